Context: an optimization exercise on an open-source flow, tuned for small area. The choices shown serve that exercise and are no tape-out recipe.
RTL that was checked went through simulation tests only; none was proved equivalent to the original.
Order is by start time. A run may have started before the one above it ended, and the first run may already hold edits.
Some runs may be left out. An edit can pass the tests and still lose a function that they never use.
For runs 5 to 9, only the layout was checked, not whether the RTL still works.
Power figures rest on the tool's default switching activity, not on a simulated workload.

## flow/config.mk

```make
export PLATFORM = sky130hd
export DESIGN_NAME = four_channel_rate_limited_averager_top
export DESIGN_NICKNAME = four_channel_rate_limited_averager_top
export VERILOG_FILES = /design/flow/design.v
export SDC_FILE = /design/flow/constraint.sdc
export NUM_CORES = 4
export LEC_CHECK = 0
export CAP_MARGIN = 20
export CORE_MARGIN = 2
export CORE_UTILIZATION = 40
export SLEW_MARGIN = 20
```

## flow/constraint.sdc

```tcl
create_clock -name core_clock -period 10.0 [get_ports {clk}]
set_input_delay 2.0000 -clock core_clock [delete_from_list [all_inputs] [get_ports {clk}]]
set_output_delay 2.0000 -clock core_clock [all_outputs]
set_load 0.01 [all_outputs]
```

## flow/design.v

```verilog
package fcrla_pkg;
	localparam int MAX_SAMPLES = 4096;
	localparam int SAMPLE_BITS = 16;
	localparam int LANES    = 4;
	localparam int RAW_W    = 16;
	localparam int AVG_W    = 16;
	localparam int COUNT_W  = 13;
	localparam int TIME_W   = 32;
	localparam int IVAL_W   = 16;
	localparam int TALLY_W  = $clog2(MAX_SAMPLES + 1);
	localparam int SUM_W    = SAMPLE_BITS + $clog2(MAX_SAMPLES);
	localparam int STEP_W   = $clog2(SUM_W);
	localparam int IN_W     = 104;
	localparam int OUT_W    = 80;
	localparam logic [IVAL_W-1:0] EMIT_INTERVAL_RESET = IVAL_W'(1000);
	typedef enum logic [1:0] {
		FUNC_SAMPLE = 2'd0,
		FUNC_START  = 2'd1,
		FUNC_STOP   = 2'd2
	} func_t;
	typedef enum logic [1:0] {
		ST_IDLE,
		ST_LOAD,
		ST_DIV,
		ST_DONE
	} state_t;
	typedef struct packed {
		logic clear;
		logic add;
		logic load;
		logic step;
	} lane_ctrl_t;
endpackage
module fcrla_lane (
	input  logic                             clk,
	input  logic                             arst_n,
	input  fcrla_pkg::lane_ctrl_t            ctrl,
	input  logic [fcrla_pkg::SAMPLE_BITS-1:0] sample,
	input  logic [fcrla_pkg::TALLY_W-1:0]     divisor,
	output logic [fcrla_pkg::AVG_W-1:0]       avg
);
	logic [fcrla_pkg::SUM_W-1:0]   sum_q;
	logic [fcrla_pkg::SUM_W-1:0]   quo_q;
	logic [fcrla_pkg::TALLY_W-1:0] rem_q;
	logic [fcrla_pkg::TALLY_W:0]   trial;
	logic [fcrla_pkg::TALLY_W:0]   diff;
	logic               ge;
	assign trial = {rem_q, quo_q[fcrla_pkg::SUM_W-1]};
	assign ge    = trial >= {1'b0, divisor};
	assign diff  = trial - {1'b0, divisor};
	always_ff @(posedge clk or negedge arst_n) begin
		if (!arst_n) begin
			sum_q <= '0;
		end else if (ctrl.clear || ctrl.load) begin
			sum_q <= '0;
		end else if (ctrl.add) begin
			sum_q <= sum_q + fcrla_pkg::SUM_W'(sample);
		end
	end
	always_ff @(posedge clk) begin
		if (ctrl.load) begin
			quo_q <= sum_q;
			rem_q <= '0;
		end else if (ctrl.step) begin
			quo_q <= {quo_q[fcrla_pkg::SUM_W-2:0], ge};
			rem_q <= ge ? diff[fcrla_pkg::TALLY_W-1:0] : trial[fcrla_pkg::TALLY_W-1:0];
		end
	end
	assign avg = fcrla_pkg::AVG_W'(quo_q[fcrla_pkg::SAMPLE_BITS-1:0]);
endmodule
module four_channel_rate_limited_averager_top (
	input  logic                          clk,
	input  logic                          arst_n,
	input  logic                          s_tvalid,
	output logic                          s_tready,
	input  logic [fcrla_pkg::IN_W-1:0]    s_tdata,
	input  logic [1:0]                    s_tuser,
	output logic                          m_tvalid,
	input  logic                          m_tready,
	output logic [fcrla_pkg::OUT_W-1:0]   m_tdata,
	input  logic                          cfg_we,
	input  logic [fcrla_pkg::IVAL_W-1:0]  cfg_data
);
	fcrla_pkg::state_t             state_q, state_d;
	logic [fcrla_pkg::IVAL_W-1:0]  ival_q;
	logic               stream_q;
	logic [fcrla_pkg::TIME_W-1:0]  last_q;
	logic [fcrla_pkg::TALLY_W-1:0] tally_q;
	logic [fcrla_pkg::TALLY_W-1:0] tally_inc;
	logic [fcrla_pkg::TALLY_W-1:0] div_q;
	logic [fcrla_pkg::STEP_W-1:0]  cnt_q;
	logic               out_valid_q;
	logic [fcrla_pkg::AVG_W-1:0]   avg_q [fcrla_pkg::LANES];
	logic [fcrla_pkg::TALLY_W-1:0] count_q;
	fcrla_pkg::func_t              func;
	logic               accept;
	logic               sample_ok;
	logic               room;
	logic               hit;
	logic [fcrla_pkg::TIME_W-1:0]  elapsed;
	logic               emit;
	logic               out_load;
	fcrla_pkg::lane_ctrl_t         lctrl;
	logic [fcrla_pkg::SAMPLE_BITS-1:0] samp [fcrla_pkg::LANES];
	logic [fcrla_pkg::AVG_W-1:0]   avg [fcrla_pkg::LANES];
	assign func      = fcrla_pkg::func_t'(s_tuser);
	assign accept    = s_tvalid && s_tready;
	assign sample_ok = (func == fcrla_pkg::FUNC_SAMPLE) && stream_q && s_tdata[0];
	assign room      = tally_q < fcrla_pkg::TALLY_W'(fcrla_pkg::MAX_SAMPLES);
	assign tally_inc = room ? tally_q + fcrla_pkg::TALLY_W'(1) : tally_q;
	assign elapsed   = s_tdata[32:1] - last_q;
	assign hit       = elapsed >= fcrla_pkg::TIME_W'(ival_q);
	assign emit      = accept && sample_ok && hit && (tally_inc != '0);
	assign samp[0] = s_tdata[33 +: fcrla_pkg::SAMPLE_BITS];
	assign samp[1] = s_tdata[49 +: fcrla_pkg::SAMPLE_BITS];
	assign samp[2] = s_tdata[65 +: fcrla_pkg::SAMPLE_BITS];
	assign samp[3] = s_tdata[81 +: fcrla_pkg::SAMPLE_BITS];
	genvar g;
	generate
		for (g = 0; g < fcrla_pkg::LANES; g++) begin : g_lane
			fcrla_lane u_lane (
				.clk     (clk),
				.arst_n  (arst_n),
				.ctrl    (lctrl),
				.sample  (samp[g]),
				.divisor (div_q),
				.avg     (avg[g])
			);
		end
	endgenerate
	always_comb begin
		state_d     = state_q;
		s_tready    = 1'b0;
		out_load    = 1'b0;
		lctrl       = '0;
		unique case (state_q)
			fcrla_pkg::ST_IDLE: begin
				s_tready   = 1'b1;
				lctrl.clear = accept && (func == fcrla_pkg::FUNC_START);
				lctrl.add   = accept && sample_ok && room;
				if (emit) begin
					state_d = fcrla_pkg::ST_LOAD;
				end
			end
			fcrla_pkg::ST_LOAD: begin
				lctrl.load = 1'b1;
				state_d    = fcrla_pkg::ST_DIV;
			end
			fcrla_pkg::ST_DIV: begin
				lctrl.step = 1'b1;
				if (cnt_q == fcrla_pkg::STEP_W'(fcrla_pkg::SUM_W - 1)) begin
					state_d = fcrla_pkg::ST_DONE;
				end
			end
			fcrla_pkg::ST_DONE: begin
				if (!out_valid_q || m_tready) begin
					out_load = 1'b1;
					state_d  = fcrla_pkg::ST_IDLE;
				end
			end
			default: state_d = fcrla_pkg::ST_IDLE;
		endcase
	end
	always_ff @(posedge clk or negedge arst_n) begin
		if (!arst_n) begin
			state_q <= fcrla_pkg::ST_IDLE;
		end else begin
			state_q <= state_d;
		end
	end
	always_ff @(posedge clk or negedge arst_n) begin
		if (!arst_n) begin
			ival_q <= fcrla_pkg::EMIT_INTERVAL_RESET;
		end else if (cfg_we) begin
			ival_q <= cfg_data;
		end
	end
	always_ff @(posedge clk or negedge arst_n) begin
		if (!arst_n) begin
			stream_q <= 1'b0;
			last_q   <= '0;
			tally_q  <= '0;
		end else if (state_q == fcrla_pkg::ST_LOAD) begin
			tally_q <= '0;
		end else if (accept) begin
			unique case (func)
				fcrla_pkg::FUNC_START: begin
					stream_q <= 1'b1;
					tally_q  <= '0;
				end
				fcrla_pkg::FUNC_STOP: stream_q <= 1'b0;
				fcrla_pkg::FUNC_SAMPLE: begin
					if (sample_ok) begin
						tally_q <= tally_inc;
						if (hit) begin
							last_q <= s_tdata[32:1];
						end
					end
				end
				default: ;
			endcase
		end
	end
	always_ff @(posedge clk) begin
		if (state_q == fcrla_pkg::ST_LOAD) begin
			div_q <= tally_q;
		end
	end
	always_ff @(posedge clk or negedge arst_n) begin
		if (!arst_n) begin
			cnt_q <= '0;
		end else if (state_q == fcrla_pkg::ST_DIV) begin
			cnt_q <= cnt_q + fcrla_pkg::STEP_W'(1);
		end else begin
			cnt_q <= '0;
		end
	end
	always_ff @(posedge clk) begin
		if (out_load) begin
			for (int i = 0; i < fcrla_pkg::LANES; i++) begin
				avg_q[i] <= avg[i];
			end
			count_q <= div_q;
		end
	end
	always_ff @(posedge clk or negedge arst_n) begin
		if (!arst_n) begin
			out_valid_q <= 1'b0;
		end else if (out_load) begin
			out_valid_q <= 1'b1;
		end else if (m_tready) begin
			out_valid_q <= 1'b0;
		end
	end
	assign m_tvalid = out_valid_q;
	assign m_tdata  = {3'b000, fcrla_pkg::COUNT_W'(count_q), avg_q[3], avg_q[2], avg_q[1], avg_q[0]};
endmodule
```

## flow/run.sh

```bash
#!/bin/bash
# synth_recipe.tcl (not shown) runs the flow's synth.tcl, then flattens the netlist and writes it again
# the make line also repeats each setting of config.mk as NAME=value (left out here)
make -C /OpenROAD-flow-scripts/flow DESIGN_CONFIG=/design/flow/config.mk WORK_HOME=/design/flow/orfs CLKGATE_MAP_FILE= SYNTH_SCRIPT=/design/flow/synth_recipe.tcl finish
```

==> results of run 1 <==
registers in the layout (all words and copies together), names as in the netlist, 16 cells and up:
| name | flops |
|---|---|
| g_lane.u_lane.quo_q | 112 |
| g_lane.u_lane.rem_q | 52 |
| last_q | 32 |
| g_lane.u_lane.sum_q | 112 |
| avg_q | 64 |
| ival_q | 16 |
through the flow:
| stage | hold slack, ns | power [mW] |
|---|---|---|
| global route | 0.457 | 8.98 |
| global placement | 0.430 | 6.35 |
| finish | 0.448 | 8.39 |
| CTS | 0.448 | 8.46 |
| floorplan | 0.422 | 5.49 |
| detailed placement | 0.436 | 6.47 |
Yosys cell counts (28+ instances only):
| master | count | area share (%) |
|---|---|---|
| mux2_2 | 118 | 5.3 |
| dfxtp_1 | 52 | 4.1 |
| inv_1 | 121 | 1.8 |
| edfxtp_1 | 202 | 24 |
| clkbuf_1 | 75 | 1.1 |
| o21ai_0 | 99 | 2.0 |
| a21oi_1 | 172 | 3.4 |
| nor2_1 | 188 | 2.8 |
| nor2b_1 | 28 | 0.70 |
| nand3_1 | 60 | 1.2 |
| nand2_1 | 210 | 3.1 |
| xor2_1 | 59 | 2.1 |
| ha_1 | 173 | 8.6 |
| mux2_4 | 29 | 1.7 |
| a21o_1 | 44 | 1.3 |
| nand4_1 | 31 | 0.77 |
| dfrtp_1 | 176 | 18 |
| a211oi_1 | 65 | 1.9 |
| mux2i_1 | 47 | 1.9 |
| xnor2_1 | 92 | 3.2 |
worst max-delay path by stage:
stage | startpoint | to | slack, ns | cells past startpoint
final | s_tdata[9] | last_q[0] | 3.07 | 20
after global routing | s_tdata[9] | last_q[0] | 2.66 | 20
after CTS | s_tdata[9] | last_q[0] | 3.07 | 20
after detailed placement | s_tdata[9] | last_q[0] | 2.41 | 20
after global placement | s_tdata[9] | last_q[0] | 2.49 | 20
after floorplan | s_tdata[6] | last_q[10] | 4.01 | 21
area by class of cell:
class                   instances  area [um2]
fillers                      5691       32200
inverters                     121         454
clock inverters                33         382
repair buffers                213        2130
diodes                          3        7.51
flip-flops and latches        436       11700
clock buffers                  63        1370
multi-input cells            1743       12700
well taps                     837        1050
where the power goes:
part / internal (mW) / total, mW / switching (mW)
sequential: 2.66 / 2.94 / 0.275
combinational: 1.57 / 3.51 / 1.94
clock: 1.16 / 1.94 / 0.781
total: 5.40 / 8.39 / 2.99
critical path, cell delays in order:
cell	delay [ns]
clkdlybuf4s50_1	0.45
ha_1	0.40
a21oi_1	0.13
o21ai_0	0.50
o21ba_2	0.27
or2_1	0.27
nand2_1	0.09
xor2_1	0.17
ha_1	0.26
a21oi_1	0.16
nor2_1	0.05
a2111oi_0	0.52
o21ai_0	0.18
nor3_1	0.21
nand3_1	0.09
and4b_1	0.26
nand4_1	0.11
nor3_2	0.25
nand2b_4	0.61
mux2_2	0.41
cell families (layout without fill, tap and decap cells):
group                    count (synthesis)  count (layout)
AND/OR/NAND/NOR                        679             679
multiplexers                           194             194
buffers and inverters                  213             430
other                                    1               6
adder cells (fa/ha/maj)                182             182
XOR/XNOR                               151             151
flip-flops                             436             436
AO/OA/AOI/OAI                          534             534
metal layers:
| layer | up-vias | track usage (%) |
|---|---|---|
| met5 | - | 0 |
| met3 | 102 | 2.77 |
| met1 | 9037 | 23.2 |
| met2 | 276 | 33.2 |
| li1 | 9030 | - |
| met4 | 6 | 6.03 |
==> flow_metrics.py, run 1 <==
metrics = {
    "worst_setup_path": {
        "cp_max_fo": 32,
        "reg2reg_depth": 20,
        "r2r-end": "last_q[0]",
        "arrival_ns": 7.42,
        "reg2reg_from": "last_q[10]",
        "worstPathRequired_ns": 10.49,
        "cp-start-kind": "input port",
        "critPathKind": "input port to flip-flop",
        "end_kind": "flip-flop",
        "rrSetupSlack_ns": 4.57,
    },
    "placement": {
        "post-dp-hpwl_mm": 41.5,
        "numPortBuffers": 198,
        "dp.cells": 3348,
        "pre_cts_slack_ns": 2.41,
        "post_dp_cell_area_um2": 27900,
        "gp_congestion": 0.857,
    },
    "logic_synthesis": {
        "synth_compound_gate_area_share_pct": 13.6,
        "synth_seq_area_share_pct": 46.4,
        "synth_fa_ha_area_share_pct": 9.32,
        "avgSynthCellArea_um2": 10.5,
        "async_flop_share_pct": 41.7,
        "synth_cells": 2390,
        "synth_xor_area_share_pct": 5.26,
        "yosys_warnings": 7,
        "synthDistinctLibCells": 90,
        "synth-simple-area-share_pct": 13.0,
        "synth_edf_count": 202,
        "synth.area.mux_share_pct": 8.88,
        "synth_comb_area_leader": "compound AO/OA/AOI/OAI gates",
        "syn_area_um2": 25200,
        "synth_ff_type": "edfxtp_1",
        "postSynthRegisterBits": 436,
    },
    "final_layout": {
        "utilization_pct": 48.0,
        "final_common_cell": "nand2_1",
        "layout_common_cells": "210 x nand2_1, 202 x edfxtp_1, 197 x clkdlybuf4s50_1",
        "syn2layout_area_growth_pct": 18.2,
        "nets": 2875,
        "fin_area_um2": 29700,
        "fin_cells": 3449,
        "drive_above_1_share_pct": 11.2,
    },
    "min_path": {
        "hold_start": "g_lane[1].u_lane.quo_q[11]",
        "min_path_type": "flip-flop to flip-flop",
        "holdPathEnd": "avg_q[1][11]",
        "worstHoldPathCells": 0,
    },
    "power": {
        "p_leak_nw": 12.3,
        "ir_drop_v": 0.000173,
        "pwr_density_cell_nw_per_um2": 282,
    },
    "floorplanning": {
        "io_pins": 209,
        "rows": 91,
        "die-width_um": 255,
        "fp.dieH_um": 255,
        "die_area_um2": 64900,
        "coreArea_um2": 61900,
        "start_util_pct": 40.6,
    },
    "status": {
        "outcome": "complete, no violations",
    },
    "detailed_routing": {
        "firstDrtPassIters": 5,
        "avgViaCountPerCell": 5.35,
        "drt-total-wl_mm": 59.7,
        "wl_per_cell_um": 17.3,
        "vias": 18451,
        "wl_met1_mm": 26.4,
        "drtIter0Drc": 1079,
        "wl_met3_mm": 2.04,
        "ant_nets": 0,
        "highest_layer": "met5",
        "drc": 0,
        "wl_met2_mm": 29.6,
    },
    "clocking": {
        "clock-sinks": 436,
        "clock-root-buffer": "clkbuf_16",
        "clkTransAtPathRegs_ns": 0.06,
        "insertion_delay_ns": 0.60,
        "cts_tree": "built",
        "clockBufferDepth": 3,
        "htree_levels": 2,
        "cts_setup_buffers": 0,
        "cts_made_buffers": 51,
        "holdBufCountCts": 0,
        "cts_resized": 0,
    },
    "timing": {
        "finalClockSkew_ns": 0.0213,
        "period_needed_ns": 6.93,
        "max_freq_mhz": 144,
        "setup_ws_ns": 3.07,
        "maxSlewViolCount": 0,
        "timing.final.crit_share_pct": 69.3,
        "setup_tns_ns": 0,
        "worst_slew_pin_slew_ns": 1.01,
        "hold_violations": 0,
        "setup_viol": 0,
        "timing.slew.headroom_pct": 32.5,
        "rsz0062_at_grt": "no",
    },
    "global_routing": {
        "grt-ovfl-total": 0,
        "grtUsageTotal_pct": 18.7,
        "grt_max_degree": 108,
        "grt_pass1_vias": 19026,
        "antenna_found_initial": 6,
        "grt_pass1_wl_mm": 98.2,
    },
    "run": {
        "drv_cap": 0,
    },
}
==> inputs of run 2 (changes only) <==
==> flow/design.v (replaced) <==
package fcrla_pkg;
	localparam int MAX_SAMPLES = 4096;
	localparam int SAMPLE_BITS = 16;
	localparam int LANES       = 4;
	localparam int COUNT_W     = 13;
	localparam int TIME_W      = 32;
	localparam int IVAL_W      = 16;
	localparam int TALLY_W     = 13;
	localparam int SUM_W       = 28;
	localparam int IN_W        = 104;
	localparam int OUT_W       = 80;
	localparam logic [IVAL_W-1:0] EMIT_INTERVAL_RESET = IVAL_W'(1000);
	typedef enum logic [1:0] {
		ST_IDLE = 2'd0,
		ST_ACC  = 2'd1,
		ST_DIV  = 2'd2,
		ST_OUT  = 2'd3
	} state_t;
endpackage
module fcrla_lane (
	input  logic        clk,
	input  logic        shift,
	input  logic        div,
	input  logic        clr,
	input  logic [15:0] pad,
	input  logic [12:0] divisor,
	output logic [63:0] avg
);
	logic [27:0] w [4];
	logic [27:0] acc;
	logic [12:0] trial;
	logic [13:0] diff;
	logic        ge;
	logic [27:0] dstep;
	assign acc   = (clr ? 28'd0 : w[0]) + {12'd0, pad};
	assign trial = {w[0][27:16], w[0][15]};
	assign diff  = {1'b0, trial} - {1'b0, divisor};
	assign ge    = !diff[13];
	assign dstep = {ge ? diff[11:0] : trial[11:0], w[0][14:0], ge};
	always_ff @(posedge clk) begin
		if (shift) begin
			w[3] <= div ? dstep : acc;
			w[2] <= w[3];
			w[1] <= w[2];
			w[0] <= w[1];
		end
	end
	assign avg = {w[3][15:0], w[2][15:0], w[1][15:0], w[0][15:0]};
endmodule
module four_channel_rate_limited_averager_top (
	input  logic                          clk,
	input  logic                          arst_n,
	input  logic                          s_tvalid,
	output logic                          s_tready,
	input  logic [fcrla_pkg::IN_W-1:0]    s_tdata,
	input  logic [1:0]                    s_tuser,
	output logic                          m_tvalid,
	input  logic                          m_tready,
	output logic [fcrla_pkg::OUT_W-1:0]   m_tdata,
	input  logic                          cfg_we,
	input  logic [fcrla_pkg::IVAL_W-1:0]  cfg_data
);
	fcrla_pkg::state_t state_q;
	logic [5:0]  cnt_q;
	logic [15:0] ival_q;
	logic        stream_q;
	logic [31:0] last_q;
	logic [12:0] tally_q;
	logic        clrp_q;
	logic        smp;
	logic        room;
	logic        need_acc;
	logic        accept;
	logic [31:0] elapsed;
	logic        hit;
	logic        acc_last;
	logic [15:0] pad;
	logic [63:0] avg;
	assign smp      = (s_tuser == 2'd0) && stream_q && s_tdata[0];
	assign room     = !tally_q[12];
	assign need_acc = smp && room;
	assign acc_last = (state_q == fcrla_pkg::ST_ACC) && (cnt_q[1:0] == 2'd3);
	assign s_tready = ((state_q == fcrla_pkg::ST_IDLE) && !need_acc) || acc_last;
	assign accept   = s_tvalid && s_tready;
	assign elapsed  = s_tdata[32:1] - last_q;
	assign hit      = (elapsed[31:16] != 16'd0) || (elapsed[15:0] >= ival_q);
	always_comb begin
		case (cnt_q[1:0])
			2'd0:    pad = s_tdata[48:33];
			2'd1:    pad = s_tdata[64:49];
			2'd2:    pad = s_tdata[80:65];
			default: pad = s_tdata[96:81];
		endcase
	end
	fcrla_lane u_ring (
		.clk     (clk),
		.shift   ((state_q == fcrla_pkg::ST_ACC) || (state_q == fcrla_pkg::ST_DIV)),
		.div     (state_q == fcrla_pkg::ST_DIV),
		.clr     (clrp_q),
		.pad     (pad),
		.divisor (tally_q),
		.avg     (avg)
	);
	always_ff @(posedge clk or negedge arst_n) begin
		if (!arst_n) begin
			state_q <= fcrla_pkg::ST_IDLE;
			cnt_q   <= '0;
		end else begin
			cnt_q <= '0;
			unique case (state_q)
				fcrla_pkg::ST_IDLE: begin
					if (s_tvalid && need_acc) begin
						state_q <= fcrla_pkg::ST_ACC;
					end else if (accept && smp && hit) begin
						state_q <= fcrla_pkg::ST_DIV;
					end
				end
				fcrla_pkg::ST_ACC: begin
					cnt_q <= cnt_q + 6'd1;
					if (acc_last) begin
						cnt_q   <= '0;
						state_q <= hit ? fcrla_pkg::ST_DIV : fcrla_pkg::ST_IDLE;
					end
				end
				fcrla_pkg::ST_DIV: begin
					cnt_q <= cnt_q + 6'd1;
					if (cnt_q == 6'd63) begin
						state_q <= fcrla_pkg::ST_OUT;
					end
				end
				default: begin
					if (m_tready) begin
						state_q <= fcrla_pkg::ST_IDLE;
					end
				end
			endcase
		end
	end
	always_ff @(posedge clk or negedge arst_n) begin
		if (!arst_n) begin
			ival_q <= fcrla_pkg::EMIT_INTERVAL_RESET;
		end else if (cfg_we) begin
			ival_q <= cfg_data;
		end
	end
	always_ff @(posedge clk or negedge arst_n) begin
		if (!arst_n) begin
			stream_q <= 1'b0;
			last_q   <= '0;
			tally_q  <= '0;
			clrp_q   <= 1'b1;
		end else if ((state_q == fcrla_pkg::ST_OUT) && m_tready) begin
			tally_q <= '0;
			clrp_q  <= 1'b1;
		end else if (accept) begin
			unique case (s_tuser)
				2'd1: begin
					stream_q <= 1'b1;
					tally_q  <= '0;
					clrp_q   <= 1'b1;
				end
				2'd2: stream_q <= 1'b0;
				2'd0: begin
					if (smp) begin
						if (room) begin
							tally_q <= tally_q + 13'd1;
							clrp_q  <= 1'b0;
						end
						if (hit) begin
							last_q <= s_tdata[32:1];
						end
					end
				end
				default: ;
			endcase
		end
	end
	assign m_tvalid = (state_q == fcrla_pkg::ST_OUT);
	assign m_tdata  = {3'b000, tally_q, avg};
endmodule
==> run 2 against run 1 <==
  * Still clean on timing, DRC and antenna
  * Area after synthesis fell by 53%
  * Register-to-register slack lost 0.74 ns
  * Cell area shrank 51%
  * Utilization increased by 1.4 points
  * Power fell by 52%
  * First-iteration DRC count down 37%
  * Count of clock-buffer cells in the layout shrank 46
  * Maximum frequency down 12%
==> flow_metrics.py, run 2 <==
metrics = {
    "status": {
        "outcome": "complete, no violations",
    },
    "logic_synthesis": {
        "synth_most_common_cell": "edfxtp_1",
        "ys_top_cells_by_area": "edfxtp_1 28%, dfrtp_1 13%, ha_1 9.3%",
        "async_flop_share_pct": 38.8,
        "synth_seq_area_share_pct": 43.1,
        "synthDistinctLibCells": 70,
        "syn_area_um2": 11900,
        "synth_edf_count": 112,
        "yosys_warnings": 3,
        "yosysTopAreaCell": "edfxtp_1",
        "yosys.area.top_type_share_pct": 28.2,
        "synth_common_cells": "112 x edfxtp_1, 103 x inv_1, 92 x o21ai_0",
        "avgSynthCellArea_um2": 9.98,
        "synth_ff_type": "edfxtp_1",
        "synth_cells": 1196,
        "postSynthRegisterBits": 183,
    },
    "global_routing": {
        "grt_max_degree": 72,
        "grtUsageTotal_pct": 18.3,
        "grt_pass1_vias": 8656,
        "grt-ovfl-total": 0,
        "grt_pass1_wl_mm": 45.3,
        "antenna_found_initial": 0,
    },
    "power": {
        "internal_power_mw": 2.46,
        "clkPwrFrac_pct": 17.5,
        "pwr_density_cell_nw_per_um2": 277,
        "p_switching_mw": 1.57,
        "p_seq_share_pct": 36.5,
        "netSwitchingFraction_pct": 39.0,
        "p_leak_nw": 5.74,
        "finalPower_mw": 4.03,
        "ir_drop_v": 0.000154,
        "comb_power_share_pct": 45.9,
    },
    "placement": {
        "dp.cells": 1705,
        "post_dp_cell_area_um2": 13900,
        "pre_cts_slack_ns": 1.83,
        "post-dp-hpwl_mm": 21.4,
        "numPortBuffers": 198,
        "gp_congestion": 0.869,
    },
    "clocking": {
        "cts_setup_buffers": 0,
        "clockBufferDepth": 2,
        "cts_tree": "built",
        "clkTransAtPathRegs_ns": 0.08,
        "clock-root-buffer": "clkbuf_16",
        "cts_resized": 0,
        "insertion_delay_ns": 0.44,
        "clock-sinks": 183,
        "holdBufCountCts": 0,
        "cts_made_buffers": 17,
        "htree_levels": 4,
    },
    "timing": {
        "worst_slew_pin_slew_ns": 0.937,
        "hold_violations": 0,
        "hold_slack_ns": 0.413,
        "setup_tns_ns": 0,
        "timing.slew.headroom_pct": 37.5,
        "maxSlewViolCount": 0,
        "period_needed_ns": 7.87,
        "max_freq_mhz": 127,
        "setup_ws_ns": 2.13,
        "rsz0062_at_grt": "no",
        "setup_viol": 0,
        "timing.final.crit_share_pct": 78.7,
        "finalClockSkew_ns": 0.0188,
    },
    "worst_setup_path": {
        "reg2reg_from": "last_q[0]",
        "critPathKind": "input port to flip-flop",
        "max_stage_delay_ns": 0.60,
        "cp_num_buf_inv": 3,
        "worstPathRequired_ns": 10.31,
        "cp_max_fo": 17,
        "cp-start-kind": "input port",
        "arrival_ns": 8.18,
        "end_kind": "flip-flop",
        "cp_cell_sequence": "clkdlybuf4s50_1 -> inv_1 -> ha_1 -> fa_1 -> nand2b_1 -> a21o_1 -> a21oi_1 -> a221o_1 -> a21o_1 -> a21oi_1 -> xnor2_1 -> ha_1 -> a21oi_1 -> a21boi_0 -> nor4_1 -> nand4_1 -> a2111oi_0 -> nand4_1 -> nor4_1 -> nand4_1 -> o21ai_4 -> buf_4 -> mux2_2",
        "cp_top_family": "compound AO/OA/AOI/OAI gates",
        "slowest_stage": "o21ai_4",
        "crit_start": "s_tdata[1]",
    },
    "final_layout": {
        "layout_common_cells": "197 x clkdlybuf4s50_1, 112 x edfxtp_1, 103 x inv_1",
        "nets": 1553,
        "top_regs": "u_ring.w (112), last_q (32), ival_q (16)",
        "largest_reg_flops": 112,
        "syn2layout_area_growth_pct": 22.0,
        "fin_cells": 1737,
        "max_flop_register": "u_ring.w",
        "utilization_pct": 49.4,
        "drive_above_1_share_pct": 7.42,
        "final_common_cell": "clkdlybuf4s50_1",
        "fin_area_um2": 14600,
        "diodes": 0,
    },
    "detailed_routing": {
        "avgViaCountPerCell": 5.31,
        "drtIter0Drc": 675,
        "drt-total-wl_mm": 28.9,
        "ant_nets": 0,
        "wl_per_cell_um": 16.6,
        "drc": 0,
        "firstDrtPassIters": 7,
        "vias": 9227,
    },
    "floorplanning": {
        "coreArea_um2": 29500,
        "die_area_um2": 31200,
        "io_pins": 209,
        "rows": 63,
        "start_util_pct": 40.5,
        "fp.dieH_um": 177,
        "die-width_um": 177,
    },
    "min_path": {
        "min_path_type": "flip-flop to flip-flop",
        "hold_start": "u_ring.w[2][26]",
    },
    "run": {
        "drv_cap": 0,
    },
}
[run 2: cell count changes in the layout (fill, tap and decap cells not counted), sizes merged, moves of 58 or more]
| cell | previous run | this run |
|---|---|---|
| edfxtp | 202 | 112 |
| dfrtp | 176 | 64 |
| mux2 | 147 | 43 |
| nor2 | 188 | 64 |
| ha | 173 | 89 |
| nand2 | 210 | 91 |
| a211oi | 65 | 7 |
| a21oi | 174 | 60 |
[run 2: power groups by stage]
stage | clock network (mW) | registers [mW] | logic (mW)
6_report | 0.706 | 1.47 | 1.85
5_1_grt | 0.752 | 1.51 | 2.05
4_1_cts | 0.726 | 1.47 | 1.87
3_5_place_dp | 0 | 1.48 | 1.85
3_3_place_gp | 0 | 1.47 | 1.84
2_1_floorplan | 0 | 1.46 | 1.31
[run 2: routing by layer]
layer  vias to the layer above  global-route usage [%]  share of wire [%]
li1                       4553                       -                  -
met1                      4423                    25.9                 49
met2                       232                    28.8                 44
met3                        19                    4.25                5.9
met4                         0                    3.51               0.85
met5                         -                       0                  0
[run 2: final cells by class]
cell class	instances	area, um2
clock buffers	17	425
inverters	103	387
well taps	390	488
flip-flops and latches	183	5150
multi-input cells	822	5870
clock inverters	15	200
repair buffers	207	2050
fillers	2758	14900
[run 2: worst reg2reg max path, stage by stage, from the launching register on]
cell and delay [ns]:
dfrtp_1 0.39, ha_1 0.21, fa_1 0.41, nand2b_1 0.18, a21o_1 0.19, a21oi_1 0.21
a221o_1 0.34, a21o_1 0.16, a21oi_1 0.07, xnor2_1 0.13, ha_1 0.32, a21oi_1 0.16
a21boi_0 0.23, nor4_1 0.46, nand4_1 0.20, a2111oi_0 0.45, nand4_1 0.15, nor4_1 0.23
nand4_1 0.20, o21ai_4 0.60, buf_4 0.39, mux2_2 0.37
[run 2: cell families (layout without fill, tap and decap cells)]
group,after synthesis,after routing,share of synthesized area [%]
DFF,183,183,43.1
and+or+nand+nor,324,324,13.6
adders and majority gates,92,92,9.83
AOI/OAI and AO/OA,277,277,15.1
buffers and inverters,193,342,7.90
muxes,68,68,6.15
xor gates and xnor gates,58,58,4.26
other,1,3,0.0314
[run 2: worst paths after layout]
path                                   endpoint  cells after the start  slack (ns)
min in group asynchronous             ival_q[2]                      1        1.69
worst max register to register        last_q[5]                     21        3.83
max in group asynchronous              stream_q                      1        7.68
worst max-delay path                  last_q[5]                     23        2.13
worst min-delay path            u_ring.w[1][26]                      0        0.41
worst min register to register  u_ring.w[1][26]                      0        0.41
==> inputs of run 3 (changes only) <==
--- a/flow/config.mk
+++ b/flow/config.mk
@@ -7,5 +7,6 @@
 export LEC_CHECK = 0
+export ABC_AREA = 1
 export CAP_MARGIN = 20
 export CORE_MARGIN = 2
-export CORE_UTILIZATION = 40
+export CORE_UTILIZATION = 60
 export SLEW_MARGIN = 20
==> run 3 against run 2 <==
  * Still clean
  * Maximum frequency rose by 36%
  * Area after synthesis rose by 4.3%
  * Critical path depth fell by 14
  * Clock power fell by 1%
  * Die area fell by 30%
  * Register-to-register slack improved by 1.2 ns
  * First-iteration DRC count rose by 46%
  * Largest power group unchanged
  * Highest routed layer unchanged
==> flow_metrics.py, run 3 <==
metrics = {
    "clocking": {
        "cts_setup_buffers": 0,
        "holdBufCountCts": 0,
        "cts_tree": "built",
        "clock-root-buffer": "clkbuf_16",
        "clockBufferDepth": 2,
        "clock-sinks": 183,
        "clkTransAtPathRegs_ns": 0.08,
        "insertion_delay_ns": 0.45,
        "cts_made_buffers": 17,
        "cts_resized": 0,
        "htree_levels": 4,
    },
    "detailed_routing": {
        "drtIter0Drc": 985,
        "drt-total-wl_mm": 31.4,
        "ant_nets": 0,
        "vias": 10738,
        "drc": 0,
        "wl_per_cell_um": 15.4,
        "firstDrtPassIters": 8,
        "avgViaCountPerCell": 5.27,
    },
    "timing": {
        "timing.final.crit_share_pct": 58.0,
        "setup_viol": 0,
        "worst_slew_pin_slew_ns": 0.937,
        "rsz0062_at_grt": "no",
        "timing.slew.headroom_pct": 37.5,
        "setup_tns_ns": 0,
        "period_needed_ns": 5.80,
        "finalClockSkew_ns": 0.0142,
        "maxSlewViolCount": 0,
        "max_freq_mhz": 172,
        "hold_violations": 0,
    },
    "final_layout": {
        "syn2layout_area_growth_pct": 19.5,
        "largest_reg_flops": 112,
        "drive_above_1_share_pct": 5.44,
        "max_flop_register": "u_ring.w",
        "top_regs": "u_ring.w (112), last_q (32), ival_q (16)",
        "diodes": 0,
        "layout_common_cells": "420 x nand2_1, 272 x inv_1, 197 x clkdlybuf4s50_1",
        "nets": 1972,
        "final_common_cell": "nand2_1",
    },
    "global_routing": {
        "grt_max_degree": 72,
        "grt_pass1_wl_mm": 50.5,
        "grtUsageTotal_pct": 28.9,
        "antenna_found_initial": 0,
        "grt-ovfl-total": 0,
        "grt_pass1_vias": 10176,
    },
    "logic_synthesis": {
        "yosysTopAreaCell": "edfxtp_1",
        "synth_compound_gate_area_share_pct": 10.9,
        "postSynthRegisterBits": 183,
        "synth-simple-area-share_pct": 23.5,
        "synth_ff_type": "edfxtp_1",
        "synth_comb_area_leader": "simple AND/OR/NAND/NOR gates",
        "synth_xor_area_share_pct": 1.90,
        "ys_top_cells_by_area": "edfxtp_1 27%, dfrtp_1 13%, nand2_1 13%",
        "synthDistinctLibCells": 46,
        "yosys_warnings": 3,
        "synth_fa_ha_area_share_pct": 9.43,
        "synth_seq_area_share_pct": 41.4,
        "synth.area.mux_share_pct": 0.0904,
        "synth_cells": 1613,
        "synth_edf_count": 112,
        "async_flop_share_pct": 38.8,
        "syn_area_um2": 12500,
        "synth_common_cells": "420 x nand2_1, 272 x inv_1, 162 x nor2_1",
        "synth_most_common_cell": "nand2_1",
        "avgSynthCellArea_um2": 7.72,
        "yosys.area.top_type_share_pct": 27.0,
    },
    "worst_setup_path": {
        "end_kind": "output port",
        "arrival_ns": 3.80,
        "critPathKind": "input port to output port",
        "cp_max_fo": 3,
        "cp-start-kind": "input port",
        "worstPathRequired_ns": 8.00,
    },
    "run": {
        "drv_cap": 0,
    },
    "power": {
        "finalPower_mw": 4.05,
        "pwr_density_cell_nw_per_um2": 272,
        "p_leak_nw": 7.06,
        "ir_drop_v": 0.000202,
    },
    "placement": {
        "numPortBuffers": 198,
        "post-dp-hpwl_mm": 23.6,
        "gp_congestion": 0.912,
    },
    "floorplanning": {
        "coreArea_um2": 20300,
        "die_area_um2": 21900,
        "die-width_um": 148,
        "rows": 52,
        "io_pins": 209,
        "fp.dieH_um": 148,
        "start_util_pct": 61.3,
    },
    "status": {
        "outcome": "complete, no violations",
    },
    "min_path": {
        "min_path_type": "flip-flop to flip-flop",
    },
}
[run 3: cell types whose count changed in the layout (fill, tap and decap cells not counted), sizes merged, moves of 27 or more]
cell and delta:
a21oi +58, nor2b -27, xnor2 -33, nor2 +101, nand2 +330, nand3 +37, inv +175, mux2 -42
[run 3: power breakdown]
| group | total (mW) | leakage (nW) | switching [mW] | internal [mW] |
|---|---|---|---|---|
| sequential | 1.46 | 1.90 | 0.172 | 1.29 |
| clock | 0.697 | 0.297 | 0.353 | 0.344 |
| combinational | 1.90 | 4.86 | 1.16 | 0.743 |
[run 3: final cells by class]
cell class / count / area (um2)
clock buffers: 17 / 425
well taps: 270 / 338
inverters: 279 / 1050
multi-input cells: 1072 / 5730
repair buffers: 200 / 1990
clock inverters: 15 / 195
fillers: 1600 / 5420
flip-flops and latches: 183 / 5150
[run 3: path summary, 6_finish.rpt]
kind                                       from         endpoint  slack (ns)  cells past startpoint
worst max-delay path                 s_tuser[0]         s_tready        4.20                      9
worst min-delay path            u_ring.w[2][21]  u_ring.w[1][21]        0.42                      0
worst max register to register         cnt_q[0]  u_ring.w[3][21]        5.00                     17
worst min register to register  u_ring.w[2][21]  u_ring.w[1][21]        0.42                      0
max in group asynchronous                arst_n         cnt_q[1]        7.71                      1
min in group asynchronous                arst_n        ival_q[2]        1.68                      1
[run 3: logic make-up (layout without fill, tap and decap cells)]
logic type / count (synthesis) / count (layout)
AO/OA/AOI/OAI: 237 / 237
XOR/XNOR: 27 / 27
adder cells (fa/ha/maj): 92 / 92
buffers and inverters: 360 / 511
flip-flops: 183 / 183
multiplexers: 1 / 1
other: 1 / 3
AND/OR/NAND/NOR: 712 / 712
[run 3: critical path: stages]
cell	delay, ns
clkdlybuf4s50_1	0.43
inv_1	0.09
ha_1	0.18
nand2_1	0.06
nor2_1	0.19
nand2_1	0.14
nand2_1	0.11
nand2_1	0.10
clkdlybuf4s50_1	0.49
[run 3: through the flow]
stage	cell area (um2)	util, %	worst slack, ns	std cells	hold WS, ns
after floorplan	12500	-	5.35	1615	0.400
after global placement	14300	70.2	3.92	2004	0.401
after detailed placement	14300	70.2	3.81	2004	0.405
after CTS	14900	73.3	4.21	2036	0.419
after global routing	14900	73.3	3.84	2036	0.424
final	14900	73.3	4.20	2036	0.415
[run 3: per-layer routing]
layer  up-vias  GRT usage (%)  part of all wire, %
met5         -              0                    0
met4         0           5.43                  1.1
met3        32           6.35                  7.6
met2       386           45.8                   45
met1      4907           41.3                   46
li1       5413              -                    -
==> inputs of run 4 (changes only) <==
--- a/flow/design.v
+++ b/flow/design.v
@@ -19,32 +19,2 @@
 endpackage
-module fcrla_lane (
-	input  logic        clk,
-	input  logic        shift,
-	input  logic        div,
-	input  logic        clr,
-	input  logic [15:0] pad,
-	input  logic [12:0] divisor,
-	output logic [63:0] avg
-);
-	logic [27:0] w [4];
-	logic [27:0] acc;
-	logic [12:0] trial;
-	logic [13:0] diff;
-	logic        ge;
-	logic [27:0] dstep;
-	assign acc   = (clr ? 28'd0 : w[0]) + {12'd0, pad};
-	assign trial = {w[0][27:16], w[0][15]};
-	assign diff  = {1'b0, trial} - {1'b0, divisor};
-	assign ge    = !diff[13];
-	assign dstep = {ge ? diff[11:0] : trial[11:0], w[0][14:0], ge};
-	always_ff @(posedge clk) begin
-		if (shift) begin
-			w[3] <= div ? dstep : acc;
-			w[2] <= w[3];
-			w[1] <= w[2];
-			w[0] <= w[1];
-		end
-	end
-	assign avg = {w[3][15:0], w[2][15:0], w[1][15:0], w[0][15:0]};
-endmodule
 module four_channel_rate_limited_averager_top (
@@ -67,4 +37,5 @@
 	logic [31:0] last_q;
-	logic [12:0] tally_q;
+	logic        fresh_q;    
 	logic        clrp_q;
+	logic [11:0] w0h_q, w1h_q, w2h_q, w3h_q;
 	logic        smp;
@@ -73,9 +44,13 @@
 	logic        accept;
-	logic [31:0] elapsed;
 	logic        hit;
 	logic        acc_last;
+	logic        shift;
 	logic [15:0] pad;
-	logic [63:0] avg;
+	logic [27:0] acc;
+	logic [27:0] dstep;
+	logic [27:0] alu;
+	logic [12:0] tally_inc;
+	logic [5:0]  cnt_inc;
 	assign smp      = (s_tuser == 2'd0) && stream_q && s_tdata[0];
-	assign room     = !tally_q[12];
+	assign room     = !m_tdata[76];
 	assign need_acc = smp && room;
@@ -84,4 +59,23 @@
 	assign accept   = s_tvalid && s_tready;
-	assign elapsed  = s_tdata[32:1] - last_q;
-	assign hit      = (elapsed[31:16] != 16'd0) || (elapsed[15:0] >= ival_q);
+	assign shift    = (state_q == fcrla_pkg::ST_ACC) || (state_q == fcrla_pkg::ST_DIV);
+	always_comb begin
+		logic [31:0] t;
+		logic [31:0] e;
+		logic        c;
+		logic        hi;
+		logic        nl;
+		t = s_tdata[32:1];
+		c = 1'b1;
+		for (int i = 0; i < 32; i++) begin
+			nl   = !(last_q[i] && !fresh_q);
+			e[i] = t[i] ^ nl ^ c;
+			c    = (t[i] & nl) | (c & (t[i] ^ nl));
+		end
+		c = 1'b1;
+		for (int i = 0; i < 16; i++) begin
+			c = (e[i] & !ival_q[i]) | (c & (e[i] ^ !ival_q[i]));
+		end
+		hi  = |e[31:16];
+		hit = hi || c;
+	end
 	always_comb begin
@@ -94,11 +88,59 @@
 	end
-	fcrla_lane u_ring (
-		.clk     (clk),
-		.shift   ((state_q == fcrla_pkg::ST_ACC) || (state_q == fcrla_pkg::ST_DIV)),
-		.div     (state_q == fcrla_pkg::ST_DIV),
-		.clr     (clrp_q),
-		.pad     (pad),
-		.divisor (tally_q),
-		.avg     (avg)
-	);
+	always_comb begin
+		logic [27:0] a;
+		logic        c;
+		a = clrp_q ? 28'd0 : {w0h_q, m_tdata[15:0]};
+		c = 1'b0;
+		for (int i = 0; i < 16; i++) begin
+			acc[i] = a[i] ^ pad[i] ^ c;
+			c      = (a[i] & pad[i]) | (c & (a[i] ^ pad[i]));
+		end
+		for (int i = 16; i < 28; i++) begin
+			acc[i] = a[i] ^ c;
+			c      = a[i] & c;
+		end
+	end
+	always_comb begin
+		logic [12:0] tr;
+		logic [12:0] d;
+		logic        c;
+		tr = {w0h_q, m_tdata[15]};
+		c  = 1'b1;
+		for (int i = 0; i < 13; i++) begin
+			d[i] = tr[i] ^ !m_tdata[64+i] ^ c;
+			c    = (tr[i] & !m_tdata[64+i]) | (c & (tr[i] ^ !m_tdata[64+i]));
+		end
+		dstep = {c ? d[11:0] : tr[11:0], m_tdata[14:0], c};
+	end
+	assign alu = (state_q == fcrla_pkg::ST_DIV) ? dstep : acc;
+	always_ff @(posedge clk) begin
+		if (shift) begin
+			{w3h_q, m_tdata[63:48]} <= alu;
+			{w2h_q, m_tdata[47:32]} <= {w3h_q, m_tdata[63:48]};
+			{w1h_q, m_tdata[31:16]} <= {w2h_q, m_tdata[47:32]};
+			{w0h_q, m_tdata[15:0]}  <= {w1h_q, m_tdata[31:16]};
+		end
+	end
+	always_comb begin
+		logic c;
+		c = 1'b1;
+		for (int i = 0; i < 13; i++) begin
+			tally_inc[i] = m_tdata[64+i] ^ c;
+			c            = m_tdata[64+i] & c;
+		end
+		c = 1'b1;
+		for (int i = 0; i < 6; i++) begin
+			cnt_inc[i] = cnt_q[i] ^ c;
+			c          = cnt_q[i] & c;
+		end
+	end
+	always_ff @(posedge clk) begin
+		cnt_q <= '0;
+		if ((state_q == fcrla_pkg::ST_ACC) && !acc_last) begin
+			cnt_q <= cnt_inc;
+		end
+		if (state_q == fcrla_pkg::ST_DIV) begin
+			cnt_q <= cnt_inc;
+		end
+	end
 	always_ff @(posedge clk or negedge arst_n) begin
@@ -106,5 +148,3 @@
 			state_q <= fcrla_pkg::ST_IDLE;
-			cnt_q   <= '0;
 		end else begin
-			cnt_q <= '0;
 			unique case (state_q)
@@ -118,5 +158,3 @@
 				fcrla_pkg::ST_ACC: begin
-					cnt_q <= cnt_q + 6'd1;
 					if (acc_last) begin
-						cnt_q   <= '0;
 						state_q <= hit ? fcrla_pkg::ST_DIV : fcrla_pkg::ST_IDLE;
@@ -125,3 +163,2 @@
 				fcrla_pkg::ST_DIV: begin
-					cnt_q <= cnt_q + 6'd1;
 					if (cnt_q == 6'd63) begin
@@ -148,7 +185,7 @@
 			stream_q <= 1'b0;
-			last_q   <= '0;
-			tally_q  <= '0;
+			fresh_q  <= 1'b1;
+			m_tdata[76:64] <= '0;
 			clrp_q   <= 1'b1;
 		end else if ((state_q == fcrla_pkg::ST_OUT) && m_tready) begin
-			tally_q <= '0;
+			m_tdata[76:64] <= '0;
 			clrp_q  <= 1'b1;
@@ -158,3 +195,3 @@
 					stream_q <= 1'b1;
-					tally_q  <= '0;
+					m_tdata[76:64] <= '0;
 					clrp_q   <= 1'b1;
@@ -165,3 +202,3 @@
 						if (room) begin
-							tally_q <= tally_q + 13'd1;
+							m_tdata[76:64] <= tally_inc;
 							clrp_q  <= 1'b0;
@@ -169,3 +206,3 @@
 						if (hit) begin
-							last_q <= s_tdata[32:1];
+							fresh_q <= 1'b0;
 						end
@@ -177,4 +214,9 @@
 	end
+	always_ff @(posedge clk) begin
+		if (accept && smp && hit) begin
+			last_q <= s_tdata[32:1];
+		end
+	end
 	assign m_tvalid = (state_q == fcrla_pkg::ST_OUT);
-	assign m_tdata  = {3'b000, tally_q, avg};
+	assign m_tdata[79:77] = 3'b000;
 endmodule
--- a/flow/config.mk
+++ b/flow/config.mk
@@ -7,6 +7,5 @@
 export LEC_CHECK = 0
-export ABC_AREA = 1
 export CAP_MARGIN = 20
 export CORE_MARGIN = 2
-export CORE_UTILIZATION = 60
+export CORE_UTILIZATION = 40
 export SLEW_MARGIN = 20
==> run 4 against run 3 <==
  * The layout now fails its checks (negative setup slack)
  * Critical endpoint is now state_q[0]
  * Largest power group is now sequential cells
  * Non-clock buffer count is 23 higher
  * Critical path depth up 35
  * Die area rose by 11%
  * Cell count decreased by 41%
==> flow_metrics.py, run 4 <==
metrics = {
    "final_layout": {
        "layout_common_cells": "188 x clkdlybuf4s50_1, 144 x edfxtp_1, 72 x nand2_1",
        "top_regs": "m_tdata (77), last_q (32), ival_q (16)",
        "drive_above_1_share_pct": 17.8,
        "max_flop_register": "m_tdata",
        "final_common_cell": "clkdlybuf4s50_1",
        "n_fill_cell": 1828,
        "utilization_pct": 55.9,
        "largest_reg_flops": 77,
        "nets": 1138,
        "syn2layout_area_growth_pct": 37.2,
    },
    "worst_setup_path": {
        "r2r-end": "state_q[0]",
        "crit_start": "s_tdata[1]",
        "end_kind": "flip-flop",
        "cp_max_fo": 3,
        "worst_path_most_repeated_cell": "fa_2",
        "crit_end": "state_q[0]",
        "rrSetupSlack_ns": -1.18,
        "reg2reg_depth": 41,
        "arrival_ns": 12.63,
        "critPathKind": "input port to flip-flop",
        "max_stage_delay_ns": 0.54,
        "slowest_stage": "fa_1",
        "worstPathRequired_ns": 10.31,
        "reg2reg_from": "fresh_q",
        "cp-start-kind": "input port",
    },
    "clocking": {
        "cts_made_buffers": 17,
        "cts_tree": "built",
        "htree_levels": 4,
        "clock-sinks": 184,
        "clockBufferDepth": 2,
        "insertion_delay_ns": 0.43,
        "holdBufCountCts": 0,
        "clkTransAtPathRegs_ns": 0.07,
        "clock-root-buffer": "clkbuf_16",
    },
    "power": {
        "pwr_density_cell_nw_per_um2": 253,
        "internal_power_mw": 2.14,
        "netSwitchingFraction_pct": 33.4,
        "p_leak_nw": 4.94,
        "p_switching_mw": 1.07,
        "ir_drop_v": 0.000201,
        "clkPwrFrac_pct": 20.0,
        "p_seq_share_pct": 44.5,
        "finalPower_mw": 3.21,
        "comb_power_share_pct": 35.5,
    },
    "detailed_routing": {
        "vias": 6055,
        "firstDrtPassIters": 6,
        "avgViaCountPerCell": 5.05,
        "ant_nets": 0,
        "drt-total-wl_mm": 21.7,
        "drc": 0,
        "drtIter0Drc": 434,
        "wl_per_cell_um": 18.1,
    },
    "timing": {
        "timing.final.crit_share_pct": 123,
        "hold_violations": 0,
        "max_freq_mhz": 81.2,
        "timing.slew.headroom_pct": 34.6,
        "worst_slew_pin_slew_ns": 0.978,
        "period_needed_ns": 12.32,
        "setup_viol": 35,
        "rsz0062_at_grt": "yes",
        "setup_ws_ns": -2.32,
        "maxSlewViolCount": 0,
        "finalClockSkew_ns": 0.0114,
        "hold_slack_ns": 0.416,
    },
    "logic_synthesis": {
        "synth_most_common_cell": "edfxtp_1",
        "syn_area_um2": 9260,
        "synth_edf_count": 144,
        "ys_top_cells_by_area": "edfxtp_1 47%, fa_1 12%, ha_1 7.6%",
        "yosys.area.top_type_share_pct": 46.7,
        "synth_cells": 680,
        "synth_xor_area_share_pct": 0.378,
        "synth_fa_ha_area_share_pct": 19.7,
        "postSynthRegisterBits": 184,
        "synth_comb_area_leader": "adder cells",
        "synthDistinctLibCells": 51,
        "synth_seq_area_share_pct": 57.3,
        "synth_ff_type": "edfxtp_1",
        "avgSynthCellArea_um2": 13.6,
        "async_flop_share_pct": 18.5,
        "synth_compound_gate_area_share_pct": 8.15,
        "yosysTopAreaCell": "edfxtp_1",
        "synth-simple-area-share_pct": 7.76,
        "yosys_warnings": 2,
        "synth_common_cells": "144 x edfxtp_1, 72 x inv_1, 72 x nand2_1",
        "synth.area.mux_share_pct": 2.57,
    },
    "global_routing": {
        "grt_pass1_vias": 6371,
        "grtUsageTotal_pct": 18.2,
        "grt_max_degree": 90,
        "grt_pass1_wl_mm": 33.9,
        "antenna_found_initial": 1,
        "grt-ovfl-total": 0,
    },
    "floorplanning": {
        "die_area_um2": 24400,
        "io_pins": 209,
        "coreArea_um2": 22700,
        "start_util_pct": 40.8,
        "rows": 55,
        "die-width_um": 156,
        "fp.dieH_um": 156,
    },
    "placement": {
        "post-dp-hpwl_mm": 15.9,
        "numPortBuffers": 198,
        "gp_congestion": 0.919,
    },
    "min_path": {
        "hold_start": "w1h_q[8]",
        "min_path_type": "flip-flop to flip-flop",
    },
    "status": {
        "failed_checks": "negative setup slack",
        "outcome": "failed layout checks",
    },
    "run": {
        "drv_cap": 0,
    },
}
run 4: final cells by class:
class	instances	area, um2	share of cell area, %
inverters	72	285	2.25
flip-flops and latches	184	5310	41.8
clock inverters	13	125	0.985
repair buffers	223	2260	17.8
multi-input cells	401	3930	31.0
well taps	285	357	2.81
diodes	1	2.50	0.0197
clock buffers	19	433	3.41
run 4: how the worst min path moves through the flow:
stage,to,slack (ns),depth (start not counted)
finish,w0h_q[8],0.42,0
global route,w0h_q[8],0.42,0
detailed placement,w0h_q[2],0.40,0
global placement,w2h_q[5],0.40,0
floorplan,w0h_q[0],0.40,0
CTS,w0h_q[2],0.42,0
run 4: cells by family (layout without fill, tap and decap cells):
group	after synthesis	in the layout
compound gates	108	108
xor+xnor	4	4
fa+ha+maj	112	112
buf+inv	98	327
flops	184	184
mux	22	22
other cells	1	4
simple gates	151	152
run 4: per-layer routing:
layer  wire (um)  share of wire (%)  vias up  GRT usage [%]
met2       10800                 50      168           30.1
li1            -                  -     2829              -
met3         979                4.5       30           3.69
met1        9410                 43     3028           23.8
met4         488                2.3        0           6.64
met5           0                  0        -              0
run 4: power groups by stage:
| stage | clock [mW] | combinational (mW) | sequential, mW |
|---|---|---|---|
| 6_report | 0.642 | 1.14 | 1.43 |
| 5_1_grt | 0.687 | 1.26 | 1.46 |
| 4_1_cts | 0.659 | 1.15 | 1.43 |
| 3_5_place_dp | 0 | 1.13 | 1.44 |
| 3_3_place_gp | 0 | 1.11 | 1.43 |
| 2_1_floorplan | 0 | 0.515 | 1.49 |
run 4: through the flow:
stage / setup TNS, ns / cells / instance area, um2 / setup WS (ns)
finish: -78.49 / 1198 / 12700 / -2.32
global route: -90.33 / 1198 / 12700 / -2.67
CTS: -86.13 / 1196 / 12600 / -2.55
detailed placement: -131.56 / 1155 / 11800 / -3.64
global placement: -124.45 / 1155 / 11800 / -3.44
floorplan: -82.10 / 682 / 9410 / -2.37
run 4: worst max-delay path: cells and delay by family:
kind                       cells  cell delay (ns)
adders and majority gates     31             8.91
and+or+nand+nor                4             0.89
buffers and inverters          8             0.56
AOI/OAI and AO/OA              1             0.23
run 4: what timing repair did:
action                     in CTS  in global routing
setup buffers                   7                  0
setup endpoints to repair      40                 38
pin swaps                      58                 42
gates resized for setup        53                 21
cloned                          2                  1
==> inputs of run 5 (changes only) <==
--- a/flow/design.v
+++ b/flow/design.v
@@ -62,9 +62,12 @@
 		logic [31:0] t;
-		logic [31:0] e;
+		logic [15:0] e;
+		logic [15:0] s;
 		logic        c;
-		logic        hi;
+		logic        ch;
+		logic        ge;
 		logic        nl;
+		logic        hz;
 		t = s_tdata[32:1];
 		c = 1'b1;
-		for (int i = 0; i < 32; i++) begin
+		for (int i = 0; i < 16; i++) begin
 			nl   = !(last_q[i] && !fresh_q);
@@ -73,8 +76,14 @@
 		end
-		c = 1'b1;
-		for (int i = 0; i < 16; i++) begin
-			c = (e[i] & !ival_q[i]) | (c & (e[i] ^ !ival_q[i]));
-		end
-		hi  = |e[31:16];
-		hit = hi || c;
+		ch = 1'b0;
+		for (int i = 0; i < 16; i++) begin
+			nl   = !(last_q[16+i] && !fresh_q);
+			s[i] = t[16+i] ^ nl ^ ch;
+			ch   = (t[16+i] & nl) | (ch & (t[16+i] ^ nl));
+		end
+		ge = 1'b1;
+		for (int i = 0; i < 16; i++) begin
+			ge = (e[i] & !ival_q[i]) | (ge & (e[i] ^ !ival_q[i]));
+		end
+		hz  = c ? (&s) : !(|s);
+		hit = !hz || ge;
 	end
@@ -91,2 +100,3 @@
 		logic        c;
+		logic        p;
 		a = clrp_q ? 28'd0 : {w0h_q, m_tdata[15:0]};
@@ -97,5 +107,6 @@
 		end
+		p = 1'b1;
 		for (int i = 16; i < 28; i++) begin
-			acc[i] = a[i] ^ c;
-			c      = a[i] & c;
+			acc[i] = a[i] ^ (c & p);
+			p      = p & a[i];
 		end
==> run 5 against run 4 <==
  * Now clean on timing, DRC and antenna
  * Critical path depth is 17 lower
  * Combinational power grew 46%
  * Worst hold slack improved by 0.0064 ns
  * Routed wire length is 1.3% higher
  * Sequential share of layout area rose by 0.93 points
  * Maximum frequency rose by 26%
  * Critical endpoint is now w3h_q[8]
  * Highest routed layer unchanged
==> flow_metrics.py, run 5 <==
metrics = {
    "status": {
        "outcome": "complete, no violations",
    },
    "floorplanning": {
        "rows": 55,
        "io_pins": 209,
        "die-width_um": 156,
        "coreArea_um2": 22700,
        "die_area_um2": 24500,
        "fp.dieH_um": 156,
        "start_util_pct": 40.9,
    },
    "detailed_routing": {
        "ant_nets": 0,
        "wl_per_cell_um": 18.5,
        "avgViaCountPerCell": 5.12,
        "vias": 6088,
        "drc": 0,
        "drtIter0Drc": 503,
        "drt-total-wl_mm": 22.0,
        "firstDrtPassIters": 6,
    },
    "final_layout": {
        "max_flop_register": "m_tdata",
        "n_fill_cell": 1885,
        "fin_area_um2": 12400,
        "utilization_pct": 54.7,
        "top_regs": "m_tdata (77), last_q (32), ival_q (16)",
        "layout_common_cells": "198 x clkdlybuf4s50_1, 144 x edfxtp_1, 86 x nand2_1",
        "syn2layout_area_growth_pct": 33.8,
        "diodes": 0,
        "largest_reg_flops": 77,
        "nets": 1121,
        "drive_above_1_share_pct": 12.8,
        "final_common_cell": "clkdlybuf4s50_1",
    },
    "worst_setup_path": {
        "cp-start-kind": "input port",
        "max_stage_delay_ns": 0.50,
        "cp_max_fo": 2,
        "arrival_ns": 9.91,
        "reg2reg_depth": 24,
        "worstPathRequired_ns": 10.14,
        "rrSetupSlack_ns": 1.34,
        "cp_num_buf_inv": 3,
        "reg2reg_from": "fresh_q",
        "critPathKind": "input port to flip-flop",
        "worst_path_most_repeated_cell": "fa_2",
        "end_kind": "flip-flop",
        "slowest_stage": "clkdlybuf4s50_1",
        "r2r-end": "state_q[1]",
        "cp_top_family": "adder cells",
    },
    "global_routing": {
        "antenna_found_initial": 0,
        "grt_pass1_wl_mm": 34.5,
        "grt_pass1_vias": 6490,
        "grtUsageTotal_pct": 18.5,
        "grt-ovfl-total": 0,
        "grt_max_degree": 86,
    },
    "min_path": {
        "holdPathEnd": "w1h_q[2]",
        "worstHoldPathCells": 0,
        "hold_start": "w2h_q[2]",
        "min_path_type": "flip-flop to flip-flop",
    },
    "timing": {
        "max_freq_mhz": 102,
        "finalClockSkew_ns": 0.0126,
        "period_needed_ns": 9.78,
        "hold_violations": 0,
        "setup_viol": 0,
        "rsz0062_at_grt": "no",
        "timing.slew.headroom_pct": 36.2,
        "worst_slew_pin_slew_ns": 0.957,
        "timing.final.crit_share_pct": 97.8,
        "maxSlewViolCount": 0,
    },
    "logic_synthesis": {
        "synth_common_cells": "144 x edfxtp_1, 86 x nand2_1, 59 x inv_1",
        "synth_cells": 679,
        "yosys.area.top_type_share_pct": 46.6,
        "syn_area_um2": 9290,
        "synth_ff_type": "edfxtp_1",
        "synth_edf_count": 144,
        "yosys_warnings": 2,
        "synth_most_common_cell": "edfxtp_1",
        "postSynthRegisterBits": 184,
        "yosysTopAreaCell": "edfxtp_1",
        "avgSynthCellArea_um2": 13.7,
        "ys_top_cells_by_area": "edfxtp_1 47%, fa_1 12%, dfrtp_1 7.0%",
        "synthDistinctLibCells": 62,
        "async_flop_share_pct": 18.5,
        "synth_seq_area_share_pct": 57.1,
    },
    "placement": {
        "numPortBuffers": 198,
        "post_dp_cell_area_um2": 11700,
        "post-dp-hpwl_mm": 16.4,
        "gp_congestion": 0.887,
    },
    "clocking": {
        "cts_made_buffers": 17,
        "htree_levels": 4,
        "clock-sinks": 184,
        "clkTransAtPathRegs_ns": 0.07,
        "clockBufferDepth": 2,
        "insertion_delay_ns": 0.43,
        "holdBufCountCts": 0,
        "cts_tree": "built",
        "clock-root-buffer": "clkbuf_16",
    },
    "power": {
        "ir_drop_v": 0.000187,
        "pwr_density_cell_nw_per_um2": 308,
        "p_leak_nw": 4.72,
    },
    "run": {
        "drv_cap": 0,
    },
}
## run 5: cell count changes after synthesis, moves of 5 or more
cell      previous run  this run
xnor2_1              4        11
mux2_2              14         5
mux2i_1              8        16
o21ai_0             51        18
nor2b_1             23         7
nand2_1             72        86
ha_1                56        47
o21ai_1              1        25
inv_1               72        59
o211ai_1             1        10
nor2_1              19        14
## run 5: timing repair
item | in CTS | in global routing
gates resized for setup | 15 | 7
setup buffers | 1 | 0
pin swaps | 5 | 13
endpoints found under the setup margin | 43 | 41
## run 5: layout make-up
class / instances / area (um2) / share of cell area [%]
multi-input cells: 407 / 3750 / 30.2
flip-flops and latches: 184 / 5310 / 42.7
inverters: 62 / 233 / 1.87
clock inverters: 15 / 155 / 1.25
clock buffers: 17 / 425 / 3.42
repair buffers: 220 / 2200 / 17.7
well taps: 285 / 357 / 2.87
## run 5: worst max path at each step
stage / slack, ns / from / cells past startpoint / to
floorplan: 0.02 / s_tdata[65] / 25 / w3h_q[11]
global placement: -0.92 / s_tdata[65] / 26 / w3h_q[11]
detailed placement: -0.98 / s_tdata[65] / 26 / w3h_q[11]
CTS: 0.008 / s_tdata[65] / 27 / w3h_q[8]
global route: 0.01 / s_tdata[65] / 27 / w3h_q[8]
finish: 0.22 / s_tdata[65] / 27 / w3h_q[8]
## run 5: per-layer routing
layer	vias to the layer above	global-route usage (%)	wire length, um
met5	-	0	0
met2	135	31.7	11400
met3	30	3.71	794
met4	0	5.59	409
met1	3063	23.9	9320
li1	2860	-	-
## run 5: cell families (layout without fill, tap and decap cells)
family                   Yosys count  after routing  share of synthesized area (%)
buffers and inverters             90            314                           3.80
flip-flops                       184            184                           57.1
AO/OA/AOI/OAI                    115            115                           9.15
XOR/XNOR                          14             14                           1.32
AND/OR/NAND/NOR                  151            151                           7.83
other                              1              3                         0.0404
multiplexers                      22             22                           2.57
adder cells (fa/ha/maj)          102            102                           18.2
## run 5: worst register-to-register path: stages (launching register included)
cell and delay (ns):
dfstp_2 0.39, inv_1 0.42, nand2_1 0.13, ha_1 0.23, fa_1 0.42, fa_2 0.39, fa_2 0.38, fa_1 0.42
fa_1 0.43, fa_2 0.38, fa_1 0.42, fa_1 0.44, fa_2 0.40, fa_1 0.43, fa_1 0.43, fa_1 0.43
fa_1 0.44, fa_1 0.55, nand4_1 0.10, or4_4 0.55, mux2i_4 0.21, o211ai_4 0.10, buf_4 0.15, o31a_1 0.27
o41ai_1 0.06
## run 5: per-stage QoR
stage,power (mW),setup TNS (ns),setup slack [ns],hold slack (ns),cells
4_1_cts,3.85,0,0.00839,0.423,1189
3_3_place_gp,3.09,-28.78,-0.919,0.402,1156
2_1_floorplan,2.44,0,0.0185,0.400,681
3_5_place_dp,3.15,-32.79,-0.979,0.405,1156
6_report,3.83,0,0.222,0.423,1190
5_1_grt,4.10,0,0.00964,0.426,1190
## run 5: power by group
group	internal [mW]	total, mW	switching, mW	leakage [nW]
registers	1.33	1.49	0.166	1.86
clock network	0.355	0.668	0.314	0.281
logic	0.754	1.67	0.914	2.58
total	2.43	3.83	1.39	4.72
==> inputs of run 6 (changes only) <==
==> flow/flow/run.sh (new file) <==
#!/bin/bash
# The standard layout, with the port buffers made of the smallest buffer cell
# instead of the default choice. Every port still gets its own buffer.
set -euo pipefail
bash standard.sh BUFFER_PORTS_ARGS="-buffer_cell sky130_fd_sc_hd__buf_1" finish > make_finish.log 2>&1
==> flow/standard.sh (new file) <==
#!/bin/bash
# synth_recipe.tcl (not shown) runs the flow's synth.tcl, then flattens the netlist and writes it again
# the make line also repeats each setting of config.mk as NAME=value (left out here)
make -C /OpenROAD-flow-scripts/flow DESIGN_CONFIG=/design/flow/config.mk WORK_HOME=/design/flow/orfs CLKGATE_MAP_FILE= SYNTH_SCRIPT=/design/flow/synth_recipe.tcl "${@:-finish}"
removed: flow/run.sh
==> run 6 against run 5 <==
  * Die area stayed put
  * First-iteration DRC count is 14% lower
  * Utilization is 5.7 points lower
  * Clock power is 0.7% lower
  * Synthesized cell count stayed put
  * Combinational power is 18% lower
  * Routed wire length is 9.5% lower
  * Maximum frequency is 1.3% higher
  * Worst hold slack worse by 0.0062 ns
  * Worst setup slack better by 0.13 ns
  * Highest routed layer unchanged
==> flow_metrics.py, run 6 <==
metrics = {
    "status": {
        "outcome": "complete, no violations",
    },
    "run": {
        "drv_cap": 0,
    },
    "logic_synthesis": {
        "synth_ff_type": "edfxtp_1",
        "yosys_warnings": 2,
        "synth_cells": 679,
        "yosys.area.top_type_share_pct": 46.6,
        "avgSynthCellArea_um2": 13.7,
        "synthDistinctLibCells": 62,
        "syn_area_um2": 9290,
        "postSynthRegisterBits": 184,
        "async_flop_share_pct": 18.5,
        "yosysTopAreaCell": "edfxtp_1",
        "synth_common_cells": "144 x edfxtp_1, 86 x nand2_1, 59 x inv_1",
        "ys_top_cells_by_area": "edfxtp_1 47%, fa_1 12%, dfrtp_1 7.0%",
        "synth_seq_area_share_pct": 57.1,
        "synth_edf_count": 144,
        "synth_most_common_cell": "edfxtp_1",
    },
    "placement": {
        "post-dp-hpwl_mm": 14.7,
        "pre_cts_slack_ns": -0.553,
        "numPortBuffers": 198,
        "gp_congestion": 0.800,
        "dp.cells": 1155,
    },
    "min_path": {
        "min_path_type": "flip-flop to flip-flop",
        "worstHoldPathCells": 0,
        "holdPathEnd": "w1h_q[9]",
        "hold_start": "w2h_q[9]",
    },
    "floorplanning": {
        "die-width_um": 156,
        "coreArea_um2": 22700,
        "fp.dieH_um": 156,
        "die_area_um2": 24500,
        "start_util_pct": 40.9,
        "io_pins": 209,
        "rows": 55,
    },
    "timing": {
        "worst_slew_pin_slew_ns": 1.06,
        "timing.final.crit_share_pct": 96.5,
        "setup_viol": 0,
        "maxSlewViolCount": 0,
        "setup_ws_ns": 0.348,
        "finalClockSkew_ns": 0.0162,
        "hold_violations": 0,
        "max_freq_mhz": 104,
        "period_needed_ns": 9.65,
        "timing.slew.headroom_pct": 29.3,
    },
    "global_routing": {
        "grtUsageTotal_pct": 16.6,
        "grt_pass1_vias": 5942,
        "antenna_found_initial": 0,
        "grt_max_degree": 85,
        "grt-ovfl-total": 0,
        "grt_pass1_wl_mm": 31.0,
    },
    "detailed_routing": {
        "vias": 5993,
        "firstDrtPassIters": 6,
        "drtIter0Drc": 433,
        "drc": 0,
        "drt-total-wl_mm": 19.9,
        "ant_nets": 0,
        "avgViaCountPerCell": 5.04,
        "wl_per_cell_um": 16.7,
    },
    "clocking": {
        "clock-root-buffer": "clkbuf_16",
        "cts_tree": "built",
        "clockBufferDepth": 2,
        "clock-sinks": 184,
        "htree_levels": 4,
        "clkTransAtPathRegs_ns": 0.07,
        "cts_made_buffers": 17,
        "holdBufCountCts": 0,
        "insertion_delay_ns": 0.44,
    },
    "final_layout": {
        "n_fill_cell": 2061,
        "top_regs": "m_tdata (77), last_q (32), ival_q (16)",
        "utilization_pct": 49.0,
        "final_common_cell": "buf_1",
        "seq_area_um2": 5310,
        "diodes": 0,
        "drive_above_1_share_pct": 11.4,
        "multi_input_area_um2": 3730,
        "max_flop_register": "m_tdata",
        "fin_cells": 1188,
        "nets": 1119,
        "syn2layout_area_growth_pct": 19.7,
        "layout_common_cells": "197 x buf_1, 144 x edfxtp_1, 86 x nand2_1",
        "largest_reg_flops": 77,
    },
    "worst_setup_path": {
        "arrival_ns": 9.81,
        "cp_max_fo": 3,
        "r2r-end": "last_q[21]",
        "rrSetupSlack_ns": 1.16,
        "cp-start-kind": "input port",
        "reg2reg_depth": 23,
        "end_kind": "flip-flop",
        "critPathKind": "input port to flip-flop",
        "worstPathRequired_ns": 10.16,
        "reg2reg_from": "fresh_q",
    },
    "power": {
        "p_leak_nw": 4.17,
        "finalPower_mw": 3.55,
        "pwr_density_cell_nw_per_um2": 319,
        "ir_drop_v": 0.000167,
    },
}
[run 6: worst max path at each step]
| stage | startpoint | to | slack (ns) | cells past startpoint |
|---|---|---|---|---|
| finish | s_tdata[33] | w3h_q[11] | 0.35 | 26 |
| global route | s_tdata[65] | w3h_q[8] | -0.004 | 27 |
| CTS | s_tdata[65] | w3h_q[11] | 0.02 | 26 |
| detailed placement | s_tdata[65] | w3h_q[11] | -0.55 | 26 |
| global placement | s_tdata[33] | w3h_q[11] | -0.51 | 26 |
| floorplan | s_tdata[65] | w3h_q[11] | 0.02 | 25 |
[run 6: area by class of cell]
cell class	instances	share of cell area, %
repair buffers	218	8.38
multi-input cells	407	33.5
inverters	62	2.09
well taps	285	3.21
clock inverters	14	1.26
flip-flops and latches	184	47.7
clock buffers	18	3.86
[run 6: cells by family (layout without fill, tap and decap cells)]
family                     after synthesis  in the layout  synth area share, %
adders and majority gates              102            102                 18.2
other                                    1              3               0.0404
buffers and inverters                   90            312                 3.80
xor gates and xnor gates                14             14                 1.32
DFF                                    184            184                 57.1
muxes                                   22             22                 2.57
AOI/OAI and AO/OA                      115            115                 9.15
and+or+nand+nor                        151            151                 7.83
[run 6: per-layer routing]
layer,up-vias,track usage [%],routed length [um]
li1,2853,-,-
met1,2986,22.5,8970
met2,131,26.6,9800
met3,23,3.82,843
met4,0,4.98,274
met5,-,0,0
[run 6: repair_timing]
| item | 4_1_cts | 5_1_grt |
|---|---|---|
| setup buffers | 0 | 1 |
| endpoints found under the setup margin | 3 | 38 |
| resized for setup | 0 | 10 |
| pin swaps | 1 | 2 |
| cloned | 0 | 0 |
[run 6: metrics by stage]
stage / setup TNS (ns) / cell area (um2) / hold slack, ns
after floorplan: 0 / 9340 / 0.400
after global routing: -0.00417 / 11100 / 0.430
after CTS: 0 / 11100 / 0.415
final: 0 / 11100 / 0.417
after global placement: -10.41 / 10500 / 0.401
after detailed placement: -10.73 / 10500 / 0.405
[run 6: critical path: stages]
cell and delay [ns]:
buf_1 0.11, a222oi_1 0.10, a21oi_1 0.18, ha_1 0.18
inv_1 0.06, fa_2 0.37, fa_2 0.40, fa_2 0.41
fa_2 0.40, fa_2 0.40, fa_2 0.42, fa_2 0.42
fa_2 0.41, fa_2 0.43, fa_2 0.42, fa_2 0.41
fa_2 0.40, fa_2 0.41, fa_2 0.41, fa_2 0.40
and4b_2 0.33, nand4_4 0.12, nor4_4 0.26, nand3_1 0.14
xor2_1 0.14, o21ai_1 0.07
[run 6: where the power goes]
group	switching, mW	total (mW)	internal, mW
clock network	0.312	0.663	0.351
registers	0.176	1.51	1.33
logic	0.861	1.37	0.513
==> inputs of run 7 (changes only) <==
--- a/flow/design.v
+++ b/flow/design.v
@@ -33,3 +33,4 @@
 	fcrla_pkg::state_t state_q;
-	logic [5:0]  cnt_q;
+	logic [1:0]  ph_q;
+	logic [3:0]  step_q;
 	logic [15:0] ival_q;
@@ -42,3 +43,2 @@
 	logic        room;
-	logic        need_acc;
 	logic        accept;
@@ -46,3 +46,3 @@
 	logic        acc_last;
-	logic        shift;
+	logic        div;
 	logic [15:0] pad;
@@ -52,10 +52,9 @@
 	logic [12:0] tally_inc;
-	logic [5:0]  cnt_inc;
+	logic [3:0]  step_inc;
 	assign smp      = (s_tuser == 2'd0) && stream_q && s_tdata[0];
 	assign room     = !m_tdata[76];
-	assign need_acc = smp && room;
-	assign acc_last = (state_q == fcrla_pkg::ST_ACC) && (cnt_q[1:0] == 2'd3);
-	assign s_tready = ((state_q == fcrla_pkg::ST_IDLE) && !need_acc) || acc_last;
+	assign acc_last = (state_q == fcrla_pkg::ST_ACC) && (ph_q == 2'd3);
+	assign s_tready = ((state_q == fcrla_pkg::ST_IDLE) && !smp) || acc_last;
 	assign accept   = s_tvalid && s_tready;
-	assign shift    = (state_q == fcrla_pkg::ST_ACC) || (state_q == fcrla_pkg::ST_DIV);
+	assign div      = (state_q == fcrla_pkg::ST_DIV);
 	always_comb begin
@@ -90,8 +89,11 @@
 	always_comb begin
-		case (cnt_q[1:0])
-			2'd0:    pad = s_tdata[48:33];
-			2'd1:    pad = s_tdata[64:49];
-			2'd2:    pad = s_tdata[80:65];
-			default: pad = s_tdata[96:81];
-		endcase
+		pad = '0;
+		if ((state_q == fcrla_pkg::ST_ACC) && room) begin
+			case (ph_q)
+				2'd0:    pad = s_tdata[48:33];
+				2'd1:    pad = s_tdata[64:49];
+				2'd2:    pad = s_tdata[80:65];
+				default: pad = s_tdata[96:81];
+			endcase
+		end
 	end
@@ -125,9 +127,15 @@
 	end
-	assign alu = (state_q == fcrla_pkg::ST_DIV) ? dstep : acc;
-	always_ff @(posedge clk) begin
-		if (shift) begin
-			{w3h_q, m_tdata[63:48]} <= alu;
-			{w2h_q, m_tdata[47:32]} <= {w3h_q, m_tdata[63:48]};
-			{w1h_q, m_tdata[31:16]} <= {w2h_q, m_tdata[47:32]};
-			{w0h_q, m_tdata[15:0]}  <= {w1h_q, m_tdata[31:16]};
+	assign alu = div ? dstep : acc;
+	always_ff @(posedge clk) begin
+		w3h_q <= alu[27:16];
+		w2h_q <= w3h_q;
+		w1h_q <= w2h_q;
+		w0h_q <= w1h_q;
+	end
+	always_ff @(posedge clk) begin
+		if (state_q != fcrla_pkg::ST_OUT) begin
+			m_tdata[63:48] <= alu[15:0];
+			m_tdata[47:32] <= m_tdata[63:48];
+			m_tdata[31:16] <= m_tdata[47:32];
+			m_tdata[15:0]  <= m_tdata[31:16];
 		end
@@ -142,14 +150,18 @@
 		c = 1'b1;
-		for (int i = 0; i < 6; i++) begin
-			cnt_inc[i] = cnt_q[i] ^ c;
-			c          = cnt_q[i] & c;
-		end
-	end
-	always_ff @(posedge clk) begin
-		cnt_q <= '0;
-		if ((state_q == fcrla_pkg::ST_ACC) && !acc_last) begin
-			cnt_q <= cnt_inc;
-		end
-		if (state_q == fcrla_pkg::ST_DIV) begin
-			cnt_q <= cnt_inc;
+		for (int i = 0; i < 4; i++) begin
+			step_inc[i] = step_q[i] ^ c;
+			c           = step_q[i] & c;
+		end
+	end
+	always_ff @(posedge clk or negedge arst_n) begin
+		if (!arst_n) begin
+			ph_q <= '0;
+		end else begin
+			ph_q <= ph_q + 2'd1;
+		end
+	end
+	always_ff @(posedge clk) begin
+		step_q <= '0;
+		if (div) begin
+			step_q <= (ph_q == 2'd3) ? step_inc : step_q;
 		end
@@ -162,6 +174,4 @@
 				fcrla_pkg::ST_IDLE: begin
-					if (s_tvalid && need_acc) begin
+					if (s_tvalid && smp && (ph_q == 2'd3)) begin
 						state_q <= fcrla_pkg::ST_ACC;
-					end else if (accept && smp && hit) begin
-						state_q <= fcrla_pkg::ST_DIV;
 					end
@@ -174,3 +184,3 @@
 				fcrla_pkg::ST_DIV: begin
-					if (cnt_q == 6'd63) begin
+					if ((step_q == 4'd15) && (ph_q == 2'd3)) begin
 						state_q <= fcrla_pkg::ST_OUT;
@@ -195,9 +205,9 @@
 		if (!arst_n) begin
-			stream_q <= 1'b0;
-			fresh_q  <= 1'b1;
+			stream_q       <= 1'b0;
+			fresh_q        <= 1'b1;
 			m_tdata[76:64] <= '0;
-			clrp_q   <= 1'b1;
+			clrp_q         <= 1'b1;
 		end else if ((state_q == fcrla_pkg::ST_OUT) && m_tready) begin
 			m_tdata[76:64] <= '0;
-			clrp_q  <= 1'b1;
+			clrp_q         <= 1'b1;
 		end else if (accept) begin
@@ -205,5 +215,5 @@
 				2'd1: begin
-					stream_q <= 1'b1;
+					stream_q       <= 1'b1;
 					m_tdata[76:64] <= '0;
-					clrp_q   <= 1'b1;
+					clrp_q         <= 1'b1;
 				end
@@ -214,3 +224,3 @@
 							m_tdata[76:64] <= tally_inc;
-							clrp_q  <= 1'b0;
+							clrp_q         <= 1'b0;
 						end
@@ -230,3 +240,3 @@
 	end
-	assign m_tvalid = (state_q == fcrla_pkg::ST_OUT);
+	assign m_tvalid       = (state_q == fcrla_pkg::ST_OUT);
 	assign m_tdata[79:77] = 3'b000;
--- a/flow/config.mk
+++ b/flow/config.mk
@@ -10,2 +10,3 @@
 export CORE_UTILIZATION = 40
+export CTS_BUF_LIST = sky130_fd_sc_hd__clkbuf_8
 export SLEW_MARGIN = 20
==> run 7 against run 6 <==
  * Still clean
  * Area after synthesis fell by 4.7%
  * Die area shrank 4.6%
  * Sequential cell count unchanged
  * Worst hold slack worse by 0.085 ns
  * Clock skew grew 0.0043 ns
  * Clock power down 17%
  * Sequential power is 23% lower
  * Utilization fell by 1.1 points
  * Combinational power fell by 57%
  * Count of clock-buffer cells in the layout down 1
  * Critical path type unchanged
  * Largest power group unchanged
==> flow_metrics.py, run 7 <==
metrics = {
    "status": {
        "outcome": "complete, no violations",
    },
    "logic_synthesis": {
        "syn_area_um2": 8850,
        "yosysTopAreaCell": "edfxtp_1",
        "ys_top_cells_by_area": "edfxtp_1 33%, fa_1 12%, dfxtp_1 12%",
        "avgSynthCellArea_um2": 12.4,
        "yosys_warnings": 2,
        "synth_cells": 716,
        "async_flop_share_pct": 19.6,
        "synth_most_common_cell": "edfxtp_1",
        "synth_edf_count": 96,
        "yosys.area.top_type_share_pct": 32.6,
        "synth_ff_type": "edfxtp_1",
        "synth_common_cells": "96 x edfxtp_1, 73 x nand2_1, 55 x fa_1",
        "postSynthRegisterBits": 184,
        "synthDistinctLibCells": 55,
        "synth_seq_area_share_pct": 54.6,
    },
    "placement": {
        "post-dp-hpwl_mm": 14.4,
        "numPortBuffers": 198,
        "gp_congestion": 0.792,
    },
    "final_layout": {
        "max_flop_register": "m_tdata",
        "diodes": 0,
        "utilization_pct": 47.9,
        "drive_above_1_share_pct": 8.15,
        "largest_reg_flops": 77,
        "layout_common_cells": "196 x buf_1, 96 x edfxtp_1, 72 x nand2_1",
        "final_common_cell": "buf_1",
        "syn2layout_area_growth_pct": 17.8,
        "nets": 1142,
        "top_regs": "m_tdata (77), last_q (32), ival_q (16)",
    },
    "clocking": {
        "clock-sinks": 184,
        "htree_levels": 4,
        "clockBufferDepth": 2,
        "holdBufCountCts": 0,
        "cts_made_buffers": 17,
        "insertion_delay_ns": 0.47,
        "clock-root-buffer": "clkbuf_8",
        "cts_tree": "built",
        "cts_resized": 0,
        "clkTransAtPathRegs_ns": 0.10,
        "cts_setup_buffers": 0,
    },
    "power": {
        "p_seq_share_pct": 50.4,
        "comb_power_share_pct": 25.6,
        "p_switching_mw": 0.785,
        "p_leak_nw": 4.22,
        "clkPwrFrac_pct": 23.9,
        "ir_drop_v": 0.0000896,
        "pwr_density_cell_nw_per_um2": 221,
        "finalPower_mw": 2.30,
        "netSwitchingFraction_pct": 34.1,
        "internal_power_mw": 1.52,
    },
    "floorplanning": {
        "die-width_um": 153,
        "die_area_um2": 23300,
        "start_util_pct": 40.7,
        "fp.dieH_um": 153,
        "coreArea_um2": 21800,
        "io_pins": 209,
        "rows": 54,
    },
    "global_routing": {
        "grt_pass1_wl_mm": 31.1,
        "grt_use_met3_pct": 3.61,
        "grt_max_degree": 67,
        "grtUsageTotal_pct": 16.9,
        "antenna_found_initial": 0,
        "met1_usage_pct": 22.2,
        "grt_pass1_vias": 6037,
        "grt_busiest_layer": "met2",
        "grt_use_met2_pct": 28.3,
        "grt-ovfl-total": 0,
    },
    "timing": {
        "timing.slew.headroom_pct": 40.2,
        "max_freq_mhz": 104,
        "setup_viol": 0,
        "worst_slew_pin_slew_ns": 0.897,
        "setup_tns_ns": 0,
        "rsz0062_at_grt": "no",
        "hold_violations": 0,
        "period_needed_ns": 9.60,
        "maxSlewViolCount": 0,
        "timing.final.crit_share_pct": 96.0,
        "finalClockSkew_ns": 0.0204,
    },
    "detailed_routing": {
        "avgViaCountPerCell": 4.96,
        "wl_per_cell_um": 15.9,
        "drc": 0,
        "drt-total-wl_mm": 19.3,
        "drtIter0Drc": 367,
        "ant_nets": 0,
        "firstDrtPassIters": 9,
        "vias": 6014,
    },
    "worst_setup_path": {
        "cp_max_fo": 3,
        "end_kind": "flip-flop",
        "worstPathRequired_ns": 10.38,
        "critPathKind": "input port to flip-flop",
        "arrival_ns": 9.98,
        "cp-start-kind": "input port",
    },
    "run": {
        "drv_cap": 0,
    },
    "min_path": {
        "min_path_type": "flip-flop to flip-flop",
    },
}
-- run 7: metal layers --
layer	vias to the layer above	routed length [um]
met3	18	925
li1	2900	-
met2	159	9340
met4	0	264
met1	2937	8730
met5	-	0
-- run 7: cell type report --
type                            count  area (um2)
Fill cell                        2057       11300
Sequential cell                   184        4830
Multi-Input combinational cell    456        3750
Timing Repair Buffer              214         878
Tap cell                          280         350
Clock buffer                       17         234
Clock inverter                     15         208
Inverter                           46         173
-- run 7: cells by family after synthesis --
group / synth area share, %
compound gates: 9.30
xor+xnor: 1.48
fa+ha+maj: 18.2
buf+inv: 3.55
flops: 54.6
mux: 0.820
other cells: 0.0424
simple gates: 11.9
-- run 7: power groups by stage --
stage	clock [mW]	sequential [mW]	combinational [mW]
finish	0.551	1.16	0.590
CTS	0.570	1.16	0.601
global placement	0	1.17	0.589
floorplan	0	1.18	0.348
global route	0.601	1.19	0.669
detailed placement	0	1.18	0.596
-- run 7: path summary, 6_finish.rpt --
kind,depth (start not counted),from,endpoint,slack (ns)
setup / recovery,27,s_tdata[65],w3h_q[11],0.40
hold / removal,0,w1h_q[4],w0h_q[4],0.33
setup reg to reg,27,ph_q[0],w3h_q[11],1.19
hold reg to reg,0,w1h_q[4],w0h_q[4],0.33
max in group asynchronous,1,arst_n,m_tdata[66],7.77
min in group asynchronous,1,arst_n,ival_q[2],1.65
-- run 7: critical path, cell delays in order --
cell and delay, ns:
buf_1 0.07, a222oi_1 0.32, nor2_1 0.08, a21oi_1 0.15, nor2_1 0.06, ha_1 0.21, fa_1 0.41, fa_1 0.47
fa_2 0.41, fa_1 0.46, fa_1 0.46, fa_1 0.47, fa_1 0.47, fa_1 0.47, fa_2 0.41, fa_2 0.40
fa_1 0.46, fa_1 0.49, fa_1 0.43, inv_1 0.09, fa_1 0.21, fa_1 0.21, nand4b_1 0.17, nor3_1 0.10
xnor2_1 0.12, or3_1 0.30, o21ai_1 0.08
-- run 7: through the flow --
step | hold WS [ns] | cell area [um2] | worst slack, ns | cells
detailed placement | 0.312 | 9970 | -0.312 | 1180
global route | 0.335 | 10400 | 0.0376 | 1212
CTS | 0.334 | 10400 | 0.169 | 1212
finish | 0.331 | 10400 | 0.400 | 1212
global placement | 0.311 | 9970 | -0.214 | 1180
floorplan | 0.310 | 8890 | 0.0219 | 718
==> inputs of run 8 (changes only) <==
--- a/flow/config.mk
+++ b/flow/config.mk
@@ -11,2 +11,4 @@
 export CTS_BUF_LIST = sky130_fd_sc_hd__clkbuf_8
+export CTS_CLUSTER_DIAMETER = 200
+export CTS_CLUSTER_SIZE = 30
 export SLEW_MARGIN = 20
==> run 8 against run 7 <==
  * Sequential cell count is the same
  * Sequential power is essentially flat
  * Critical path depth is the same
  * Largest cell class unchanged
  * Worst setup slack is the same
  * Utilization is the same
  * Area after synthesis is the same
  * Cell count is the same
  * Register-to-register slack is essentially flat
  * Clock power is essentially flat
==> flow_metrics.py, run 8 <==
metrics = {
    "final_layout": {
        "top_regs": "m_tdata (77), last_q (32), ival_q (16)",
        "layout_common_cells": "196 x buf_1, 96 x edfxtp_1, 72 x nand2_1",
        "nets": 1142,
        "max_flop_register": "m_tdata",
        "diodes": 0,
        "final_common_cell": "buf_1",
        "largest_reg_flops": 77,
        "n_fill_cell": 2057,
        "syn2layout_area_growth_pct": 17.8,
        "fin_cells": 1212,
        "utilization_pct": 47.9,
        "drive_above_1_share_pct": 8.15,
    },
    "floorplanning": {
        "die-width_um": 153,
        "coreArea_um2": 21800,
        "fp.dieH_um": 153,
        "rows": 54,
        "start_util_pct": 40.7,
        "die_area_um2": 23300,
        "io_pins": 209,
    },
    "timing": {
        "setup_viol": 0,
        "timing.final.crit_share_pct": 96.0,
        "hold_violations": 0,
        "hold_slack_ns": 0.331,
        "finalClockSkew_ns": 0.0204,
        "setup_tns_ns": 0,
        "timing.slew.headroom_pct": 40.2,
        "max_freq_mhz": 104,
        "maxSlewViolCount": 0,
        "period_needed_ns": 9.60,
        "rsz0062_at_grt": "no",
        "worst_slew_pin_slew_ns": 0.897,
    },
    "logic_synthesis": {
        "synth-simple-area-share_pct": 11.9,
        "synth.area.mux_share_pct": 0.820,
        "synth_seq_area_share_pct": 54.6,
        "synth_ff_type": "edfxtp_1",
        "synth_edf_count": 96,
        "yosys.area.top_type_share_pct": 32.6,
        "async_flop_share_pct": 19.6,
        "synth_fa_ha_area_share_pct": 18.2,
        "synthDistinctLibCells": 55,
        "yosys_warnings": 2,
        "synth_common_cells": "96 x edfxtp_1, 73 x nand2_1, 55 x fa_1",
        "avgSynthCellArea_um2": 12.4,
        "synth_cells": 716,
        "synth_comb_area_leader": "adder cells",
        "synth_compound_gate_area_share_pct": 9.30,
        "postSynthRegisterBits": 184,
        "ys_top_cells_by_area": "edfxtp_1 33%, fa_1 12%, dfxtp_1 12%",
        "yosysTopAreaCell": "edfxtp_1",
        "synth_most_common_cell": "edfxtp_1",
        "synth_xor_area_share_pct": 1.48,
        "syn_area_um2": 8850,
    },
    "worst_setup_path": {
        "rrSetupSlack_ns": 1.19,
        "reg2reg_from": "ph_q[0]",
        "reg2reg_depth": 27,
        "cp_max_fo": 3,
        "arrival_ns": 9.98,
        "crit_end": "w3h_q[11]",
        "end_kind": "flip-flop",
        "crit_start": "s_tdata[65]",
        "worstPathRequired_ns": 10.38,
        "cp-start-kind": "input port",
        "worst_path_most_repeated_cell": "fa_1",
        "r2r-end": "w3h_q[11]",
        "slowest_stage": "fa_1",
        "critPathKind": "input port to flip-flop",
        "max_stage_delay_ns": 0.49,
    },
    "clocking": {
        "clock-root-buffer": "clkbuf_8",
        "cts_resized": 0,
        "clockBufferDepth": 2,
        "htree_levels": 4,
        "cts_setup_buffers": 0,
        "cts_tree": "built",
        "insertion_delay_ns": 0.47,
        "clock-sinks": 184,
        "cts_made_buffers": 17,
        "clkTransAtPathRegs_ns": 0.10,
        "holdBufCountCts": 0,
    },
    "placement": {
        "post-dp-hpwl_mm": 14.4,
        "dp.cells": 1180,
        "numPortBuffers": 198,
        "gp_congestion": 0.792,
    },
    "detailed_routing": {
        "vias": 6014,
        "drt-total-wl_mm": 19.3,
        "drtIter0Drc": 367,
        "ant_nets": 0,
        "firstDrtPassIters": 9,
        "wl_per_cell_um": 15.9,
        "drc": 0,
        "avgViaCountPerCell": 4.96,
    },
    "power": {
        "ir_drop_v": 0.0000896,
        "finalPower_mw": 2.30,
        "pwr_density_cell_nw_per_um2": 221,
        "p_leak_nw": 4.22,
    },
    "run": {
        "drv_cap": 0,
    },
    "global_routing": {
        "grtUsageTotal_pct": 16.9,
        "antenna_found_initial": 0,
        "grt_pass1_wl_mm": 31.1,
        "grt-ovfl-total": 0,
        "grt_pass1_vias": 6037,
        "grt_max_degree": 67,
    },
    "status": {
        "outcome": "complete, no violations",
    },
    "min_path": {
        "min_path_type": "flip-flop to flip-flop",
    },
}
## run 8: cell counts in the layout (fill, tap and decap cells not counted)
No cell type changed its count.
## run 8: how the worst min path moves through the flow
stage / from / to / slack (ns) / cells past startpoint
2_1_floorplan: w1h_q[0] / w0h_q[0] / 0.31 / 0
4_1_cts: w3h_q[8] / w2h_q[8] / 0.33 / 0
5_1_grt: w3h_q[8] / w2h_q[8] / 0.34 / 0
3_3_place_gp: w1h_q[1] / w0h_q[1] / 0.31 / 0
6_report: w1h_q[4] / w0h_q[4] / 0.33 / 0
3_5_place_dp: w1h_q[5] / w0h_q[5] / 0.31 / 0
## run 8: critical path, delay by kind of cell
| family | cells | cell delay (ns) |
|---|---|---|
| AND/OR/NAND/NOR | 5 | 0.71 |
| XOR/XNOR | 1 | 0.12 |
| AO/OA/AOI/OAI | 3 | 0.55 |
| adder cells (fa/ha/maj) | 16 | 6.44 |
| buffers and inverters | 2 | 0.16 |
## run 8: kinds of logic (layout without fill, tap and decap cells)
group           count (synthesis)  count (layout)
xor+xnor                       15              15
fa+ha+maj                      96              96
mux                             7               7
compound gates                121             121
simple gates                  214             214
other cells                     1               3
flops                         184             184
buf+inv                        78             292
## run 8: where the power goes
| group | switching [mW] | internal [mW] | total (mW) |
|---|---|---|---|
| combinational | 0.363 | 0.228 | 0.590 |
| clock | 0.292 | 0.259 | 0.551 |
| sequential | 0.130 | 1.03 | 1.16 |
| total | 0.785 | 1.52 | 2.30 |
## run 8: layout make-up
| type | instances | area [um2] | area share (%) |
|---|---|---|---|
| Clock buffer | 17 | 234 | 2.24 |
| Clock inverter | 15 | 208 | 1.99 |
| Multi-Input combinational cell | 456 | 3750 | 35.9 |
| Sequential cell | 184 | 4830 | 46.4 |
| Timing Repair Buffer | 214 | 878 | 8.43 |
| Inverter | 46 | 173 | 1.66 |
| Tap cell | 280 | 350 | 3.36 |
## run 8: through the flow
stage / area (um2) / setup WS (ns)
global route: 10400 / 0.0376
global placement: 9970 / -0.214
detailed placement: 9970 / -0.312
CTS: 10400 / 0.169
floorplan: 8890 / 0.0219
finish: 10400 / 0.400
## run 8: routing by layer
metal / GRT usage, % / vias up / share of wire [%]
met5: 0 / - / 0
met4: 4.94 / 0 / 1.4
met3: 3.61 / 18 / 4.8
met2: 28.3 / 159 / 49
met1: 22.2 / 2937 / 45
li1: - / 2900 / -
==> inputs of run 9 (changes only) <==
--- a/flow/config.mk
+++ b/flow/config.mk
@@ -10,5 +10,5 @@
 export CORE_UTILIZATION = 40
-export CTS_BUF_LIST = sky130_fd_sc_hd__clkbuf_8
+export CTS_BUF_LIST = sky130_fd_sc_hd__clkbuf_16
 export CTS_CLUSTER_DIAMETER = 200
-export CTS_CLUSTER_SIZE = 30
+export CTS_CLUSTER_SIZE = 60
 export SLEW_MARGIN = 20
==> run 9 against run 8 <==
  * Worst setup slack lost 0.0050 ns
  * Register-to-register slack gained 0.06 ns
  * Global-route usage grew 0.10 points
  * Critical path depth is the same
  * Area after synthesis is the same
  * Utilization grew 1.2 points
  * Die area is the same
  * First-iteration DRC count shrank 5.4%
  * Critical endpoint is now last_q[26]
==> flow_metrics.py, run 9 <==
metrics = {
    "timing": {
        "setup_ws_ns": 0.395,
        "rsz0062_at_grt": "no",
        "max_freq_mhz": 104,
        "setup_viol": 0,
        "hold_violations": 0,
        "timing.final.crit_share_pct": 96.0,
        "timing.slew.headroom_pct": 39.9,
        "finalClockSkew_ns": 0.0116,
        "period_needed_ns": 9.60,
        "maxSlewViolCount": 0,
        "worst_slew_pin_slew_ns": 0.901,
        "hold_slack_ns": 0.328,
    },
    "floorplanning": {
        "die_area_um2": 23300,
        "die-width_um": 153,
        "coreArea_um2": 21800,
        "rows": 54,
        "io_pins": 209,
        "start_util_pct": 40.7,
        "fp.dieH_um": 153,
    },
    "clocking": {
        "cts_resized": 0,
        "cts_made_buffers": 17,
        "cts_tree": "built",
        "htree_levels": 4,
        "clock-root-buffer": "clkbuf_16",
        "insertion_delay_ns": 0.43,
        "clockBufferDepth": 2,
        "holdBufCountCts": 0,
        "clock-sinks": 184,
        "clkTransAtPathRegs_ns": 0.07,
        "cts_setup_buffers": 0,
    },
    "placement": {
        "numPortBuffers": 198,
        "gp_congestion": 0.792,
        "pre_cts_slack_ns": -0.312,
        "post-dp-hpwl_mm": 14.4,
        "dp.cells": 1180,
    },
    "detailed_routing": {
        "highest_layer": "met4",
        "avgViaCountPerCell": 4.96,
        "wl_met1_mm": 8.70,
        "wl_per_cell_um": 16.0,
        "wl_met2_mm": 9.49,
        "vias": 6023,
        "wl_met3_um": 912,
        "drtIter0Drc": 347,
        "firstDrtPassIters": 5,
        "drt-total-wl_mm": 19.4,
        "ant_nets": 0,
        "drc": 0,
    },
    "final_layout": {
        "max_flop_register": "m_tdata",
        "fin_cells": 1214,
        "largest_reg_flops": 77,
        "final_common_cell": "buf_1",
        "seq_area_um2": 4830,
        "multi_input_area_um2": 3770,
        "layout_common_cells": "196 x buf_1, 96 x edfxtp_1, 72 x nand2_1",
        "syn2layout_area_growth_pct": 20.8,
        "nets": 1144,
        "top_regs": "m_tdata (77), last_q (32), ival_q (16)",
        "diodes": 0,
        "drive_above_1_share_pct": 8.78,
        "n_fill_cell": 2026,
    },
    "logic_synthesis": {
        "synth_most_common_cell": "edfxtp_1",
        "synth_seq_area_share_pct": 54.6,
        "syn_area_um2": 8850,
        "synthDistinctLibCells": 55,
        "synth_common_cells": "96 x edfxtp_1, 73 x nand2_1, 55 x fa_1",
        "synth_ff_type": "edfxtp_1",
        "async_flop_share_pct": 19.6,
        "ys_top_cells_by_area": "edfxtp_1 33%, fa_1 12%, dfxtp_1 12%",
        "yosysTopAreaCell": "edfxtp_1",
        "synth_edf_count": 96,
        "yosys.area.top_type_share_pct": 32.6,
        "postSynthRegisterBits": 184,
        "avgSynthCellArea_um2": 12.4,
        "synth_cells": 716,
        "yosys_warnings": 2,
    },
    "worst_setup_path": {
        "cp_top_family": "adder cells",
        "cp_num_buf_inv": 6,
        "arrival_ns": 9.75,
        "worstPathRequired_ns": 10.14,
        "cp_max_fo": 12,
        "worst_path_most_repeated_cell": "fa_1",
        "slowest_stage": "fa_1",
        "critPathKind": "input port to flip-flop",
        "cp-start-kind": "input port",
        "end_kind": "flip-flop",
        "max_stage_delay_ns": 0.43,
    },
    "global_routing": {
        "antenna_found_initial": 0,
        "grtUsageTotal_pct": 17.0,
        "grt_pass1_vias": 6094,
        "grt_pass1_wl_mm": 31.3,
        "grt_max_degree": 67,
        "grt-ovfl-total": 0,
    },
    "run": {
        "drv_cap": 0,
    },
    "power": {
        "finalPower_mw": 2.48,
        "pwr_density_cell_nw_per_um2": 232,
        "ir_drop_v": 0.000112,
        "p_leak_nw": 4.33,
    },
    "min_path": {
        "min_path_type": "flip-flop to flip-flop",
    },
    "status": {
        "outcome": "complete, no violations",
    },
}
## run 9: metrics by stage
step	area (um2)	util (%)	TNS (ns)
global placement	9970	45.8	-4.00
detailed placement	9970	45.8	-6.88
floorplan	8890	-	0
global route	10700	49.1	0
CTS	10600	48.8	0
finish	10700	49.1	0
## run 9: final timing paths
check                                start          end  slack [ns]  cells after the start
worst min-delay path              w3h_q[2]     w2h_q[2]        0.33                      0
min in group asynchronous           arst_n    ival_q[0]        1.69                      1
max in group asynchronous           arst_n  m_tdata[64]        7.74                      1
worst max register to register     ph_q[0]    w3h_q[11]        1.25                     28
worst max-delay path            s_tdata[1]   last_q[26]        0.40                     27
worst min register to register    w3h_q[2]     w2h_q[2]        0.33                      0
## run 9: final cells by class
cell class / instances / area share [%]
clock buffers: 17 / 3.98
clock inverters: 15 / 1.94
inverters: 46 / 1.62
multi-input cells: 456 / 35.3
flip-flops and latches: 184 / 45.2
well taps: 280 / 3.28
repair buffers: 216 / 8.69
## run 9: cells by family after synthesis
group	count (synthesis)	synth area share, %
flip-flops	184	54.6
AO/OA/AOI/OAI	121	9.30
adder cells (fa/ha/maj)	96	18.2
multiplexers	7	0.820
AND/OR/NAND/NOR	214	11.9
buffers and inverters	78	3.55
XOR/XNOR	15	1.48
other	1	0.0424
## run 9: metal layers
metal	track usage [%]	vias to the layer above
met2	28.2	154
li1	-	2902
met3	3.90	22
met4	5.34	0
met5	0	-
met1	22.2	2945
## run 9: worst reg2reg max path, delay by kind of cell, from the launching register on
kind                       cells  cell delay [ns]
DFF                            1             0.38
buffers and inverters          3             0.38
xor gates and xnor gates       1             0.12
adders and majority gates     16             6.43
AOI/OAI and AO/OA              3             0.61
and+or+nand+nor                5             0.75
## run 9: where the power goes
part | internal [mW] | switching (mW)
Sequential | 1.03 | 0.130
Combinational | 0.230 | 0.363
Clock | 0.406 | 0.315
==> inputs of run 10 (changes only) <==
--- a/flow/design.v
+++ b/flow/design.v
@@ -205,7 +205,19 @@
 		if (!arst_n) begin
-			stream_q       <= 1'b0;
-			fresh_q        <= 1'b1;
-			m_tdata[76:64] <= '0;
-			clrp_q         <= 1'b1;
-		end else if ((state_q == fcrla_pkg::ST_OUT) && m_tready) begin
+			stream_q <= 1'b0;
+			fresh_q  <= 1'b1;
+		end else if (accept) begin
+			unique case (s_tuser)
+				2'd1: stream_q <= 1'b1;
+				2'd2: stream_q <= 1'b0;
+				2'd0: begin
+					if (smp && hit) begin
+						fresh_q <= 1'b0;
+					end
+				end
+				default: ;
+			endcase
+		end
+	end
+	always_ff @(posedge clk) begin
+		if ((state_q == fcrla_pkg::ST_OUT) && m_tready) begin
 			m_tdata[76:64] <= '0;
@@ -213,22 +225,9 @@
 		end else if (accept) begin
-			unique case (s_tuser)
-				2'd1: begin
-					stream_q       <= 1'b1;
-					m_tdata[76:64] <= '0;
-					clrp_q         <= 1'b1;
-				end
-				2'd2: stream_q <= 1'b0;
-				2'd0: begin
-					if (smp) begin
-						if (room) begin
-							m_tdata[76:64] <= tally_inc;
-							clrp_q         <= 1'b0;
-						end
-						if (hit) begin
-							fresh_q <= 1'b0;
-						end
-					end
-				end
-				default: ;
-			endcase
+			if (s_tuser == 2'd1) begin
+				m_tdata[76:64] <= '0;
+				clrp_q         <= 1'b1;
+			end else if ((s_tuser == 2'd0) && smp && room) begin
+				m_tdata[76:64] <= tally_inc;
+				clrp_q         <= 1'b0;
+			end
 		end
==> flow/flow/run.sh (replaced) <==
#!/bin/bash
# The standard layout with two changes: the port buffers use the smallest
# buffer cell (every port still gets its own buffer), and the clock tree is
# built from fewer, larger clusters without dummy loads.
set -euo pipefail
bash standard.sh \
  BUFFER_PORTS_ARGS="-buffer_cell sky130_fd_sc_hd__buf_1" \
  CTS_ARGS="-sink_clustering_enable -repair_clock_nets -sink_clustering_size 60 -sink_clustering_max_diameter 300 -buf_list sky130_fd_sc_hd__clkbuf_16 -dont_use_dummy_load" \
  finish > make_finish.log 2>&1
--- a/flow/config.mk
+++ b/flow/config.mk
@@ -10,5 +10,2 @@
 export CORE_UTILIZATION = 40
-export CTS_BUF_LIST = sky130_fd_sc_hd__clkbuf_16
-export CTS_CLUSTER_DIAMETER = 200
-export CTS_CLUSTER_SIZE = 60
 export SLEW_MARGIN = 20
==> run 10 against run 9 <==
  * Area after synthesis shrank 0.59%
  * Non-clock buffer count down 1
  * Via count down 0.38%
  * Largest power group unchanged
  * Worst hold slack lost 0.011 ns
  * Highest routed layer is now met5
  * Worst setup slack got worse by 0.063 ns
==> flow_metrics.py, run 10 <==
metrics = {
    "logic_synthesis": {
        "yosysTopAreaCell": "edfxtp_1",
        "async_flop_share_pct": 12.0,
        "synth_cells": 717,
        "yosys_warnings": 2,
        "syn_area_um2": 8800,
        "synth_seq_area_share_pct": 54.1,
        "synth_edf_count": 96,
        "postSynthRegisterBits": 184,
        "synth_common_cells": "96 x edfxtp_1, 69 x nand2_1, 66 x dfxtp_1",
        "avgSynthCellArea_um2": 12.3,
        "synth_most_common_cell": "edfxtp_1",
        "synthDistinctLibCells": 61,
        "synth_ff_type": "edfxtp_1",
        "yosys.area.top_type_share_pct": 32.8,
        "ys_top_cells_by_area": "edfxtp_1 33%, dfxtp_1 15%, fa_1 13%",
    },
    "final_layout": {
        "drive_above_1_share_pct": 6.75,
        "n_fill_cell": 1989,
        "fin_area_um2": 10400,
        "layout_common_cells": "197 x buf_1, 96 x edfxtp_1, 68 x nand2_1",
        "syn2layout_area_growth_pct": 18.5,
        "nets": 1143,
        "seq_area_um2": 4760,
        "utilization_pct": 48.1,
        "final_common_cell": "buf_1",
        "multi_input_area_um2": 3760,
        "fin_cells": 1200,
        "largest_reg_flops": 77,
        "max_flop_register": "m_tdata",
        "top_regs": "m_tdata (77), last_q (32), ival_q (16)",
    },
    "timing": {
        "hold_slack_ns": 0.317,
        "finalClockSkew_ns": 0.0246,
        "worst_slew_pin_slew_ns": 0.896,
        "maxSlewViolCount": 0,
        "timing.final.crit_share_pct": 96.7,
        "max_freq_mhz": 103,
        "period_needed_ns": 9.67,
        "hold_violations": 0,
        "setup_viol": 0,
        "timing.slew.headroom_pct": 40.0,
    },
    "min_path": {
        "min_path_type": "flip-flop to flip-flop",
        "hold_start": "w3h_q[6]",
    },
    "clocking": {
        "cts_made_buffers": 17,
        "cts_tree": "built",
        "insertion_delay_ns": 0.42,
        "clock-root-buffer": "clkbuf_16",
        "clock-sinks": 184,
        "clkTransAtPathRegs_ns": 0.05,
        "clockBufferDepth": 2,
        "holdBufCountCts": 0,
        "htree_levels": 4,
    },
    "global_routing": {
        "grt_pass1_wl_mm": 30.6,
        "grt_max_degree": 67,
        "antenna_found_initial": 2,
        "grtUsageTotal_pct": 16.7,
        "grt-ovfl-total": 0,
        "grt_pass1_vias": 5999,
    },
    "floorplanning": {
        "coreArea_um2": 21700,
        "start_util_pct": 40.6,
        "die-width_um": 152,
        "rows": 54,
        "die_area_um2": 23200,
        "io_pins": 209,
        "fp.dieH_um": 152,
    },
    "detailed_routing": {
        "drc": 0,
        "drt-total-wl_mm": 19.1,
        "firstDrtPassIters": 6,
        "vias": 6000,
        "ant_nets": 0,
        "drtIter0Drc": 431,
        "avgViaCountPerCell": 5.00,
        "wl_per_cell_um": 15.9,
    },
    "power": {
        "pwr_density_cell_nw_per_um2": 206,
        "ir_drop_v": 0.000109,
        "p_leak_nw": 4.09,
    },
    "worst_setup_path": {
        "end_kind": "flip-flop",
        "critPathKind": "input port to flip-flop",
        "arrival_ns": 9.79,
        "cp-start-kind": "input port",
        "cp_max_fo": 7,
        "worst_path_most_repeated_cell": "fa_1",
        "max_stage_delay_ns": 0.44,
        "cp_num_buf_inv": 8,
        "slowest_stage": "fa_1",
        "cp_top_family": "adder cells",
        "worstPathRequired_ns": 10.12,
        "crit_start": "s_tdata[1]",
        "reg2reg_from": "ph_q[0]",
    },
    "run": {
        "drv_cap": 0,
    },
    "placement": {
        "dp.cells": 1177,
        "post_dp_cell_area_um2": 9890,
        "numPortBuffers": 198,
        "gp_congestion": 0.810,
        "post-dp-hpwl_mm": 14.4,
    },
    "status": {
        "outcome": "complete, no violations",
    },
}
## run 10: changes by cell type after synthesis, sizes merged, moves of 3 or more
cell / before / now
o21ai: 29 / 26
dfxtp: 52 / 66
nand2b: 36 / 33
nand2: 73 / 70
dfrtp: 28 / 15
nor2: 53 / 59
## run 10: cells by family after synthesis
family,after synthesis,share of synthesized area (%)
other cells,1,0.0426
flops,184,54.1
xor+xnor,16,1.59
compound gates,121,9.46
mux,7,0.811
buf+inv,80,3.73
simple gates,212,11.9
fa+ha+maj,96,18.3
## run 10: final timing paths
check | cells past startpoint | to | slack, ns
hold reg to reg | 0 | w2h_q[6] | 0.32
max in group asynchronous | 2 | ival_q[7] | 8.14
hold / removal | 0 | w2h_q[6] | 0.32
setup / recovery | 29 | last_q[16] | 0.33
min in group asynchronous | 2 | ival_q[0] | 1.57
setup reg to reg | 28 | w3h_q[11] | 1.19
## run 10: metal layers
metal	up-vias	wire [um]	GRT usage (%)
met5	-	13	0
met4	2	213	5.25
met3	19	1030	4.24
met2	169	9200	27.0
met1	2915	8680	22.2
li1	2895	-	-
## run 10: layout make-up
class / instances / share of cell area (%)
diodes: 2 / 0.0480
clock buffers: 17 / 4.08
inverters: 47 / 1.69
multi-input cells: 455 / 36.1
flip-flops and latches: 184 / 45.7
well taps: 280 / 3.36
repair buffers: 215 / 9.01
## run 10: power breakdown
group          switching [mW]  internal (mW)
registers               0.108           1.02
logic                   0.316          0.164
clock network           0.244          0.296
total                   0.668           1.48
## run 10: per-stage QoR
stage               power, mW  setup TNS (ns)  setup WS (ns)
floorplan                1.41               0         0.0219
global placement         1.62           -4.46         -0.145
detailed placement       1.63           -5.88         -0.191
CTS                      2.17               0          0.233
global route             2.27         -0.0165       -0.00454
finish                   2.14               0          0.333
## run 10: repair_timing
action,4_1_cts,5_1_grt
setup buffers,0,1
endpoints found under the setup margin,0,29
resized for setup,0,4
==> inputs of run 11 (changes only) <==
--- a/flow/flow/run.sh
+++ b/flow/flow/run.sh
@@ -7,3 +7,3 @@
   BUFFER_PORTS_ARGS="-buffer_cell sky130_fd_sc_hd__buf_1" \
-  CTS_ARGS="-sink_clustering_enable -repair_clock_nets -sink_clustering_size 60 -sink_clustering_max_diameter 300 -buf_list sky130_fd_sc_hd__clkbuf_16 -dont_use_dummy_load" \
+  CTS_ARGS="-sink_clustering_enable -repair_clock_nets -sink_clustering_size 30 -sink_clustering_max_diameter 300 -buf_list sky130_fd_sc_hd__clkbuf_8 -dont_use_dummy_load" \
   finish > make_finish.log 2>&1
==> run 11 against run 10 <==
  * Utilization fell by 0.94 points
  * Critical endpoint unchanged
  * Highest routed layer unchanged
  * Synthesized cell count did not move
  * Largest power group unchanged
  * Critical path depth did not move
  * Largest cell class unchanged
==> flow_metrics.py, run 11 <==
metrics = {
    "final_layout": {
        "nets": 1143,
        "top_regs": "m_tdata (77), last_q (32), ival_q (16)",
        "fin_area_um2": 10200,
        "n_fill_cell": 2021,
        "layout_common_cells": "197 x buf_1, 96 x edfxtp_1, 68 x nand2_1",
        "syn2layout_area_growth_pct": 16.2,
        "largest_reg_flops": 77,
        "final_common_cell": "buf_1",
        "max_flop_register": "m_tdata",
        "drive_above_1_share_pct": 6.64,
    },
    "worst_setup_path": {
        "crit_start": "s_tdata[1]",
        "arrival_ns": 9.81,
        "cp_max_fo": 7,
        "max_stage_delay_ns": 0.43,
        "worst_path_most_repeated_cell": "fa_1",
        "cp-start-kind": "input port",
        "reg2reg_depth": 28,
        "end_kind": "flip-flop",
        "r2r-end": "w3h_q[11]",
        "reg2reg_from": "ph_q[0]",
        "rrSetupSlack_ns": 1.18,
        "slowest_stage": "fa_1",
        "worstPathRequired_ns": 10.14,
        "critPathKind": "input port to flip-flop",
    },
    "min_path": {
        "worstHoldPathCells": 0,
        "hold_start": "w3h_q[6]",
        "holdPathEnd": "w2h_q[6]",
        "min_path_type": "flip-flop to flip-flop",
    },
    "logic_synthesis": {
        "yosys_warnings": 2,
        "async_flop_share_pct": 12.0,
        "synthDistinctLibCells": 61,
        "ys_top_cells_by_area": "edfxtp_1 33%, dfxtp_1 15%, fa_1 13%",
        "synth_cells": 717,
        "yosysTopAreaCell": "edfxtp_1",
        "synth_edf_count": 96,
        "synth_most_common_cell": "edfxtp_1",
        "postSynthRegisterBits": 184,
        "syn_area_um2": 8800,
        "synth_ff_type": "edfxtp_1",
        "yosys.area.top_type_share_pct": 32.8,
        "synth_common_cells": "96 x edfxtp_1, 69 x nand2_1, 66 x dfxtp_1",
        "synth_seq_area_share_pct": 54.1,
        "avgSynthCellArea_um2": 12.3,
    },
    "timing": {
        "hold_violations": 0,
        "setup_viol": 0,
        "timing.final.crit_share_pct": 96.7,
        "maxSlewViolCount": 0,
        "finalClockSkew_ns": 0.0345,
        "setup_ws_ns": 0.332,
        "max_freq_mhz": 103,
        "hold_slack_ns": 0.316,
        "timing.slew.headroom_pct": 40.9,
        "rsz0062_at_grt": "no",
        "period_needed_ns": 9.67,
        "worst_slew_pin_slew_ns": 0.883,
    },
    "global_routing": {
        "grt_pass1_wl_mm": 30.4,
        "grt_max_degree": 67,
        "grt-ovfl-total": 0,
        "grtUsageTotal_pct": 16.6,
        "met1_usage_pct": 22.2,
        "antenna_found_initial": 2,
        "grt_use_met2_pct": 26.8,
        "grt_busiest_layer": "met2",
        "grt_use_met3_pct": 4.81,
        "grt_pass1_vias": 5945,
    },
    "placement": {
        "post_dp_cell_area_um2": 9890,
        "numPortBuffers": 198,
        "pre_cts_slack_ns": -0.191,
        "post-dp-hpwl_mm": 14.4,
        "gp_congestion": 0.810,
    },
    "run": {
        "drv_cap": 0,
    },
    "power": {
        "finalPower_mw": 1.97,
        "ir_drop_v": 0.0000965,
        "p_leak_nw": 4.00,
        "pwr_density_cell_nw_per_um2": 193,
    },
    "floorplanning": {
        "die_area_um2": 23200,
        "die-width_um": 152,
        "fp.dieH_um": 152,
        "rows": 54,
        "coreArea_um2": 21700,
        "io_pins": 209,
        "start_util_pct": 40.6,
    },
    "detailed_routing": {
        "drc": 0,
        "vias": 5936,
        "ant_nets": 0,
        "drtIter0Drc": 429,
        "avgViaCountPerCell": 4.95,
        "drt-total-wl_mm": 19.0,
        "firstDrtPassIters": 7,
        "wl_per_cell_um": 15.9,
    },
    "clocking": {
        "clkTransAtPathRegs_ns": 0.07,
        "clockBufferDepth": 2,
        "clock-root-buffer": "clkbuf_8",
        "htree_levels": 4,
        "insertion_delay_ns": 0.45,
        "cts_tree": "built",
        "cts_made_buffers": 17,
        "clock-sinks": 184,
    },
    "status": {
        "outcome": "complete, no violations",
    },
}
## run 11: cell counts after synthesis
No cell type changed its count.
## run 11: layout make-up
class	instances	area (um2)	share of cell area (%)
Timing Repair Buffer	215	940	9.19
Clock buffer	17	234	2.29
Inverter	47	176	1.73
Tap cell	280	350	3.43
Antenna cell	2	5.00	0.0490
Multi-Input combinational cell	455	3750	36.7
Sequential cell	184	4760	46.6
## run 11: worst max-delay path, delay by kind of cell
kind / cells / cell delay (ns)
adder cells (fa/ha/maj): 17 / 6.52
buffers and inverters: 8 / 0.78
AO/OA/AOI/OAI: 3 / 0.42
AND/OR/NAND/NOR: 1 / 0.08
## run 11: worst max-delay path by stage
stage,cells past startpoint,endpoint
6_report,29,last_q[16]
2_1_floorplan,25,last_q[0]
5_1_grt,29,last_q[16]
3_3_place_gp,27,last_q[21]
3_5_place_dp,27,last_q[20]
4_1_cts,27,last_q[24]
## run 11: logic make-up (layout without fill, tap and decap cells)
family / count (synthesis) / after routing / synth area share, %
buffers and inverters: 80 / 279 / 3.73
multiplexers: 7 / 7 / 0.811
AND/OR/NAND/NOR: 212 / 212 / 11.9
XOR/XNOR: 16 / 16 / 1.59
other: 1 / 5 / 0.0426
flip-flops: 184 / 184 / 54.1
adder cells (fa/ha/maj): 96 / 96 / 18.3
AO/OA/AOI/OAI: 121 / 121 / 9.46
## run 11: power by group
part / switching (mW) / internal (mW) / total [mW]
logic: 0.316 / 0.163 / 0.479
registers: 0.108 / 1.02 / 1.12
clock network: 0.220 / 0.151 / 0.371
## run 11: what timing repair did
action / in CTS / in global routing
gates resized for setup: 0 / 3
setup buffers: 0 / 1
setup endpoints to repair: 0 / 4
hold buffers: 0 / 0
## run 11: through the flow
step                      std cells  setup TNS [ns]  utilization (%)
after floorplan                 719               0                -
after global placement         1177           -4.46             45.6
after detailed placement       1177           -5.88             45.6
after CTS                      1194               0             46.7
after global routing           1199               0             47.1
final                          1200               0             47.1
## run 11: layer usage
| metal | vias to the layer above | part of all wire (%) |
|---|---|---|
| li1 | 2894 | - |
| met1 | 2874 | 46 |
| met2 | 149 | 48 |
| met3 | 17 | 5.3 |
| met4 | 2 | 1.0 |
| met5 | - | 0.068 |
==> inputs of run 12 (changes only) <==
--- a/flow/config.mk
+++ b/flow/config.mk
@@ -9,3 +9,3 @@
 export CORE_MARGIN = 2
-export CORE_UTILIZATION = 40
+export CORE_UTILIZATION = 65
 export SLEW_MARGIN = 20
==> run 12 against run 11 <==
  * Routed wire length down 4.5%
  * Sequential share of layout area up 1.2 points
  * Cell area down 2.4%
  * Combinational power down 0.8%
==> flow_metrics.py, run 12 <==
metrics = {
    "timing": {
        "period_needed_ns": 9.59,
        "worst_slew_pin_slew_ns": 0.809,
        "finalClockSkew_ns": 0.0290,
        "setup_viol": 0,
        "hold_violations": 0,
        "maxSlewViolCount": 0,
        "rsz0062_at_grt": "no",
        "setup_ws_ns": 0.406,
        "setup_tns_ns": 0,
        "timing.slew.headroom_pct": 46.1,
        "max_freq_mhz": 104,
        "timing.final.crit_share_pct": 95.9,
    },
    "worst_setup_path": {
        "worstPathRequired_ns": 10.13,
        "cp_max_fo": 32,
        "arrival_ns": 9.72,
        "end_kind": "flip-flop",
        "reg2reg_from": "ph_q[0]",
        "crit_start": "s_tdata[1]",
        "critPathKind": "input port to flip-flop",
        "cp-start-kind": "input port",
    },
    "logic_synthesis": {
        "synthDistinctLibCells": 61,
        "synth_common_cells": "96 x edfxtp_1, 69 x nand2_1, 66 x dfxtp_1",
        "yosys.area.top_type_share_pct": 32.8,
        "synth_cells": 717,
        "postSynthRegisterBits": 184,
        "synth_most_common_cell": "edfxtp_1",
        "syn_area_um2": 8800,
        "synth_edf_count": 96,
        "async_flop_share_pct": 12.0,
        "avgSynthCellArea_um2": 12.3,
        "ys_top_cells_by_area": "edfxtp_1 33%, dfxtp_1 15%, fa_1 13%",
        "synth_ff_type": "edfxtp_1",
        "yosys_warnings": 2,
        "synth_seq_area_share_pct": 54.1,
        "yosysTopAreaCell": "edfxtp_1",
    },
    "global_routing": {
        "antenna_found_initial": 0,
        "grtUsageTotal_pct": 26.3,
        "grt-ovfl-total": 0,
        "grt_max_degree": 66,
        "grt_pass1_wl_mm": 29.3,
        "grt_pass1_vias": 6170,
    },
    "placement": {
        "post-dp-hpwl_mm": 13.9,
        "pre_cts_slack_ns": -0.109,
        "gp_congestion": 0.856,
        "numPortBuffers": 198,
    },
    "status": {
        "outcome": "complete, no violations",
    },
    "min_path": {
        "hold_start": "w2h_q[8]",
        "min_path_type": "flip-flop to flip-flop",
    },
    "detailed_routing": {
        "wl_per_cell_um": 16.7,
        "drt-total-wl_mm": 18.2,
        "vias": 6076,
        "drtIter0Drc": 392,
        "avgViaCountPerCell": 5.59,
        "drc": 0,
        "ant_nets": 0,
        "firstDrtPassIters": 11,
    },
    "clocking": {
        "holdBufCountCts": 0,
        "clock-sinks": 184,
        "htree_levels": 4,
        "cts_tree": "built",
        "clkTransAtPathRegs_ns": 0.10,
        "cts_setup_buffers": 0,
        "clockBufferDepth": 2,
        "cts_resized": 0,
        "cts_made_buffers": 17,
        "insertion_delay_ns": 0.46,
        "clock-root-buffer": "clkbuf_8",
    },
    "final_layout": {
        "syn2layout_area_growth_pct": 13.3,
        "layout_common_cells": "197 x buf_1, 96 x edfxtp_1, 68 x nand2_1",
        "final_common_cell": "buf_1",
        "max_flop_register": "m_tdata",
        "nets": 1136,
        "diodes": 0,
        "top_regs": "m_tdata (77), last_q (32), ival_q (16)",
        "largest_reg_flops": 77,
        "utilization_pct": 75.3,
        "drive_above_1_share_pct": 5.71,
    },
    "floorplanning": {
        "die_area_um2": 14500,
        "fp.dieH_um": 120,
        "coreArea_um2": 13200,
        "io_pins": 209,
        "die-width_um": 120,
        "start_util_pct": 66.4,
        "rows": 42,
    },
    "power": {
        "finalPower_mw": 1.97,
        "ir_drop_v": 0.000122,
        "p_leak_nw": 3.95,
        "pwr_density_cell_nw_per_um2": 198,
    },
    "run": {
        "drv_cap": 0,
    },
}
==> run 12: final cells by class <==
class                      count  area (um2)
clock buffer                  17         234
fill                         934        3270
inverter                      47         176
multi-input combinational    455        3740
sequential                   184        4760
tap                          176         220
timing repair buffer         208         832
==> run 12: cells by family after synthesis <==
family | after synthesis | synth area share, %
muxes | 7 | 0.811
other | 1 | 0.0426
buffers and inverters | 80 | 3.73
xor gates and xnor gates | 16 | 1.59
DFF | 184 | 54.1
adders and majority gates | 96 | 18.3
and+or+nand+nor | 212 | 11.9
AOI/OAI and AO/OA | 121 | 9.46
==> run 12: per-layer routing <==
layer | up-vias | GRT usage [%] | part of all wire, %
met5 | - | 0 | 0
met4 | 0 | 8.36 | 2.0
met3 | 35 | 6.65 | 6.4
met2 | 216 | 43.9 | 50
met1 | 2949 | 34.0 | 41
li1 | 2876 | - | -
==> run 12: final timing paths <==
path | end | slack [ns] | cells past startpoint
setup / recovery | last_q[11] | 0.41 | 27
hold / removal | w1h_q[8] | 0.31 | 0
setup reg to reg | w3h_q[11] | 1.09 | 28
hold reg to reg | w1h_q[8] | 0.31 | 0
max in group asynchronous | ival_q[9] | 8.18 | 2
min in group asynchronous | ival_q[12] | 1.53 | 2
==> run 12: where the power goes <==
group / total [mW] / switching [mW] / internal, mW
Clock: 0.366 / 0.215 / 0.150
Combinational: 0.475 / 0.312 / 0.163
Sequential: 1.13 / 0.115 / 1.02
==> run 12: critical path: stages <==
cell       delay, ns
buf_1           0.08
inv_1           0.05
ha_1            0.14
inv_1           0.05
fa_1            0.42
fa_2            0.38
fa_1            0.42
fa_1            0.43
fa_1            0.43
fa_1            0.42
fa_1            0.42
fa_1            0.42
fa_1            0.43
fa_1            0.42
fa_1            0.44
fa_2            0.39
fa_2            0.38
fa_1            0.40
inv_1           0.08
fa_1            0.41
inv_1           0.06
ha_1            0.15
nand2_1         0.07
a21oi_2         0.15
o2111ai_2       0.19
a21oi_4         0.22
buf_12          0.22
==> run 12: stage by stage <==
step | area (um2) | hold WS [ns] | std cells
4_1_cts | 9970 | 0.312 | 1087
3_5_place_dp | 9740 | 0.312 | 1070
3_3_place_gp | 9740 | 0.310 | 1070
2_1_floorplan | 8830 | 0.310 | 719
6_report | 9970 | 0.310 | 1087
5_1_grt | 9970 | 0.322 | 1087
==> inputs of run 13 (changes only) <==
--- a/flow/design.v
+++ b/flow/design.v
@@ -83,3 +83,3 @@
 		for (int i = 0; i < 16; i++) begin
-			ge = (e[i] & !ival_q[i]) | (ge & (e[i] ^ !ival_q[i]));
+			ge = (e[i] & !ival_q[i]) | (ge & (e[i] | !ival_q[i]));
 		end
@@ -89,11 +89,8 @@
 	always_comb begin
-		pad = '0;
-		if ((state_q == fcrla_pkg::ST_ACC) && room) begin
-			case (ph_q)
-				2'd0:    pad = s_tdata[48:33];
-				2'd1:    pad = s_tdata[64:49];
-				2'd2:    pad = s_tdata[80:65];
-				default: pad = s_tdata[96:81];
-			endcase
-		end
+		logic [3:0] sel;
+		for (int k = 0; k < 4; k++) begin
+			sel[k] = (state_q == fcrla_pkg::ST_ACC) && room && (ph_q == 2'(k));
+		end
+		pad = ({16{sel[0]}} & s_tdata[48:33]) | ({16{sel[1]}} & s_tdata[64:49])
+		    | ({16{sel[2]}} & s_tdata[80:65]) | ({16{sel[3]}} & s_tdata[96:81]);
 	end
--- a/flow/config.mk
+++ b/flow/config.mk
@@ -9,3 +9,3 @@
 export CORE_MARGIN = 2
-export CORE_UTILIZATION = 65
+export CORE_UTILIZATION = 80
 export SLEW_MARGIN = 20
==> run 13 against run 12 <==
  * Register-to-register slack got worse by 0.74 ns
  * Clock power increased by 5.5%
  * First-iteration DRC count increased to 2.7 times the previous value
  * Now fails the layout checks on negative setup slack
  * Sequential share of layout area increased by 0.97 points
  * Global-route usage increased by 19 points
  * Area after synthesis decreased by 2.3%
  * Worst setup slack got worse by 0.47 ns
  * Synthesized cell count decreased by 9.2%
  * Cell area decreased by 2.0%
  * Utilization increased by 19 points
  * Sequential power increased by 4%
==> flow_metrics.py, run 13 <==
metrics = {
    "logic_synthesis": {
        "synth_cells": 651,
        "yosys_warnings": 2,
        "postSynthRegisterBits": 184,
        "synth_ff_type": "edfxtp_1",
        "yosys.area.top_type_share_pct": 33.5,
        "synth_edf_count": 96,
        "avgSynthCellArea_um2": 13.2,
        "synth_most_common_cell": "edfxtp_1",
        "ys_top_cells_by_area": "edfxtp_1 34%, dfxtp_1 15%, fa_1 13%",
        "async_flop_share_pct": 12.0,
        "synthDistinctLibCells": 60,
        "yosysTopAreaCell": "edfxtp_1",
        "synth_common_cells": "96 x edfxtp_1, 66 x dfxtp_1, 55 x fa_1",
        "syn_area_um2": 8590,
        "synth_seq_area_share_pct": 55.4,
    },
    "timing": {
        "timing.final.crit_share_pct": 101,
        "finalClockSkew_ns": 0.0215,
        "maxSlewViolCount": 0,
        "setup_tns_ns": -1.50,
        "timing.slew.headroom_pct": 37.8,
        "setup_ws_ns": -0.0651,
        "period_needed_ns": 10.07,
        "setup_viol": 32,
        "max_freq_mhz": 99.4,
        "worst_slew_pin_slew_ns": 0.933,
        "hold_violations": 0,
    },
    "final_layout": {
        "layout_common_cells": "198 x buf_1, 96 x edfxtp_1, 66 x dfxtp_1",
        "top_regs": "m_tdata (77), last_q (32), ival_q (16)",
        "syn2layout_area_growth_pct": 13.7,
        "fin_area_um2": 9770,
        "largest_reg_flops": 77,
        "final_common_cell": "buf_1",
        "fin_cells": 989,
        "nets": 1062,
        "drive_above_1_share_pct": 9.04,
        "max_flop_register": "m_tdata",
    },
    "floorplanning": {
        "start_util_pct": 82.9,
        "rows": 37,
        "die_area_um2": 11600,
        "io_pins": 209,
        "coreArea_um2": 10400,
        "die-width_um": 108,
        "fp.dieH_um": 108,
    },
    "detailed_routing": {
        "firstDrtPassIters": 8,
        "drtIter0Drc": 1039,
        "drt-total-wl_mm": 27.2,
        "wl_per_cell_um": 27.5,
        "drc": 0,
        "vias": 7009,
        "ant_nets": 0,
        "avgViaCountPerCell": 7.09,
    },
    "status": {
        "outcome": "failed layout checks",
        "failed_checks": "negative setup slack",
    },
    "power": {
        "pwr_density_cell_nw_per_um2": 220,
        "ir_drop_v": 0.000185,
        "clkPwrFrac_pct": 18.0,
        "p_switching_mw": 0.765,
        "comb_power_share_pct": 27.0,
        "netSwitchingFraction_pct": 35.6,
        "p_seq_share_pct": 55.1,
        "p_leak_nw": 3.71,
        "internal_power_mw": 1.38,
    },
    "clocking": {
        "htree_levels": 4,
        "clock-sinks": 184,
        "clkTransAtPathRegs_ns": 0.10,
        "clock-root-buffer": "clkbuf_8",
        "insertion_delay_ns": 0.50,
        "clockBufferDepth": 2,
        "cts_tree": "built",
        "cts_made_buffers": 17,
    },
    "global_routing": {
        "antenna_found_initial": 1,
        "grt-ovfl-total": 0,
        "grt_pass1_wl_mm": 37.9,
        "grt_pass1_vias": 6982,
        "grt_max_degree": 66,
        "grtUsageTotal_pct": 45.4,
    },
    "worst_setup_path": {
        "arrival_ns": 10.26,
        "critPathKind": "input port to flip-flop",
        "end_kind": "flip-flop",
        "cp_max_fo": 11,
        "worstPathRequired_ns": 10.19,
        "cp-start-kind": "input port",
        "crit_start": "s_tdata[17]",
        "reg2reg_from": "state_q[0]",
    },
    "min_path": {
        "min_path_type": "flip-flop to flip-flop",
        "hold_start": "w2h_q[8]",
    },
    "placement": {
        "numPortBuffers": 198,
        "post_dp_cell_area_um2": 9460,
        "pre_cts_slack_ns": -0.340,
        "dp.cells": 967,
        "post-dp-hpwl_mm": 16.3,
        "gp_congestion": 0.800,
    },
    "run": {
        "drv_cap": 0,
    },
}
## run 13: final timing paths
check                              to  slack (ns)  cells past startpoint
max in group asynchronous   ival_q[9]        8.18                      2
setup reg to reg             w3h_q[9]        0.35                     27
setup / recovery           last_q[11]       -0.07                     24
hold reg to reg              w1h_q[8]        0.31                      0
min in group asynchronous     ph_q[0]        1.52                      2
hold / removal               w1h_q[8]        0.31                      0
## run 13: per-layer routing
layer | GRT usage, % | vias up | share of wire, %
met1 | 52.2 | 3312 | 30
met2 | 73.4 | 761 | 48
met4 | 29.0 | 0 | 9.5
met3 | 15.1 | 236 | 12
met5 | 0 | - | 0
li1 | - | 2700 | -
## run 13: area by class of cell
class	instances	area, um2
diodes	1	2.50
clock buffers	17	234
fillers	288	598
inverters	38	143
multi-input cells	400	3570
flip-flops and latches	184	4760
well taps	136	170
repair buffers	213	893
## run 13: cells by family (layout without fill, tap and decap cells)
| kind of cell | after synthesis | in the layout | share of synthesized area [%] |
|---|---|---|---|
| fa+ha+maj | 81 | 81 | 16.6 |
| xor+xnor | 14 | 14 | 1.43 |
| simple gates | 159 | 159 | 10.1 |
| other cells | 1 | 4 | 0.0436 |
| mux | 21 | 21 | 2.68 |
| buf+inv | 69 | 268 | 3.55 |
| compound gates | 122 | 122 | 10.2 |
| flops | 184 | 184 | 55.4 |
## run 13: critical path, stage by stage
cell and delay (ns):
buf_1 0.11, ha_1 0.23, fa_1 0.52, fa_1 0.56, fa_1 0.47, fa_1 0.44
fa_1 0.45, fa_1 0.46, fa_1 0.45, fa_1 0.45, fa_1 0.45, fa_1 0.44
fa_1 0.43, fa_1 0.45, fa_1 0.47, fa_1 0.46, xor2_1 0.26, xnor2_1 0.17
mux2i_1 0.25, o21ai_0 0.11, buf_4 0.16, a21oi_4 0.14, buf_4 0.17, buf_12 0.15
## run 13: stage by stage
step                util (%)  power [mW]  hold slack (ns)
floorplan                  -        1.46            0.310
global placement        91.2        1.64            0.311
detailed placement      91.2        1.71            0.312
CTS                     93.5        2.11            0.310
global route            94.2        2.22            0.321
finish                  94.2        2.15            0.310
## run 13: power groups by stage
stage	registers (mW)	logic [mW]	clock network, mW
2_1_floorplan	1.18	0.273	0
3_3_place_gp	1.15	0.485	0
3_5_place_dp	1.17	0.535	0
4_1_cts	1.17	0.561	0.378
5_1_grt	1.19	0.618	0.406
6_report	1.18	0.579	0.386
## run 13: timing repair
action,in CTS,in global routing
endpoints found under the setup margin,0,32
gates resized for setup,0,8
hold buffers,0,0
setup buffers,0,2
==> inputs of run 14 (changes only) <==
--- a/flow/config.mk
+++ b/flow/config.mk
@@ -9,3 +9,3 @@
 export CORE_MARGIN = 2
-export CORE_UTILIZATION = 80
+export CORE_UTILIZATION = 65
 export SLEW_MARGIN = 20
==> run 14 against run 13 <==
  * Now clean on timing, DRC and antenna
  * Sequential power barely moved
  * Non-clock buffer count fell by 2
  * Clock power fell by 4%
  * Largest cell class unchanged
==> flow_metrics.py, run 14 <==
metrics = {
    "min_path": {
        "hold_start": "w2h_q[2]",
        "min_path_type": "flip-flop to flip-flop",
        "holdPathEnd": "w1h_q[2]",
        "worstHoldPathCells": 0,
    },
    "floorplanning": {
        "coreArea_um2": 13100,
        "die_area_um2": 14200,
        "io_pins": 209,
        "start_util_pct": 65.7,
        "die-width_um": 119,
        "fp.dieH_um": 119,
        "rows": 42,
    },
    "power": {
        "pwr_density_cell_nw_per_um2": 208,
        "p_leak_nw": 3.69,
        "ir_drop_v": 0.000166,
    },
    "worst_setup_path": {
        "end_kind": "flip-flop",
        "max_stage_delay_ns": 0.44,
        "slowest_stage": "fa_1",
        "r2r-end": "w3h_q[10]",
        "worstPathRequired_ns": 10.15,
        "reg2reg_depth": 27,
        "cp_top_family": "adder cells",
        "worst_path_most_repeated_cell": "fa_1",
        "cp-start-kind": "input port",
        "critPathKind": "input port to flip-flop",
        "cp_num_buf_inv": 5,
        "cp_max_fo": 8,
        "arrival_ns": 9.77,
        "reg2reg_from": "state_q[0]",
        "rrSetupSlack_ns": 0.90,
    },
    "logic_synthesis": {
        "syn_area_um2": 8590,
        "synth_edf_count": 96,
        "yosys.area.top_type_share_pct": 33.5,
        "synth_common_cells": "96 x edfxtp_1, 66 x dfxtp_1, 55 x fa_1",
        "synth_seq_area_share_pct": 55.4,
        "yosysTopAreaCell": "edfxtp_1",
        "synth_most_common_cell": "edfxtp_1",
        "async_flop_share_pct": 12.0,
        "avgSynthCellArea_um2": 13.2,
        "ys_top_cells_by_area": "edfxtp_1 34%, dfxtp_1 15%, fa_1 13%",
        "synth_cells": 651,
        "postSynthRegisterBits": 184,
        "synth_ff_type": "edfxtp_1",
        "yosys_warnings": 2,
        "synthDistinctLibCells": 60,
    },
    "final_layout": {
        "layout_common_cells": "198 x buf_1, 96 x edfxtp_1, 66 x dfxtp_1",
        "nets": 1060,
        "max_flop_register": "m_tdata",
        "largest_reg_flops": 77,
        "final_common_cell": "buf_1",
        "syn2layout_area_growth_pct": 13.6,
        "top_regs": "m_tdata (77), last_q (32), ival_q (16)",
        "drive_above_1_share_pct": 8.12,
        "diodes": 0,
    },
    "timing": {
        "hold_violations": 0,
        "worst_slew_pin_slew_ns": 0.862,
        "rsz0062_at_grt": "no",
        "timing.slew.headroom_pct": 42.5,
        "setup_ws_ns": 0.373,
        "period_needed_ns": 9.63,
        "finalClockSkew_ns": 0.0283,
        "max_freq_mhz": 104,
        "timing.final.crit_share_pct": 96.3,
        "maxSlewViolCount": 0,
        "setup_tns_ns": 0,
        "setup_viol": 0,
    },
    "global_routing": {
        "grt_max_degree": 66,
        "antenna_found_initial": 0,
        "grt-ovfl-total": 0,
        "grtUsageTotal_pct": 26.1,
        "grt_pass1_wl_mm": 28.3,
        "grt_pass1_vias": 5936,
    },
    "detailed_routing": {
        "wl_per_cell_um": 17.3,
        "vias": 5728,
        "avgViaCountPerCell": 5.58,
        "drtIter0Drc": 453,
        "drt-total-wl_mm": 17.7,
        "drc": 0,
        "ant_nets": 0,
        "firstDrtPassIters": 4,
    },
    "placement": {
        "post-dp-hpwl_mm": 13.3,
        "numPortBuffers": 198,
        "gp_congestion": 0.859,
        "pre_cts_slack_ns": -0.162,
    },
    "clocking": {
        "clock-sinks": 184,
        "clkTransAtPathRegs_ns": 0.09,
        "clockBufferDepth": 2,
        "holdBufCountCts": 0,
        "insertion_delay_ns": 0.46,
        "clock-root-buffer": "clkbuf_8",
        "cts_made_buffers": 17,
        "htree_levels": 4,
        "cts_tree": "built",
    },
    "run": {
        "drv_cap": 0,
    },
    "status": {
        "outcome": "complete, no violations",
    },
}
## run 14: cell counts after synthesis
Identical to the previous run, type by type.
## run 14: worst register-to-register path, stage by stage (launching register included)
cell     delay [ns]
dfrtp_1        0.53
nor3b_2        0.30
and2_1         0.61
a22oi_1        0.16
nand2_1        0.13
ha_1           0.16
inv_1          0.06
fa_1           0.39
fa_1           0.40
fa_1           0.40
fa_1           0.41
fa_1           0.40
fa_1           0.39
fa_1           0.38
fa_1           0.39
fa_1           0.43
fa_1           0.46
fa_1           0.46
fa_1           0.46
fa_1           0.43
inv_1          0.09
fa_1           0.21
fa_1           0.27
and4_4         0.28
and4_4         0.28
nand4_4        0.13
xnor2_1        0.16
o31ai_1        0.25
## run 14: through the flow
step / hold WS, ns / cells / power (mW) / cell area [um2] / util, %
finish: 0.317 / 1026 / 2.03 / 9760 / 74.6
global route: 0.326 / 1026 / 2.15 / 9760 / 74.6
CTS: 0.318 / 1026 / 2.04 / 9760 / 74.6
detailed placement: 0.312 / 1009 / 1.67 / 9530 / 72.8
global placement: 0.310 / 1009 / 1.65 / 9530 / 72.8
floorplan: 0.310 / 653 / 1.46 / 8610 / -
## run 14: repair_timing
action,CTS,global route
endpoints found under the hold margin,0,0
gates resized for setup,0,1
setup buffers,0,0
setup endpoints to repair,0,2
## run 14: worst max-delay path by stage
stage	startpoint	endpoint	slack, ns	depth (start not counted)
finish	s_tdata[1]	last_q[17]	0.37	26
global route	s_tdata[1]	last_q[17]	0.02	26
CTS	s_tdata[1]	last_q[17]	0.29	26
detailed placement	s_tdata[1]	last_q[22]	-0.16	26
global placement	s_tdata[1]	last_q[22]	-0.10	26
floorplan	s_tdata[1]	last_q[0]	0.13	23
## run 14: kinds of logic after synthesis
logic type	count (synthesis)	share of synthesized area (%)
adders and majority gates	81	16.6
xor gates and xnor gates	14	1.43
DFF	184	55.4
and+or+nand+nor	159	10.1
other	1	0.0436
buffers and inverters	69	3.55
AOI/OAI and AO/OA	122	10.2
muxes	21	2.68
## run 14: report_power, final
part / switching [mW] / total (mW) / internal [mW]
sequential: 0.125 / 1.15 / 1.03
combinational: 0.315 / 0.512 / 0.197
clock: 0.220 / 0.370 / 0.150
## run 14: routing by layer
metal	wire (um)	share of wire (%)	GRT usage, %	up-vias
met2	8970	51	44.2	199
met3	916	5.2	4.79	38
met1	7330	41	32.8	2806
met5	0	0	0	-
met4	490	2.8	12.1	0
li1	-	-	-	2685
## run 14: cell type report
| type | instances | area, um2 |
|---|---|---|
| Timing Repair Buffer | 211 | 853 |
| Tap cell | 176 | 220 |
| Clock buffer | 17 | 234 |
| Fill cell | 920 | 3320 |
| Multi-Input combinational cell | 400 | 3550 |
| Inverter | 38 | 143 |
| Sequential cell | 184 | 4760 |
==> inputs of run 15 (changes only) <==
--- a/flow/config.mk
+++ b/flow/config.mk
@@ -9,3 +9,3 @@
 export CORE_MARGIN = 2
-export CORE_UTILIZATION = 65
+export CORE_UTILIZATION = 60
 export SLEW_MARGIN = 20
==> run 15 against run 14 <==
  * Maximum frequency down 0.32%
  * Clock skew increased by 0.0063 ns
  * Clock power is 2% lower
  * Non-clock buffer count is 1 higher
  * Utilization decreased by 4.3 points
  * Sequential share of layout area fell by 0.16 points
  * Sequential cell count stayed put
  * Critical path depth unchanged
==> flow_metrics.py, run 15 <==
metrics = {
    "clocking": {
        "insertion_delay_ns": 0.46,
        "cts_made_buffers": 17,
        "clockBufferDepth": 2,
        "holdBufCountCts": 0,
        "htree_levels": 4,
        "cts_tree": "built",
        "clock-sinks": 184,
        "clkTransAtPathRegs_ns": 0.09,
        "cts_setup_buffers": 0,
        "clock-root-buffer": "clkbuf_8",
    },
    "detailed_routing": {
        "vias": 5661,
        "avgViaCountPerCell": 5.49,
        "firstDrtPassIters": 5,
        "drtIter0Drc": 392,
        "drc": 0,
        "drt-total-wl_mm": 17.6,
        "wl_per_cell_um": 17.1,
        "ant_nets": 0,
    },
    "floorplanning": {
        "die-width_um": 124,
        "fp.dieH_um": 124,
        "coreArea_um2": 13900,
        "rows": 43,
        "io_pins": 209,
        "die_area_um2": 15300,
        "start_util_pct": 61.7,
    },
    "global_routing": {
        "grt_max_degree": 66,
        "grtUsageTotal_pct": 23.8,
        "grt-ovfl-total": 0,
        "grt_pass1_vias": 5619,
        "antenna_found_initial": 0,
        "grt_pass1_wl_mm": 27.4,
    },
    "worst_setup_path": {
        "cp-start-kind": "input port",
        "reg2reg_from": "state_q[0]",
        "r2r-end": "w3h_q[11]",
        "rrSetupSlack_ns": 1.23,
        "arrival_ns": 9.85,
        "end_kind": "flip-flop",
        "crit_start": "s_tdata[1]",
        "worstPathRequired_ns": 10.19,
        "critPathKind": "input port to flip-flop",
        "cp_max_fo": 17,
        "reg2reg_depth": 28,
    },
    "logic_synthesis": {
        "yosys.area.top_type_share_pct": 33.5,
        "syn_area_um2": 8590,
        "synth_fa_ha_area_share_pct": 16.6,
        "ys_top_cells_by_area": "edfxtp_1 34%, dfxtp_1 15%, fa_1 13%",
        "async_flop_share_pct": 12.0,
        "synthDistinctLibCells": 60,
        "synth_ff_type": "edfxtp_1",
        "avgSynthCellArea_um2": 13.2,
        "synth_edf_count": 96,
        "synth_cells": 651,
        "synth_common_cells": "96 x edfxtp_1, 66 x dfxtp_1, 55 x fa_1",
        "synth.area.mux_share_pct": 2.68,
        "synth_seq_area_share_pct": 55.4,
        "synth_compound_gate_area_share_pct": 10.2,
        "yosys_warnings": 2,
        "synth_xor_area_share_pct": 1.43,
        "synth_most_common_cell": "edfxtp_1",
        "synth-simple-area-share_pct": 10.1,
        "synth_comb_area_leader": "adder cells",
        "postSynthRegisterBits": 184,
        "yosysTopAreaCell": "edfxtp_1",
    },
    "power": {
        "pwr_density_cell_nw_per_um2": 206,
        "p_leak_nw": 3.70,
        "ir_drop_v": 0.000101,
        "finalPower_mw": 2.02,
    },
    "timing": {
        "period_needed_ns": 9.66,
        "finalClockSkew_ns": 0.0346,
        "maxSlewViolCount": 0,
        "max_freq_mhz": 104,
        "timing.final.crit_share_pct": 96.6,
        "setup_viol": 0,
        "setup_tns_ns": 0,
        "timing.slew.headroom_pct": 38.4,
        "hold_violations": 0,
        "hold_slack_ns": 0.310,
        "worst_slew_pin_slew_ns": 0.924,
    },
    "final_layout": {
        "drive_above_1_share_pct": 8.46,
        "top_regs": "m_tdata (77), last_q (32), ival_q (16)",
        "final_common_cell": "buf_1",
        "largest_reg_flops": 77,
        "nets": 1061,
        "syn2layout_area_growth_pct": 13.9,
        "fin_cells": 1031,
        "diodes": 0,
        "max_flop_register": "m_tdata",
        "layout_common_cells": "198 x buf_1, 96 x edfxtp_1, 66 x dfxtp_1",
    },
    "min_path": {
        "holdPathEnd": "w2h_q[3]",
        "worstHoldPathCells": 0,
        "min_path_type": "flip-flop to flip-flop",
        "hold_start": "w3h_q[3]",
    },
    "placement": {
        "dp.cells": 1014,
        "post-dp-hpwl_mm": 13.4,
        "gp_congestion": 0.775,
        "numPortBuffers": 198,
    },
    "run": {
        "drv_cap": 0,
    },
    "status": {
        "outcome": "complete, no violations",
    },
}
[run 15: worst max path at each step]
stage / depth (start not counted) / endpoint / slack, ns
3_5_place_dp: 26 / last_q[22] / -0.16
3_3_place_gp: 26 / last_q[21] / -0.08
6_report: 26 / last_q[18] / 0.34
4_1_cts: 26 / last_q[28] / 0.30
5_1_grt: 26 / last_q[18] / -0.05
2_1_floorplan: 23 / last_q[0] / 0.13
[run 15: timing repair]
item | CTS | global route
gates resized for setup | 0 | 3
hold endpoints to repair | 0 | 0
endpoints found under the setup margin | 0 | 32
[run 15: cells by family after synthesis]
kind of cell	Yosys count
flops	184
compound gates	122
other cells	1
buf+inv	69
xor+xnor	14
fa+ha+maj	81
mux	21
simple gates	159
[run 15: per-layer routing]
| layer | vias to the layer above | GRT usage (%) | share of wire, % | wire (um) |
|---|---|---|---|---|
| met5 | - | 0 | 0 | 0 |
| met4 | 0 | 9.45 | 2.1 | 369 |
| met3 | 29 | 4.76 | 5.3 | 930 |
| met2 | 168 | 39.9 | 51 | 8980 |
| met1 | 2771 | 30.5 | 42 | 7300 |
| li1 | 2693 | - | - | - |
[run 15: cell type report]
class,count,area [um2]
multi-input cells,400,3550
flip-flops and latches,184,4760
well taps,180,225
repair buffers,212,873
clock buffers,17,234
inverters,38,143
fillers,1033,4140
[run 15: through the flow]
step / utilization [%] / area (um2) / setup slack (ns)
finish: 70.3 / 9790 / 0.342
floorplan: - / 8610 / 0.127
global placement: 68.5 / 9550 / -0.0801
detailed placement: 68.5 / 9550 / -0.164
CTS: 70.2 / 9790 / 0.296
global route: 70.3 / 9790 / -0.0463
[run 15: power breakdown]
part | switching (mW) | internal (mW)
logic | 0.313 | 0.196
clock network | 0.214 | 0.150
registers | 0.121 | 1.03
[run 15: critical path: stages]
cell	delay (ns)
buf_1	0.09
inv_1	0.05
ha_1	0.21
fa_1	0.44
fa_1	0.43
fa_1	0.43
fa_1	0.43
fa_1	0.42
fa_1	0.43
fa_1	0.43
fa_1	0.44
fa_1	0.45
fa_1	0.43
fa_1	0.43
fa_1	0.44
fa_1	0.44
fa_1	0.40
inv_1	0.08
fa_1	0.20
nand4_1	0.10
nor4_1	0.33
mux2i_2	0.14
o21ai_0	0.18
buf_4	0.15
a21oi_4	0.07
buf_12	0.17
==> inputs of run 16 (changes only) <==
--- a/flow/config.mk
+++ b/flow/config.mk
@@ -9,3 +9,3 @@
 export CORE_MARGIN = 2
-export CORE_UTILIZATION = 60
+export CORE_UTILIZATION = 72
 export SLEW_MARGIN = 20
==> run 16 against run 15 <==
  * Still clean
  * Worst hold slack gained 0.0027 ns
  * Via count is 5.5% higher
  * Die area is 16% lower
  * Sequential power barely moved
  * Critical path depth up 1
  * Combinational power is essentially flat
  * Routed wire length up 5.8%
  * Non-clock buffer count is 1 higher
==> flow_metrics.py, run 16 <==
metrics = {
    "final_layout": {
        "top_regs": "m_tdata (77), last_q (32), ival_q (16)",
        "layout_common_cells": "198 x buf_1, 96 x edfxtp_1, 66 x dfxtp_1",
        "nets": 1062,
        "multi_input_area_um2": 3560,
        "max_flop_register": "m_tdata",
        "largest_reg_flops": 77,
        "n_fill_cell": 593,
        "drive_above_1_share_pct": 8.80,
        "fin_area_um2": 9800,
        "fin_cells": 995,
        "final_common_cell": "buf_1",
        "seq_area_um2": 4760,
        "syn2layout_area_growth_pct": 14.0,
        "diodes": 0,
    },
    "logic_synthesis": {
        "synth_most_common_cell": "edfxtp_1",
        "synth_comb_area_leader": "adder cells",
        "synth_fa_ha_area_share_pct": 16.6,
        "synth_ff_type": "edfxtp_1",
        "async_flop_share_pct": 12.0,
        "synth-simple-area-share_pct": 10.1,
        "yosys_warnings": 2,
        "synth_compound_gate_area_share_pct": 10.2,
        "avgSynthCellArea_um2": 13.2,
        "synth_cells": 651,
        "synth_seq_area_share_pct": 55.4,
        "postSynthRegisterBits": 184,
        "synth_xor_area_share_pct": 1.43,
        "syn_area_um2": 8590,
        "synthDistinctLibCells": 60,
        "synth.area.mux_share_pct": 2.68,
        "synth_edf_count": 96,
        "ys_top_cells_by_area": "edfxtp_1 34%, dfxtp_1 15%, fa_1 13%",
        "yosysTopAreaCell": "edfxtp_1",
        "synth_common_cells": "96 x edfxtp_1, 66 x dfxtp_1, 55 x fa_1",
        "yosys.area.top_type_share_pct": 33.5,
    },
    "worst_setup_path": {
        "cp-start-kind": "input port",
        "cp_max_fo": 7,
        "critPathKind": "input port to flip-flop",
        "end_kind": "flip-flop",
        "worstPathRequired_ns": 10.21,
        "arrival_ns": 9.95,
    },
    "floorplanning": {
        "fp.dieH_um": 113,
        "rows": 39,
        "die-width_um": 113,
        "start_util_pct": 74.6,
        "coreArea_um2": 11500,
        "io_pins": 209,
        "die_area_um2": 12800,
    },
    "detailed_routing": {
        "drc": 0,
        "highest_layer": "met4",
        "wl_per_cell_um": 18.7,
        "drt-total-wl_mm": 18.6,
        "wl_met3_mm": 1.33,
        "wl_met1_mm": 7.07,
        "wl_met2_mm": 9.74,
        "vias": 5970,
        "avgViaCountPerCell": 6.00,
        "ant_nets": 0,
        "drtIter0Drc": 573,
        "firstDrtPassIters": 16,
    },
    "clocking": {
        "holdBufCountCts": 0,
        "clock-root-buffer": "clkbuf_8",
        "clkTransAtPathRegs_ns": 0.09,
        "cts_made_buffers": 17,
        "insertion_delay_ns": 0.47,
        "clock-sinks": 184,
        "clockBufferDepth": 2,
        "cts_tree": "built",
        "htree_levels": 4,
    },
    "timing": {
        "finalClockSkew_ns": 0.0255,
        "period_needed_ns": 9.74,
        "setup_viol": 0,
        "timing.slew.headroom_pct": 41.9,
        "setup_ws_ns": 0.262,
        "hold_slack_ns": 0.313,
        "hold_violations": 0,
        "maxSlewViolCount": 0,
        "worst_slew_pin_slew_ns": 0.872,
        "max_freq_mhz": 103,
        "timing.final.crit_share_pct": 97.4,
    },
    "power": {
        "p_leak_nw": 3.71,
        "ir_drop_v": 0.000184,
        "pwr_density_cell_nw_per_um2": 207,
    },
    "global_routing": {
        "grt_max_degree": 66,
        "grtUsageTotal_pct": 28.9,
        "antenna_found_initial": 0,
        "grt_pass1_vias": 6051,
        "grt-ovfl-total": 0,
        "grt_pass1_wl_mm": 28.3,
    },
    "min_path": {
        "min_path_type": "flip-flop to flip-flop",
    },
    "placement": {
        "dp.cells": 974,
        "numPortBuffers": 198,
        "post_dp_cell_area_um2": 9470,
        "pre_cts_slack_ns": -0.196,
        "post-dp-hpwl_mm": 13.6,
        "gp_congestion": 0.868,
    },
    "status": {
        "outcome": "complete, no violations",
    },
    "run": {
        "drv_cap": 0,
    },
}
-- run 16: cell count changes in the layout (fill, tap and decap cells not counted) --
| cell | previous run | this run |
|---|---|---|
| nor4_1 | 5 | 4 |
| o21ai_0 | 13 | 14 |
| clkbuf_16 | 0 | 2 |
| fa_1 | 55 | 53 |
| buf_6 | 0 | 1 |
| fa_2 | 0 | 2 |
| nor4_2 | 0 | 1 |
| o21ai_2 | 1 | 0 |
| buf_4 | 12 | 10 |
-- run 16: worst paths after layout --
kind | startpoint | endpoint | slack, ns | cells after the start
min reg2reg | w1h_q[2] | w0h_q[2] | 0.31 | 0
min in group asynchronous | arst_n | ival_q[0] | 1.50 | 2
max | s_tdata[1] | last_q[11] | 0.26 | 27
max in group asynchronous | arst_n | fresh_q | 8.21 | 2
min | w1h_q[2] | w0h_q[2] | 0.31 | 0
max reg2reg | state_q[1] | w3h_q[11] | 0.91 | 27
-- run 16: metal layers --
layer | track usage, % | up-vias
met3 | 6.86 | 52
met5 | 0 | -
li1 | - | 2697
met4 | 13.4 | 0
met1 | 35.2 | 2917
met2 | 49.4 | 304
-- run 16: area by class of cell --
type	count	area share (%)
clock buffers	17	2.39
inverters	38	1.46
multi-input cells	400	36.3
repair buffers	213	9.38
flip-flops and latches	184	48.6
well taps	143	1.83
-- run 16: kinds of logic (layout without fill, tap and decap cells) --
group,after synthesis,after routing
compound gates,122,122
xor+xnor,14,14
fa+ha+maj,81,81
buf+inv,69,268
flops,184,184
mux,21,21
other cells,1,3
simple gates,159,159
-- run 16: power by group --
part	internal [mW]	switching [mW]
logic	0.196	0.309
registers	1.03	0.129
clock network	0.150	0.222
total	1.37	0.660
-- run 16: what timing repair did --
| action | CTS | global route |
|---|---|---|
| resized for setup | 0 | 4 |
| setup buffers | 0 | 1 |
| setup endpoints to repair | 0 | 28 |
-- run 16: worst max-delay path, cell delays in order --
cell and delay [ns]:
buf_1 0.09, inv_1 0.05, ha_1 0.21, fa_1 0.44
fa_2 0.39, fa_1 0.42, fa_1 0.44, fa_2 0.39
fa_1 0.43, fa_1 0.47, fa_1 0.43, fa_1 0.42
fa_1 0.43, fa_1 0.44, fa_1 0.43, fa_1 0.43
fa_1 0.40, inv_1 0.08, fa_1 0.42, nor2b_1 0.14
a21oi_1 0.16, nor2_1 0.07, o21ai_0 0.19, buf_4 0.16
a21oi_4 0.06, buf_12 0.16, clkbuf_16 0.15
-- run 16: per-stage QoR --
stage          setup TNS [ns]  utilization [%]  total power [mW]
2_1_floorplan               0                -              1.46
3_3_place_gp           -0.577             82.2              1.64
3_5_place_dp            -5.97             82.2              1.67
4_1_cts                     0             84.3              2.04
5_1_grt              -0.00778             85.1              2.14
6_report                    0             85.1              2.03
==> inputs of run 17 (changes only) <==
--- a/flow/config.mk
+++ b/flow/config.mk
@@ -7,5 +7,6 @@
 export LEC_CHECK = 0
+export ABC_AREA = 1
 export CAP_MARGIN = 20
 export CORE_MARGIN = 2
-export CORE_UTILIZATION = 72
+export CORE_UTILIZATION = 65
 export SLEW_MARGIN = 20
==> run 17 against run 16 <==
  * Still clean on timing, DRC and antenna
  * Routed wire length down 2.3%
  * Via count increased by 2.3%
  * Power increased by 23%
  * Die area increased by 11%
  * Worst hold slack gained 0.012 ns
  * First-iteration DRC count shrank 19%
  * Cell area is 0.42% lower
  * Sequential share of layout area up 0.21 points
  * Synthesized cell count grew 18%
  * Combinational power is 73% higher
  * Count of clock-buffer cells in the layout unchanged
  * Utilization shrank 11 points
  * Critical endpoint is now last_q[6]
==> flow_metrics.py, run 17 <==
metrics = {
    "logic_synthesis": {
        "yosys.area.top_type_share_pct": 33.5,
        "synth_ff_type": "edfxtp_1",
        "async_flop_share_pct": 12.0,
        "yosysTopAreaCell": "edfxtp_1",
        "synth_edf_count": 96,
        "synthDistinctLibCells": 45,
        "synth_cells": 768,
        "synth_common_cells": "152 x nand2_1, 96 x edfxtp_1, 90 x inv_1",
        "synth_most_common_cell": "nand2_1",
        "yosys_warnings": 2,
        "postSynthRegisterBits": 184,
        "ys_top_cells_by_area": "edfxtp_1 34%, dfxtp_1 15%, fa_1 13%",
        "syn_area_um2": 8600,
        "avgSynthCellArea_um2": 11.2,
        "synth_seq_area_share_pct": 55.4,
    },
    "global_routing": {
        "antenna_found_initial": 0,
        "grt-ovfl-total": 0,
        "grtUsageTotal_pct": 27.4,
        "grt_max_degree": 67,
        "grt_pass1_wl_mm": 30.2,
        "grt_pass1_vias": 6253,
    },
    "clocking": {
        "insertion_delay_ns": 0.46,
        "clockBufferDepth": 2,
        "clock-root-buffer": "clkbuf_8",
        "clock-sinks": 184,
        "clkTransAtPathRegs_ns": 0.07,
        "htree_levels": 4,
        "cts_tree": "built",
        "cts_setup_buffers": 0,
        "cts_made_buffers": 17,
    },
    "final_layout": {
        "layout_common_cells": "198 x buf_1, 151 x nand2_1, 96 x edfxtp_1",
        "final_common_cell": "buf_1",
        "max_flop_register": "m_tdata",
        "diodes": 0,
        "seq_area_um2": 4760,
        "fin_area_um2": 9760,
        "top_regs": "m_tdata (77), last_q (32), ival_q (16)",
        "drive_above_1_share_pct": 7.68,
        "nets": 1174,
        "n_fill_cell": 931,
        "utilization_pct": 74.6,
        "multi_input_area_um2": 3350,
        "syn2layout_area_growth_pct": 13.4,
        "largest_reg_flops": 77,
    },
    "power": {
        "p_leak_nw": 3.92,
        "ir_drop_v": 0.000121,
        "pwr_density_cell_nw_per_um2": 256,
        "finalPower_mw": 2.50,
    },
    "timing": {
        "setup_viol": 0,
        "maxSlewViolCount": 0,
        "period_needed_ns": 9.57,
        "max_freq_mhz": 104,
        "rsz0062_at_grt": "no",
        "finalClockSkew_ns": 0.0272,
        "setup_tns_ns": 0,
        "hold_violations": 0,
        "setup_ws_ns": 0.430,
        "timing.final.crit_share_pct": 95.7,
        "worst_slew_pin_slew_ns": 0.977,
        "timing.slew.headroom_pct": 34.9,
    },
    "floorplanning": {
        "io_pins": 209,
        "coreArea_um2": 13100,
        "start_util_pct": 65.8,
        "die-width_um": 119,
        "rows": 42,
        "die_area_um2": 14200,
        "fp.dieH_um": 119,
    },
    "placement": {
        "gp_congestion": 0.825,
        "pre_cts_slack_ns": -0.0694,
        "post_dp_cell_area_um2": 9520,
        "numPortBuffers": 198,
        "post-dp-hpwl_mm": 13.7,
    },
    "detailed_routing": {
        "drt-total-wl_mm": 18.2,
        "drc": 0,
        "wl_per_cell_um": 15.9,
        "avgViaCountPerCell": 5.36,
        "drtIter0Drc": 465,
        "ant_nets": 0,
        "vias": 6108,
        "firstDrtPassIters": 5,
    },
    "run": {
        "drv_cap": 0,
    },
    "worst_setup_path": {
        "cp_max_fo": 26,
        "end_kind": "flip-flop",
        "critPathKind": "input port to flip-flop",
        "worstPathRequired_ns": 10.19,
        "cp-start-kind": "input port",
        "arrival_ns": 9.76,
    },
    "min_path": {
        "min_path_type": "flip-flop to flip-flop",
    },
    "status": {
        "outcome": "complete, no violations",
    },
}
-- run 17: cell types whose count changed after synthesis, moves of 21 or more --
cell      delta
a22o_1      -22
inv_1       +52
nand2_1    +121
nand2b_1    -31
nor2b_1     -21
o21ai_1     +26
-- run 17: through the flow --
| stage | hold WS, ns | instances |
|---|---|---|
| finish | 0.325 | 1140 |
| global route | 0.337 | 1140 |
| CTS | 0.326 | 1140 |
| floorplan | 0.310 | 770 |
| detailed placement | 0.312 | 1123 |
| global placement | 0.310 | 1123 |
-- run 17: routing by layer --
metal  up-vias  GRT usage (%)  share of wire (%)
met2       205           45.5                 50
met4         0           8.11                1.5
met3        27           6.23                6.6
li1       2920              -                  -
met1      2956           36.5                 42
met5         -              0                  0
-- run 17: kinds of logic after synthesis --
group / share of synthesized area (%)
simple gates: 11.5
fa+ha+maj: 16.6
buf+inv: 5.99
xor+xnor: 0.509
mux: 1.57
compound gates: 8.43
other cells: 0.0436
flops: 55.4
-- run 17: final timing paths --
path | from | to | slack (ns) | cells after the start
setup / recovery | s_tdata[1] | last_q[6] | 0.43 | 25
hold / removal | w1h_q[1] | w0h_q[1] | 0.33 | 0
setup reg to reg | ph_q[1] | w3h_q[11] | 0.89 | 34
hold reg to reg | w1h_q[1] | w0h_q[1] | 0.33 | 0
max in group asynchronous | arst_n | ival_q[6] | 8.19 | 2
min in group asynchronous | arst_n | ival_q[14] | 1.49 | 2
-- run 17: power breakdown --
part | total [mW] | internal, mW | switching [mW]
Clock | 0.370 | 0.150 | 0.220
Sequential | 1.26 | 1.10 | 0.157
Combinational | 0.873 | 0.302 | 0.571
-- run 17: timing repair --
item,4_1_cts,5_1_grt
setup endpoints to repair,0,1
hold buffers,0,0
gates resized for setup,0,1
-- run 17: layout make-up --
class,instances,share of cell area [%]
clock buffers,17,2.40
inverters,105,4.05
multi-input cells,454,34.3
flip-flops and latches,184,48.8
well taps,176,2.26
repair buffers,204,8.21
-- run 17: critical path: stages --
cell	delay (ns)
buf_1	0.09
inv_1	0.05
ha_1	0.21
fa_1	0.43
fa_1	0.46
fa_1	0.44
fa_1	0.44
fa_1	0.45
fa_1	0.44
fa_1	0.42
fa_1	0.42
fa_1	0.43
fa_1	0.42
fa_1	0.42
fa_1	0.42
fa_1	0.45
fa_1	0.41
inv_1	0.09
fa_1	0.19
nand4_1	0.09
nor4_1	0.30
o22ai_1	0.11
a21oi_1	0.24
a21boi_2	0.13
buf_12	0.18
==> inputs of run 18 (changes only) <==
--- a/flow/config.mk
+++ b/flow/config.mk
@@ -7,3 +7,2 @@
 export LEC_CHECK = 0
-export ABC_AREA = 1
 export CAP_MARGIN = 20
@@ -11,2 +10,3 @@
 export CORE_UTILIZATION = 65
+export GPL_TIMING_DRIVEN = 0
 export SLEW_MARGIN = 20
==> run 18 against run 17 <==
  * Still clean
  * Synthesized cell count shrank 15%
  * Worst setup slack got worse by 0.10 ns
  * Critical path depth stayed put
  * Non-clock buffer count rose by 27
  * Via count decreased by 1.8%
  * Area after synthesis is 0.12% lower
  * Sequential power shrank 9.5%
  * Cell count shrank 8.2%
  * Power shrank 18%
  * Cell area grew 1.4%
  * Worst hold slack worse by 0.0048 ns
  * Global-route usage is 0.22 points higher
  * Critical path type unchanged
==> flow_metrics.py, run 18 <==
metrics = {
    "status": {
        "outcome": "complete, no violations",
    },
    "worst_setup_path": {
        "cp_max_fo": 16,
        "cp-start-kind": "input port",
        "critPathKind": "input port to flip-flop",
        "end_kind": "flip-flop",
        "worstPathRequired_ns": 10.20,
        "arrival_ns": 9.87,
    },
    "timing": {
        "timing.slew.headroom_pct": 64.0,
        "maxSlewViolCount": 0,
        "worst_slew_pin_slew_ns": 0.541,
        "hold_slack_ns": 0.320,
        "max_freq_mhz": 103,
        "setup_viol": 0,
        "hold_violations": 0,
        "setup_ws_ns": 0.328,
        "finalClockSkew_ns": 0.0298,
        "period_needed_ns": 9.67,
        "timing.final.crit_share_pct": 96.7,
        "setup_tns_ns": 0,
    },
    "global_routing": {
        "met1_usage_pct": 35.7,
        "grt_max_degree": 36,
        "grt_use_met2_pct": 46.7,
        "grt_pass1_wl_mm": 30.1,
        "grt_use_met3_pct": 5.60,
        "grt-ovfl-total": 0,
        "antenna_found_initial": 0,
        "grt_pass1_vias": 6082,
        "grtUsageTotal_pct": 27.6,
        "grt_busiest_layer": "met2",
    },
    "logic_synthesis": {
        "avgSynthCellArea_um2": 13.2,
        "ys_top_cells_by_area": "edfxtp_1 34%, dfxtp_1 15%, fa_1 13%",
        "yosysTopAreaCell": "edfxtp_1",
        "yosys.area.top_type_share_pct": 33.5,
        "synthDistinctLibCells": 60,
        "synth_seq_area_share_pct": 55.4,
        "synth_ff_type": "edfxtp_1",
        "synth_cells": 651,
        "async_flop_share_pct": 12.0,
        "synth_edf_count": 96,
        "syn_area_um2": 8590,
        "yosys_warnings": 2,
        "synth_common_cells": "96 x edfxtp_1, 66 x dfxtp_1, 55 x fa_1",
        "synth_most_common_cell": "edfxtp_1",
        "postSynthRegisterBits": 184,
    },
    "detailed_routing": {
        "ant_nets": 0,
        "vias": 5996,
        "firstDrtPassIters": 5,
        "drc": 0,
        "wl_per_cell_um": 18.1,
        "drt-total-wl_mm": 18.9,
        "avgViaCountPerCell": 5.73,
        "drtIter0Drc": 472,
    },
    "final_layout": {
        "layout_common_cells": "200 x buf_1, 96 x edfxtp_1, 66 x dfxtp_1",
        "final_common_cell": "buf_1",
        "fin_area_um2": 9900,
        "top_regs": "m_tdata (77), last_q (32), ival_q (16)",
        "utilization_pct": 75.7,
        "diodes": 0,
        "syn2layout_area_growth_pct": 15.2,
        "fin_cells": 1047,
        "max_flop_register": "m_tdata",
        "n_fill_cell": 911,
        "nets": 1081,
        "drive_above_1_share_pct": 9.07,
        "largest_reg_flops": 77,
    },
    "floorplanning": {
        "die-width_um": 119,
        "fp.dieH_um": 119,
        "io_pins": 209,
        "coreArea_um2": 13100,
        "die_area_um2": 14200,
        "rows": 42,
        "start_util_pct": 65.7,
    },
    "placement": {
        "pre_cts_slack_ns": -0.716,
        "post-dp-hpwl_mm": 14.3,
        "numPortBuffers": 197,
        "gp_congestion": 0.900,
        "dp.cells": 1027,
        "post_dp_cell_area_um2": 9600,
    },
    "clocking": {
        "htree_levels": 4,
        "insertion_delay_ns": 0.46,
        "clock-root-buffer": "clkbuf_8",
        "cts_made_buffers": 17,
        "clock-sinks": 184,
        "cts_tree": "built",
        "holdBufCountCts": 0,
        "clockBufferDepth": 2,
        "clkTransAtPathRegs_ns": 0.10,
    },
    "power": {
        "pwr_density_cell_nw_per_um2": 207,
        "finalPower_mw": 2.05,
        "p_leak_nw": 3.77,
        "ir_drop_v": 0.000108,
    },
    "run": {
        "drv_cap": 0,
    },
    "min_path": {
        "min_path_type": "flip-flop to flip-flop",
    },
}
## run 18: cells by family (layout without fill, tap and decap cells)
group | count (synthesis) | in the layout | synth area share [%]
flip-flops | 184 | 184 | 55.4
adder cells (fa/ha/maj) | 81 | 81 | 16.6
other | 1 | 3 | 0.0436
AND/OR/NAND/NOR | 159 | 159 | 10.1
AO/OA/AOI/OAI | 122 | 123 | 10.2
multiplexers | 21 | 21 | 2.68
buffers and inverters | 69 | 286 | 3.55
XOR/XNOR | 14 | 14 | 1.43
## run 18: layout make-up
cell class / instances / area, um2 / share of cell area, %
flip-flops and latches: 184 / 4760 / 48.1
well taps: 176 / 220 / 2.22
inverters: 38 / 143 / 1.44
plain buffers: 31 / 163 / 1.64
clock buffers: 17 / 234 / 2.36
repair buffers: 200 / 801 / 8.09
multi-input cells: 401 / 3580 / 36.1
## run 18: where the power goes
part | internal, mW | switching (mW)
Combinational | 0.200 | 0.335
Clock | 0.150 | 0.222
Sequential | 1.03 | 0.118
## run 18: layer usage
layer	wire length [um]	vias up
met2	9610	226
met5	0	-
met1	7860	2998
met3	1040	36
li1	-	2736
met4	381	0
## run 18: path summary, 6_finish.rpt
kind,from,slack (ns),endpoint,cells past startpoint
worst min register to register,w3h_q[4],0.32,w2h_q[4],0
max in group asynchronous,arst_n,8.09,ival_q[9],1
min in group asynchronous,arst_n,1.52,ph_q[1],1
worst min-delay path,w3h_q[4],0.32,w2h_q[4],0
worst max register to register,m_tdata[76],0.95,w3h_q[10],29
worst max-delay path,s_tdata[1],0.33,last_q[31],25
## run 18: critical path: stages
cell	delay (ns)
buf_1	0.10
inv_1	0.05
ha_1	0.22
fa_1	0.44
fa_1	0.43
fa_1	0.43
fa_1	0.43
fa_1	0.43
fa_1	0.42
fa_1	0.43
fa_1	0.44
fa_1	0.43
fa_1	0.42
fa_1	0.43
fa_1	0.44
fa_1	0.44
fa_1	0.40
inv_1	0.09
fa_1	0.44
nor2b_1	0.15
a21oi_1	0.13
nor2_1	0.08
o21ai_2	0.32
a21oi_4	0.10
buf_12	0.17
## run 18: timing repair
item | 4_1_cts | 5_1_grt
resized for setup | 2 | 3
setup buffers | 0 | 2
pin swaps | 1 | 2
endpoints found under the setup margin | 32 | 32
cloned | 1 | 0
==> inputs of run 19 (changes only) <==
--- a/flow/design.v
+++ b/flow/design.v
@@ -101,2 +101,5 @@
 		a = clrp_q ? 28'd0 : {w0h_q, m_tdata[15:0]};
+		if (div) begin
+			a[15:0] = {m_tdata[14:0], 1'b0};
+		end
 		c = 1'b0;
@@ -124,3 +127,3 @@
 	end
-	assign alu = div ? dstep : acc;
+	assign alu = {div ? dstep[27:16] : acc[27:16], acc[15:1], div ? dstep[0] : acc[0]};
 	always_ff @(posedge clk) begin
--- a/flow/config.mk
+++ b/flow/config.mk
@@ -10,3 +10,2 @@
 export CORE_UTILIZATION = 65
-export GPL_TIMING_DRIVEN = 0
 export SLEW_MARGIN = 20
==> run 19 against run 18 <==
  * Sequential cell count is the same
  * Clock power is essentially flat
  * Largest cell class unchanged
  * Sequential share of layout area grew 0.81 points
  * Non-clock buffer count shrank 21
  * Critical path type unchanged
  * Area after synthesis shrank 0.12%
  * Clock skew grew 0.0094 ns
==> flow_metrics.py, run 19 <==
metrics = {
    "final_layout": {
        "nets": 1059,
        "top_regs": "m_tdata (77), last_q (32), ival_q (16)",
        "diodes": 0,
        "seq_area_um2": 4760,
        "multi_input_area_um2": 3480,
        "final_common_cell": "buf_1",
        "fin_cells": 1021,
        "drive_above_1_share_pct": 8.13,
        "layout_common_cells": "198 x buf_1, 96 x edfxtp_1, 66 x dfxtp_1",
        "max_flop_register": "m_tdata",
        "syn2layout_area_growth_pct": 13.4,
        "largest_reg_flops": 77,
        "n_fill_cell": 853,
    },
    "logic_synthesis": {
        "synth_cells": 652,
        "yosys.area.top_type_share_pct": 33.6,
        "synthDistinctLibCells": 59,
        "avgSynthCellArea_um2": 13.2,
        "postSynthRegisterBits": 184,
        "synth_edf_count": 96,
        "synth_most_common_cell": "edfxtp_1",
        "ys_top_cells_by_area": "edfxtp_1 34%, dfxtp_1 15%, fa_1 13%",
        "yosysTopAreaCell": "edfxtp_1",
        "async_flop_share_pct": 12.0,
        "syn_area_um2": 8580,
        "synth_common_cells": "96 x edfxtp_1, 66 x dfxtp_1, 55 x fa_1",
        "synth_seq_area_share_pct": 55.5,
        "yosys_warnings": 2,
        "synth_ff_type": "edfxtp_1",
    },
    "timing": {
        "worst_slew_pin_slew_ns": 1.01,
        "maxSlewViolCount": 0,
        "rsz0062_at_grt": "no",
        "setup_ws_ns": 0.319,
        "hold_violations": 0,
        "hold_slack_ns": 0.306,
        "setup_viol": 0,
        "finalClockSkew_ns": 0.0393,
        "max_freq_mhz": 103,
        "timing.final.crit_share_pct": 96.8,
        "timing.slew.headroom_pct": 32.7,
        "period_needed_ns": 9.68,
    },
    "floorplanning": {
        "die-width_um": 119,
        "fp.dieH_um": 119,
        "coreArea_um2": 12800,
        "io_pins": 209,
        "rows": 41,
        "start_util_pct": 67.2,
        "die_area_um2": 14100,
    },
    "worst_setup_path": {
        "critPathKind": "input port to flip-flop",
        "rrSetupSlack_ns": 0.99,
        "reg2reg_from": "state_q[1]",
        "cp-start-kind": "input port",
        "end_kind": "flip-flop",
        "reg2reg_depth": 29,
        "arrival_ns": 9.87,
        "cp_max_fo": 29,
        "r2r-end": "w3h_q[11]",
        "worstPathRequired_ns": 10.19,
    },
    "clocking": {
        "clockBufferDepth": 2,
        "holdBufCountCts": 0,
        "cts_tree": "built",
        "insertion_delay_ns": 0.46,
        "cts_made_buffers": 17,
        "htree_levels": 4,
        "clkTransAtPathRegs_ns": 0.11,
        "clock-root-buffer": "clkbuf_8",
        "clock-sinks": 184,
    },
    "detailed_routing": {
        "drt-total-wl_mm": 18.4,
        "ant_nets": 0,
        "drtIter0Drc": 494,
        "vias": 5852,
        "firstDrtPassIters": 5,
        "drc": 0,
        "wl_per_cell_um": 18.0,
        "avgViaCountPerCell": 5.73,
    },
    "global_routing": {
        "grt_max_degree": 66,
        "antenna_found_initial": 0,
        "grt-ovfl-total": 0,
        "grt_pass1_vias": 5876,
        "grtUsageTotal_pct": 26.7,
        "grt_pass1_wl_mm": 29.0,
    },
    "min_path": {
        "worstHoldPathCells": 0,
        "hold_start": "w2h_q[6]",
        "holdPathEnd": "w1h_q[6]",
        "min_path_type": "flip-flop to flip-flop",
    },
    "placement": {
        "dp.cells": 1004,
        "pre_cts_slack_ns": -0.270,
        "post-dp-hpwl_mm": 13.9,
        "numPortBuffers": 198,
        "gp_congestion": 0.920,
    },
    "power": {
        "pwr_density_cell_nw_per_um2": 177,
        "p_leak_nw": 3.88,
        "finalPower_mw": 1.73,
        "ir_drop_v": 0.000160,
    },
    "status": {
        "outcome": "complete, no violations",
    },
    "run": {
        "drv_cap": 0,
    },
}
[run 19: cell count changes in the layout (fill, tap and decap cells not counted), sizes merged, moves of 4 or more]
cell / before / now
and3: 1 / 16
inv: 38 / 53
nand2b: 31 / 18
a22o: 24 / 13
clkbuf: 28 / 17
a22oi: 8 / 18
buf: 220 / 210
nand2: 32 / 26
nor2b: 21 / 17
[run 19: per-stage QoR]
stage	TNS (ns)	area, um2	util, %
2_1_floorplan	0	8610	-
3_3_place_gp	-4.53	9500	74.4
3_5_place_dp	-8.43	9500	74.4
4_1_cts	0	9730	76.2
5_1_grt	0	9740	76.2
6_report	0	9740	76.2
[run 19: cell families after synthesis]
family	after synthesis	synth area share (%)
AOI/OAI and AO/OA	127	10.7
other	1	0.0437
muxes	20	2.55
buffers and inverters	85	4.31
and+or+nand+nor	138	8.66
adders and majority gates	82	16.7
xor gates and xnor gates	15	1.53
DFF	184	55.5
[run 19: worst max-delay path by stage]
stage	start	to
finish	s_tdata[1]	last_q[17]
global route	s_tdata[1]	last_q[17]
CTS	s_tdata[1]	last_q[17]
detailed placement	s_tdata[1]	last_q[28]
global placement	s_tdata[1]	last_q[28]
floorplan	s_tdata[1]	last_q[0]
[run 19: cell type report]
| type | instances | share of cell area [%] |
|---|---|---|
| clock buffers | 17 | 2.40 |
| inverters | 53 | 2.04 |
| multi-input cells | 385 | 35.7 |
| flip-flops and latches | 184 | 48.9 |
| well taps | 172 | 2.21 |
| repair buffers | 210 | 8.69 |
[run 19: where the power goes]
group          switching [mW]  leakage (nW)  internal [mW]  total, mW
registers              0.0825          1.80          0.965       1.05
logic                   0.188          1.95          0.122      0.310
clock network           0.219         0.122          0.151      0.370
[run 19: metal layers]
metal,GRT usage [%],up-vias,part of all wire (%)
li1,-,2691,-
met1,33.6,2913,40
met2,45.3,218,51
met3,5.94,30,6.3
met4,10.2,0,2.3
met5,0,-,0
[run 19: worst max-delay path, cell delays in order]
cell,delay (ns)
buf_1,0.11
inv_1,0.05
ha_1,0.21
fa_1,0.42
fa_1,0.43
fa_1,0.44
fa_1,0.42
fa_1,0.43
fa_1,0.43
fa_1,0.43
fa_1,0.42
fa_1,0.42
fa_1,0.43
fa_1,0.44
fa_1,0.43
fa_1,0.44
fa_1,0.40
inv_1,0.09
fa_1,0.45
maj3_1,0.40
o21bai_2,0.24
o31ai_4,0.12
buf_12,0.18
[run 19: repair_timing]
action | in CTS | in global routing
endpoints found under the setup margin | 0 | 29
resized for setup | 0 | 1
setup buffers | 0 | 0
==> inputs of run 20 (changes only) <==
--- a/flow/config.mk
+++ b/flow/config.mk
@@ -7,2 +7,3 @@
 export LEC_CHECK = 0
+export ABC_AREA = 1
 export CAP_MARGIN = 20
==> run 20 against run 19 <==
  * Still clean on timing, DRC and antenna
  * Power rose by 47%
  * Global-route usage is 0.87 points higher
  * Clock skew decreased by 0.0083 ns
==> flow_metrics.py, run 20 <==
metrics = {
    "timing": {
        "maxSlewViolCount": 0,
        "worst_slew_pin_slew_ns": 0.827,
        "finalClockSkew_ns": 0.0310,
        "setup_viol": 0,
        "setup_tns_ns": 0,
        "hold_violations": 0,
        "max_freq_mhz": 105,
        "timing.slew.headroom_pct": 44.9,
        "rsz0062_at_grt": "no",
        "period_needed_ns": 9.48,
        "timing.final.crit_share_pct": 94.8,
    },
    "clocking": {
        "clock-sinks": 184,
        "cts_tree": "built",
        "holdBufCountCts": 0,
        "htree_levels": 4,
        "cts_resized": 0,
        "clock-root-buffer": "clkbuf_8",
        "clkTransAtPathRegs_ns": 0.09,
        "clockBufferDepth": 2,
        "cts_made_buffers": 17,
        "cts_setup_buffers": 0,
        "insertion_delay_ns": 0.46,
    },
    "logic_synthesis": {
        "synthDistinctLibCells": 43,
        "synth_edf_count": 96,
        "syn_area_um2": 8550,
        "yosys_warnings": 2,
        "yosys.area.top_type_share_pct": 33.7,
        "synth_most_common_cell": "nand2_1",
        "ys_top_cells_by_area": "edfxtp_1 34%, dfxtp_1 15%, fa_1 13%",
        "synth_common_cells": "116 x nand2_1, 106 x inv_1, 96 x edfxtp_1",
        "yosysTopAreaCell": "edfxtp_1",
        "async_flop_share_pct": 12.0,
        "synth_seq_area_share_pct": 55.7,
        "synth_cells": 734,
        "postSynthRegisterBits": 184,
        "avgSynthCellArea_um2": 11.6,
        "synth_ff_type": "edfxtp_1",
    },
    "worst_setup_path": {
        "r2r-end": "w3h_q[9]",
        "crit_end": "last_q[7]",
        "worstPathRequired_ns": 10.19,
        "end_kind": "flip-flop",
        "rrSetupSlack_ns": 0.82,
        "critPathKind": "input port to flip-flop",
        "cp-start-kind": "input port",
        "reg2reg_from": "ph_q[0]",
        "crit_start": "s_tdata[1]",
        "reg2reg_depth": 38,
        "cp_max_fo": 8,
        "arrival_ns": 9.67,
    },
    "placement": {
        "gp_congestion": 0.827,
        "dp.cells": 1087,
        "post-dp-hpwl_mm": 13.9,
        "post_dp_cell_area_um2": 9470,
        "numPortBuffers": 198,
    },
    "global_routing": {
        "grt_pass1_vias": 6136,
        "grt_max_degree": 68,
        "antenna_found_initial": 0,
        "grtUsageTotal_pct": 27.5,
        "grt-ovfl-total": 0,
        "grt_pass1_wl_mm": 29.9,
    },
    "final_layout": {
        "drive_above_1_share_pct": 6.97,
        "fin_area_um2": 9710,
        "diodes": 0,
        "nets": 1143,
        "multi_input_area_um2": 3280,
        "fin_cells": 1105,
        "utilization_pct": 76.3,
        "final_common_cell": "buf_1",
        "n_fill_cell": 908,
        "syn2layout_area_growth_pct": 13.6,
        "max_flop_register": "m_tdata",
        "top_regs": "m_tdata (77), last_q (32), ival_q (16)",
        "seq_area_um2": 4760,
        "largest_reg_flops": 77,
        "layout_common_cells": "198 x buf_1, 115 x nand2_1, 106 x inv_1",
    },
    "detailed_routing": {
        "drc": 0,
        "ant_nets": 0,
        "drt-total-wl_mm": 18.5,
        "drtIter0Drc": 461,
        "vias": 6039,
        "firstDrtPassIters": 6,
        "avgViaCountPerCell": 5.47,
        "wl_per_cell_um": 16.7,
    },
    "power": {
        "ir_drop_v": 0.000169,
        "pwr_density_cell_nw_per_um2": 261,
        "finalPower_mw": 2.54,
        "p_leak_nw": 3.94,
    },
    "floorplanning": {
        "fp.dieH_um": 119,
        "io_pins": 209,
        "coreArea_um2": 12700,
        "start_util_pct": 67.2,
        "die_area_um2": 14100,
        "rows": 41,
        "die-width_um": 119,
    },
    "run": {
        "drv_cap": 0,
    },
    "min_path": {
        "min_path_type": "flip-flop to flip-flop",
    },
    "status": {
        "outcome": "complete, no violations",
    },
}
## run 20: cell types whose count changed after synthesis, sizes merged, moves of 15 or more
cell and delta:
inv +54, nand3 +16, and3 -16, o21ai +15, nand2b -18, nand2 +97, nor2b -17
## run 20: critical path, cell delays in order
cell and delay [ns]:
buf_1 0.10, inv_1 0.05, ha_1 0.21, fa_1 0.43
fa_1 0.46, fa_1 0.45, fa_1 0.43, fa_1 0.42
fa_1 0.42, fa_1 0.42, fa_1 0.43, fa_1 0.42
fa_1 0.42, fa_1 0.42, fa_1 0.43, fa_1 0.43
fa_1 0.39, inv_1 0.08, fa_1 0.19, nand4_1 0.10
nor4_1 0.28, nand2_1 0.09, a22oi_1 0.27, a21boi_2 0.13
buf_4 0.19
## run 20: worst min-delay path by stage
stage                   start        end  slack, ns  cells after the start
CTS                  w3h_q[0]   w2h_q[0]       0.32                      0
finish               w3h_q[0]   w2h_q[0]       0.32                      0
floorplan            w1h_q[0]   w0h_q[0]       0.31                      0
global route        w2h_q[10]  w1h_q[10]       0.32                      0
global placement     w3h_q[2]   w2h_q[2]       0.31                      0
detailed placement   w1h_q[5]   w0h_q[5]       0.31                      0
## run 20: cells by family after synthesis
logic type,synth area share (%)
and+or+nand+nor,10.4
DFF,55.7
buffers and inverters,6.13
AOI/OAI and AO/OA,9.03
adders and majority gates,16.7
muxes,1.45
xor gates and xnor gates,0.512
other,0.0439
## run 20: final cells by class
| class | instances | share of cell area [%] |
|---|---|---|
| multi-input cells | 418 | 33.7 |
| flip-flops and latches | 184 | 49.0 |
| clock buffers | 17 | 2.41 |
| inverters | 108 | 4.17 |
| repair buffers | 206 | 8.44 |
| well taps | 172 | 2.22 |
## run 20: where the power goes
group,internal (mW),switching (mW)
Clock,0.150,0.219
Sequential,1.11,0.164
Combinational,0.321,0.571
## run 20: stage by stage
stage | setup WS (ns) | hold WS, ns
6_report | 0.515 | 0.318
5_1_grt | 0.149 | 0.322
4_1_cts | 0.464 | 0.319
3_5_place_dp | 0.0226 | 0.313
3_3_place_gp | 0.126 | 0.310
2_1_floorplan | 0.0804 | 0.310
## run 20: routing by layer
| metal | GRT usage (%) | part of all wire, % | vias up |
|---|---|---|---|
| met4 | 7.89 | 1.5 | 0 |
| met3 | 7.43 | 7.1 | 21 |
| met5 | 0 | 0 | - |
| met1 | 34.4 | 40 | 2943 |
| li1 | - | - | 2835 |
| met2 | 47.2 | 51 | 240 |

## separate check: timing with driven ports
How much do the figures lean on ideal ports? The routed layouts below were timed once more, with nothing changed but the port constraints.
Step 1 (the two cells are an assumption about what drives the block):
set clk [get_ports {clk}]
set_driving_cell -lib_cell sky130_fd_sc_hd__clkbuf_16 $clk
set_driving_cell -lib_cell sky130_fd_sc_hd__buf_2 [delete_from_list [all_inputs] $clk]
Step 2, shift: input delay + t, output delay - t, t = (earliest + latest rising clock arrival at the registers) / 2. This alone moves slack from input paths to output paths.
Slacks: ideal ports / drivers / drivers and shift; pairs: ideal ports / drivers.
run	shift t [ns]	setup slack, ns	worst hold slack (ns)	worst setup path at the end	worst slew at a driven data input, ns
run 1	0.652	3.070 / 3.107 / 2.455	0.448 / 0.448 / 0.448	input to register	0.09
run 2	0.478	2.131 / 2.157 / 1.679	0.413 / 0.413 / 0.413	input to register	0.06
run 3	0.485	4.202 / 4.165 / 3.751	0.415 / 0.415 / 0.415	input to register	0.06
run 4	0.471	-2.321 / -2.320 / -2.791	0.416 / 0.416 / 0.416	input to register	0.06
run 5	0.473	0.222 / 0.245 / -0.227	0.423 / 0.423 / 0.423	input to register	0.05
run 6	0.477	0.348 / 0.357 / -0.120	0.417 / 0.417 / 0.417	input to register	0.05
run 7	0.494	0.400 / 0.401 / -0.093	0.331 / 0.331 / 0.331	input to register	0.06
run 8	0.494	0.400 / 0.401 / -0.093	0.331 / 0.331 / 0.331	input to register	0.06
run 9	0.472	0.395 / 0.416 / -0.056	0.328 / 0.328 / 0.328	input to register	0.06
run 10	0.457	0.333 / 0.358 / -0.098	0.317 / 0.317 / 0.317	input to register	0.07
run 11	0.473	0.332 / 0.353 / -0.120	0.316 / 0.316 / 0.316	input to register	0.07
run 12	0.481	0.406 / 0.423 / -0.058	0.310 / 0.310 / 0.310	input to register	0.06
run 13	0.526	-0.065 / -0.056 / -0.582	0.310 / 0.310 / 0.310	input to register	0.08
run 14	0.486	0.373 / 0.384 / -0.103	0.317 / 0.317 / 0.317	input to register	0.06
run 15	0.479	0.342 / 0.343 / -0.135	0.310 / 0.310 / 0.310	input to register	0.06
run 16	0.491	0.262 / 0.262 / -0.229	0.313 / 0.313 / 0.313	input to register	0.06
run 17	0.486	0.430 / 0.426 / -0.061	0.325 / 0.325 / 0.325	input to register	0.05
run 18	0.485	0.328 / 0.341 / -0.144	0.320 / 0.320 / 0.320	input to register	0.05
run 19	0.485	0.319 / 0.336 / -0.149	0.306 / 0.306 / 0.306	input to register	0.06
run 20	0.487	0.515 / 0.519 / 0.032	0.318 / 0.318 / 0.318	input to register	0.06
Met with ideal ports but missed after step 2: setup timing in 14 of these runs. For run 1, which loses most, drivers alone change the setup slack by +0.037 ns; drivers and shift together by -0.615 ns.
